Background: an optimization exercise with open tools, aiming at small area and a short achievable clock period. Do not read the settings as production practice. RTL that was checked went through simulation tests only; none was proved equivalent to the original. The runs stand in the order in which they began. Some may have run side by side, so a run need not build on the results above it, and the first need not be the original design. The series may have gaps, and a smaller design here may also do less where the tests do not look. Only the layout flow was run in runs 3 and 8; the RTL was not checked for function there. Power and IR drop assume default switching activity.

$ cat flow/config.mk
export PLATFORM = sky130hd
export DESIGN_NAME = silicon_net_top
export DESIGN_NICKNAME = silicon_net_top
export VERILOG_FILES = /design/flow/design.v
export SDC_FILE = /design/flow/constraint.sdc
export NUM_CORES = 4
export LEC_CHECK = 0
export CAP_MARGIN = 20
export CORE_MARGIN = 2
export CORE_UTILIZATION = 40
export SLEW_MARGIN = 20
$ cat flow/constraint.sdc
create_clock -name core_clock -period 7.0 [get_ports {clk}]
set_input_delay 1.4000 -clock core_clock [delete_from_list [all_inputs] [get_ports {clk}]]
set_output_delay 1.4000 -clock core_clock [all_outputs]
set_load 0.01 [all_outputs]
$ cat flow/design.v
package net_pkg;
    localparam int NUM_PORTS   = 4;
    localparam int PORT_W      = 2;
    localparam int DATA_W      = 32;
    localparam int KEY_W       = 8;
    localparam int NUM_ENTRIES = 8;
    localparam int ENTRY_W     = 3;
    localparam int CNT_W       = 16;
    localparam int ADDR_W      = 16;
    localparam int KEY_LSB     = 0;
    localparam int MASK_LSB    = 8;
    localparam int EP_LSB      = 16;
    localparam int VALID_BIT   = 18;
    localparam int IDX_LSB     = 0;
    localparam int PORT_LSB    = 4;
    localparam int OP_LSB      = 8;
    typedef enum logic [3:0] {
        OP_WRITE_ENTRY  = 4'd1,
        OP_READ_ENTRY   = 4'd2,
        OP_READ_COUNTER = 4'd3
    } ctl_op_e;
    typedef enum logic {
        CNT_FORWARDED = 1'b0,
        CNT_DROPPED   = 1'b1
    } cnt_sel_e;
endpackage
`timescale 1ns/1ps
import net_pkg::*;
module forward_table (
    input  logic                        clk,
    input  logic                        rst_n_i,
    input  logic                        wr_i,
    input  logic [net_pkg::ENTRY_W-1:0] wr_idx_i,
    input  logic [net_pkg::DATA_W-1:0]  wr_entry_i,
    input  logic [net_pkg::KEY_W-1:0]   lookup_key_i,
    output logic                        hit_o,
    output logic [net_pkg::PORT_W-1:0]  hit_ep_o,
    input  logic [net_pkg::ENTRY_W-1:0] rd_idx_i,
    output logic [net_pkg::DATA_W-1:0]  rd_entry_o
);
    logic [NUM_ENTRIES-1:0] valid_q;
    logic [KEY_W-1:0]       key_q  [NUM_ENTRIES];
    logic [KEY_W-1:0]       mask_q [NUM_ENTRIES];
    logic [PORT_W-1:0]      ep_q   [NUM_ENTRIES];
    always_ff @(posedge clk or negedge rst_n_i) begin
        if (!rst_n_i) begin
            valid_q <= '0;
        end else if (wr_i) begin
            valid_q[wr_idx_i] <= wr_entry_i[VALID_BIT];
        end
    end
    always_ff @(posedge clk) begin
        if (wr_i) begin
            key_q[wr_idx_i]  <= wr_entry_i[KEY_LSB +: KEY_W];
            mask_q[wr_idx_i] <= wr_entry_i[MASK_LSB +: KEY_W];
            ep_q[wr_idx_i]   <= wr_entry_i[EP_LSB +: PORT_W];
        end
    end
    always_comb begin
        hit_o    = 1'b0;
        hit_ep_o = '0;
        for (int e = NUM_ENTRIES - 1; e >= 0; e--) begin
            if (valid_q[e] && (((lookup_key_i ^ key_q[e]) & mask_q[e]) == '0)) begin
                hit_o    = 1'b1;
                hit_ep_o = ep_q[e];
            end
        end
    end
    always_comb begin
        rd_entry_o                        = '0;
        rd_entry_o[KEY_LSB +: KEY_W]      = key_q[rd_idx_i];
        rd_entry_o[MASK_LSB +: KEY_W]     = mask_q[rd_idx_i];
        rd_entry_o[EP_LSB +: PORT_W]      = ep_q[rd_idx_i];
        rd_entry_o[VALID_BIT]             = valid_q[rd_idx_i];
    end
endmodule
`timescale 1ns/1ps
import net_pkg::*;
module net_controller (
    input  logic                        clk,
    input  logic                        rst_n_i,
    input  logic                        ctl_read_i,
    input  logic                        ctl_write_i,
    input  logic [net_pkg::ADDR_W-1:0]  ctl_addr_i,
    input  logic [net_pkg::DATA_W-1:0]  ctl_wrdata_i,
    output logic [net_pkg::DATA_W-1:0]  ctl_rddata_o,
    output logic                        ctl_rdvalid_o,
    input  logic                        [net_pkg::NUM_PORTS-1:0] rd_valid_i,
    input  logic [net_pkg::NUM_PORTS-1:0][net_pkg::DATA_W-1:0] rd_data_i,
    output logic                        [net_pkg::NUM_PORTS-1:0] cfg_wr_o,
    output logic                        [net_pkg::NUM_PORTS-1:0] cfg_rd_entry_o,
    output logic                        [net_pkg::NUM_PORTS-1:0] cnt_rd_o,
    output logic [net_pkg::ENTRY_W-1:0] cfg_idx_o,
    output logic [net_pkg::DATA_W-1:0]  cfg_entry_o,
    output net_pkg::cnt_sel_e           cnt_sel_o
);
    net_pkg::ctl_op_e  op;
    logic [PORT_W-1:0] port;
    logic              rd_pend_q;
    logic [PORT_W-1:0] rd_port_q;
    assign op          = net_pkg::ctl_op_e'(ctl_addr_i[OP_LSB +: 4]);
    assign port        = ctl_addr_i[PORT_LSB +: PORT_W];
    assign cfg_idx_o   = ctl_addr_i[IDX_LSB +: ENTRY_W];
    assign cfg_entry_o = ctl_wrdata_i;
    assign cnt_sel_o   = net_pkg::cnt_sel_e'(ctl_addr_i[IDX_LSB]);
    always_comb begin
        for (int p = 0; p < NUM_PORTS; p++) begin
            cfg_wr_o[p]       = ctl_write_i && (op == OP_WRITE_ENTRY) && (port == PORT_W'(p));
            cfg_rd_entry_o[p] = ctl_read_i && (op == OP_READ_ENTRY) && (port == PORT_W'(p));
            cnt_rd_o[p]       = ctl_read_i && (op == OP_READ_COUNTER) && (port == PORT_W'(p));
        end
    end
    always_ff @(posedge clk or negedge rst_n_i) begin
        if (!rst_n_i) begin
            rd_pend_q     <= 1'b0;
            ctl_rdvalid_o <= 1'b0;
        end else begin
            rd_pend_q     <= ctl_read_i;
            ctl_rdvalid_o <= rd_pend_q;
        end
    end
    always_ff @(posedge clk) begin
        rd_port_q    <= port;
        ctl_rddata_o <= rd_valid_i[rd_port_q] ? rd_data_i[rd_port_q] : '0;
    end
endmodule
`timescale 1ns/1ps
import net_pkg::*;
module port_connector (
    input  logic                        clk,
    input  logic                        rst_n_i,
    input  logic [net_pkg::DATA_W-1:0]  sa_data_i,
    input  logic                        sa_valid_i,
    input  logic                        sa_first_i,
    input  logic                        sa_last_i,
    output logic                        sa_ready_o,
    input  logic                        cfg_wr_i,
    input  logic                        cfg_rd_entry_i,
    input  logic                        cnt_rd_i,
    input  logic [net_pkg::ENTRY_W-1:0] cfg_idx_i,
    input  logic [net_pkg::DATA_W-1:0]  cfg_entry_i,
    input  net_pkg::cnt_sel_e           cnt_sel_i,
    output logic                        rd_valid_o,
    output logic [net_pkg::DATA_W-1:0]  rd_data_o,
    output logic                        req_valid_o,
    output logic                        req_first_o,
    output logic                        req_last_o,
    output logic [net_pkg::DATA_W-1:0]  req_data_o,
    output logic [net_pkg::PORT_W-1:0]  req_dest_o,
    input  logic                        req_ready_i
);
    typedef enum logic [1:0] {
        ST_IDLE,
        ST_FWD,
        ST_DROP
    } state_e;
    state_e            state_q;
    logic [PORT_W-1:0] dest_q;
    logic              hit;
    logic [PORT_W-1:0] hit_ep;
    logic [DATA_W-1:0] tbl_entry;
    logic              fwd_now;
    logic              drop_now;
    logic              beat;
    logic [CNT_W-1:0]  fwd_cnt_q;
    logic [CNT_W-1:0]  drop_cnt_q;
    forward_table u_table (
        .clk          (clk),
        .rst_n_i      (rst_n_i),
        .wr_i         (cfg_wr_i),
        .wr_idx_i     (cfg_idx_i),
        .wr_entry_i   (cfg_entry_i),
        .lookup_key_i (sa_data_i[KEY_W-1:0]),
        .hit_o        (hit),
        .hit_ep_o     (hit_ep),
        .rd_idx_i     (cfg_idx_i),
        .rd_entry_o   (tbl_entry)
    );
    always_comb begin
        fwd_now    = 1'b0;
        drop_now   = 1'b0;
        req_dest_o = dest_q;
        case (state_q)
            ST_IDLE: begin
                fwd_now    = hit;
                drop_now   = !hit;
                req_dest_o = hit_ep;
            end
            ST_FWD:  fwd_now  = 1'b1;
            default: drop_now = 1'b1;
        endcase
    end
    assign req_valid_o = sa_valid_i && fwd_now;
    assign req_first_o = sa_first_i;
    assign req_last_o  = sa_last_i;
    assign req_data_o  = sa_data_i;
    assign sa_ready_o  = drop_now || (fwd_now && req_ready_i);
    assign beat        = sa_valid_i && sa_ready_o;
    always_ff @(posedge clk or negedge rst_n_i) begin
        if (!rst_n_i) begin
            state_q    <= ST_IDLE;
            fwd_cnt_q  <= '0;
            drop_cnt_q <= '0;
        end else if (beat) begin
            if (sa_last_i) begin
                state_q <= ST_IDLE;
            end else if (state_q == ST_IDLE) begin
                state_q <= hit ? ST_FWD : ST_DROP;
            end
            if (sa_last_i && fwd_now) begin
                fwd_cnt_q <= fwd_cnt_q + 1'b1;
            end
            if (sa_last_i && drop_now) begin
                drop_cnt_q <= drop_cnt_q + 1'b1;
            end
        end
    end
    always_ff @(posedge clk) begin
        if (state_q == ST_IDLE) begin
            dest_q <= hit_ep;
        end
    end
    always_ff @(posedge clk or negedge rst_n_i) begin
        if (!rst_n_i) begin
            rd_valid_o <= 1'b0;
        end else begin
            rd_valid_o <= cfg_rd_entry_i || cnt_rd_i;
        end
    end
    always_ff @(posedge clk) begin
        if (cfg_rd_entry_i) begin
            rd_data_o <= tbl_entry;
        end else begin
            case (cnt_sel_i)
                CNT_FORWARDED: rd_data_o <= DATA_W'(fwd_cnt_q);
                default:       rd_data_o <= DATA_W'(drop_cnt_q);
            endcase
        end
    end
endmodule
`timescale 1ns/1ps
import net_pkg::*;
module switch_fabric (
    input  logic                       clk,
    input  logic                       rst_n_i,
    input  logic                       [net_pkg::NUM_PORTS-1:0] req_valid_i,
    input  logic                       [net_pkg::NUM_PORTS-1:0] req_first_i,
    input  logic                       [net_pkg::NUM_PORTS-1:0] req_last_i,
    input  logic [net_pkg::NUM_PORTS-1:0][net_pkg::DATA_W-1:0] req_data_i,
    input  logic [net_pkg::NUM_PORTS-1:0][net_pkg::PORT_W-1:0] req_dest_i,
    output logic                       [net_pkg::NUM_PORTS-1:0] req_ready_o,
    output logic                       [net_pkg::NUM_PORTS-1:0] out_valid_o,
    output logic                       [net_pkg::NUM_PORTS-1:0] out_first_o,
    output logic                       [net_pkg::NUM_PORTS-1:0] out_last_o,
    output logic [net_pkg::NUM_PORTS-1:0][net_pkg::DATA_W-1:0] out_data_o,
    input  logic                       [net_pkg::NUM_PORTS-1:0] out_ready_i
);
    logic              [NUM_PORTS-1:0] busy_q;
    logic [NUM_PORTS-1:0][PORT_W-1:0] owner_q;
    logic [NUM_PORTS-1:0][PORT_W-1:0] last_q;
    logic              [NUM_PORTS-1:0] grant_v;
    logic [NUM_PORTS-1:0][PORT_W-1:0] grant_idx;
    always_comb begin
        logic [PORT_W-1:0] cand;
        for (int o = 0; o < NUM_PORTS; o++) begin
            grant_v[o]   = 1'b0;
            grant_idx[o] = last_q[o];
            for (int k = NUM_PORTS; k >= 1; k--) begin
                cand = last_q[o] + PORT_W'(k);
                if (req_valid_i[cand] && req_first_i[cand] && (req_dest_i[cand] == PORT_W'(o))) begin
                    grant_v[o]   = 1'b1;
                    grant_idx[o] = cand;
                end
            end
        end
    end
    always_ff @(posedge clk or negedge rst_n_i) begin
        if (!rst_n_i) begin
            for (int o = 0; o < NUM_PORTS; o++) begin
                busy_q[o]  <= 1'b0;
                owner_q[o] <= '0;
                last_q[o]  <= PORT_W'(NUM_PORTS - 1);
            end
        end else begin
            for (int o = 0; o < NUM_PORTS; o++) begin
                if (!busy_q[o] && grant_v[o]) begin
                    busy_q[o]  <= 1'b1;
                    owner_q[o] <= grant_idx[o];
                    last_q[o]  <= grant_idx[o];
                end else if (out_valid_o[o] && out_ready_i[o] && out_last_o[o]) begin
                    busy_q[o] <= 1'b0;
                end
            end
        end
    end
    always_comb begin
        for (int o = 0; o < NUM_PORTS; o++) begin
            out_valid_o[o] = busy_q[o] && req_valid_i[owner_q[o]];
            out_first_o[o] = req_first_i[owner_q[o]];
            out_last_o[o]  = req_last_i[owner_q[o]];
            out_data_o[o]  = req_data_i[owner_q[o]];
        end
    end
    always_comb begin
        for (int i = 0; i < NUM_PORTS; i++) begin
            req_ready_o[i] = 1'b0;
        end
        for (int o = 0; o < NUM_PORTS; o++) begin
            if (busy_q[o]) begin
                req_ready_o[owner_q[o]] = out_ready_i[o];
            end
        end
    end
endmodule
`timescale 1ns/1ps
import net_pkg::*;
module silicon_net (
    input  logic                        clk,
    input  logic                        rst_n_i,
    output logic [net_pkg::NUM_PORTS-1:0][net_pkg::DATA_W-1:0] sa_data_o,
    output logic                        [net_pkg::NUM_PORTS-1:0] sa_valid_o,
    output logic                        [net_pkg::NUM_PORTS-1:0] sa_first_o,
    output logic                        [net_pkg::NUM_PORTS-1:0] sa_last_o,
    input  logic                        [net_pkg::NUM_PORTS-1:0] sa_ready_i,
    input  logic [net_pkg::NUM_PORTS-1:0][net_pkg::DATA_W-1:0] sa_data_i,
    input  logic                        [net_pkg::NUM_PORTS-1:0] sa_valid_i,
    input  logic                        [net_pkg::NUM_PORTS-1:0] sa_first_i,
    input  logic                        [net_pkg::NUM_PORTS-1:0] sa_last_i,
    output logic                        [net_pkg::NUM_PORTS-1:0] sa_ready_o,
    input  logic                        ctl_read_i,
    input  logic                        ctl_write_i,
    input  logic [net_pkg::ADDR_W-1:0]  ctl_addr_i,
    input  logic [net_pkg::DATA_W-1:0]  ctl_wrdata_i,
    output logic [net_pkg::DATA_W-1:0]  ctl_rddata_o,
    output logic                        ctl_rdvalid_o
);
    logic               [NUM_PORTS-1:0] cfg_wr;
    logic               [NUM_PORTS-1:0] cfg_rd_entry;
    logic               [NUM_PORTS-1:0] cnt_rd;
    logic [ENTRY_W-1:0] cfg_idx;
    logic [DATA_W-1:0]  cfg_entry;
    net_pkg::cnt_sel_e  cnt_sel;
    logic               [NUM_PORTS-1:0] rd_valid;
    logic [NUM_PORTS-1:0][DATA_W-1:0] rd_data;
    logic               [NUM_PORTS-1:0] req_valid;
    logic               [NUM_PORTS-1:0] req_first;
    logic               [NUM_PORTS-1:0] req_last;
    logic [NUM_PORTS-1:0][DATA_W-1:0] req_data;
    logic [NUM_PORTS-1:0][PORT_W-1:0] req_dest;
    logic               [NUM_PORTS-1:0] req_ready;
    net_controller u_ctrl (
        .clk            (clk),
        .rst_n_i        (rst_n_i),
        .ctl_read_i     (ctl_read_i),
        .ctl_write_i    (ctl_write_i),
        .ctl_addr_i     (ctl_addr_i),
        .ctl_wrdata_i   (ctl_wrdata_i),
        .ctl_rddata_o   (ctl_rddata_o),
        .ctl_rdvalid_o  (ctl_rdvalid_o),
        .rd_valid_i     (rd_valid),
        .rd_data_i      (rd_data),
        .cfg_wr_o       (cfg_wr),
        .cfg_rd_entry_o (cfg_rd_entry),
        .cnt_rd_o       (cnt_rd),
        .cfg_idx_o      (cfg_idx),
        .cfg_entry_o    (cfg_entry),
        .cnt_sel_o      (cnt_sel)
    );
    for (genvar p = 0; p < NUM_PORTS; p++) begin : gen_port
        port_connector u_conn (
            .clk            (clk),
            .rst_n_i        (rst_n_i),
            .sa_data_i      (sa_data_i[p]),
            .sa_valid_i     (sa_valid_i[p]),
            .sa_first_i     (sa_first_i[p]),
            .sa_last_i      (sa_last_i[p]),
            .sa_ready_o     (sa_ready_o[p]),
            .cfg_wr_i       (cfg_wr[p]),
            .cfg_rd_entry_i (cfg_rd_entry[p]),
            .cnt_rd_i       (cnt_rd[p]),
            .cfg_idx_i      (cfg_idx),
            .cfg_entry_i    (cfg_entry),
            .cnt_sel_i      (cnt_sel),
            .rd_valid_o     (rd_valid[p]),
            .rd_data_o      (rd_data[p]),
            .req_valid_o    (req_valid[p]),
            .req_first_o    (req_first[p]),
            .req_last_o     (req_last[p]),
            .req_data_o     (req_data[p]),
            .req_dest_o     (req_dest[p]),
            .req_ready_i    (req_ready[p])
        );
    end
    switch_fabric u_switch (
        .clk         (clk),
        .rst_n_i     (rst_n_i),
        .req_valid_i (req_valid),
        .req_first_i (req_first),
        .req_last_i  (req_last),
        .req_data_i  (req_data),
        .req_dest_i  (req_dest),
        .req_ready_o (req_ready),
        .out_valid_o (sa_valid_o),
        .out_first_o (sa_first_o),
        .out_last_o  (sa_last_o),
        .out_data_o  (sa_data_o),
        .out_ready_i (sa_ready_i)
    );
endmodule
`timescale 1ns/1ps
module silicon_net_top (
    input  logic          clk,
    input  logic          rst_n_i,
    output logic [127:0]  sa_data_o,
    output logic [3:0]    sa_valid_o,
    output logic [3:0]    sa_first_o,
    output logic [3:0]    sa_last_o,
    input  logic [3:0]    sa_ready_i,
    input  logic [127:0]  sa_data_i,
    input  logic [3:0]    sa_valid_i,
    input  logic [3:0]    sa_first_i,
    input  logic [3:0]    sa_last_i,
    output logic [3:0]    sa_ready_o,
    input  logic          ctl_read_i,
    input  logic          ctl_write_i,
    input  logic [15:0]   ctl_addr_i,
    input  logic [31:0]   ctl_wrdata_i,
    output logic [31:0]   ctl_rddata_o,
    output logic          ctl_rdvalid_o
);
    silicon_net u_net (
        .clk           (clk),
        .rst_n_i       (rst_n_i),
        .sa_data_o     (sa_data_o),
        .sa_valid_o    (sa_valid_o),
        .sa_first_o    (sa_first_o),
        .sa_last_o     (sa_last_o),
        .sa_ready_i    (sa_ready_i),
        .sa_data_i     (sa_data_i),
        .sa_valid_i    (sa_valid_i),
        .sa_first_i    (sa_first_i),
        .sa_last_i     (sa_last_i),
        .sa_ready_o    (sa_ready_o),
        .ctl_read_i    (ctl_read_i),
        .ctl_write_i   (ctl_write_i),
        .ctl_addr_i    (ctl_addr_i),
        .ctl_wrdata_i  (ctl_wrdata_i),
        .ctl_rddata_o  (ctl_rddata_o),
        .ctl_rdvalid_o (ctl_rdvalid_o)
    );
endmodule
$ cat flow/run.sh
#!/bin/bash
# synth_recipe.tcl (not shown) runs the flow's synth.tcl, then flattens the netlist and writes it again
# the make line also repeats each setting of config.mk as NAME=value (left out here)
make -C /OpenROAD-flow-scripts/flow DESIGN_CONFIG=/design/flow/config.mk WORK_HOME=/design/flow/orfs CLKGATE_MAP_FILE= SYNTH_SCRIPT=/design/flow/synth_recipe.tcl finish
==> reports/qor.csv, run 1 <==
stage,metric,value,unit
place,port_buffers,339,
route,wire_per_inst,29.90,um
pwr,leakage,18.01,nW
clocking,cts-hold-fix-buffers,0,
sta,skew,0.02503,ns
sta,timing_worst_slew_pin_value,1.156,ns
global_routing,grt-ovfl-total,0,
route,drtPass1Iterations,7,
final_layout,layout_commonest_cell,edfxtp_1,
route,detail-route-antenna-nets,0,
route,met1_length,62060,um
pwr,p_per_area,289.2,nW/um2
route,drt_wl_total,149900,um
setup_path,critical_path_class,in2out,
die,die_y,328.9,um
final_layout,stdcell_count,5013,
clocking,cts_tree,done,
die,num_rows,119,
final_layout,utilization,0.4833,
setup_path,required,5.60,ns
yosys,postSynthCellCount,3160,
outcome,status,"complete, no violations",
clocking,numCtsBuffers,96,
clocking,root_buffer,clkbuf_16,
route,via_per_inst,6.108,
global_routing,track_usage,0.2727,
yosys,yosysWarnings,4,
sta,min_period,6.787,ns
setup_path,arrival,5.39,ns
die,dieWidth,328.9,um
final_layout,drive_gt1_frac,0.1550,
route,top_layer,met5,
global_routing,grt_pass1_wl,212900,um
pwr,p_total,14.67,mW
yosys,post_synth.cell_area_avg,13.36,um2
setup_path,crit_path_start_kind,primary input,
sta,slew_headroom,0.2296,
clocking,postCtsSetupRepairBufs,0,
route,route.met3.wl,14970,um
hold_path,hold_class,reg2reg,
final_layout,syn_to_final_growth,20.19,%
pwr,ir_drop,0.0001881,V
sta,fin_crit_sh,0.9696,
global_routing,antenna_found_initial,12,
final_layout,mostFrequentLayoutCells,"edfxtp_1 (576), a22oi_1 (350), clkdlybuf4s50_1 (337), xor2_1 (298), dfrtp_1 (178)",
die,initial_core_util,0.4021,
die,core_region_area,105000,um2
yosys,synth-main-ff-cell,edfxtp_1,
final_layout,fillers,9270,
route,routed-wl-met2,67740,um
die,boundaryPins,373,
run,cap_violations,0,
yosys,synth-seq-cells,875,
place,dp.cells,4832,
place,gp_congestion,0.9149,
clocking,cts-resized-gates,0,
sta,hold_viol_final,0,
yosys,seq_area_frac_synth,0.5748,
clocking,clk_latency,0.67,ns
yosys,async_flop_share,0.2217,
setup_path,crit_path_end_kind,output pin,
global_routing,grt_max_degree,95,
sta,finalSetupViolCount,0,
final_layout,nNetsFinal,3747,
yosys,synth-edff-count,576,
route,drc,0,
route,routed-via-count,30620,
global_routing,first_global_vias,29470,
die,dieArea,108100,um2
clocking,cts_htree_levels,3,
clocking,ctsLongestPathBuffers,3,
yosys,synth_cell_type_count,98,
place,hpwlAfterDp,105600,um
sta,fin_tns_setup,0,ns
yosys,synth.cell_area,42210,um2
sta,rsz0062_at_grt,no,
setup_path,critPathMaxFanout,8,
clocking,clk_pin_slew,0.05,ns
route,drt-initial-drc-count,4315,
clocking,cts.sinks,875,
sta,fmax,0.1473,GHz
sta,slew_viol_final,0,
[registers in the layout, summed over array words and instances, names as in the netlist, 19 cells and up]
| register | cells |
|---|---|
| u_net.gen_port.u_conn.drop_cnt_q | 64 |
| u_net.gen_port.u_conn.fwd_cnt_q | 64 |
| u_net.gen_port.u_conn.rd_data_o | 76 |
| u_net.gen_port.u_conn.u_table.ep_q | 64 |
| u_net.gen_port.u_conn.u_table.key_q | 256 |
| u_net.gen_port.u_conn.u_table.mask_q | 256 |
| u_net.gen_port.u_conn.u_table.valid_q | 32 |
| u_net.u_ctrl.ctl_rddata_o | 19 |
[cell families (layout without fill, tap and decap cells)]
logic type               Yosys count  after routing  synth area share
AO/OA/AOI/OAI                    671            671            0.1178
multiplexers                     259            259            0.1097
AND/OR/NAND/NOR                  722            722           0.08946
XOR/XNOR                         382            382           0.07926
buffers and inverters            238            685           0.02540
adder cells (fa/ha/maj)           12             12          0.003557
flip-flops                       875            875            0.5748
other                              1             16        0.00008884
[power by group]
part	switching (mW)	internal, mW	leakage [nW]
combinational	1.92	1.76	7.88
sequential	0.253	5.74	8.61
clock	2.11	2.89	1.52
total	4.28	10.4	18.0
[metal layers]
layer,GRT usage,vias to the layer above
li1,-,13080
met1,0.3874,15630
met2,0.4162,1665
met3,0.05970,236
met4,0.08636,2
met5,0,-
[final cells by class]
type	instances	area (um2)	share of cell area
multi-input combinational	2059	17060	0.3363
clock inverter	43	369.1	0.007275
clock buffer	135	2723	0.05366
inverter	41	153.9	0.003033
tap	1391	1740	0.03430
antenna	3	7.507	0.0001480
timing repair buffer	466	4405	0.08683
sequential	875	24270	0.4784
[cell usage after synthesis (6+ instances only)]
cell / count / share of area
nor3b_1: 8 / 0.0014
nand2b_1: 7 / 0.0010
nor3_1: 28 / 0.0033
nand3b_1: 12 / 0.0021
o21ai_0: 64 / 0.0076
edfxtp_1: 576 / 0.41
nand3_1: 61 / 0.0072
nand2_1: 147 / 0.013
xnor2_1: 84 / 0.017
a221oi_1: 23 / 0.0048
clkbuf_1: 110 / 0.0098
ha_1: 12 / 0.0036
o211ai_1: 6 / 0.0011
dfxtp_1: 105 / 0.050
and2_1: 9 / 0.0013
nor2b_1: 26 / 0.0039
mux4_2: 161 / 0.086
a22o_1: 17 / 0.0035
and3_1: 23 / 0.0034
or3_1: 11 / 0.0016
buf_4: 37 / 0.0066
buf_2: 12 / 0.0014
a211oi_1: 9 / 0.0016
dfstp_2: 8 / 0.0050
buf_1: 33 / 0.0029
dfrtp_1: 186 / 0.11
a21boi_0: 11 / 0.0020
a21oi_1: 92 / 0.011
a31oi_1: 21 / 0.0031
nor2_1: 203 / 0.018
mux2i_1: 80 / 0.019
nor4_2: 6 / 0.0018
and4_1: 21 / 0.0044
a22oi_1: 350 / 0.062
a222oi_1: 16 / 0.0038
mux2_2: 17 / 0.0045
nand4_1: 119 / 0.018
inv_1: 36 / 0.0032
xor2_1: 298 / 0.062
[through the flow]
stage	hold slack, ns	setup slack [ns]	instance area [um2]
6_report	0.3523	0.2128	50740
3_5_place_dp	0.3479	0.2640	47620
4_1_cts	0.3513	0.2601	50710
2_1_floorplan	0.3312	2.220	42260
5_1_grt	0.3546	0.1450	50730
3_3_place_gp	0.3359	0.2829	47600
[worst paths after layout]
| check | from | end | slack, ns | depth (start not counted) |
|---|---|---|---|---|
| worst max-delay path | sa_data_i[98] | sa_valid_o[0] | 0.21 | 11 |
| worst min-delay path | u_net.u_ctrl.rd_pend_q$_DFF_PN0_ | u_net.u_ctrl.ctl_rdvalid_o$_DFF_PN0_ | 0.35 | 0 |
| worst max register to register | u_net.gen_port[3].u_conn.u_table.key_q[4][3]$_DFFE_PP_ | u_net.u_switch.owner_q[1]$_DFFE_PN0P_ | 2.68 | 12 |
| worst min register to register | u_net.u_ctrl.rd_pend_q$_DFF_PN0_ | u_net.u_ctrl.ctl_rdvalid_o$_DFF_PN0_ | 0.35 | 0 |
| max in group asynchronous | rst_n_i | u_net.gen_port[2].u_conn.drop_cnt_q[9]$_DFFE_PN0P_ | 4.65 | 2 |
| min in group asynchronous | rst_n_i | u_net.u_switch.busy_q[0]$_DFFE_PN0P_ | 0.80 | 1 |
[critical path: stages]
cell and delay [ns]:
clkdlybuf4s50_1 0.90, buf_4 0.31, xor2_1 0.17, a22oi_1 0.08, nand3_1 0.17, o221ai_1 0.24, o41ai_2 0.63, nor2_2 0.25
mux4_2 0.53, and2_1 0.19, clkdlybuf4s50_1 0.48
==> run 2, diff against run 1 <==
==> flow/design.v (replaced) <==
package net_pkg;
    localparam int NUM_PORTS   = 4;
    localparam int PORT_W      = 2;
    localparam int DATA_W      = 32;
    localparam int KEY_W       = 8;
    localparam int NUM_ENTRIES = 8;
    localparam int ENTRY_W     = 3;
    localparam int CNT_W       = 16;
    localparam int ADDR_W      = 16;
    localparam int KEY_LSB     = 0;
    localparam int MASK_LSB    = 8;
    localparam int EP_LSB      = 16;
    localparam int VALID_BIT   = 18;
    localparam int IDX_LSB     = 0;
    localparam int PORT_LSB    = 4;
    localparam int OP_LSB      = 8;
    typedef enum logic [3:0] {
        OP_WRITE_ENTRY  = 4'd1,
        OP_READ_ENTRY   = 4'd2,
        OP_READ_COUNTER = 4'd3
    } ctl_op_e;
    typedef enum logic {
        CNT_FORWARDED = 1'b0,
        CNT_DROPPED   = 1'b1
    } cnt_sel_e;
endpackage
`timescale 1ns/1ps
module silicon_net_top (
    input  logic          clk,
    input  logic          rst_n_i,
    output logic [127:0]  sa_data_o,
    output logic [3:0]    sa_valid_o,
    output logic [3:0]    sa_first_o,
    output logic [3:0]    sa_last_o,
    input  logic [3:0]    sa_ready_i,
    input  logic [127:0]  sa_data_i,
    input  logic [3:0]    sa_valid_i,
    input  logic [3:0]    sa_first_i,
    input  logic [3:0]    sa_last_i,
    output logic [3:0]    sa_ready_o,
    input  logic          ctl_read_i,
    input  logic          ctl_write_i,
    input  logic [15:0]   ctl_addr_i,
    input  logic [31:0]   ctl_wrdata_i,
    output logic [31:0]   ctl_rddata_o,
    output logic          ctl_rdvalid_o
);
    logic [3:0] op;
    logic [1:0] aport;
    logic [2:0] aidx;
    logic       tbl_wr;
    assign op     = ctl_addr_i[11:8];
    assign aport  = ctl_addr_i[5:4];
    assign aidx   = ctl_addr_i[2:0];
    assign tbl_wr = ctl_write_i && (op == 4'd1);
    logic [31:0]          tv_q;             
    logic [31:0][7:0]     tk_q;             
    logic [31:0][7:0]     tm_q;             
    logic [31:0][1:0]     te_q;             
    always_ff @(posedge clk or negedge rst_n_i) begin
        if (!rst_n_i) begin
            tv_q <= '0;
        end else if (tbl_wr) begin
            tv_q[{aport, aidx}] <= ctl_wrdata_i[18];
        end
    end
    always_ff @(posedge clk) begin
        if (tbl_wr) begin
            tk_q[{aport, aidx}] <= ctl_wrdata_i[7:0];
            tm_q[{aport, aidx}] <= ctl_wrdata_i[15:8];
            te_q[{aport, aidx}] <= ctl_wrdata_i[17:16];
        end
    end
    logic [3:0]      hit;
    logic [3:0][1:0] hit_ep;
    always_comb begin
        for (int p = 0; p < 4; p++) begin
            hit[p]    = 1'b0;
            hit_ep[p] = '0;
            for (int e = 7; e >= 0; e--) begin
                if (tv_q[8*p+e] && (((sa_data_i[32*p +: 8] ^ tk_q[8*p+e]) & tm_q[8*p+e]) == '0)) begin
                    hit[p]    = 1'b1;
                    hit_ep[p] = te_q[8*p+e];
                end
            end
        end
    end
    logic [3:0]      busy_q;
    logic [3:0][1:0] own_q;
    logic [3:0] owned;
    logic [3:0] own_rdy;
    always_comb begin
        owned   = '0;
        own_rdy = '0;
        for (int o = 0; o < 4; o++) begin
            for (int i = 0; i < 4; i++) begin
                if (busy_q[o] && (own_q[o] == 2'(i))) begin
                    owned[i]   = 1'b1;
                    own_rdy[i] = sa_ready_i[o];
                end
            end
        end
    end
    logic [3:0] drop_q;
    logic [3:0] beat;
    logic [3:0] fwd_inc;
    logic [3:0] drop_inc;
    always_comb begin
        for (int p = 0; p < 4; p++) begin
            sa_ready_o[p] = own_rdy[p] || drop_q[p] || !(owned[p] || hit[p]);
            beat[p]       = sa_valid_i[p] && sa_ready_o[p];
            fwd_inc[p]    = sa_valid_i[p] && sa_last_i[p] && own_rdy[p];
            drop_inc[p]   = sa_valid_i[p] && sa_last_i[p] && !owned[p] && (drop_q[p] || !hit[p]);
        end
    end
    always_ff @(posedge clk or negedge rst_n_i) begin
        if (!rst_n_i) begin
            drop_q <= '0;
        end else begin
            for (int p = 0; p < 4; p++) begin
                if (beat[p]) drop_q[p] <= !sa_last_i[p] && !owned[p];
            end
        end
    end
    logic [3:0]      gnt_v;
    logic [3:0][1:0] gnt_idx;
    always_comb begin
        logic [1:0] cand;
        for (int o = 0; o < 4; o++) begin
            gnt_v[o]   = 1'b0;
            gnt_idx[o] = own_q[o];
            for (int k = 4; k >= 1; k--) begin
                cand = own_q[o] + 2'(k);
                if (sa_valid_i[cand] && sa_first_i[cand] && hit[cand] && (hit_ep[cand] == 2'(o))) begin
                    gnt_v[o]   = 1'b1;
                    gnt_idx[o] = cand;
                end
            end
        end
    end
    always_ff @(posedge clk or negedge rst_n_i) begin
        if (!rst_n_i) begin
            busy_q <= '0;
            own_q  <= {4{2'd3}};
        end else begin
            for (int o = 0; o < 4; o++) begin
                if (!busy_q[o]) begin
                    if (gnt_v[o]) begin
                        busy_q[o] <= 1'b1;
                        own_q[o]  <= gnt_idx[o];
                    end
                end else if (sa_valid_o[o] && sa_ready_i[o] && sa_last_o[o]) begin
                    busy_q[o] <= 1'b0;
                end
            end
        end
    end
    always_comb begin
        for (int o = 0; o < 4; o++) begin
            sa_valid_o[o]        = busy_q[o] && sa_valid_i[own_q[o]];
            sa_first_o[o]        = sa_first_i[own_q[o]];
            sa_last_o[o]         = sa_last_i[own_q[o]];
            sa_data_o[32*o +: 32] = sa_data_i[32*own_q[o] +: 32];
        end
    end
    logic [3:0][15:0] fcnt_q;
    logic [3:0][15:0] dcnt_q;
    always_ff @(posedge clk or negedge rst_n_i) begin
        if (!rst_n_i) begin
            fcnt_q <= '0;
            dcnt_q <= '0;
        end else begin
            for (int p = 0; p < 4; p++) begin
                if (fwd_inc[p])  fcnt_q[p] <= fcnt_q[p] + 16'd1;
                if (drop_inc[p]) dcnt_q[p] <= dcnt_q[p] + 16'd1;
            end
        end
    end
    logic       rd_pend_q;
    logic       rs_ent_q;
    logic       rs_cnt_q;
    logic [1:0] rs_port_q;
    logic [2:0] rs_idx_q;
    logic       rs_inc_q;
    logic [18:0] rdata_q;
    always_ff @(posedge clk or negedge rst_n_i) begin
        if (!rst_n_i) begin
            rd_pend_q     <= 1'b0;
            ctl_rdvalid_o <= 1'b0;
        end else begin
            rd_pend_q     <= ctl_read_i;
            ctl_rdvalid_o <= rd_pend_q;
        end
    end
    always_ff @(posedge clk) begin
        rs_ent_q  <= (op == 4'd2);
        rs_cnt_q  <= (op == 4'd3);
        rs_port_q <= aport;
        rs_idx_q  <= aidx;
        rs_inc_q  <= aidx[0] ? drop_inc[aport] : fwd_inc[aport];
    end
    logic [15:0] cnt_sel;
    assign cnt_sel = rs_idx_q[0] ? dcnt_q[rs_port_q] : fcnt_q[rs_port_q];
    always_ff @(posedge clk) begin
        if (rs_ent_q) begin
            rdata_q <= {tv_q[{rs_port_q, rs_idx_q}], te_q[{rs_port_q, rs_idx_q}],
                        tm_q[{rs_port_q, rs_idx_q}], tk_q[{rs_port_q, rs_idx_q}]};
        end else if (rs_cnt_q) begin
            rdata_q <= {3'b000, cnt_sel - 16'(rs_inc_q)};
        end else begin
            rdata_q <= '0;
        end
    end
    assign ctl_rddata_o = {13'd0, rdata_q};
endmodule
==> run 2 against run 1 <==
Register-to-register slack lost 0.11 ns. Clock-buffer cell count down 14. Clock power is 4.6% lower. Worst setup slack improved by 0.44 ns. Combinational power up 7.1%. Non-clock buffer count fell by 5. Sequential power down 5.7%. Fmax grew 7.0%. Clock skew rose by 0.0088 ns. Critical endpoint is now sa_ready_o[0]. Largest power group unchanged.
==> reports/qor.csv, run 2 <==
stage,metric,value,unit,change
outcome,status,"complete, no violations",,unchanged
clocking,root_buffer,clkbuf_16,,unchanged
pwr,power_frac_comb,0.274,,was 0.250
yosys,synth_area_leader_cell,edfxtp_1,,unchanged
final_layout,syn_to_final_growth,17.21,%,was 20.19%
pwr,p_total,14.36,mW,was 14.67 mW
sta,timing_worst_slew_pin_value,1.202,ns,was 1.156 ns
hold_path,min_path_cells,0,,unchanged
setup_path,r2r_cells,14,,was 12
yosys,synth_top_area_frac,0.3650,,was 0.4098
setup_path,crit_path_end_kind,output pin,,unchanged
setup_path,cp_slowest_cell,clkdlybuf4s50_1,,unchanged
yosys,synth-edff-count,576,,unchanged
die,boundaryPins,373,,unchanged
hold_path,hold_class,reg2reg,,unchanged
setup_path,arrival,4.94,ns,was 5.39 ns
yosys,synth_cell_type_count,86,,was 98
setup_path,cp.depth,10,,was 11
yosys,async_flop_share,0.2279,,was 0.2217
setup_path,critPathTopFamily,buffers and inverters,,unchanged
setup_path,reg2reg_slack,2.57,ns,was 2.68 ns
route,drt_wl_total,184400,um,was 149900 um
route,wire_per_inst,32.04,um,was 29.90 um
pwr,ir_drop,0.0002286,V,was 0.0001881 V
global_routing,track_usage,0.2999,,was 0.2727
setup_path,slowest_delay,0.95,ns,was 0.90 ns
die,initial_core_util,0.4024,,was 0.4021
pwr,p_per_area,258.6,nW/um2,was 289.2 nW/um2
route,via_per_inst,6.498,,was 6.108
setup_path,worstPathCellList,"clkdlybuf4s50_1, buf_4, xor2_1, a221oi_1, and4_1, nor2_1, nand3_1, or3b_1, o21ai_0, clkdlybuf4s50_1",,"was clkdlybuf4s50_1, buf_4, xor2_1, a22oi_1, nand3_1, o221ai_1, o41ai_2, nor2_2, mux4_2, and2_1, clkdlybuf4s50_1"
sta,min_period,6.345,ns,was 6.787 ns
final_layout,stdcell_area,55540,um2,was 50740 um2
yosys,yosysMostFrequentCell,edfxtp_1,,unchanged
pwr,pwr-share-seq,0.394,,was 0.409
sta,hold_viol_final,0,,unchanged
sta,slew_headroom,0.1989,,was 0.2296
sta,slew_viol_final,0,,unchanged
die,die_y,348.2,um,was 328.9 um
run,cap_violations,0,,unchanged
setup_path,crit_path_start_kind,primary input,,unchanged
die,num_rows,126,,was 119
final_layout,layout_commonest_cell,edfxtp_1,,unchanged
final_layout,drive_gt1_frac,0.1843,,was 0.1550
pwr,power_switching,4.518,mW,was 4.280 mW
sta,fmax,0.1576,GHz,was 0.1473 GHz
die,core_region_area,117800,um2,was 105000 um2
global_routing,antenna_found_initial,15,,was 12
clocking,cts.sinks,781,,was 875
yosys,synth-seq-cells,781,,was 875
hold_path,min_from,rd_pend_q$_DFF_PN0_,,was u_net.u_ctrl.rd_pend_q$_DFF_PN0_
hold_path,hold_end,ctl_rdvalid_o$_DFF_PN0_,,was u_net.u_ctrl.ctl_rdvalid_o$_DFF_PN0_
pwr,pwr-share-clk,0.332,,was 0.341
setup_path,cp_common_cell,clkdlybuf4s50_1,,unchanged
global_routing,first_global_vias,35570,,was 29470
sta,fin_crit_sh,0.9064,,was 0.9696
yosys,post_synth.cell_area_avg,12.30,um2,was 13.36 um2
route,drc,0,,unchanged
clocking,cts-hold-fix-buffers,0,,unchanged
place,dp.cells,5586,,was 4832
setup_path,r2r_start,own_q[2]$_DFFE_PN1P_,,was u_net.gen_port[3].u_conn.u_table.key_q[4][3]$_DFFE_PP_
yosys,synth.cell_area,47380,um2,was 42210 um2
clocking,cts_htree_levels,3,,unchanged
sta,fin_tns_setup,0,ns,unchanged
clocking,ctsLongestPathBuffers,3,,unchanged
pwr,cellInternalPower,9.847,mW,was 10.39 mW
route,routed-via-count,37390,,was 30620
place,port_buffers,339,,unchanged
final_layout,reg_top3,"tk_q (256), tm_q (256)",,"was u_net.gen_port.u_conn.u_table.key_q (256), u_net.gen_port.u_conn.u_table.mask_q (256), u_net.gen_port.u_conn.rd_data_o (76)"
final_layout,mostFrequentLayoutCells,"edfxtp_1 (576), nand2_1 (540), mux4_2 (366), o21ai_0 (363), clkdlybuf4s50_1 (338)",,"was edfxtp_1 (576), a22oi_1 (350), clkdlybuf4s50_1 (337), xor2_1 (298), dfrtp_1 (178)"
global_routing,grt_max_degree,157,,was 95
clocking,cts_tree,done,,unchanged
yosys,seq_area_frac_synth,0.4707,,was 0.5748
yosys,postSynthCellCount,3852,,was 3160
die,dieArea,121200,um2,was 108100 um2
final_layout,fillers,10610,,was 9270
final_layout,nNetsFinal,4364,,was 3747
global_routing,grt_pass1_wl,263900,um,was 212900 um
clocking,clk_latency,0.68,ns,was 0.67 ns
setup_path,crit-reg2reg-capture,fcnt_q[47]$_DFFE_PN0P_,,was u_net.u_switch.owner_q[1]$_DFFE_PN0P_
die,dieWidth,348.2,um,was 328.9 um
place,dpl-instance-area,52630,um2,was 47620 um2
setup_path,required,5.60,ns,about the same
yosys,yosysWarnings,1,,was 4
route,drtPass1Iterations,6,,was 7
setup_path,path_buf_inv,3,,unchanged
route,drt-initial-drc-count,5753,,was 4315
clocking,numCtsBuffers,88,,was 96
place,hpwlAfterDp,131200,um,was 105600 um
yosys,synth-main-ff-cell,edfxtp_1,,unchanged
global_routing,grt-ovfl-total,0,,unchanged
place,gp_congestion,1.043,,was 0.9149
pwr,leakage,20.35,nW,was 18.01 nW
final_layout,multi_input_area,23780,um2,was 17060 um2
setup_path,critPathMaxFanout,9,,was 8
route,detail-route-antenna-nets,0,,unchanged
sta,skew,0.03383,ns,was 0.02503 ns
yosys,ys_top_cells_by_area,"edfxtp_1 (37%), mux4_2 (17%), dfrtp_1 (9.0%)",,"was edfxtp_1 (41%), dfrtp_1 (11%), mux4_2 (8.6%)"
setup_path,critical_path_class,in2out,,unchanged
sta,finalSetupViolCount,0,,unchanged
sta,rsz0062_at_grt,no,,unchanged
pwr,sw_frac_of_total,0.3145,,was 0.2917
clocking,cts-resized-gates,0,,unchanged
clocking,postCtsSetupRepairBufs,0,,unchanged
final_layout,stdcell_count,5754,,was 5013
yosys,synth.top_cells.by_count,"edfxtp_1 (576), nand2_1 (541), mux4_2 (366), o21ai_0 (363), xor2_1 (293)",,"was edfxtp_1 (576), a22oi_1 (350), xor2_1 (298), nor2_1 (203), dfrtp_1 (186)"
final_layout,regArea,22330,um2,was 24270 um2
clocking,clk_pin_slew,0.06,ns,was 0.05 ns
[run 2: changes by cell type after synthesis, moves of 84 or more]
cell | before | now
mux2_2 | 17 | 101
a22o_1 | 17 | 213
a22oi_1 | 350 | 71
mux4_2 | 161 | 366
nand2_1 | 147 | 541
o21ai_0 | 64 | 363
[run 2: stage by stage]
stage	setup slack, ns	utilization	hold WS (ns)
after floorplan	1.605	-	0.3312
after global placement	0.7103	0.4469	0.3355
after detailed placement	0.7286	0.4469	0.3464
after CTS	0.7274	0.4714	0.3530
after global routing	0.5764	0.4715	0.3709
final	0.6554	0.4716	0.3504
[run 2: cells by family (layout without fill, tap and decap cells)]
kind of cell	after synthesis	after routing	synth area share
adder cells (fa/ha/maj)	28	28	0.007394
AND/OR/NAND/NOR	1014	1014	0.09847
flip-flops	781	781	0.4707
multiplexers	492	492	0.2032
buffers and inverters	328	675	0.02923
other	1	20	0.00007914
AO/OA/AOI/OAI	810	810	0.1174
XOR/XNOR	398	398	0.07357
[run 2: worst max path at each step]
stage,slack [ns],start,endpoint
after CTS,0.73,sa_data_i[66],sa_ready_o[2]
after floorplan,1.60,ctl_addr_i[11],tv_q[10]$_DFFE_PN0P_
after detailed placement,0.73,sa_data_i[66],sa_ready_o[2]
after global placement,0.71,sa_data_i[1],sa_ready_o[0]
final,0.66,sa_data_i[1],sa_ready_o[0]
after global routing,0.58,sa_data_i[1],sa_ready_o[0]
[run 2: cell type report]
cell class                 instances  area share
clock inverter                    40    0.006916
sequential                       781      0.4021
inverter                          53    0.003582
timing repair buffer             461     0.07923
clock buffer                     121     0.04503
antenna                            7   0.0003154
tap                             1536     0.03460
multi-input combinational       2755      0.4282
[run 2: power by group through the flow]
stage          clock network, mW  registers (mW)  logic, mW
5_1_grt                     4.98            5.72       4.12
2_1_floorplan                  0            5.39       2.31
3_5_place_dp                   0            5.76       3.90
4_1_cts                     4.81            5.66       3.92
3_3_place_gp                   0            5.75       3.87
6_report                    4.77            5.66       3.93
[run 2: metal layers]
layer,track usage,up-vias,part of all wire
li1,-,15450,-
met1,0.4210,19260,0.40
met3,0.06480,294,0.11
met4,0.1349,4,0.048
met2,0.4461,2383,0.44
met5,0,-,0.00015
==> run 3, diff against run 2 <==
--- a/flow/design.v
+++ b/flow/design.v
@@ -87,5 +87,5 @@
     end
     logic [3:0]      busy_q;
-    logic [3:0][1:0] own_q;
+    logic [15:0]     own_q;             
     logic [3:0] owned;
     logic [3:0] own_rdy;
@@ -93,10 +93,8 @@
         owned   = '0;
         own_rdy = '0;
-        for (int o = 0; o < 4; o++) begin
-            for (int i = 0; i < 4; i++) begin
-                if (busy_q[o] && (own_q[o] == 2'(i))) begin
-                    owned[i]   = 1'b1;
-                    own_rdy[i] = sa_ready_i[o];
-                end
+        for (int i = 0; i < 4; i++) begin
+            for (int o = 0; o < 4; o++) begin
+                owned[i]   = owned[i]   | (busy_q[o] & own_q[4*o+i]);
+                own_rdy[i] = own_rdy[i] | (busy_q[o] & own_q[4*o+i] & sa_ready_i[o]);
             end
         end
@@ -123,17 +121,26 @@
         end
     end
-    logic [3:0]      gnt_v;
-    logic [3:0][1:0] gnt_idx;
-    always_comb begin
-        logic [1:0] cand;
+    logic [15:0]     req;               
+    logic [15:0]     gnt;               
+    always_comb begin
         for (int o = 0; o < 4; o++) begin
-            gnt_v[o]   = 1'b0;
-            gnt_idx[o] = own_q[o];
-            for (int k = 4; k >= 1; k--) begin
-                cand = own_q[o] + 2'(k);
-                if (sa_valid_i[cand] && sa_first_i[cand] && hit[cand] && (hit_ep[cand] == 2'(o))) begin
-                    gnt_v[o]   = 1'b1;
-                    gnt_idx[o] = cand;
+            for (int i = 0; i < 4; i++) begin
+                req[4*o+i] = sa_valid_i[i] && sa_first_i[i] && hit[i] && (hit_ep[i] == 2'(o));
+            end
+        end
+    end
+    always_comb begin
+        for (int o = 0; o < 4; o++) begin
+            gnt[4*o +: 4] = '0;
+            for (int l = 0; l < 4; l++) begin
+                logic [3:0] g;
+                g = '0;
+                for (int k = 4; k >= 1; k--) begin
+                    if (req[4*o+(l + k) % 4]) begin
+                        g = '0;
+                        g[(l + k) % 4] = 1'b1;
+                    end
                 end
+                if (own_q[4*o+l]) gnt[4*o +: 4] = gnt[4*o +: 4] | g;
             end
         end
@@ -142,11 +149,11 @@
         if (!rst_n_i) begin
             busy_q <= '0;
-            own_q  <= {4{2'd3}};
+            own_q  <= {4{4'b1000}};
         end else begin
             for (int o = 0; o < 4; o++) begin
                 if (!busy_q[o]) begin
-                    if (gnt_v[o]) begin
+                    if (|req[4*o +: 4]) begin
                         busy_q[o] <= 1'b1;
-                        own_q[o]  <= gnt_idx[o];
+                        own_q[4*o +: 4] <= gnt[4*o +: 4];
                     end
                 end else if (sa_valid_o[o] && sa_ready_i[o] && sa_last_o[o]) begin
@@ -158,8 +165,11 @@
     always_comb begin
         for (int o = 0; o < 4; o++) begin
-            sa_valid_o[o]        = busy_q[o] && sa_valid_i[own_q[o]];
-            sa_first_o[o]        = sa_first_i[own_q[o]];
-            sa_last_o[o]         = sa_last_i[own_q[o]];
-            sa_data_o[32*o +: 32] = sa_data_i[32*own_q[o] +: 32];
+            sa_valid_o[o]         = busy_q[o] && |(own_q[4*o +: 4] & sa_valid_i);
+            sa_first_o[o]         = |(own_q[4*o +: 4] & sa_first_i);
+            sa_last_o[o]          = |(own_q[4*o +: 4] & sa_last_i);
+            sa_data_o[32*o +: 32] = '0;
+            for (int i = 0; i < 4; i++) begin
+                sa_data_o[32*o +: 32] = sa_data_o[32*o +: 32] | ({32{own_q[4*o+i]}} & sa_data_i[32*i +: 32]);
+            end
         end
     end
@@ -200,15 +210,20 @@
         rs_inc_q  <= aidx[0] ? drop_inc[aport] : fwd_inc[aport];
     end
-    logic [15:0] cnt_sel;
-    assign cnt_sel = rs_idx_q[0] ? dcnt_q[rs_port_q] : fcnt_q[rs_port_q];
+    logic [31:0] ent_sel;
+    logic [7:0]  cnt_sel;
+    logic [18:0] ent_rd;
+    logic [15:0] cnt_rd;
+    always_comb begin
+        for (int j = 0; j < 32; j++) ent_sel[j] = rs_ent_q && ({rs_port_q, rs_idx_q} == 5'(j));
+        for (int j = 0; j < 8; j++)  cnt_sel[j] = rs_cnt_q && ({rs_port_q, rs_idx_q[0]} == 3'(j));
+        ent_rd = '0;
+        for (int j = 0; j < 32; j++)
+            ent_rd = ent_rd | ({19{ent_sel[j]}} & {tv_q[j], te_q[j], tm_q[j], tk_q[j]});
+        cnt_rd = '0;
+        for (int j = 0; j < 4; j++)
+            cnt_rd = cnt_rd | ({16{cnt_sel[2*j]}} & fcnt_q[j]) | ({16{cnt_sel[2*j+1]}} & dcnt_q[j]);
+    end
     always_ff @(posedge clk) begin
-        if (rs_ent_q) begin
-            rdata_q <= {tv_q[{rs_port_q, rs_idx_q}], te_q[{rs_port_q, rs_idx_q}],
-                        tm_q[{rs_port_q, rs_idx_q}], tk_q[{rs_port_q, rs_idx_q}]};
-        end else if (rs_cnt_q) begin
-            rdata_q <= {3'b000, cnt_sel - 16'(rs_inc_q)};
-        end else begin
-            rdata_q <= '0;
-        end
+        rdata_q <= ent_rd | {3'b000, cnt_rd - 16'(rs_inc_q & rs_cnt_q)};
     end
     assign ctl_rddata_o = {13'd0, rdata_q};
==> run 3 against run 2 <==
Still clean on timing, DRC and antenna. Synthesized cell count rose by 19%. Sequential cell count up 8. Utilization rose by 0.99 points. Global-route usage rose by 14 points. Critical path type unchanged. Largest cell class is now registers.
==> reports/qor.csv, run 3 <==
stage,metric,value,unit,change
outcome,status,"complete, no violations",,unchanged
yosys,synth.top_cells.by_count,"nand2_1 (899), edfxtp_1 (576), o21ai_0 (567), a22oi_1 (519), xor2_1 (294)",,"was edfxtp_1 (576), nand2_1 (541), mux4_2 (366), o21ai_0 (363), xor2_1 (293)"
sta,fin_tns_setup,0,ns,unchanged
place,hpwlAfterDp,194100,um,was 131200 um
final_layout,reg_top3,"tk_q (256), tm_q (256)",,unchanged
die,initial_core_util,0.4043,,was 0.4024
die,dieArea,116600,um2,was 121200 um2
setup_path,arrival,5.05,ns,was 4.94 ns
clocking,cts-hold-fix-buffers,0,,unchanged
final_layout,layout_commonest_cell,nand2_1,,was edfxtp_1
setup_path,critical_path_class,in2out,,unchanged
route,wire_per_inst,40.99,um,was 32.04 um
route,drt-initial-drc-count,7476,,was 5753
hold_path,hold_class,reg2reg,,unchanged
yosys,synth_cell_type_count,107,,was 86
sta,slew_headroom,0.1226,,was 0.1989
yosys,synth.cell_area,45540,um2,was 47380 um2
yosys,ys_top_cells_by_area,"edfxtp_1 (38%), dfrtp_1 (10%), a22oi_1 (8.6%)",,"was edfxtp_1 (37%), mux4_2 (17%), dfrtp_1 (9.0%)"
setup_path,cp_slowest_cell,nor4_4,,was clkdlybuf4s50_1
final_layout,stdcell_count,6479,,was 5754
sta,fin_crit_sh,0.9214,,was 0.9064
pwr,power_switching,3.726,mW,was 4.518 mW
setup_path,cp_common_cell,clkdlybuf4s50_1,,unchanged
yosys,yosys.area_share.xor_xnor,0.07539,,was 0.07357
setup_path,required,5.60,ns,about the same
route,drtPass1Iterations,9,,was 6
global_routing,antenna_found_initial,36,,was 15
pwr,cellInternalPower,9.000,mW,was 9.847 mW
clocking,cts_tree,done,,unchanged
setup_path,worstPathCellList,"clkdlybuf4s50_1, buf_4, xor2_1, a221oi_2, nand4_1, nand2_1, nor4_4, a211o_1, clkdlybuf4s50_1",,"was clkdlybuf4s50_1, buf_4, xor2_1, a221oi_1, and4_1, nor2_1, nand3_1, or3b_1, o21ai_0, clkdlybuf4s50_1"
pwr,ir_drop,0.0002471,V,was 0.0002286 V
clocking,clk_pin_slew,0.06,ns,about the same
die,num_rows,123,,was 126
clocking,clk_latency,0.73,ns,was 0.68 ns
die,die_y,341.4,um,was 348.2 um
clocking,numCtsBuffers,94,,was 88
pwr,sw_frac_of_total,0.2928,,was 0.3145
final_layout,mostFrequentLayoutCells,"nand2_1 (899), edfxtp_1 (576), o21ai_0 (567), a22oi_1 (519), clkdlybuf4s50_1 (338)",,"was edfxtp_1 (576), nand2_1 (540), mux4_2 (366), o21ai_0 (363), clkdlybuf4s50_1 (338)"
route,drc,0,,unchanged
final_layout,multi_input_area,21590,um2,was 23780 um2
setup_path,crit_path_end_kind,output pin,,unchanged
global_routing,first_global_vias,40400,,was 35570
yosys,postSynthCellCount,4597,,was 3852
final_layout,fillers,10730,,was 10610
sta,skew,0.04673,ns,was 0.03383 ns
final_layout,drive_gt1_frac,0.1004,,was 0.1843
clocking,cts_htree_levels,3,,unchanged
sta,finalSetupViolCount,0,,unchanged
place,port_buffers,339,,unchanged
clocking,ctsLongestPathBuffers,3,,unchanged
place,dp.cells,6294,,was 5586
yosys,synth-adder-area-share,0.003297,,was 0.007394
yosys,synth_compound_area_frac,0.2214,,was 0.1174
sta,min_period,6.450,ns,was 6.345 ns
yosys,synth-main-ff-cell,edfxtp_1,,unchanged
place,gp_congestion,1.087,,was 1.043
yosys,synth_top_area_frac,0.3798,,was 0.3650
setup_path,crit_path_start_kind,primary input,,unchanged
sta,hold_viol_final,0,,unchanged
global_routing,grt-ovfl-total,0,,unchanged
route,drt_wl_total,265600,um,was 184400 um
sta,rsz0062_at_grt,no,,unchanged
final_layout,syn_to_final_growth,19.11,%,was 17.21%
route,routed-via-count,44300,,was 37390
yosys,synth-edff-count,576,,unchanged
clocking,root_buffer,clkbuf_16,,unchanged
sta,slew_viol_final,0,,unchanged
yosys,synth_comb_area_leader,compound AO/OA/AOI/OAI gates,,was multiplexers
yosys,yosysWarnings,1,,unchanged
global_routing,track_usage,0.4424,,was 0.2999
sta,timing_worst_slew_pin_value,1.316,ns,was 1.202 ns
pwr,leakage,20.93,nW,was 20.35 nW
global_routing,grt_max_degree,156,,was 157
yosys,synth_area_leader_cell,edfxtp_1,,unchanged
setup_path,slowest_delay,0.93,ns,was 0.95 ns
die,dieWidth,341.4,um,was 348.2 um
pwr,p_total,12.73,mW,was 14.36 mW
yosys,synth-seq-cells,789,,was 781
clocking,cts-resized-gates,0,,unchanged
yosys,yosysMostFrequentCell,nand2_1,,was edfxtp_1
final_layout,regArea,22500,um2,was 22330 um2
final_layout,nNetsFinal,5099,,was 4364
setup_path,critPathMaxFanout,8,,was 9
yosys,seq_area_frac_synth,0.4940,,was 0.4707
yosys,post_synth.cell_area_avg,9.907,um2,was 12.30 um2
global_routing,grt_pass1_wl,353900,um,was 263900 um
route,detail-route-antenna-nets,0,,unchanged
clocking,cts.sinks,789,,was 781
sta,fmax,0.1550,GHz,was 0.1576 GHz
clocking,postCtsSetupRepairBufs,0,,unchanged
pwr,pwr-share-clk,0.419,,was 0.332
route,via_per_inst,6.838,,was 6.498
yosys,yosys.area_share.simple,0.1456,,was 0.09847
die,boundaryPins,373,,unchanged
run,cap_violations,0,,unchanged
yosys,synth.area.mux_share,0.02302,,was 0.2032
pwr,p_per_area,234.6,nW/um2,was 258.6 nW/um2
die,core_region_area,112700,um2,was 117800 um2
pwr,power_frac_comb,0.153,,was 0.274
yosys,async_flop_share,0.2357,,was 0.2279
pwr,pwr-share-seq,0.428,,was 0.394
## run 3: changes by cell type in the layout (fill, tap and decap cells not counted), sizes merged, moves of 88 or more
cell    previous run  this run
a22oi             71       520
a221oi            14       102
a22o             213        91
nand2            542       900
o21ai            366       571
mux4             366         3
## run 3: stage by stage
stage | area (um2) | setup slack [ns] | util | hold slack (ns)
floorplan | 45640 | -0.6981 | - | 0.3312
global route | 54230 | 0.5553 | 0.4814 | 0.3672
detailed placement | 50900 | 0.7699 | 0.4519 | 0.3381
global placement | 50900 | 0.7915 | 0.4519 | 0.3326
finish | 54240 | 0.5501 | 0.4815 | 0.3469
CTS | 54200 | 0.7640 | 0.4811 | 0.3511
## run 3: final cells by class
type | count | area share
sequential | 789 | 0.4147
multi-input combinational | 3434 | 0.3980
timing repair buffer | 508 | 0.08717
clock buffer | 120 | 0.04703
tap | 1500 | 0.03460
clock inverter | 57 | 0.01375
inverter | 64 | 0.004429
antenna | 7 | 0.0003229
## run 3: critical path: cells and delay by family
family	cells	cell delay [ns]
compound gates	2	0.36
xor+xnor	1	0.21
buf+inv	3	1.74
simple gates	3	1.30
## run 3: power by group through the flow
stage                     combinational, mW  clock, mW  sequential, mW
after floorplan                       0.959          0            5.38
after global placement                 1.88          0            5.53
after detailed placement               1.89          0            5.53
after CTS                              1.90       5.33            5.44
after global routing                   2.04       5.50            5.46
final                                  1.95       5.33            5.45
## run 3: worst paths after layout
kind | startpoint | endpoint | slack, ns | cells after the start
worst max-delay path | sa_data_i[67] | sa_ready_o[2] | 0.55 | 9
worst min-delay path | rd_pend_q$_DFF_PN0_ | ctl_rdvalid_o$_DFF_PN0_ | 0.35 | 0
worst max register to register | rs_port_q[0]$_DFF_P_ | rdata_q[14]$_DFF_P_ | 2.41 | 9
worst min register to register | rd_pend_q$_DFF_PN0_ | ctl_rdvalid_o$_DFF_PN0_ | 0.35 | 0
max in group asynchronous | rst_n_i | tv_q[2]$_DFFE_PN0P_ | 4.90 | 2
min in group asynchronous | rst_n_i | dcnt_q[31]$_DFFE_PN0P_ | 0.70 | 1
## run 3: cells by family (layout without fill, tap and decap cells)
family                     count (synthesis)  after routing
AOI/OAI and AO/OA                       1467           1467
xor gates and xnor gates                 392            392
adders and majority gates                 12             12
buffers and inverters                    386            749
DFF                                      789            789
muxes                                     91             91
other                                      1             20
and+or+nand+nor                         1459           1459
## run 3: per-layer routing
metal | vias to the layer above | track usage | routed length [um]
met5 | - | 0 | 165
met4 | 24 | 0.3331 | 24340
met3 | 867 | 0.1357 | 32820
met2 | 3449 | 0.6370 | 110500
met1 | 22060 | 0.5567 | 97700
li1 | 17910 | - | -
==> run 4, diff against run 3 <==
--- a/flow/design.v
+++ b/flow/design.v
@@ -58,16 +58,24 @@
     logic [31:0][7:0]     tm_q;             
     logic [31:0][1:0]     te_q;             
+    logic [31:0] ent_wr;
+    always_comb begin
+        for (int j = 0; j < 32; j++) ent_wr[j] = tbl_wr && ({aport, aidx} == 5'(j));
+    end
     always_ff @(posedge clk or negedge rst_n_i) begin
         if (!rst_n_i) begin
             tv_q <= '0;
-        end else if (tbl_wr) begin
-            tv_q[{aport, aidx}] <= ctl_wrdata_i[18];
+        end else begin
+            for (int j = 0; j < 32; j++) begin
+                if (ent_wr[j]) tv_q[j] <= ctl_wrdata_i[18];
+            end
         end
     end
     always_ff @(posedge clk) begin
-        if (tbl_wr) begin
-            tk_q[{aport, aidx}] <= ctl_wrdata_i[7:0];
-            tm_q[{aport, aidx}] <= ctl_wrdata_i[15:8];
-            te_q[{aport, aidx}] <= ctl_wrdata_i[17:16];
+        for (int j = 0; j < 32; j++) begin
+            if (ent_wr[j]) begin
+                tk_q[j] <= ctl_wrdata_i[7:0];
+                tm_q[j] <= ctl_wrdata_i[15:8];
+                te_q[j] <= ctl_wrdata_i[17:16];
+            end
         end
     end
==> flow/flow/run.sh (new file) <==
#!/bin/bash
# Standard ORFS layout with lighter port buffers and a smaller clock tree.
# Each tool's output goes to ORFS's own logs under orfs/logs; the make output to flow_make.log.
set -euo pipefail
export BUFFER_PORTS_ARGS="-buffer_cell sky130_fd_sc_hd__buf_1"
export CTS_ARGS="-sink_clustering_enable -repair_clock_nets -dont_use_dummy_load -buf_list sky130_fd_sc_hd__clkbuf_8 -sink_clustering_size 15 -sink_clustering_max_diameter 50"
bash standard.sh > flow_make.log 2>&1
==> flow/standard.sh (new file) <==
#!/bin/bash
# synth_recipe.tcl (not shown) runs the flow's synth.tcl, then flattens the netlist and writes it again
# the make line also repeats each setting of config.mk as NAME=value (left out here)
make -C /OpenROAD-flow-scripts/flow DESIGN_CONFIG=/design/flow/config.mk WORK_HOME=/design/flow/orfs CLKGATE_MAP_FILE= SYNTH_SCRIPT=/design/flow/synth_recipe.tcl "${@:-finish}"
--- a/flow/config.mk
+++ b/flow/config.mk
@@ -8,4 +8,5 @@
 export CAP_MARGIN = 20
 export CORE_MARGIN = 2
-export CORE_UTILIZATION = 40
+export CORE_UTILIZATION = 60
+export SETUP_SLACK_MARGIN = 3.5
 export SLEW_MARGIN = 20
removed: flow/run.sh
==> run 4 against run 3 <==
Clock power decreased by about 50%. Highest routed layer unchanged. Critical endpoint is now sa_ready_o[0]. Still clean. Final cell count is 29% lower. Via count decreased by 18%.
==> reports/qor.csv, run 4 <==
stage,metric,value,unit,change
outcome,status,"complete, no violations",,unchanged
die,core_region_area,64120,um2,was 112700 um2
final_layout,syn_to_final_growth,21.73,%,was 19.11%
place,hpwlAfterDp,124200,um,was 194100 um
setup_path,required,5.60,ns,about the same
yosys,synth_cell_type_count,91,,was 107
yosys,postSynthCellCount,3171,,was 4597
place,pre_cts_ws,1.358,ns,was 0.7699 ns
global_routing,first_global_vias,33720,,was 40400
setup_path,critPathMaxFanout,4,,was 8
route,wire_per_inst,41.56,um,was 40.99 um
setup_path,critical_path_class,in2out,,unchanged
sta,fin_tns_setup,0,ns,unchanged
setup_path,crit-reg2reg-capture,drop_q[2]$_DFFE_PN0P_,,was rdata_q[14]$_DFF_P_
yosys,synth.cell_area,38760,um2,was 45540 um2
clocking,ctsLongestPathBuffers,3,,unchanged
global_routing,grt_pass1_wl,252200,um,was 353900 um
yosys,synth_area_leader_cell,edfxtp_1,,unchanged
final_layout,reg_top3,"tk_q (256), tm_q (256)",,unchanged
yosys,post_synth.cell_area_avg,12.22,um2,was 9.907 um2
sta,timing_worst_slew_pin_value,1.241,ns,was 1.316 ns
yosys,synth-main-ff-cell,edfxtp_1,,unchanged
die,dieArea,66640,um2,was 116600 um2
route,drtPass1Iterations,13,,was 9
place,gp_congestion,1.169,,was 1.087
pwr,p_per_area,211.0,nW/um2,was 234.6 nW/um2
hold_path,hold_class,reg2reg,,unchanged
clocking,cts.sinks,789,,unchanged
clocking,clk_pin_slew,0.09,ns,was 0.06 ns
sta,timing.hold.ws,0.3570,ns,was 0.3469 ns
route,drc,0,,unchanged
yosys,synth-seq-cells,789,,unchanged
sta,hold_viol_final,0,,unchanged
route,routed-via-count,36520,,was 44300
global_routing,antenna_found_initial,18,,was 36
sta,slew_viol_final,0,,unchanged
clocking,cts_htree_levels,3,,unchanged
final_layout,nNetsFinal,3916,,was 5099
clocking,root_buffer,clkbuf_8,,was clkbuf_16
global_routing,grt_max_degree,151,,was 156
pwr,leakage,17.31,nW,was 20.93 nW
setup_path,r2r_cells,24,,was 9
yosys,yosysMostFrequentCell,edfxtp_1,,was nand2_1
setup_path,reg2reg_slack,2.47,ns,was 2.41 ns
route,drt-initial-drc-count,8387,,was 7476
yosys,async_flop_share,0.2357,,unchanged
die,die_y,258.2,um,was 341.4 um
die,initial_core_util,0.6045,,was 0.4043
hold_path,min_path_cells,0,,unchanged
sta,slew_headroom,0.1720,,was 0.1226
sta,fmax,0.1990,GHz,was 0.1550 GHz
pwr,pwr-share-seq,0.546,,was 0.428
sta,rsz0062_at_grt,yes,,was no
pwr,power_switching,3.015,mW,was 3.726 mW
route,detail-route-antenna-nets,0,,unchanged
final_layout,layout_commonest_cell,edfxtp_1,,was nand2_1
sta,finalSetupViolCount,0,,unchanged
final_layout,drive_gt1_frac,0.2441,,was 0.1004
clocking,clk_latency,0.78,ns,was 0.73 ns
yosys,seq_area_frac_synth,0.5804,,was 0.4940
route,via_per_inst,7.994,,was 6.838
setup_path,crit_path_start_kind,primary input,,unchanged
pwr,sw_frac_of_total,0.3030,,was 0.2928
yosys,synth-edff-count,576,,unchanged
yosys,synth_top_area_frac,0.4463,,was 0.3798
global_routing,grt-ovfl-total,0,,unchanged
run,cap_violations,0,,unchanged
yosys,yosysWarnings,1,,unchanged
sta,fin_ws,1.976,ns,was 0.5501 ns
route,drt_wl_total,189900,um,was 265600 um
die,num_rows,93,,was 123
pwr,cellInternalPower,6.937,mW,was 9.000 mW
die,dieWidth,258.2,um,was 341.4 um
hold_path,hold_end,ctl_rdvalid_o$_DFF_PN0_,,unchanged
final_layout,fillers,4247,,was 10730
yosys,synth.top_cells.by_count,"edfxtp_1 (576), a22oi_1 (522), xor2_1 (300), nand2_1 (290), dfrtp_1 (182)",,"was nand2_1 (899), edfxtp_1 (576), o21ai_0 (567), a22oi_1 (519), xor2_1 (294)"
final_layout,mostFrequentLayoutCells,"edfxtp_1 (576), a22oi_1 (449), nand2_1 (266), buf_1 (260), xor2_1 (253)",,"was nand2_1 (899), edfxtp_1 (576), o21ai_0 (567), a22oi_1 (519), clkdlybuf4s50_1 (338)"
global_routing,track_usage,0.5458,,was 0.4424
clocking,cts_tree,done,,unchanged
setup_path,arrival,3.62,ns,was 5.05 ns
yosys,ys_top_cells_by_area,"edfxtp_1 (45%), dfrtp_1 (12%), a22oi_1 (10%)",,"was edfxtp_1 (38%), dfrtp_1 (10%), a22oi_1 (8.6%)"
setup_path,crit_path_end_kind,output pin,,unchanged
sta,min_period,5.024,ns,was 6.450 ns
hold_path,min_from,rd_pend_q$_DFF_PN0_,,unchanged
sta,fin_crit_sh,0.7177,,was 0.9214
place,port_buffers,339,,unchanged
clocking,numCtsBuffers,86,,was 94
setup_path,r2r_start,tk_q[133]$_DFFE_PP_,,was rs_port_q[0]$_DFF_P_
sta,skew,0.1168,ns,was 0.04673 ns
pwr,power_frac_comb,0.185,,was 0.153
pwr,ir_drop,0.0002244,V,was 0.0002471 V
die,boundaryPins,373,,unchanged
pwr,pwr-share-clk,0.270,,was 0.419
==> run 4: cell count changes after synthesis, moves of 12 or more <==
cell | before | now
buf_2 | 13 | 33
nand3_1 | 107 | 85
clkbuf_1 | 235 | 112
o21ai_0 | 567 | 26
o22ai_1 | 12 | 0
nand2_1 | 899 | 290
buf_6 | 13 | 1
mux2_2 | 76 | 42
inv_1 | 63 | 39
==> run 4: kinds of logic (layout without fill, tap and decap cells) <==
family | count (synthesis) | after routing | synth area share
DFF | 789 | 789 | 0.5804
and+or+nand+nor | 813 | 813 | 0.1049
adders and majority gates | 10 | 10 | 0.003228
buffers and inverters | 223 | 748 | 0.02508
AOI/OAI and AO/OA | 888 | 888 | 0.1801
other | 1 | 19 | 0.00009676
xor gates and xnor gates | 390 | 390 | 0.08813
muxes | 57 | 57 | 0.01801
==> run 4: worst max path at each step <==
| stage | slack, ns | from | cells after the start | endpoint |
|---|---|---|---|---|
| 2_1_floorplan | 2.95 | ctl_addr_i[2] | 5 | tv_q[8]$_DFFE_PN0P_ |
| 3_3_place_gp | 1.39 | sa_data_i[38] | 8 | sa_ready_o[1] |
| 3_5_place_dp | 1.36 | sa_data_i[38] | 8 | sa_ready_o[1] |
| 4_1_cts | 2.28 | sa_data_i[33] | 10 | sa_ready_o[1] |
| 5_1_grt | 2.10 | sa_data_i[3] | 11 | sa_ready_o[0] |
| 6_report | 1.98 | sa_data_i[3] | 11 | sa_ready_o[0] |
==> run 4: through the flow <==
step | cell area [um2] | power [mW] | util | std cells
after detailed placement | 41860 | 6.823 | 0.6528 | 4316
after floorplan | 39420 | 6.198 | - | 3183
after global placement | 41860 | 6.767 | 0.6528 | 4316
after global routing | 47170 | 10.12 | 0.7357 | 4566
final | 47180 | 9.953 | 0.7358 | 4569
after CTS | 45510 | 9.533 | 0.7098 | 4499
==> run 4: worst max-delay path, cell delays in order <==
cell and delay (ns):
buf_12 0.11, buf_16 0.13, xor2_2 0.17, a22oi_2 0.80, nand4_1 0.24, buf_6 0.21, nor2_4 0.15, nor3_4 0.07
nand3_4 0.10, o21ai_2 0.07, buf_2 0.15
==> run 4: what timing repair did <==
action,4_1_cts,5_1_grt
hold buffers,0,0
pin swaps,103,76
endpoints found under the setup margin,305,180
setup buffers,96,62
resized for setup,394,243
endpoints found under the hold margin,0,0
gates cloned,1,1
==> run 4: per-layer routing <==
metal | global-route usage | wire length (um) | up-vias
li1 | - | - | 13430
met1 | 0.6494 | 58140 | 17410
met2 | 0.7410 | 74120 | 4316
met3 | 0.2876 | 35930 | 1345
met4 | 0.4205 | 21370 | 22
met5 | 0.01496 | 311 | -
==> run 4: final cells by class <==
cell class / count / area, um2 / share of cell area
inverters: 40 / 150.1 / 0.003182
multi-input cells: 2171 / 17710 / 0.3753
well taps: 855 / 1070 / 0.02267
repair buffers: 622 / 4498 / 0.09534
diodes: 6 / 15.01 / 0.0003182
clock buffers: 86 / 1184 / 0.02509
flip-flops and latches: 789 / 22550 / 0.4781
==> run 4: power groups by stage <==
stage,sequential (mW),combinational [mW],clock (mW)
floorplan,5.35,0.849,0
global placement,5.53,1.23,0
detailed placement,5.55,1.28,0
CTS,5.44,1.47,2.63
global route,5.43,1.88,2.81
finish,5.43,1.84,2.68
==> run 5, diff against run 4 <==
--- a/flow/config.mk
+++ b/flow/config.mk
@@ -9,4 +9,4 @@
 export CORE_MARGIN = 2
 export CORE_UTILIZATION = 60
-export SETUP_SLACK_MARGIN = 3.5
+export SETUP_SLACK_MARGIN = 2.5
 export SLEW_MARGIN = 20
==> run 5 against run 4 <==
Worst setup slack improved by 0.059 ns. Hold slack improved by 0.0055 ns. Final area fell by 4.3%. Power fell by 3.1%. Largest power group unchanged. Non-clock buffer count fell by 40. Fmax rose by 1.2%. Highest routed layer unchanged. Area after synthesis did not move. Sequential power barely moved.
==> reports/qor.csv, run 5 <==
stage,metric,value,unit,change
sta,fmax,0.2014,GHz,was 0.1990 GHz
route,drt-initial-drc-count,9272,,was 8387
sta,hold_viol_final,0,,unchanged
pwr,ir_drop,0.0002240,V,was 0.0002244 V
sta,min_period,4.965,ns,was 5.024 ns
yosys,post_synth.cell_area_avg,12.22,um2,unchanged
clocking,clk_pin_slew,0.10,ns,was 0.09 ns
sta,skew,0.1344,ns,was 0.1168 ns
yosys,postSynthCellCount,3171,,unchanged
pwr,leakage,16.61,nW,was 17.31 nW
final_layout,layout_commonest_cell,edfxtp_1,,unchanged
pwr,p_per_area,213.5,nW/um2,was 211.0 nW/um2
die,dieWidth,258.2,um,unchanged
setup_path,r2r_start,tk_q[165]$_DFFE_PP_,,was tk_q[133]$_DFFE_PP_
global_routing,antenna_found_initial,19,,was 18
yosys,synth_comb_area_leader,compound AO/OA/AOI/OAI gates,,unchanged
die,num_rows,93,,unchanged
global_routing,first_global_vias,33830,,was 33720
yosys,synth-main-ff-cell,edfxtp_1,,unchanged
final_layout,nNetsFinal,3872,,was 3916
global_routing,use_met3,0.2689,,was 0.2876
route,routed-via-count,36230,,was 36520
yosys,synth.top_cells.by_count,"edfxtp_1 (576), a22oi_1 (522), xor2_1 (300), nand2_1 (290), dfrtp_1 (182)",,unchanged
run,cap_violations,0,,unchanged
yosys,async_flop_share,0.2357,,unchanged
yosys,yosys.area_share.simple,0.1049,,unchanged
route,wire_per_inst,42.11,um,was 41.56 um
clocking,clk_latency,0.76,ns,was 0.78 ns
clocking,cts_tree,done,,unchanged
global_routing,grt-ovfl-total,0,,unchanged
sta,fin_tns_setup,0,ns,unchanged
die,dieArea,66640,um2,unchanged
setup_path,reg2reg_slack,2.47,ns,about the same
yosys,yosys.area_share.xor_xnor,0.08813,,unchanged
yosys,yosysWarnings,1,,unchanged
yosys,synth_top_area_frac,0.4463,,unchanged
yosys,synth.cell_area,38760,um2,unchanged
sta,slew_viol_final,0,,unchanged
setup_path,r2r_cells,25,,was 24
setup_path,crit_path_start_kind,primary input,,unchanged
yosys,synth-edff-count,576,,unchanged
place,dpl-instance-area,41610,um2,was 41860 um2
place,hpwlAfterDp,129100,um,was 124200 um
route,drtPass1Iterations,11,,was 13
global_routing,track_usage,0.5574,,was 0.5458
final_layout,syn_to_final_growth,16.51,%,was 21.73%
die,initial_core_util,0.6045,,unchanged
yosys,yosysMostFrequentCell,edfxtp_1,,unchanged
route,drt_wl_total,190700,um,was 189900 um
global_routing,met1_usage,0.6648,,was 0.6494
final_layout,mostFrequentLayoutCells,"edfxtp_1 (576), a22oi_1 (496), buf_1 (308), nand2_1 (278), xor2_1 (254)",,"was edfxtp_1 (576), a22oi_1 (449), nand2_1 (266), buf_1 (260), xor2_1 (253)"
yosys,synth-seq-cells,789,,unchanged
clocking,root_buffer,clkbuf_8,,unchanged
sta,fin_crit_sh,0.7093,,was 0.7177
clocking,cts-hold-fix-buffers,0,,unchanged
yosys,synth.area.mux_share,0.01801,,unchanged
setup_path,crit_path_end_kind,output pin,,unchanged
place,port_buffers,339,,unchanged
clocking,numCtsBuffers,82,,was 86
place,gp_congestion,1.142,,was 1.169
sta,timing_worst_slew_pin_value,1.235,ns,was 1.241 ns
setup_path,arrival,3.56,ns,was 3.62 ns
die,die_y,258.2,um,unchanged
yosys,synth_cell_type_count,91,,unchanged
setup_path,critPathLaunch,sa_data_i[66],,was sa_data_i[3]
setup_path,endpoint,sa_ready_o[2],,was sa_ready_o[0]
outcome,status,"complete, no violations",,unchanged
clocking,cts.sinks,789,,unchanged
route,via_per_inst,8.000,,was 7.994
route,drc,0,,unchanged
global_routing,met2_usage,0.7714,,was 0.7410
yosys,synth-adder-area-share,0.003228,,unchanged
global_routing,grt_max_degree,74,,was 151
setup_path,required,5.60,ns,about the same
clocking,cts_htree_levels,3,,unchanged
hold_path,min_path_cells,0,,unchanged
final_layout,reg_top3,"tk_q (256), tm_q (256)",,unchanged
setup_path,critical_path_class,in2out,,unchanged
sta,slew_headroom,0.1706,,was 0.1720
hold_path,hold_class,reg2reg,,unchanged
die,boundaryPins,373,,unchanged
yosys,ys_top_cells_by_area,"edfxtp_1 (45%), dfrtp_1 (12%), a22oi_1 (10%)",,unchanged
sta,finalSetupViolCount,0,,unchanged
final_layout,stdcell_area,45160,um2,was 47180 um2
setup_path,crit-reg2reg-capture,drop_q[2]$_DFFE_PN0P_,,unchanged
global_routing,busiest_layer,met2,,unchanged
die,core_region_area,64120,um2,unchanged
clocking,ctsLongestPathBuffers,3,,unchanged
yosys,synth_area_leader_cell,edfxtp_1,,unchanged
yosys,synth_compound_area_frac,0.1801,,unchanged
final_layout,fillers,4428,,was 4247
sta,rsz0062_at_grt,yes,,unchanged
route,detail-route-antenna-nets,0,,unchanged
final_layout,drive_gt1_frac,0.1766,,was 0.2441
setup_path,critPathMaxFanout,12,,was 4
global_routing,grt_pass1_wl,256600,um,was 252200 um
yosys,seq_area_frac_synth,0.5804,,unchanged
run 5: cell types whose count changed in the layout (fill, tap and decap cells not counted), moves of 15 or more:
| cell | delta |
|---|---|
| a22oi_1 | +47 |
| a22oi_2 | -47 |
| buf_1 | +48 |
| buf_12 | -24 |
| buf_2 | -19 |
| buf_4 | +16 |
| buf_6 | -39 |
| clkbuf_2 | -22 |
| nand2_2 | -15 |
run 5: where the power goes:
| group | internal, mW | switching [mW] | total (mW) |
|---|---|---|---|
| combinational | 0.554 | 1.01 | 1.57 |
| sequential | 5.14 | 0.299 | 5.44 |
| clock | 1.04 | 1.59 | 2.63 |
| total | 6.74 | 2.90 | 9.64 |
run 5: cell families (layout without fill, tap and decap cells):
kind of cell / count (synthesis) / after routing
buf+inv: 223 / 704
compound gates: 888 / 888
mux: 57 / 57
other cells: 1 / 23
flops: 789 / 789
fa+ha+maj: 10 / 10
xor+xnor: 390 / 390
simple gates: 813 / 813
run 5: what timing repair did:
action / in CTS / in global routing
pin swaps: 52 / 37
gates cloned: 1 / 1
gates resized for setup: 278 / 82
setup endpoints to repair: 60 / 34
setup buffers: 77 / 26
run 5: area by class of cell:
| class | count | area (um2) | area share |
|---|---|---|---|
| Antenna cell | 10 | 25.02 | 0.0005542 |
| Clock buffer | 82 | 1129 | 0.02499 |
| Inverter | 40 | 150.1 | 0.003325 |
| Multi-Input combinational cell | 2171 | 16630 | 0.3682 |
| Sequential cell | 789 | 22500 | 0.4983 |
| Tap cell | 855 | 1070 | 0.02369 |
| Timing Repair Buffer | 582 | 3655 | 0.08093 |
run 5: routing by layer:
layer / part of all wire / wire, um
met4: 0.10 / 19700
met2: 0.40 / 76240
met3: 0.18 / 35000
met5: 0.0020 / 374
met1: 0.31 / 59420
run 5: worst min-delay path by stage:
stage | start | endpoint | slack [ns]
2_1_floorplan | rd_pend_q$_DFF_PN0_ | ctl_rdvalid_o$_DFF_PN0_ | 0.33
3_3_place_gp | rd_pend_q$_DFF_PN0_ | ctl_rdvalid_o$_DFF_PN0_ | 0.33
3_5_place_dp | rd_pend_q$_DFF_PN0_ | ctl_rdvalid_o$_DFF_PN0_ | 0.37
4_1_cts | rd_pend_q$_DFF_PN0_ | ctl_rdvalid_o$_DFF_PN0_ | 0.37
5_1_grt | rd_pend_q$_DFF_PN0_ | ctl_rdvalid_o$_DFF_PN0_ | 0.38
6_report | rd_pend_q$_DFF_PN0_ | ctl_rdvalid_o$_DFF_PN0_ | 0.36
run 5: through the flow:
stage | util | power, mW | std cells | setup WS, ns | hold slack (ns)
after floorplan | - | 6.163 | 3183 | 2.523 | 0.3312
after global placement | 0.6490 | 6.767 | 4329 | 1.164 | 0.3319
after detailed placement | 0.6490 | 6.835 | 4329 | 1.106 | 0.3700
after CTS | 0.6933 | 9.412 | 4489 | 2.098 | 0.3654
after global routing | 0.7041 | 9.811 | 4523 | 2.088 | 0.3751
final | 0.7043 | 9.639 | 4529 | 2.035 | 0.3626
run 5: worst max-delay path, cell delays in order:
cell     delay [ns]
buf_1          0.13
buf_12         0.21
xor2_1         0.15
nand2_1        0.40
and4_4         0.42
nor2_4         0.12
nand4_1        0.27
o21ai_2        0.27
buf_2          0.17
==> run 6, diff against run 5 <==
==> flow/flow/run.sh (replaced) <==
#!/bin/bash
# Standard ORFS layout with lighter port buffers, a smaller clock tree and pin sides grouped
# by function. The make output goes to flow_make.log; each ORFS step logs under orfs/logs.
set -euo pipefail
here=$(cd "$(dirname "$0")" && pwd)
export BUFFER_PORTS_ARGS="-buffer_cell sky130_fd_sc_hd__buf_1"
export CTS_ARGS="-sink_clustering_enable -repair_clock_nets -dont_use_dummy_load -buf_list sky130_fd_sc_hd__clkbuf_8 -sink_clustering_size 15 -sink_clustering_max_diameter 50"
export IO_CONSTRAINTS="$here/io.tcl"
bash standard.sh > flow_make.log 2>&1
==> flow/flow/io.tcl (new file) <==
# Pin sides: lookup and handshake pins on the left, data bit slices top and bottom, register bus right
set_io_pin_constraint -region left:* -pin_names {sa_valid_i[0] sa_first_i[0] sa_last_i[0] sa_data_i[0] sa_data_i[1] sa_data_i[2] sa_data_i[3] sa_data_i[4] sa_data_i[5] sa_data_i[6] sa_data_i[7] sa_ready_o[0] sa_valid_i[1] sa_first_i[1] sa_last_i[1] sa_data_i[32] sa_data_i[33] sa_data_i[34] sa_data_i[35] sa_data_i[36] sa_data_i[37] sa_data_i[38] sa_data_i[39] sa_ready_o[1] sa_valid_i[2] sa_first_i[2] sa_last_i[2] sa_data_i[64] sa_data_i[65] sa_data_i[66] sa_data_i[67] sa_data_i[68] sa_data_i[69] sa_data_i[70] sa_data_i[71] sa_ready_o[2] sa_valid_i[3] sa_first_i[3] sa_last_i[3] sa_data_i[96] sa_data_i[97] sa_data_i[98] sa_data_i[99] sa_data_i[100] sa_data_i[101] sa_data_i[102] sa_data_i[103] sa_ready_o[3] sa_ready_i[0] sa_valid_o[0] sa_first_o[0] sa_last_o[0] sa_ready_i[1] sa_valid_o[1] sa_first_o[1] sa_last_o[1] sa_ready_i[2] sa_valid_o[2] sa_first_o[2] sa_last_o[2] sa_ready_i[3] sa_valid_o[3] sa_first_o[3] sa_last_o[3] sa_data_o[0] sa_data_o[1] sa_data_o[2] sa_data_o[3] sa_data_o[4] sa_data_o[5] sa_data_o[6] sa_data_o[7] sa_data_o[32] sa_data_o[33] sa_data_o[34] sa_data_o[35] sa_data_o[36] sa_data_o[37] sa_data_o[38] sa_data_o[39] sa_data_o[64] sa_data_o[65] sa_data_o[66] sa_data_o[67] sa_data_o[68] sa_data_o[69] sa_data_o[70] sa_data_o[71] sa_data_o[96] sa_data_o[97] sa_data_o[98] sa_data_o[99] sa_data_o[100] sa_data_o[101] sa_data_o[102] sa_data_o[103]}
set_io_pin_constraint -region top:* -pin_names {sa_data_i[8] sa_data_i[40] sa_data_i[72] sa_data_i[104] sa_data_o[8] sa_data_o[40] sa_data_o[72] sa_data_o[104] sa_data_i[9] sa_data_i[41] sa_data_i[73] sa_data_i[105] sa_data_o[9] sa_data_o[41] sa_data_o[73] sa_data_o[105] sa_data_i[10] sa_data_i[42] sa_data_i[74] sa_data_i[106] sa_data_o[10] sa_data_o[42] sa_data_o[74] sa_data_o[106] sa_data_i[11] sa_data_i[43] sa_data_i[75] sa_data_i[107] sa_data_o[11] sa_data_o[43] sa_data_o[75] sa_data_o[107] sa_data_i[12] sa_data_i[44] sa_data_i[76] sa_data_i[108] sa_data_o[12] sa_data_o[44] sa_data_o[76] sa_data_o[108] sa_data_i[13] sa_data_i[45] sa_data_i[77] sa_data_i[109] sa_data_o[13] sa_data_o[45] sa_data_o[77] sa_data_o[109] sa_data_i[14] sa_data_i[46] sa_data_i[78] sa_data_i[110] sa_data_o[14] sa_data_o[46] sa_data_o[78] sa_data_o[110] sa_data_i[15] sa_data_i[47] sa_data_i[79] sa_data_i[111] sa_data_o[15] sa_data_o[47] sa_data_o[79] sa_data_o[111] sa_data_i[16] sa_data_i[48] sa_data_i[80] sa_data_i[112] sa_data_o[16] sa_data_o[48] sa_data_o[80] sa_data_o[112] sa_data_i[17] sa_data_i[49] sa_data_i[81] sa_data_i[113] sa_data_o[17] sa_data_o[49] sa_data_o[81] sa_data_o[113] sa_data_i[18] sa_data_i[50] sa_data_i[82] sa_data_i[114] sa_data_o[18] sa_data_o[50] sa_data_o[82] sa_data_o[114] sa_data_i[19] sa_data_i[51] sa_data_i[83] sa_data_i[115] sa_data_o[19] sa_data_o[51] sa_data_o[83] sa_data_o[115]}
set_io_pin_constraint -region bottom:* -pin_names {sa_data_i[20] sa_data_i[52] sa_data_i[84] sa_data_i[116] sa_data_o[20] sa_data_o[52] sa_data_o[84] sa_data_o[116] sa_data_i[21] sa_data_i[53] sa_data_i[85] sa_data_i[117] sa_data_o[21] sa_data_o[53] sa_data_o[85] sa_data_o[117] sa_data_i[22] sa_data_i[54] sa_data_i[86] sa_data_i[118] sa_data_o[22] sa_data_o[54] sa_data_o[86] sa_data_o[118] sa_data_i[23] sa_data_i[55] sa_data_i[87] sa_data_i[119] sa_data_o[23] sa_data_o[55] sa_data_o[87] sa_data_o[119] sa_data_i[24] sa_data_i[56] sa_data_i[88] sa_data_i[120] sa_data_o[24] sa_data_o[56] sa_data_o[88] sa_data_o[120] sa_data_i[25] sa_data_i[57] sa_data_i[89] sa_data_i[121] sa_data_o[25] sa_data_o[57] sa_data_o[89] sa_data_o[121] sa_data_i[26] sa_data_i[58] sa_data_i[90] sa_data_i[122] sa_data_o[26] sa_data_o[58] sa_data_o[90] sa_data_o[122] sa_data_i[27] sa_data_i[59] sa_data_i[91] sa_data_i[123] sa_data_o[27] sa_data_o[59] sa_data_o[91] sa_data_o[123] sa_data_i[28] sa_data_i[60] sa_data_i[92] sa_data_i[124] sa_data_o[28] sa_data_o[60] sa_data_o[92] sa_data_o[124] sa_data_i[29] sa_data_i[61] sa_data_i[93] sa_data_i[125] sa_data_o[29] sa_data_o[61] sa_data_o[93] sa_data_o[125] sa_data_i[30] sa_data_i[62] sa_data_i[94] sa_data_i[126] sa_data_o[30] sa_data_o[62] sa_data_o[94] sa_data_o[126] sa_data_i[31] sa_data_i[63] sa_data_i[95] sa_data_i[127] sa_data_o[31] sa_data_o[63] sa_data_o[95] sa_data_o[127]}
set_io_pin_constraint -region right:* -pin_names {ctl_addr_i[0] ctl_addr_i[1] ctl_addr_i[2] ctl_addr_i[3] ctl_addr_i[4] ctl_addr_i[5] ctl_addr_i[6] ctl_addr_i[7] ctl_addr_i[8] ctl_addr_i[9] ctl_addr_i[10] ctl_addr_i[11] ctl_addr_i[12] ctl_addr_i[13] ctl_addr_i[14] ctl_addr_i[15] ctl_wrdata_i[0] ctl_wrdata_i[1] ctl_wrdata_i[2] ctl_wrdata_i[3] ctl_wrdata_i[4] ctl_wrdata_i[5] ctl_wrdata_i[6] ctl_wrdata_i[7] ctl_wrdata_i[8] ctl_wrdata_i[9] ctl_wrdata_i[10] ctl_wrdata_i[11] ctl_wrdata_i[12] ctl_wrdata_i[13] ctl_wrdata_i[14] ctl_wrdata_i[15] ctl_wrdata_i[16] ctl_wrdata_i[17] ctl_wrdata_i[18] ctl_wrdata_i[19] ctl_wrdata_i[20] ctl_wrdata_i[21] ctl_wrdata_i[22] ctl_wrdata_i[23] ctl_wrdata_i[24] ctl_wrdata_i[25] ctl_wrdata_i[26] ctl_wrdata_i[27] ctl_wrdata_i[28] ctl_wrdata_i[29] ctl_wrdata_i[30] ctl_wrdata_i[31] ctl_rddata_o[0] ctl_rddata_o[1] ctl_rddata_o[2] ctl_rddata_o[3] ctl_rddata_o[4] ctl_rddata_o[5] ctl_rddata_o[6] ctl_rddata_o[7] ctl_rddata_o[8] ctl_rddata_o[9] ctl_rddata_o[10] ctl_rddata_o[11] ctl_rddata_o[12] ctl_rddata_o[13] ctl_rddata_o[14] ctl_rddata_o[15] ctl_rddata_o[16] ctl_rddata_o[17] ctl_rddata_o[18] ctl_rddata_o[19] ctl_rddata_o[20] ctl_rddata_o[21] ctl_rddata_o[22] ctl_rddata_o[23] ctl_rddata_o[24] ctl_rddata_o[25] ctl_rddata_o[26] ctl_rddata_o[27] ctl_rddata_o[28] ctl_rddata_o[29] ctl_rddata_o[30] ctl_rddata_o[31] ctl_read_i ctl_write_i ctl_rdvalid_o rst_n_i}
==> run 6 against run 5 <==
Still clean on timing, DRC and antenna. Power decreased by 0.92%. Sequential power increased by 3%. Global-route usage decreased by 1.5 points. Critical endpoint is now sa_ready_o[0].
==> reports/qor.csv, run 6 <==
stage,metric,value,unit,change
setup_path,arrival,3.61,ns,was 3.56 ns
hold_path,min_from,rd_pend_q$_DFF_PN0_,,unchanged
setup_path,r2r_start,rs_port_q[1]$_DFF_P_,,was tk_q[165]$_DFFE_PP_
yosys,seq_area_frac_synth,0.5804,,unchanged
pwr,ir_drop,0.0001630,V,was 0.0002240 V
place,hpwlAfterDp,130600,um,was 129100 um
route,drtPass1Iterations,15,,was 11
yosys,ys_top_cells_by_area,"edfxtp_1 (45%), dfrtp_1 (12%), a22oi_1 (10%)",,unchanged
setup_path,slowest_delay,0.52,ns,was 0.42 ns
global_routing,grt_max_degree,74,,unchanged
route,wire_per_inst,41.29,um,was 42.11 um
global_routing,track_usage,0.5425,,was 0.5574
place,pre_cts_ws,1.127,ns,was 1.106 ns
setup_path,crit_path_end_kind,output pin,,unchanged
final_layout,syn_to_final_growth,13.31,%,was 16.51%
final_layout,fillers,4748,,was 4428
pwr,power_switching,2.892,mW,was 2.901 mW
pwr,leakage,16.06,nW,was 16.61 nW
clocking,cts_tree,done,,unchanged
pwr,power_frac_comb,0.142,,was 0.163
yosys,postSynthCellCount,3171,,unchanged
die,core_region_area,64120,um2,unchanged
sta,finalSetupViolCount,0,,unchanged
route,via_per_inst,8.015,,was 8.000
place,port_buffers,339,,unchanged
yosys,synth.cell_area,38760,um2,unchanged
setup_path,worstPathCellList,"clkbuf_4, xor2_1, a22oi_2, nand4_1, nor2_1, nor2_2, nand3_2, o21ai_4, buf_2",,"was buf_1, buf_12, xor2_1, nand2_1, and4_4, nor2_4, nand4_1, o21ai_2, buf_2"
hold_path,hold_end,ctl_rdvalid_o$_DFF_PN0_,,unchanged
hold_path,hold_class,reg2reg,,unchanged
final_layout,mostFrequentLayoutCells,"edfxtp_1 (576), a22oi_1 (514), buf_1 (307), nand2_1 (284), xor2_1 (274)",,"was edfxtp_1 (576), a22oi_1 (496), buf_1 (308), nand2_1 (278), xor2_1 (254)"
clocking,numCtsBuffers,80,,was 82
sta,fmax,0.1997,GHz,was 0.2014 GHz
route,drt-initial-drc-count,8001,,was 9272
yosys,synth-seq-cells,789,,unchanged
setup_path,cp_slowest_cell,a22oi_2,,was and4_4
sta,slew_viol_final,0,,unchanged
setup_path,r2r_cells,11,,was 25
sta,fin_tns_setup,0,ns,unchanged
pwr,pwr-share-clk,0.272,,was 0.273
setup_path,crit_path_start_kind,primary input,,unchanged
setup_path,crit-reg2reg-capture,rdata_q[15]$_DFF_P_,,was drop_q[2]$_DFFE_PN0P_
place,gp_congestion,1.095,,was 1.142
sta,skew,0.09175,ns,was 0.1344 ns
sta,min_period,5.007,ns,was 4.965 ns
pwr,p_per_area,217.5,nW/um2,was 213.5 nW/um2
clocking,clk_latency,0.73,ns,was 0.76 ns
yosys,synth_top_area_frac,0.4463,,unchanged
route,detail-route-antenna-nets,0,,unchanged
outcome,status,"complete, no violations",,unchanged
global_routing,grt-ovfl-total,0,,unchanged
yosys,post_synth.cell_area_avg,12.22,um2,unchanged
global_routing,antenna_found_initial,17,,was 19
final_layout,multi_input_area,16160,um2,was 16630 um2
clocking,clk_pin_slew,0.06,ns,was 0.10 ns
die,dieArea,66640,um2,unchanged
sta,timing_worst_slew_pin_value,1.359,ns,was 1.235 ns
final_layout,reg_top3,"tk_q (256), tm_q (256)",,unchanged
setup_path,reg2reg_slack,2.65,ns,was 2.47 ns
yosys,synth-main-ff-cell,edfxtp_1,,unchanged
yosys,async_flop_share,0.2357,,unchanged
clocking,cts_htree_levels,3,,unchanged
sta,fin_crit_sh,0.7152,,was 0.7093
sta,slew_headroom,0.09395,,was 0.1706
hold_path,min_path_cells,0,,unchanged
pwr,sw_frac_of_total,0.3028,,was 0.3010
pwr,pwr-share-seq,0.586,,was 0.565
place,dpl-instance-area,41470,um2,was 41610 um2
clocking,cts.sinks,789,,unchanged
pwr,cellInternalPower,6.658,mW,was 6.738 mW
final_layout,stdcell_area,43910,um2,was 45160 um2
setup_path,critPathTopFamily,simple AND/OR/NAND/NOR gates,,unchanged
final_layout,layout_commonest_cell,edfxtp_1,,unchanged
die,num_rows,93,,unchanged
yosys,synth_cell_type_count,91,,unchanged
route,drc,0,,unchanged
sta,hold_viol_final,0,,unchanged
yosys,yosysWarnings,1,,unchanged
setup_path,critPathMaxFanout,10,,was 12
sta,fin_ws,1.993,ns,was 2.035 ns
final_layout,regArea,22550,um2,was 22500 um2
yosys,synth_area_leader_cell,edfxtp_1,,unchanged
die,dieWidth,258.2,um,unchanged
final_layout,nNetsFinal,3796,,was 3872
die,initial_core_util,0.6045,,unchanged
final_layout,drive_gt1_frac,0.1421,,was 0.1766
route,routed-via-count,35730,,was 36230
setup_path,critical_path_class,in2out,,unchanged
die,die_y,258.2,um,unchanged
sta,rsz0062_at_grt,yes,,unchanged
yosys,yosysMostFrequentCell,edfxtp_1,,unchanged
die,boundaryPins,373,,unchanged
clocking,root_buffer,clkbuf_8,,unchanged
yosys,synth.top_cells.by_count,"edfxtp_1 (576), a22oi_1 (522), xor2_1 (300), nand2_1 (290), dfrtp_1 (182)",,unchanged
run,cap_violations,0,,unchanged
clocking,ctsLongestPathBuffers,3,,unchanged
global_routing,first_global_vias,32890,,was 33830
setup_path,path_buf_inv,2,,was 3
route,drt_wl_total,184100,um,was 190700 um
setup_path,required,5.60,ns,about the same
yosys,synth-edff-count,576,,unchanged
global_routing,grt_pass1_wl,249300,um,was 256600 um
-- run 6: worst max path at each step --
stage / startpoint / to / slack, ns / depth (start not counted)
detailed placement: sa_data_i[103] / sa_ready_o[3] / 1.13 / 9
floorplan: sa_data_i[38] / sa_ready_o[1] / 2.52 / 8
global placement: sa_data_i[34] / sa_ready_o[1] / 1.18 / 8
CTS: sa_data_i[6] / sa_ready_o[0] / 2.14 / 9
finish: sa_data_i[5] / sa_ready_o[0] / 1.99 / 9
global route: sa_data_i[7] / sa_ready_o[0] / 2.09 / 9
-- run 6: what timing repair did --
action | in CTS | in global routing
endpoints found under the setup margin | 54 | 33
setup buffers | 34 | 11
resized for setup | 208 | 47
pin swaps | 33 | 28
hold buffers | 0 | 0
-- run 6: worst register-to-register path, stage by stage, from the launching register on --
cell and delay (ns):
dfxtp_1 0.32, buf_4 0.37, mux2i_1 0.34, mux4_2 0.27, o21ai_0 0.29, o41ai_1 0.56
or3b_1 0.41, or2_2 0.31, nor2_1 0.09, nand3_1 0.18, xnor2_1 0.29, or4_1 0.70
-- run 6: cell families after synthesis --
group | Yosys count | share of synthesized area
buffers and inverters | 223 | 0.02508
AOI/OAI and AO/OA | 888 | 0.1801
muxes | 57 | 0.01801
xor gates and xnor gates | 390 | 0.08813
adders and majority gates | 10 | 0.003228
DFF | 789 | 0.5804
and+or+nand+nor | 813 | 0.1049
other | 1 | 0.00009676
-- run 6: power by group through the flow --
stage / logic [mW] / registers [mW] / clock network [mW]
after floorplan: 0.817 / 5.35 / 0
final: 1.36 / 5.60 / 2.60
after global routing: 1.42 / 5.58 / 2.70
after global placement: 1.13 / 5.65 / 0
after CTS: 1.24 / 5.57 / 2.55
after detailed placement: 1.18 / 5.67 / 0
-- run 6: layer usage --
layer  vias up  global-route usage  wire (um)
met3      1201              0.2717      35480
met1     17030              0.6694      57790
li1      13220                   -          -
met4        14              0.4082      20120
met5         -                   0        227
met2      4269              0.7266      70460
-- run 6: final cells by class --
class                      count  area share
multi-input combinational   2171      0.3679
inverter                      40    0.003419
antenna                       15   0.0008547
sequential                   789      0.5134
timing repair buffer         508     0.06490
clock buffer                  80     0.02507
tap                          855     0.02436
-- run 6: stage by stage --
| stage | hold slack (ns) | utilization | power, mW | cells |
|---|---|---|---|---|
| final | 0.3497 | 0.6849 | 9.551 | 4458 |
| after detailed placement | 0.3449 | 0.6468 | 6.858 | 4315 |
| after floorplan | 0.3312 | - | 6.163 | 3183 |
| after global routing | 0.3672 | 0.6845 | 9.700 | 4446 |
| after global placement | 0.3425 | 0.6468 | 6.774 | 4315 |
| after CTS | 0.3535 | 0.6783 | 9.356 | 4429 |
==> run 7, diff against run 6 <==
--- a/flow/flow/run.sh
+++ b/flow/flow/run.sh
@@ -6,4 +6,6 @@
 export BUFFER_PORTS_ARGS="-buffer_cell sky130_fd_sc_hd__buf_1"
 export CTS_ARGS="-sink_clustering_enable -repair_clock_nets -dont_use_dummy_load -buf_list sky130_fd_sc_hd__clkbuf_8 -sink_clustering_size 15 -sink_clustering_max_diameter 50"
+# Keep delay cells and the weak a222oi out of the logic and the port buffers
+export DONT_USE_CELLS="sky130_fd_sc_hd__clkdlybuf4s15_1 sky130_fd_sc_hd__clkdlybuf4s15_2 sky130_fd_sc_hd__clkdlybuf4s18_1 sky130_fd_sc_hd__clkdlybuf4s18_2 sky130_fd_sc_hd__clkdlybuf4s25_1 sky130_fd_sc_hd__clkdlybuf4s25_2 sky130_fd_sc_hd__clkdlybuf4s50_1 sky130_fd_sc_hd__clkdlybuf4s50_2 sky130_fd_sc_hd__dlygate4sd1_1 sky130_fd_sc_hd__dlygate4sd2_1 sky130_fd_sc_hd__dlygate4sd3_1 sky130_fd_sc_hd__dlymetal6s2s_1 sky130_fd_sc_hd__dlymetal6s4s_1 sky130_fd_sc_hd__dlymetal6s6s_1 sky130_fd_sc_hd__a222oi_1"
 export IO_CONSTRAINTS="$here/io.tcl"
 bash standard.sh > flow_make.log 2>&1
==> run 7 against run 6 <==
First-iteration DRC count unchanged. Utilization unchanged. Combinational power about the same. Critical path depth unchanged. Fmax unchanged. Synthesized cell count unchanged. Final cell count unchanged. Non-clock buffer count unchanged. Sequential cell count unchanged. Global-route usage unchanged. Sequential power about the same.
==> reports/qor.csv, run 7 <==
stage,metric,value,unit,change
outcome,status,"complete, no violations",,unchanged
die,num_rows,93,,unchanged
final_layout,nNetsFinal,3796,,unchanged
place,dp.cells,4315,,unchanged
yosys,synth_area_leader_cell,edfxtp_1,,unchanged
clocking,root_buffer,clkbuf_8,,unchanged
final_layout,layout_commonest_cell,edfxtp_1,,unchanged
route,drtPass1Iterations,15,,unchanged
setup_path,critPathMaxFanout,10,,unchanged
final_layout,mostFrequentLayoutCells,"edfxtp_1 (576), a22oi_1 (514), buf_1 (307), nand2_1 (284), xor2_1 (274)",,unchanged
yosys,synth_top_area_frac,0.4463,,unchanged
setup_path,reg2reg_slack,2.65,ns,about the same
yosys,post_synth.cell_area_avg,12.22,um2,unchanged
setup_path,critical_path_class,in2out,,unchanged
place,dpl-instance-area,41470,um2,unchanged
sta,hold_viol_final,0,,unchanged
final_layout,drive_gt1_frac,0.1421,,unchanged
yosys,synth-edff-count,576,,unchanged
yosys,synth.cell_area,38760,um2,unchanged
global_routing,track_usage,0.5425,,unchanged
global_routing,grt-ovfl-total,0,,unchanged
setup_path,crit-reg2reg-capture,rdata_q[15]$_DFF_P_,,unchanged
setup_path,cp_slowest_cell,a22oi_2,,unchanged
yosys,yosysWarnings,1,,unchanged
hold_path,hold_class,reg2reg,,unchanged
global_routing,first_global_vias,32890,,unchanged
final_layout,stdcell_area,43910,um2,unchanged
pwr,p_total,9.551,mW,unchanged
pwr,leakage,16.06,nW,unchanged
sta,rsz0062_at_grt,yes,,unchanged
route,drc,0,,unchanged
pwr,ir_drop,0.0001630,V,unchanged
yosys,synth-main-ff-cell,edfxtp_1,,unchanged
final_layout,syn_to_final_growth,13.31,%,unchanged
yosys,synth.top_cells.by_count,"edfxtp_1 (576), a22oi_1 (522), xor2_1 (300), nand2_1 (290), dfrtp_1 (182)",,unchanged
place,hpwlAfterDp,130600,um,unchanged
yosys,seq_area_frac_synth,0.5804,,unchanged
route,wire_per_inst,41.29,um,unchanged
hold_path,min_path_cells,0,,unchanged
setup_path,crit_path_end_kind,output pin,,unchanged
clocking,cts.sinks,789,,unchanged
sta,timing.hold.ws,0.3497,ns,unchanged
clocking,ctsLongestPathBuffers,3,,unchanged
route,drt_wl_total,184100,um,unchanged
final_layout,reg_top3,"tk_q (256), tm_q (256)",,unchanged
sta,finalSetupViolCount,0,,unchanged
clocking,cts_htree_levels,3,,unchanged
place,pre_cts_ws,1.127,ns,unchanged
sta,fin_crit_sh,0.7152,,unchanged
sta,slew_viol_final,0,,unchanged
die,dieArea,66640,um2,unchanged
yosys,postSynthCellCount,3171,,unchanged
clocking,clk_latency,0.73,ns,about the same
yosys,yosysMostFrequentCell,edfxtp_1,,unchanged
setup_path,crit_path_start_kind,primary input,,unchanged
place,gp_congestion,1.095,,unchanged
sta,fin_ws,1.993,ns,unchanged
final_layout,stdcell_count,4458,,unchanged
global_routing,antenna_found_initial,17,,unchanged
hold_path,min_from,rd_pend_q$_DFF_PN0_,,unchanged
sta,timing_worst_slew_pin_value,1.359,ns,unchanged
global_routing,grt_pass1_wl,249300,um,unchanged
clocking,cts_tree,done,,unchanged
die,initial_core_util,0.6045,,unchanged
clocking,numCtsBuffers,80,,unchanged
route,via_per_inst,8.015,,unchanged
sta,fin_tns_setup,0,ns,unchanged
pwr,p_per_area,217.5,nW/um2,unchanged
yosys,ys_top_cells_by_area,"edfxtp_1 (45%), dfrtp_1 (12%), a22oi_1 (10%)",,unchanged
setup_path,critPathLaunch,sa_data_i[5],,unchanged
run,cap_violations,0,,unchanged
setup_path,required,5.60,ns,about the same
yosys,synth-seq-cells,789,,unchanged
die,boundaryPins,373,,unchanged
setup_path,worstPathCellList,"clkbuf_4, xor2_1, a22oi_2, nand4_1, nor2_1, nor2_2, nand3_2, o21ai_4, buf_2",,unchanged
sta,fmax,0.1997,GHz,unchanged
hold_path,hold_end,ctl_rdvalid_o$_DFF_PN0_,,unchanged
die,core_region_area,64120,um2,unchanged
sta,slew_headroom,0.09395,,unchanged
route,detail-route-antenna-nets,0,,unchanged
yosys,async_flop_share,0.2357,,unchanged
clocking,clk_pin_slew,0.06,ns,about the same
setup_path,arrival,3.61,ns,about the same
sta,skew,0.09175,ns,unchanged
setup_path,r2r_start,rs_port_q[1]$_DFF_P_,,unchanged
setup_path,r2r_cells,11,,unchanged
yosys,synth_cell_type_count,91,,unchanged
setup_path,slowest_delay,0.52,ns,about the same
place,port_buffers,339,,unchanged
global_routing,grt_max_degree,74,,unchanged
die,dieWidth,258.2,um,unchanged
route,drt-initial-drc-count,8001,,unchanged
route,routed-via-count,35730,,unchanged
final_layout,utilization,0.6849,,unchanged
sta,min_period,5.007,ns,unchanged
die,die_y,258.2,um,unchanged
-- run 7: cell counts after synthesis --
No cell type changed its count.
-- run 7: area by class of cell --
class | instances | area [um2]
sequential | 789 | 22550
tap | 855 | 1070
multi-input combinational | 2171 | 16160
clock buffer | 80 | 1101
antenna | 15 | 37.54
fill | 4748 | 20200
inverter | 40 | 150.1
timing repair buffer | 508 | 2850
-- run 7: how the worst max path moves through the flow --
stage	depth (start not counted)	endpoint
after floorplan	8	sa_ready_o[1]
after global routing	9	sa_ready_o[0]
after global placement	8	sa_ready_o[1]
after CTS	9	sa_ready_o[0]
final	9	sa_ready_o[0]
after detailed placement	9	sa_ready_o[3]
-- run 7: worst max-delay path, delay by kind of cell --
kind,cells,cell delay [ns]
simple gates,4,0.97
buf+inv,2,0.39
compound gates,2,0.62
xor+xnor,1,0.21
-- run 7: layer usage --
metal / part of all wire / track usage / wire length [um] / vias up
met2: 0.38 / 0.7266 / 70460 / 4269
met3: 0.19 / 0.2717 / 35480 / 1201
met5: 0.0012 / 0 / 227 / -
met4: 0.11 / 0.4082 / 20120 / 14
li1: - / - / - / 13220
met1: 0.31 / 0.6694 / 57790 / 17030
-- run 7: cells by family (layout without fill, tap and decap cells) --
kind of cell	count (synthesis)	in the layout	synth area share
mux	57	57	0.01801
simple gates	813	813	0.1049
buf+inv	223	628	0.02508
compound gates	888	888	0.1801
xor+xnor	390	390	0.08813
other cells	1	28	0.00009676
flops	789	789	0.5804
fa+ha+maj	10	10	0.003228
-- run 7: where the power goes --
part / leakage [nW] / internal (mW) / switching [mW]
combinational: 7.63 / 0.491 / 0.868
sequential: 7.86 / 5.15 / 0.446
clock: 0.575 / 1.02 / 1.58
-- run 7: repair_timing --
item	CTS	global route
gates resized for setup	208	47
setup endpoints to repair	54	33
setup buffers	34	11
pin swaps	33	28
hold buffers	0	0
==> run 8, diff against run 7 <==
--- a/flow/design.v
+++ b/flow/design.v
@@ -140,15 +140,10 @@
     always_comb begin
         for (int o = 0; o < 4; o++) begin
-            gnt[4*o +: 4] = '0;
-            for (int l = 0; l < 4; l++) begin
-                logic [3:0] g;
-                g = '0;
-                for (int k = 4; k >= 1; k--) begin
-                    if (req[4*o+(l + k) % 4]) begin
-                        g = '0;
-                        g[(l + k) % 4] = 1'b1;
-                    end
-                end
-                if (own_q[4*o+l]) gnt[4*o +: 4] = gnt[4*o +: 4] | g;
+            for (int i = 0; i < 4; i++) begin
+                gnt[4*o+i] = req[4*o+i] &&
+                    ( own_q[4*o+(i+3)%4]
+                    | (own_q[4*o+(i+2)%4] & !req[4*o+(i+3)%4])
+                    | (own_q[4*o+(i+1)%4] & !req[4*o+(i+3)%4] & !req[4*o+(i+2)%4])
+                    | (own_q[4*o+i]       & !req[4*o+(i+3)%4] & !req[4*o+(i+2)%4] & !req[4*o+(i+1)%4]));
             end
         end
==> flow/flow/run.sh (replaced) <==
#!/bin/bash
# Standard ORFS layout (standard.sh's make command) with these changes:
#  - port buffers are buf_1 cells, sized up later by the repair steps where timing needs it;
#  - the clock tree uses clkbuf_8 cells in clusters of at most 15 sinks, without dummy loads;
#  - pins are grouped by function (io.tcl);
#  - delay cells and the weak a222oi are added to DONT_USE_CELLS, through a config file
#    that includes the standard flow's config.mk.
# The make output goes to flow_make.log; each ORFS step logs under orfs/logs.
set -euo pipefail
here=$(cd "$(dirname "$0")" && pwd)
work=$(pwd)
export BUFFER_PORTS_ARGS="-buffer_cell sky130_fd_sc_hd__buf_1"
export CTS_ARGS="-sink_clustering_enable -repair_clock_nets -dont_use_dummy_load -buf_list sky130_fd_sc_hd__clkbuf_8 -sink_clustering_size 15 -sink_clustering_max_diameter 50"
export IO_CONSTRAINTS="$here/io.tcl"
dont=""
for c in clkdlybuf4s15_1 clkdlybuf4s15_2 clkdlybuf4s18_1 clkdlybuf4s18_2 clkdlybuf4s25_1 \
         clkdlybuf4s25_2 clkdlybuf4s50_1 clkdlybuf4s50_2 dlygate4sd1_1 dlygate4sd2_1 \
         dlygate4sd3_1 dlymetal6s2s_1 dlymetal6s4s_1 dlymetal6s6s_1 a222oi_1; do
  dont="$dont sky130_fd_sc_hd__$c"
done
printf 'include %s\nexport DONT_USE_CELLS =%s\n' "$work/config.mk" "$dont" > "$work/flow_config.mk"
sed "s#DESIGN_CONFIG=[^ ]*#DESIGN_CONFIG=$work/flow_config.mk#" standard.sh > flow_standard.sh
bash flow_standard.sh > flow_make.log 2>&1
==> flow/flow/io.tcl (replaced) <==
# Pin groups: each TX port's handshake and key bits with its ready on the left, data bit slices
# (four inputs and four outputs of a bit) on top and bottom, the register bus in one block on the right
set_io_pin_constraint -group -order -pin_names {sa_valid_i[0] sa_first_i[0] sa_last_i[0] sa_data_i[0] sa_data_i[1] sa_data_i[2] sa_data_i[3] sa_data_i[4] sa_data_i[5] sa_data_i[6] sa_data_i[7] sa_ready_o[0]}
set_io_pin_constraint -region left:* -pin_names {sa_valid_i[0] sa_first_i[0] sa_last_i[0] sa_data_i[0] sa_data_i[1] sa_data_i[2] sa_data_i[3] sa_data_i[4] sa_data_i[5] sa_data_i[6] sa_data_i[7] sa_ready_o[0]}
set_io_pin_constraint -group -order -pin_names {sa_valid_i[1] sa_first_i[1] sa_last_i[1] sa_data_i[32] sa_data_i[33] sa_data_i[34] sa_data_i[35] sa_data_i[36] sa_data_i[37] sa_data_i[38] sa_data_i[39] sa_ready_o[1]}
set_io_pin_constraint -region left:* -pin_names {sa_valid_i[1] sa_first_i[1] sa_last_i[1] sa_data_i[32] sa_data_i[33] sa_data_i[34] sa_data_i[35] sa_data_i[36] sa_data_i[37] sa_data_i[38] sa_data_i[39] sa_ready_o[1]}
set_io_pin_constraint -group -order -pin_names {sa_valid_i[2] sa_first_i[2] sa_last_i[2] sa_data_i[64] sa_data_i[65] sa_data_i[66] sa_data_i[67] sa_data_i[68] sa_data_i[69] sa_data_i[70] sa_data_i[71] sa_ready_o[2]}
set_io_pin_constraint -region left:* -pin_names {sa_valid_i[2] sa_first_i[2] sa_last_i[2] sa_data_i[64] sa_data_i[65] sa_data_i[66] sa_data_i[67] sa_data_i[68] sa_data_i[69] sa_data_i[70] sa_data_i[71] sa_ready_o[2]}
set_io_pin_constraint -group -order -pin_names {sa_valid_i[3] sa_first_i[3] sa_last_i[3] sa_data_i[96] sa_data_i[97] sa_data_i[98] sa_data_i[99] sa_data_i[100] sa_data_i[101] sa_data_i[102] sa_data_i[103] sa_ready_o[3]}
set_io_pin_constraint -region left:* -pin_names {sa_valid_i[3] sa_first_i[3] sa_last_i[3] sa_data_i[96] sa_data_i[97] sa_data_i[98] sa_data_i[99] sa_data_i[100] sa_data_i[101] sa_data_i[102] sa_data_i[103] sa_ready_o[3]}
set_io_pin_constraint -region left:* -pin_names {sa_ready_i[0] sa_valid_o[0] sa_first_o[0] sa_last_o[0] sa_ready_i[1] sa_valid_o[1] sa_first_o[1] sa_last_o[1] sa_ready_i[2] sa_valid_o[2] sa_first_o[2] sa_last_o[2] sa_ready_i[3] sa_valid_o[3] sa_first_o[3] sa_last_o[3] sa_data_o[0] sa_data_o[1] sa_data_o[2] sa_data_o[3] sa_data_o[4] sa_data_o[5] sa_data_o[6] sa_data_o[7] sa_data_o[32] sa_data_o[33] sa_data_o[34] sa_data_o[35] sa_data_o[36] sa_data_o[37] sa_data_o[38] sa_data_o[39] sa_data_o[64] sa_data_o[65] sa_data_o[66] sa_data_o[67] sa_data_o[68] sa_data_o[69] sa_data_o[70] sa_data_o[71] sa_data_o[96] sa_data_o[97] sa_data_o[98] sa_data_o[99] sa_data_o[100] sa_data_o[101] sa_data_o[102] sa_data_o[103]}
set_io_pin_constraint -group -order -pin_names {sa_data_i[8] sa_data_i[40] sa_data_i[72] sa_data_i[104] sa_data_o[8] sa_data_o[40] sa_data_o[72] sa_data_o[104]}
set_io_pin_constraint -region top:* -pin_names {sa_data_i[8] sa_data_i[40] sa_data_i[72] sa_data_i[104] sa_data_o[8] sa_data_o[40] sa_data_o[72] sa_data_o[104]}
set_io_pin_constraint -group -order -pin_names {sa_data_i[9] sa_data_i[41] sa_data_i[73] sa_data_i[105] sa_data_o[9] sa_data_o[41] sa_data_o[73] sa_data_o[105]}
set_io_pin_constraint -region top:* -pin_names {sa_data_i[9] sa_data_i[41] sa_data_i[73] sa_data_i[105] sa_data_o[9] sa_data_o[41] sa_data_o[73] sa_data_o[105]}
set_io_pin_constraint -group -order -pin_names {sa_data_i[10] sa_data_i[42] sa_data_i[74] sa_data_i[106] sa_data_o[10] sa_data_o[42] sa_data_o[74] sa_data_o[106]}
set_io_pin_constraint -region top:* -pin_names {sa_data_i[10] sa_data_i[42] sa_data_i[74] sa_data_i[106] sa_data_o[10] sa_data_o[42] sa_data_o[74] sa_data_o[106]}
set_io_pin_constraint -group -order -pin_names {sa_data_i[11] sa_data_i[43] sa_data_i[75] sa_data_i[107] sa_data_o[11] sa_data_o[43] sa_data_o[75] sa_data_o[107]}
set_io_pin_constraint -region top:* -pin_names {sa_data_i[11] sa_data_i[43] sa_data_i[75] sa_data_i[107] sa_data_o[11] sa_data_o[43] sa_data_o[75] sa_data_o[107]}
set_io_pin_constraint -group -order -pin_names {sa_data_i[12] sa_data_i[44] sa_data_i[76] sa_data_i[108] sa_data_o[12] sa_data_o[44] sa_data_o[76] sa_data_o[108]}
set_io_pin_constraint -region top:* -pin_names {sa_data_i[12] sa_data_i[44] sa_data_i[76] sa_data_i[108] sa_data_o[12] sa_data_o[44] sa_data_o[76] sa_data_o[108]}
set_io_pin_constraint -group -order -pin_names {sa_data_i[13] sa_data_i[45] sa_data_i[77] sa_data_i[109] sa_data_o[13] sa_data_o[45] sa_data_o[77] sa_data_o[109]}
set_io_pin_constraint -region top:* -pin_names {sa_data_i[13] sa_data_i[45] sa_data_i[77] sa_data_i[109] sa_data_o[13] sa_data_o[45] sa_data_o[77] sa_data_o[109]}
set_io_pin_constraint -group -order -pin_names {sa_data_i[14] sa_data_i[46] sa_data_i[78] sa_data_i[110] sa_data_o[14] sa_data_o[46] sa_data_o[78] sa_data_o[110]}
set_io_pin_constraint -region top:* -pin_names {sa_data_i[14] sa_data_i[46] sa_data_i[78] sa_data_i[110] sa_data_o[14] sa_data_o[46] sa_data_o[78] sa_data_o[110]}
set_io_pin_constraint -group -order -pin_names {sa_data_i[15] sa_data_i[47] sa_data_i[79] sa_data_i[111] sa_data_o[15] sa_data_o[47] sa_data_o[79] sa_data_o[111]}
set_io_pin_constraint -region top:* -pin_names {sa_data_i[15] sa_data_i[47] sa_data_i[79] sa_data_i[111] sa_data_o[15] sa_data_o[47] sa_data_o[79] sa_data_o[111]}
set_io_pin_constraint -group -order -pin_names {sa_data_i[16] sa_data_i[48] sa_data_i[80] sa_data_i[112] sa_data_o[16] sa_data_o[48] sa_data_o[80] sa_data_o[112]}
set_io_pin_constraint -region top:* -pin_names {sa_data_i[16] sa_data_i[48] sa_data_i[80] sa_data_i[112] sa_data_o[16] sa_data_o[48] sa_data_o[80] sa_data_o[112]}
set_io_pin_constraint -group -order -pin_names {sa_data_i[17] sa_data_i[49] sa_data_i[81] sa_data_i[113] sa_data_o[17] sa_data_o[49] sa_data_o[81] sa_data_o[113]}
set_io_pin_constraint -region top:* -pin_names {sa_data_i[17] sa_data_i[49] sa_data_i[81] sa_data_i[113] sa_data_o[17] sa_data_o[49] sa_data_o[81] sa_data_o[113]}
set_io_pin_constraint -group -order -pin_names {sa_data_i[18] sa_data_i[50] sa_data_i[82] sa_data_i[114] sa_data_o[18] sa_data_o[50] sa_data_o[82] sa_data_o[114]}
set_io_pin_constraint -region top:* -pin_names {sa_data_i[18] sa_data_i[50] sa_data_i[82] sa_data_i[114] sa_data_o[18] sa_data_o[50] sa_data_o[82] sa_data_o[114]}
set_io_pin_constraint -group -order -pin_names {sa_data_i[19] sa_data_i[51] sa_data_i[83] sa_data_i[115] sa_data_o[19] sa_data_o[51] sa_data_o[83] sa_data_o[115]}
set_io_pin_constraint -region top:* -pin_names {sa_data_i[19] sa_data_i[51] sa_data_i[83] sa_data_i[115] sa_data_o[19] sa_data_o[51] sa_data_o[83] sa_data_o[115]}
set_io_pin_constraint -group -order -pin_names {sa_data_i[20] sa_data_i[52] sa_data_i[84] sa_data_i[116] sa_data_o[20] sa_data_o[52] sa_data_o[84] sa_data_o[116]}
set_io_pin_constraint -region bottom:* -pin_names {sa_data_i[20] sa_data_i[52] sa_data_i[84] sa_data_i[116] sa_data_o[20] sa_data_o[52] sa_data_o[84] sa_data_o[116]}
set_io_pin_constraint -group -order -pin_names {sa_data_i[21] sa_data_i[53] sa_data_i[85] sa_data_i[117] sa_data_o[21] sa_data_o[53] sa_data_o[85] sa_data_o[117]}
set_io_pin_constraint -region bottom:* -pin_names {sa_data_i[21] sa_data_i[53] sa_data_i[85] sa_data_i[117] sa_data_o[21] sa_data_o[53] sa_data_o[85] sa_data_o[117]}
set_io_pin_constraint -group -order -pin_names {sa_data_i[22] sa_data_i[54] sa_data_i[86] sa_data_i[118] sa_data_o[22] sa_data_o[54] sa_data_o[86] sa_data_o[118]}
set_io_pin_constraint -region bottom:* -pin_names {sa_data_i[22] sa_data_i[54] sa_data_i[86] sa_data_i[118] sa_data_o[22] sa_data_o[54] sa_data_o[86] sa_data_o[118]}
set_io_pin_constraint -group -order -pin_names {sa_data_i[23] sa_data_i[55] sa_data_i[87] sa_data_i[119] sa_data_o[23] sa_data_o[55] sa_data_o[87] sa_data_o[119]}
set_io_pin_constraint -region bottom:* -pin_names {sa_data_i[23] sa_data_i[55] sa_data_i[87] sa_data_i[119] sa_data_o[23] sa_data_o[55] sa_data_o[87] sa_data_o[119]}
set_io_pin_constraint -group -order -pin_names {sa_data_i[24] sa_data_i[56] sa_data_i[88] sa_data_i[120] sa_data_o[24] sa_data_o[56] sa_data_o[88] sa_data_o[120]}
set_io_pin_constraint -region bottom:* -pin_names {sa_data_i[24] sa_data_i[56] sa_data_i[88] sa_data_i[120] sa_data_o[24] sa_data_o[56] sa_data_o[88] sa_data_o[120]}
set_io_pin_constraint -group -order -pin_names {sa_data_i[25] sa_data_i[57] sa_data_i[89] sa_data_i[121] sa_data_o[25] sa_data_o[57] sa_data_o[89] sa_data_o[121]}
set_io_pin_constraint -region bottom:* -pin_names {sa_data_i[25] sa_data_i[57] sa_data_i[89] sa_data_i[121] sa_data_o[25] sa_data_o[57] sa_data_o[89] sa_data_o[121]}
set_io_pin_constraint -group -order -pin_names {sa_data_i[26] sa_data_i[58] sa_data_i[90] sa_data_i[122] sa_data_o[26] sa_data_o[58] sa_data_o[90] sa_data_o[122]}
set_io_pin_constraint -region bottom:* -pin_names {sa_data_i[26] sa_data_i[58] sa_data_i[90] sa_data_i[122] sa_data_o[26] sa_data_o[58] sa_data_o[90] sa_data_o[122]}
set_io_pin_constraint -group -order -pin_names {sa_data_i[27] sa_data_i[59] sa_data_i[91] sa_data_i[123] sa_data_o[27] sa_data_o[59] sa_data_o[91] sa_data_o[123]}
set_io_pin_constraint -region bottom:* -pin_names {sa_data_i[27] sa_data_i[59] sa_data_i[91] sa_data_i[123] sa_data_o[27] sa_data_o[59] sa_data_o[91] sa_data_o[123]}
set_io_pin_constraint -group -order -pin_names {sa_data_i[28] sa_data_i[60] sa_data_i[92] sa_data_i[124] sa_data_o[28] sa_data_o[60] sa_data_o[92] sa_data_o[124]}
set_io_pin_constraint -region bottom:* -pin_names {sa_data_i[28] sa_data_i[60] sa_data_i[92] sa_data_i[124] sa_data_o[28] sa_data_o[60] sa_data_o[92] sa_data_o[124]}
set_io_pin_constraint -group -order -pin_names {sa_data_i[29] sa_data_i[61] sa_data_i[93] sa_data_i[125] sa_data_o[29] sa_data_o[61] sa_data_o[93] sa_data_o[125]}
set_io_pin_constraint -region bottom:* -pin_names {sa_data_i[29] sa_data_i[61] sa_data_i[93] sa_data_i[125] sa_data_o[29] sa_data_o[61] sa_data_o[93] sa_data_o[125]}
set_io_pin_constraint -group -order -pin_names {sa_data_i[30] sa_data_i[62] sa_data_i[94] sa_data_i[126] sa_data_o[30] sa_data_o[62] sa_data_o[94] sa_data_o[126]}
set_io_pin_constraint -region bottom:* -pin_names {sa_data_i[30] sa_data_i[62] sa_data_i[94] sa_data_i[126] sa_data_o[30] sa_data_o[62] sa_data_o[94] sa_data_o[126]}
set_io_pin_constraint -group -order -pin_names {sa_data_i[31] sa_data_i[63] sa_data_i[95] sa_data_i[127] sa_data_o[31] sa_data_o[63] sa_data_o[95] sa_data_o[127]}
set_io_pin_constraint -region bottom:* -pin_names {sa_data_i[31] sa_data_i[63] sa_data_i[95] sa_data_i[127] sa_data_o[31] sa_data_o[63] sa_data_o[95] sa_data_o[127]}
set_io_pin_constraint -group -order -pin_names {ctl_addr_i[8] ctl_addr_i[9] ctl_addr_i[10] ctl_addr_i[11] ctl_addr_i[4] ctl_addr_i[5] ctl_addr_i[0] ctl_addr_i[1] ctl_addr_i[2] ctl_read_i ctl_write_i ctl_rdvalid_o ctl_wrdata_i[0] ctl_rddata_o[0] ctl_wrdata_i[1] ctl_rddata_o[1] ctl_wrdata_i[2] ctl_rddata_o[2] ctl_wrdata_i[3] ctl_rddata_o[3] ctl_wrdata_i[4] ctl_rddata_o[4] ctl_wrdata_i[5] ctl_rddata_o[5] ctl_wrdata_i[6] ctl_rddata_o[6] ctl_wrdata_i[7] ctl_rddata_o[7] ctl_wrdata_i[8] ctl_rddata_o[8] ctl_wrdata_i[9] ctl_rddata_o[9] ctl_wrdata_i[10] ctl_rddata_o[10] ctl_wrdata_i[11] ctl_rddata_o[11] ctl_wrdata_i[12] ctl_rddata_o[12] ctl_wrdata_i[13] ctl_rddata_o[13] ctl_wrdata_i[14] ctl_rddata_o[14] ctl_wrdata_i[15] ctl_rddata_o[15] ctl_wrdata_i[16] ctl_rddata_o[16] ctl_wrdata_i[17] ctl_rddata_o[17] ctl_wrdata_i[18] ctl_rddata_o[18]}
set_io_pin_constraint -region right:* -pin_names {ctl_addr_i[8] ctl_addr_i[9] ctl_addr_i[10] ctl_addr_i[11] ctl_addr_i[4] ctl_addr_i[5] ctl_addr_i[0] ctl_addr_i[1] ctl_addr_i[2] ctl_read_i ctl_write_i ctl_rdvalid_o ctl_wrdata_i[0] ctl_rddata_o[0] ctl_wrdata_i[1] ctl_rddata_o[1] ctl_wrdata_i[2] ctl_rddata_o[2] ctl_wrdata_i[3] ctl_rddata_o[3] ctl_wrdata_i[4] ctl_rddata_o[4] ctl_wrdata_i[5] ctl_rddata_o[5] ctl_wrdata_i[6] ctl_rddata_o[6] ctl_wrdata_i[7] ctl_rddata_o[7] ctl_wrdata_i[8] ctl_rddata_o[8] ctl_wrdata_i[9] ctl_rddata_o[9] ctl_wrdata_i[10] ctl_rddata_o[10] ctl_wrdata_i[11] ctl_rddata_o[11] ctl_wrdata_i[12] ctl_rddata_o[12] ctl_wrdata_i[13] ctl_rddata_o[13] ctl_wrdata_i[14] ctl_rddata_o[14] ctl_wrdata_i[15] ctl_rddata_o[15] ctl_wrdata_i[16] ctl_rddata_o[16] ctl_wrdata_i[17] ctl_rddata_o[17] ctl_wrdata_i[18] ctl_rddata_o[18]}
set_io_pin_constraint -region right:* -pin_names {ctl_addr_i[3] ctl_addr_i[6] ctl_addr_i[7] ctl_addr_i[12] ctl_addr_i[13] ctl_addr_i[14] ctl_addr_i[15] ctl_wrdata_i[19] ctl_wrdata_i[20] ctl_wrdata_i[21] ctl_wrdata_i[22] ctl_wrdata_i[23] ctl_wrdata_i[24] ctl_wrdata_i[25] ctl_wrdata_i[26] ctl_wrdata_i[27] ctl_wrdata_i[28] ctl_wrdata_i[29] ctl_wrdata_i[30] ctl_wrdata_i[31] ctl_rddata_o[19] ctl_rddata_o[20] ctl_rddata_o[21] ctl_rddata_o[22] ctl_rddata_o[23] ctl_rddata_o[24] ctl_rddata_o[25] ctl_rddata_o[26] ctl_rddata_o[27] ctl_rddata_o[28] ctl_rddata_o[29] ctl_rddata_o[30] ctl_rddata_o[31] rst_n_i}
==> run 8 against run 7 <==
Register-to-register slack worse by 0.47 ns. Clock-buffer cell count up 1. Sequential power up 0.7%. Fmax up 3.7%. Wire length up 7.1%. Still clean. Critical endpoint is now sa_ready_o[1]. Area after synthesis down 0.18%. Hold slack better by 0.029 ns. Final cell count up 3.3%. First-iteration DRC count up 6.5%. Clock skew down 0.014 ns.
==> reports/qor.csv, run 8 <==
stage,metric,value,unit,change
outcome,status,"complete, no violations",,unchanged
clocking,numCtsBuffers,81,,was 80
setup_path,critPathLaunch,sa_data_i[39],,was sa_data_i[5]
setup_path,crit_path_end_kind,output pin,,unchanged
global_routing,first_global_vias,33630,,was 32890
yosys,synth_area_leader_cell,edfxtp_1,,unchanged
route,drc,0,,unchanged
final_layout,syn_to_final_growth,14.84,%,was 13.31%
setup_path,crit_path_start_kind,primary input,,unchanged
final_layout,nNetsFinal,3933,,was 3796
setup_path,r2r_start,rs_port_q[0]$_DFF_P_,,was rs_port_q[1]$_DFF_P_
clocking,ctsLongestPathBuffers,3,,unchanged
setup_path,critPathMaxFanout,6,,was 10
yosys,synth-edff-count,576,,unchanged
yosys,seq_area_frac_synth,0.5815,,was 0.5804
sta,skew,0.07762,ns,was 0.09175 ns
sta,fin_crit_sh,0.6896,,was 0.7152
yosys,synth-seq-cells,789,,unchanged
sta,min_period,4.827,ns,was 5.007 ns
yosys,synth.cell_area,38690,um2,was 38760 um2
setup_path,slowest_delay,0.55,ns,was 0.52 ns
global_routing,grt-ovfl-total,0,,unchanged
yosys,yosysMostFrequentCell,edfxtp_1,,unchanged
sta,timing_worst_slew_pin_value,1.333,ns,was 1.359 ns
setup_path,critPathTopFamily,simple AND/OR/NAND/NOR gates,,unchanged
global_routing,grt_max_degree,69,,was 74
setup_path,path_buf_inv,3,,was 2
sta,fin_tns_setup,0,ns,unchanged
die,core_region_area,64120,um2,unchanged
place,dpl-instance-area,41220,um2,was 41470 um2
sta,rsz0062_at_grt,yes,,unchanged
setup_path,worstPathCellList,"buf_8, buf_8, xor2_1, a22oi_2, nand2_2, or2_4, nand4_1, o21ai_2, buf_6",,"was clkbuf_4, xor2_1, a22oi_2, nand4_1, nor2_1, nor2_2, nand3_2, o21ai_4, buf_2"
clocking,cts.sinks,789,,unchanged
sta,finalSetupViolCount,0,,unchanged
clocking,clk_latency,0.76,ns,was 0.73 ns
final_layout,mostFrequentLayoutCells,"edfxtp_1 (576), a22oi_1 (532), buf_1 (407), nand2_1 (311), xor2_1 (285)",,"was edfxtp_1 (576), a22oi_1 (514), buf_1 (307), nand2_1 (284), xor2_1 (274)"
yosys,post_synth.cell_area_avg,12.01,um2,was 12.22 um2
die,boundaryPins,373,,unchanged
global_routing,grt_pass1_wl,261600,um,was 249300 um
setup_path,cp_common_cell,buf_8,,
die,dieArea,66520,um2,was 66640 um2
sta,hold_viol_final,0,,unchanged
final_layout,stdcell_area,44430,um2,was 43910 um2
sta,fmax,0.2072,GHz,was 0.1997 GHz
die,num_rows,93,,unchanged
yosys,async_flop_share,0.2357,,unchanged
pwr,leakage,16.14,nW,was 16.06 nW
setup_path,cp_slowest_cell,a22oi_2,,unchanged
clocking,cts_htree_levels,3,,unchanged
global_routing,antenna_found_initial,25,,was 17
yosys,synth-main-ff-cell,edfxtp_1,,unchanged
place,hpwlAfterDp,141000,um,was 130600 um
die,initial_core_util,0.6034,,was 0.6045
route,drtPass1Iterations,14,,was 15
global_routing,track_usage,0.5772,,was 0.5425
route,wire_per_inst,42.82,um,was 41.29 um
final_layout,fillers,4630,,was 4748
hold_path,hold_class,reg2reg,,unchanged
place,port_buffers,339,,unchanged
yosys,synth.top_cells.by_count,"edfxtp_1 (576), a22oi_1 (548), nand2_1 (323), xor2_1 (303), dfrtp_1 (182)",,"was edfxtp_1 (576), a22oi_1 (522), xor2_1 (300), nand2_1 (290), dfrtp_1 (182)"
route,detail-route-antenna-nets,0,,unchanged
setup_path,arrival,3.43,ns,was 3.61 ns
final_layout,layout_commonest_cell,edfxtp_1,,unchanged
place,gp_congestion,1.229,,was 1.095
sta,slew_headroom,0.1113,,was 0.09395
clocking,clk_pin_slew,0.09,ns,was 0.06 ns
setup_path,required,5.60,ns,about the same
yosys,synth_top_area_frac,0.4471,,was 0.4463
clocking,root_buffer,clkbuf_8,,unchanged
yosys,ys_top_cells_by_area,"edfxtp_1 (45%), dfrtp_1 (12%), a22oi_1 (11%)",,"was edfxtp_1 (45%), dfrtp_1 (12%), a22oi_1 (10%)"
pwr,p_per_area,220.9,nW/um2,was 217.5 nW/um2
sta,slew_viol_final,0,,unchanged
route,via_per_inst,8.064,,was 8.015
pwr,p_total,9.814,mW,was 9.551 mW
clocking,cts_tree,done,,unchanged
run,cap_violations,0,,unchanged
setup_path,critical_path_class,in2out,,unchanged
final_layout,drive_gt1_frac,0.1286,,was 0.1421
die,die_y,257.9,um,was 258.2 um
route,routed-via-count,37120,,was 35730
pwr,ir_drop,0.0005026,V,was 0.0001630 V
yosys,postSynthCellCount,3220,,was 3171
yosys,yosysWarnings,1,,unchanged
die,dieWidth,257.9,um,was 258.2 um
route,drt-initial-drc-count,8521,,was 8001
route,drt_wl_total,197100,um,was 184100 um
hold_path,min_from,rd_pend_q$_DFF_PN0_,,unchanged
final_layout,utilization,0.6929,,was 0.6849
final_layout,reg_top3,"tk_q (256), tm_q (256)",,unchanged
yosys,synth_cell_type_count,81,,was 91
[run 8: cell families (layout without fill, tap and decap cells)]
| logic type | Yosys count | in the layout | synth area share |
|---|---|---|---|
| compound gates | 904 | 904 | 0.1784 |
| xor+xnor | 390 | 390 | 0.08830 |
| fa+ha+maj | 10 | 10 | 0.003234 |
| buf+inv | 220 | 713 | 0.02403 |
| flops | 789 | 789 | 0.5815 |
| mux | 67 | 67 | 0.02135 |
| other cells | 1 | 36 | 0.00009693 |
| simple gates | 839 | 839 | 0.1031 |
[run 8: metal layers]
layer | vias up | global-route usage | wire, um
met1 | 17660 | 0.6784 | 60540
li1 | 13470 | - | -
met4 | 24 | 0.4247 | 20800
met5 | - | 0.07407 | 866
met3 | 1301 | 0.3790 | 41640
met2 | 4660 | 0.7392 | 73240
[run 8: through the flow]
step	instances	hold WS [ns]	setup WS, ns
floorplan	3232	0.3312	2.569
global placement	4404	0.3446	0.9913
detailed placement	4405	0.3623	1.048
CTS	4539	0.3744	2.392
global route	4593	0.3926	2.313
finish	4603	0.3783	2.173
[run 8: final cells by class]
cell class | count | area (um2) | share of cell area
diodes | 23 | 57.56 | 0.001296
inverters | 44 | 165.2 | 0.003718
well taps | 855 | 1070 | 0.02408
multi-input cells | 2223 | 16170 | 0.3641
clock buffers | 81 | 1115 | 0.02509
flip-flops and latches | 789 | 22550 | 0.5076
repair buffers | 588 | 3292 | 0.07410
[run 8: what timing repair did]
action                                  4_1_cts  5_1_grt
setup buffers                                52       35
endpoints found under the setup margin       73       25
pin swaps                                    51       48
hold buffers                                  0        0
gates resized for setup                     296       68
gates cloned                                  1        0
[run 8: where the power goes]
part / internal (mW) / switching (mW)
Sequential: 5.16 / 0.484
Combinational: 0.571 / 0.986
Clock: 1.03 / 1.58
Total: 6.76 / 3.05
[run 8: path summary, 6_finish.rpt]
| path | endpoint | slack [ns] | depth (start not counted) |
|---|---|---|---|
| setup / recovery | sa_ready_o[1] | 2.17 | 9 |
| hold / removal | ctl_rdvalid_o$_DFF_PN0_ | 0.38 | 0 |
| setup reg to reg | rdata_q[1]$_DFF_P_ | 2.18 | 12 |
| hold reg to reg | ctl_rdvalid_o$_DFF_PN0_ | 0.38 | 0 |
| max in group asynchronous | tv_q[9]$_DFFE_PN0P_ | 4.90 | 2 |
| min in group asynchronous | fcnt_q[51]$_DFFE_PN0P_ | 0.76 | 1 |
==> run 9, diff against run 8 <==
--- a/flow/design.v
+++ b/flow/design.v
@@ -177,15 +177,34 @@
         end
     end
-    logic [3:0][15:0] fcnt_q;
-    logic [3:0][15:0] dcnt_q;
-    always_ff @(posedge clk or negedge rst_n_i) begin
-        if (!rst_n_i) begin
+    logic [63:0]      fcnt_q;             
+    logic [63:0]      dcnt_q;             
+    logic [3:0]       finc_q;
+    logic [3:0]       dinc_q;
+    logic [63:0] fcnt_nx;
+    logic [63:0] dcnt_nx;
+    always_comb begin
+        for (int p = 0; p < 4; p++) begin
+            logic fc, dc;
+            fc = finc_q[p];
+            dc = dinc_q[p];
+            for (int b = 0; b < 16; b++) begin
+                fcnt_nx[16*p+b] = fcnt_q[16*p+b] ^ fc;
+                dcnt_nx[16*p+b] = dcnt_q[16*p+b] ^ dc;
+                fc = fc & fcnt_q[16*p+b];
+                dc = dc & dcnt_q[16*p+b];
+            end
+        end
+    end
+    always_ff @(posedge clk or negedge rst_n_i) begin
+        if (!rst_n_i) begin
+            finc_q <= '0;
+            dinc_q <= '0;
             fcnt_q <= '0;
             dcnt_q <= '0;
         end else begin
-            for (int p = 0; p < 4; p++) begin
-                if (fwd_inc[p])  fcnt_q[p] <= fcnt_q[p] + 16'd1;
-                if (drop_inc[p]) dcnt_q[p] <= dcnt_q[p] + 16'd1;
-            end
+            finc_q <= fwd_inc;
+            dinc_q <= drop_inc;
+            fcnt_q <= fcnt_nx;
+            dcnt_q <= dcnt_nx;
         end
     end
@@ -195,5 +214,4 @@
     logic [1:0] rs_port_q;
     logic [2:0] rs_idx_q;
-    logic       rs_inc_q;
     logic [18:0] rdata_q;
     always_ff @(posedge clk or negedge rst_n_i) begin
@@ -211,5 +229,4 @@
         rs_port_q <= aport;
         rs_idx_q  <= aidx;
-        rs_inc_q  <= aidx[0] ? drop_inc[aport] : fwd_inc[aport];
     end
     logic [31:0] ent_sel;
@@ -225,8 +242,8 @@
         cnt_rd = '0;
         for (int j = 0; j < 4; j++)
-            cnt_rd = cnt_rd | ({16{cnt_sel[2*j]}} & fcnt_q[j]) | ({16{cnt_sel[2*j+1]}} & dcnt_q[j]);
+            cnt_rd = cnt_rd | ({16{cnt_sel[2*j]}} & fcnt_q[16*j +: 16]) | ({16{cnt_sel[2*j+1]}} & dcnt_q[16*j +: 16]);
     end
     always_ff @(posedge clk) begin
-        rdata_q <= ent_rd | {3'b000, cnt_rd - 16'(rs_inc_q & rs_cnt_q)};
+        rdata_q <= ent_rd | {3'b000, cnt_rd};
     end
     assign ctl_rddata_o = {13'd0, rdata_q};
==> run 9 against run 8 <==
Synthesized cell count decreased by 7.6%. Clock-buffer cell count rose by 2. First-iteration DRC count shrank 10%. Hold slack got worse by 0.021 ns. Still clean on timing, DRC and antenna. Highest routed layer unchanged. Via count is 7.8% lower. Fmax increased by 0.66%. Critical path depth did not move. Clock skew rose by 0.022 ns. Sequential cell count is 7 higher. Final cell count fell by 6.0%. Power decreased by 3.1%. Worst setup slack gained 0.032 ns.
==> reports/qor.csv, run 9 <==
stage,metric,value,unit,change
yosys,async_flop_share,0.2437,,was 0.2357
die,dieWidth,255.5,um,was 257.9 um
yosys,synth.cell_area,37960,um2,was 38690 um2
route,via_per_inst,7.912,,was 8.064
sta,fin_tns_setup,0,ns,unchanged
route,drc,0,,unchanged
setup_path,critical_path_class,in2out,,unchanged
final_layout,drive_gt1_frac,0.1516,,was 0.1286
route,wire_per_inst,41.62,um,was 42.82 um
yosys,seq_area_frac_synth,0.5974,,was 0.5815
yosys,synth-main-ff-cell,edfxtp_1,,unchanged
die,die_y,255.5,um,was 257.9 um
place,port_buffers,339,,unchanged
global_routing,busiest_layer,met2,,unchanged
outcome,status,"complete, no violations",,unchanged
setup_path,crit_path_end_kind,output pin,,unchanged
place,hpwlAfterDp,125500,um,was 141000 um
pwr,sw_frac_of_total,0.2956,,was 0.3112
global_routing,grt_max_degree,105,,was 69
run,cap_violations,0,,unchanged
yosys,synth-seq-cells,796,,was 789
yosys,synth-edff-count,576,,unchanged
sta,fmax,0.2085,GHz,was 0.2072 GHz
route,detail-route-antenna-nets,0,,unchanged
global_routing,first_global_vias,32160,,was 33630
clocking,ctsLongestPathBuffers,3,,unchanged
final_layout,mostFrequentLayoutCells,"edfxtp_1 (576), a22oi_1 (509), buf_1 (416), nand2_1 (254), xor2_1 (226)",,"was edfxtp_1 (576), a22oi_1 (532), buf_1 (407), nand2_1 (311), xor2_1 (285)"
clocking,numCtsBuffers,83,,was 81
final_layout,syn_to_final_growth,15.29,%,was 14.84%
final_layout,reg_top3,"tk_q (256), tm_q (256)",,unchanged
yosys,yosysMostFrequentCell,edfxtp_1,,unchanged
route,routed-via-count,34230,,was 37120
global_routing,met1_usage,0.6560,,was 0.6784
clocking,cts_tree,done,,unchanged
pwr,pwr-share-seq,0.582,,was 0.575
yosys,synth_area_leader_cell,edfxtp_1,,unchanged
sta,slew_viol_final,0,,unchanged
yosys,synth_cell_type_count,84,,was 81
hold_path,hold_class,reg2reg,,unchanged
global_routing,grt_pass1_wl,242200,um,was 261600 um
pwr,power_switching,2.812,mW,was 3.054 mW
pwr,p_per_area,217.3,nW/um2,was 220.9 nW/um2
final_layout,nNetsFinal,3794,,was 3933
sta,finalSetupViolCount,0,,unchanged
place,dpl-instance-area,40380,um2,was 41220 um2
route,drt-initial-drc-count,7660,,was 8521
clocking,clk_pin_slew,0.08,ns,was 0.09 ns
yosys,postSynthCellCount,2975,,was 3220
final_layout,stdcell_area,43760,um2,was 44430 um2
sta,skew,0.09955,ns,was 0.07762 ns
sta,min_period,4.795,ns,was 4.827 ns
global_routing,grt-ovfl-total,0,,unchanged
global_routing,use_met3,0.2798,,was 0.3790
clocking,clk_latency,0.75,ns,was 0.76 ns
final_layout,utilization,0.6963,,was 0.6929
pwr,power_frac_comb,0.141,,was 0.159
pwr,pwr-share-clk,0.277,,was 0.266
yosys,post_synth.cell_area_avg,12.76,um2,was 12.01 um2
clocking,cts-hold-fix-buffers,0,,unchanged
sta,rsz0062_at_grt,yes,,unchanged
sta,fin_crit_sh,0.6851,,was 0.6896
pwr,ir_drop,0.0002059,V,was 0.0005026 V
yosys,ys_top_cells_by_area,"edfxtp_1 (46%), dfrtp_1 (13%), a22oi_1 (11%)",,"was edfxtp_1 (45%), dfrtp_1 (12%), a22oi_1 (11%)"
route,drtPass1Iterations,10,,was 14
die,num_rows,92,,was 93
yosys,yosysWarnings,1,,unchanged
global_routing,antenna_found_initial,19,,was 25
global_routing,track_usage,0.5354,,was 0.5772
clocking,cts_htree_levels,3,,unchanged
route,drt_wl_total,180000,um,was 197100 um
yosys,synth.top_cells.by_count,"edfxtp_1 (576), a22oi_1 (542), nand2_1 (270), xor2_1 (264), dfrtp_1 (190)",,"was edfxtp_1 (576), a22oi_1 (548), nand2_1 (323), xor2_1 (303), dfrtp_1 (182)"
final_layout,fillers,4463,,was 4630
setup_path,arrival,3.40,ns,was 3.43 ns
pwr,cellInternalPower,6.700,mW,was 6.760 mW
die,core_region_area,62850,um2,was 64120 um2
sta,timing_worst_slew_pin_value,1.306,ns,was 1.333 ns
pwr,leakage,16.47,nW,was 16.14 nW
clocking,cts.sinks,796,,was 789
clocking,root_buffer,clkbuf_8,,unchanged
final_layout,layout_commonest_cell,edfxtp_1,,unchanged
setup_path,required,5.60,ns,about the same
global_routing,met2_usage,0.7079,,was 0.7392
place,gp_congestion,1.156,,was 1.229
sta,hold_viol_final,0,,unchanged
sta,slew_headroom,0.1291,,was 0.1113
setup_path,critPathMaxFanout,9,,was 6
setup_path,crit_path_start_kind,primary input,,unchanged
yosys,synth_top_area_frac,0.4556,,was 0.4471
die,boundaryPins,373,,unchanged
die,initial_core_util,0.6040,,was 0.6034
die,dieArea,65300,um2,was 66520 um2
[run 9: routing by layer]
metal,up-vias,part of all wire
met5,-,0.00072
met4,8,0.11
met3,1183,0.20
met2,4112,0.38
met1,16260,0.31
li1,12670,-
[run 9: kinds of logic (layout without fill, tap and decap cells)]
| logic type | count (synthesis) | after routing | share of synthesized area |
|---|---|---|---|
| DFF | 796 | 796 | 0.5974 |
| xor gates and xnor gates | 264 | 264 | 0.06091 |
| buffers and inverters | 207 | 696 | 0.02620 |
| other | 1 | 17 | 0.00009878 |
| adders and majority gates | 120 | 120 | 0.03955 |
| AOI/OAI and AO/OA | 893 | 893 | 0.1841 |
| and+or+nand+nor | 658 | 658 | 0.08115 |
| muxes | 36 | 36 | 0.01061 |
[run 9: critical path, cell delays in order]
cell      delay, ns
buf_12         0.15
xor2_2         0.19
a22oi_2        0.18
nand4_1        0.40
a211oi_4       0.54
nor4_4         0.12
nand2_1        0.16
o21ai_2        0.09
buf_2          0.14
[run 9: what timing repair did]
item,in CTS,in global routing
endpoints found under the setup margin,23,25
cloned,1,1
resized for setup,257,142
setup buffers,63,31
pin swaps,59,64
[run 9: worst paths after layout]
kind,endpoint,slack (ns),cells past startpoint,from
setup / recovery,sa_ready_o[3],2.20,9,sa_data_i[98]
hold / removal,ctl_rdvalid_o$_DFF_PN0_,0.36,0,rd_pend_q$_DFF_PN0_
setup reg to reg,own_q[9]$_DFFE_PN0P_,2.73,24,tk_q[223]$_DFFE_PP_
hold reg to reg,ctl_rdvalid_o$_DFF_PN0_,0.36,0,rd_pend_q$_DFF_PN0_
max in group asynchronous,own_q[4]$_DFFE_PN0P_,4.77,2,rst_n_i
min in group asynchronous,fcnt_q[27]$_DFF_PN0_,0.80,1,rst_n_i
[run 9: power by group through the flow]
stage	Combinational, mW	Sequential, mW	Clock [mW]
3_5_place_dp	1.16	5.59	0
4_1_cts	1.22	5.49	2.59
2_1_floorplan	0.750	5.35	0
6_report	1.34	5.53	2.64
5_1_grt	1.40	5.52	2.76
3_3_place_gp	1.11	5.57	0
[run 9: metrics by stage]
step	setup slack [ns]	instances	hold WS [ns]	power (mW)
global placement	1.254	4136	0.3449	6.677
finish	2.205	4326	0.3573	9.512
CTS	2.394	4285	0.3576	9.307
detailed placement	1.226	4138	0.3471	6.753
global route	2.256	4325	0.3617	9.686
floorplan	2.744	2987	0.3312	6.096
[run 9: cell type report]
class	count	area [um2]	area share
sequential	796	22700	0.5186
multi-input combinational	1984	15620	0.3568
timing repair buffer	575	3097	0.07076
clock buffer	83	1142	0.02610
tap	846	1059	0.02419
inverter	38	142.6	0.003259
antenna	4	10.01	0.0002287
==> run 10, diff against run 9 <==
--- a/flow/config.mk
+++ b/flow/config.mk
@@ -9,4 +9,4 @@
 export CORE_MARGIN = 2
 export CORE_UTILIZATION = 60
-export SETUP_SLACK_MARGIN = 2.5
+export SETUP_SLACK_MARGIN = 3.5
 export SLEW_MARGIN = 20
==> run 10 against run 9 <==
Still clean on timing, DRC and antenna. Wire length is 13% higher. Critical path depth is 19 higher. Fmax is 0.96% lower. Critical endpoint is now drop_q[2]$_DFFE_PN0P_.
==> reports/qor.csv, run 10 <==
stage,metric,value,unit,change
setup_path,endpoint,drop_q[2]$_DFFE_PN0P_,,was sa_ready_o[3]
die,die_y,255.5,um,unchanged
route,via_per_inst,8.265,,was 7.912
sta,hold_viol_final,0,,unchanged
clocking,cts_htree_levels,3,,unchanged
sta,slew_headroom,0.1166,,was 0.1291
sta,fin_ws,2.158,ns,was 2.205 ns
route,routed-wl-met2,74930,um,was 68850 um
sta,fin_crit_sh,0.6917,,was 0.6851
route,drtPass1Iterations,17,,was 10
final_layout,utilization,0.7409,,was 0.6963
final_layout,mostFrequentLayoutCells,"edfxtp_1 (576), a22oi_1 (432), buf_1 (373), nand2_1 (242), xor2_1 (208)",,"was edfxtp_1 (576), a22oi_1 (509), buf_1 (416), nand2_1 (254), xor2_1 (226)"
setup_path,r2r_cells,28,,was 24
final_layout,reg_top3,"tk_q (256), tm_q (256)",,unchanged
global_routing,first_global_vias,33750,,was 32160
sta,timing.hold.ws,0.3705,ns,was 0.3573 ns
sta,timing_worst_slew_pin_value,1.324,ns,was 1.306 ns
outcome,status,"complete, no violations",,unchanged
route,top_layer,met5,,unchanged
final_layout,drive_gt1_frac,0.2543,,was 0.1516
clocking,cts-hold-fix-buffers,0,,unchanged
clocking,cts.sinks,796,,unchanged
final_layout,nNetsFinal,3932,,was 3794
route,route.met3.wl,43240,um,was 35130 um
yosys,synth_area_leader_cell,edfxtp_1,,unchanged
die,core_region_area,62850,um2,unchanged
hold_path,min_from,rd_pend_q$_DFF_PN0_,,unchanged
route,detail-route-antenna-nets,0,,unchanged
place,gp_congestion,1.126,,was 1.156
yosys,ys_top_cells_by_area,"edfxtp_1 (46%), dfrtp_1 (13%), a22oi_1 (11%)",,unchanged
yosys,synth-seq-cells,796,,unchanged
final_layout,regArea,22740,um2,was 22700 um2
yosys,seq_area_frac_synth,0.5974,,unchanged
place,hpwlAfterDp,126100,um,was 125500 um
setup_path,r2r_start,tk_q[135]$_DFFE_PP_,,was tk_q[223]$_DFFE_PP_
route,drt-initial-drc-count,8424,,was 7660
place,dp.cells,4124,,was 4138
setup_path,critPathLaunch,sa_data_i[64],,was sa_data_i[98]
yosys,synth_top_area_frac,0.4556,,unchanged
clocking,cts_tree,done,,unchanged
yosys,synth_cell_type_count,84,,unchanged
setup_path,critical_path_class,in2reg,,was in2out
sta,skew,0.08981,ns,was 0.09955 ns
clocking,clk_pin_slew,0.10,ns,was 0.08 ns
die,num_rows,92,,unchanged
final_layout,syn_to_final_growth,22.66,%,was 15.29%
sta,fin_tns_setup,0,ns,unchanged
die,boundaryPins,373,,unchanged
route,drt_wl_total,203700,um,was 180000 um
final_layout,stdcell_count,4471,,was 4326
setup_path,crit_path_end_kind,register,,was output pin
setup_path,arrival,5.49,ns,was 3.40 ns
place,pre_cts_ws,1.328,ns,was 1.226 ns
yosys,synth-edff-count,576,,unchanged
setup_path,required,7.65,ns,was 5.60 ns
pwr,p_per_area,218.8,nW/um2,was 217.3 nW/um2
sta,rsz0062_at_grt,yes,,unchanged
place,port_buffers,339,,unchanged
global_routing,grt-ovfl-total,0,,unchanged
route,wire_per_inst,45.55,um,was 41.62 um
sta,fmax,0.2065,GHz,was 0.2085 GHz
final_layout,fillers,4021,,was 4463
pwr,p_total,10.19,mW,was 9.512 mW
yosys,yosysMostFrequentCell,edfxtp_1,,unchanged
clocking,ctsLongestPathBuffers,3,,unchanged
yosys,postSynthCellCount,2975,,unchanged
global_routing,grt_pass1_wl,263300,um,was 242200 um
route,routed-via-count,36950,,was 34230
final_layout,stdcell_area,46560,um2,was 43760 um2
die,initial_core_util,0.6040,,unchanged
global_routing,antenna_found_initial,20,,was 19
yosys,post_synth.cell_area_avg,12.76,um2,unchanged
yosys,async_flop_share,0.2437,,unchanged
setup_path,critPathMaxFanout,8,,was 9
sta,slew_viol_final,0,,unchanged
clocking,numCtsBuffers,82,,was 83
pwr,leakage,17.28,nW,was 16.47 nW
setup_path,crit_path_start_kind,primary input,,unchanged
global_routing,grt_max_degree,107,,was 105
place,dpl-instance-area,40500,um2,was 40380 um2
run,cap_violations,0,,unchanged
yosys,synth-main-ff-cell,edfxtp_1,,unchanged
final_layout,multi_input_area,16830,um2,was 15620 um2
sta,finalSetupViolCount,0,,unchanged
die,dieArea,65300,um2,unchanged
die,dieWidth,255.5,um,unchanged
setup_path,crit-reg2reg-capture,drop_q[2]$_DFFE_PN0P_,,was own_q[9]$_DFFE_PN0P_
pwr,ir_drop,0.0002818,V,was 0.0002059 V
setup_path,reg2reg_slack,2.47,ns,was 2.73 ns
yosys,synth.cell_area,37960,um2,unchanged
global_routing,track_usage,0.5897,,was 0.5354
clocking,root_buffer,clkbuf_8,,unchanged
yosys,synth.top_cells.by_count,"edfxtp_1 (576), a22oi_1 (542), nand2_1 (270), xor2_1 (264), dfrtp_1 (190)",,unchanged
route,met1_length,59670,um,was 56410 um
sta,min_period,4.842,ns,was 4.795 ns
yosys,yosysWarnings,1,,unchanged
clocking,clk_latency,0.76,ns,was 0.75 ns
final_layout,layout_commonest_cell,edfxtp_1,,unchanged
hold_path,hold_class,reg2reg,,unchanged
route,drc,0,,unchanged
-- run 10: logic make-up (layout without fill, tap and decap cells) --
logic type / after synthesis / after routing / share of synthesized area
compound gates: 893 / 893 / 0.1841
xor+xnor: 264 / 264 / 0.06091
simple gates: 658 / 658 / 0.08115
fa+ha+maj: 120 / 120 / 0.03955
other cells: 1 / 24 / 0.00009878
flops: 796 / 796 / 0.5974
mux: 36 / 36 / 0.01061
buf+inv: 207 / 834 / 0.02620
-- run 10: power breakdown --
| group | total [mW] | switching, mW | internal [mW] |
|---|---|---|---|
| combinational | 2.21 | 1.50 | 0.712 |
| clock | 2.65 | 1.61 | 1.04 |
| sequential | 5.32 | 0.127 | 5.19 |
| total | 10.2 | 3.24 | 6.95 |
-- run 10: layout make-up --
type | instances | area share
inverters | 38 | 0.003063
repair buffers | 714 | 0.09950
flip-flops and latches | 796 | 0.4883
multi-input cells | 1984 | 0.3615
clock buffers | 82 | 0.02424
diodes | 11 | 0.0005912
well taps | 846 | 0.02273
-- run 10: layer usage --
layer | track usage | vias to the layer above
li1 | - | 12950
met1 | 0.6651 | 17500
met2 | 0.7522 | 4847
met3 | 0.3867 | 1621
met4 | 0.5167 | 36
met5 | 0.03582 | -
-- run 10: worst max-delay path: stages --
cell	delay, ns
buf_8	0.14
buf_12	0.16
xor2_2	0.47
a221oi_4	0.12
nor2b_4	0.17
nor4_4	0.32
nand2_2	0.22
o21ai_2	0.20
buf_2	0.16
buf_1	0.09
buf_1	0.09
buf_1	0.11
buf_1	0.15
buf_1	0.11
buf_1	0.09
buf_1	0.09
buf_1	0.08
buf_1	0.11
buf_1	0.14
buf_1	0.11
buf_1	0.10
buf_1	0.12
buf_1	0.11
buf_1	0.11
buf_1	0.09
buf_1	0.08
nand3_1	0.11
o21ai_1	0.21
-- run 10: worst min path at each step --
| stage | endpoint | slack, ns | cells past startpoint |
|---|---|---|---|
| global placement | ctl_rdvalid_o$_DFF_PN0_ | 0.34 | 0 |
| global route | ctl_rdvalid_o$_DFF_PN0_ | 0.38 | 0 |
| CTS | ctl_rdvalid_o$_DFF_PN0_ | 0.37 | 0 |
| detailed placement | ctl_rdvalid_o$_DFF_PN0_ | 0.35 | 0 |
| floorplan | ctl_rdvalid_o$_DFF_PN0_ | 0.33 | 0 |
| finish | ctl_rdvalid_o$_DFF_PN0_ | 0.37 | 0 |
-- run 10: timing repair --
action / in CTS / in global routing
gates resized for setup: 581 / 326
gates cloned: 2 / 0
endpoints found under the setup margin: 200 / 234
setup buffers: 198 / 52
pin swaps: 104 / 87
==> run 11, diff against run 10 <==
--- a/flow/flow/run.sh
+++ b/flow/flow/run.sh
@@ -3,5 +3,5 @@
 #  - port buffers are buf_1 cells, sized up later by the repair steps where timing needs it;
 #  - the clock tree uses clkbuf_8 cells in clusters of at most 15 sinks, without dummy loads;
-#  - pins are grouped by function (io.tcl);
+#  - pins are placed by port, one port per side (io.tcl);
 #  - delay cells and the weak a222oi are added to DONT_USE_CELLS, through a config file
 #    that includes the standard flow's config.mk.
==> flow/flow/io.tcl (replaced) <==
# Pin sides: port p's pins on side p (left, top, right, bottom), its TX handshake, key bits and
# ready in one ordered group; the register bus in one block on the left
set_io_pin_constraint -group -order -pin_names {sa_valid_i[0] sa_first_i[0] sa_last_i[0] sa_data_i[0] sa_data_i[1] sa_data_i[2] sa_data_i[3] sa_data_i[4] sa_data_i[5] sa_data_i[6] sa_data_i[7] sa_ready_o[0]}
set_io_pin_constraint -region left:* -pin_names {sa_valid_i[0] sa_first_i[0] sa_last_i[0] sa_data_i[0] sa_data_i[1] sa_data_i[2] sa_data_i[3] sa_data_i[4] sa_data_i[5] sa_data_i[6] sa_data_i[7] sa_ready_o[0]}
set_io_pin_constraint -region left:* -pin_names {sa_data_i[8] sa_data_i[9] sa_data_i[10] sa_data_i[11] sa_data_i[12] sa_data_i[13] sa_data_i[14] sa_data_i[15] sa_data_i[16] sa_data_i[17] sa_data_i[18] sa_data_i[19] sa_data_i[20] sa_data_i[21] sa_data_i[22] sa_data_i[23] sa_data_i[24] sa_data_i[25] sa_data_i[26] sa_data_i[27] sa_data_i[28] sa_data_i[29] sa_data_i[30] sa_data_i[31] sa_data_o[0] sa_data_o[1] sa_data_o[2] sa_data_o[3] sa_data_o[4] sa_data_o[5] sa_data_o[6] sa_data_o[7] sa_data_o[8] sa_data_o[9] sa_data_o[10] sa_data_o[11] sa_data_o[12] sa_data_o[13] sa_data_o[14] sa_data_o[15] sa_data_o[16] sa_data_o[17] sa_data_o[18] sa_data_o[19] sa_data_o[20] sa_data_o[21] sa_data_o[22] sa_data_o[23] sa_data_o[24] sa_data_o[25] sa_data_o[26] sa_data_o[27] sa_data_o[28] sa_data_o[29] sa_data_o[30] sa_data_o[31] sa_ready_i[0] sa_valid_o[0] sa_first_o[0] sa_last_o[0]}
set_io_pin_constraint -group -order -pin_names {sa_valid_i[1] sa_first_i[1] sa_last_i[1] sa_data_i[32] sa_data_i[33] sa_data_i[34] sa_data_i[35] sa_data_i[36] sa_data_i[37] sa_data_i[38] sa_data_i[39] sa_ready_o[1]}
set_io_pin_constraint -region top:* -pin_names {sa_valid_i[1] sa_first_i[1] sa_last_i[1] sa_data_i[32] sa_data_i[33] sa_data_i[34] sa_data_i[35] sa_data_i[36] sa_data_i[37] sa_data_i[38] sa_data_i[39] sa_ready_o[1]}
set_io_pin_constraint -region top:* -pin_names {sa_data_i[40] sa_data_i[41] sa_data_i[42] sa_data_i[43] sa_data_i[44] sa_data_i[45] sa_data_i[46] sa_data_i[47] sa_data_i[48] sa_data_i[49] sa_data_i[50] sa_data_i[51] sa_data_i[52] sa_data_i[53] sa_data_i[54] sa_data_i[55] sa_data_i[56] sa_data_i[57] sa_data_i[58] sa_data_i[59] sa_data_i[60] sa_data_i[61] sa_data_i[62] sa_data_i[63] sa_data_o[32] sa_data_o[33] sa_data_o[34] sa_data_o[35] sa_data_o[36] sa_data_o[37] sa_data_o[38] sa_data_o[39] sa_data_o[40] sa_data_o[41] sa_data_o[42] sa_data_o[43] sa_data_o[44] sa_data_o[45] sa_data_o[46] sa_data_o[47] sa_data_o[48] sa_data_o[49] sa_data_o[50] sa_data_o[51] sa_data_o[52] sa_data_o[53] sa_data_o[54] sa_data_o[55] sa_data_o[56] sa_data_o[57] sa_data_o[58] sa_data_o[59] sa_data_o[60] sa_data_o[61] sa_data_o[62] sa_data_o[63] sa_ready_i[1] sa_valid_o[1] sa_first_o[1] sa_last_o[1]}
set_io_pin_constraint -group -order -pin_names {sa_valid_i[2] sa_first_i[2] sa_last_i[2] sa_data_i[64] sa_data_i[65] sa_data_i[66] sa_data_i[67] sa_data_i[68] sa_data_i[69] sa_data_i[70] sa_data_i[71] sa_ready_o[2]}
set_io_pin_constraint -region right:* -pin_names {sa_valid_i[2] sa_first_i[2] sa_last_i[2] sa_data_i[64] sa_data_i[65] sa_data_i[66] sa_data_i[67] sa_data_i[68] sa_data_i[69] sa_data_i[70] sa_data_i[71] sa_ready_o[2]}
set_io_pin_constraint -region right:* -pin_names {sa_data_i[72] sa_data_i[73] sa_data_i[74] sa_data_i[75] sa_data_i[76] sa_data_i[77] sa_data_i[78] sa_data_i[79] sa_data_i[80] sa_data_i[81] sa_data_i[82] sa_data_i[83] sa_data_i[84] sa_data_i[85] sa_data_i[86] sa_data_i[87] sa_data_i[88] sa_data_i[89] sa_data_i[90] sa_data_i[91] sa_data_i[92] sa_data_i[93] sa_data_i[94] sa_data_i[95] sa_data_o[64] sa_data_o[65] sa_data_o[66] sa_data_o[67] sa_data_o[68] sa_data_o[69] sa_data_o[70] sa_data_o[71] sa_data_o[72] sa_data_o[73] sa_data_o[74] sa_data_o[75] sa_data_o[76] sa_data_o[77] sa_data_o[78] sa_data_o[79] sa_data_o[80] sa_data_o[81] sa_data_o[82] sa_data_o[83] sa_data_o[84] sa_data_o[85] sa_data_o[86] sa_data_o[87] sa_data_o[88] sa_data_o[89] sa_data_o[90] sa_data_o[91] sa_data_o[92] sa_data_o[93] sa_data_o[94] sa_data_o[95] sa_ready_i[2] sa_valid_o[2] sa_first_o[2] sa_last_o[2]}
set_io_pin_constraint -group -order -pin_names {sa_valid_i[3] sa_first_i[3] sa_last_i[3] sa_data_i[96] sa_data_i[97] sa_data_i[98] sa_data_i[99] sa_data_i[100] sa_data_i[101] sa_data_i[102] sa_data_i[103] sa_ready_o[3]}
set_io_pin_constraint -region bottom:* -pin_names {sa_valid_i[3] sa_first_i[3] sa_last_i[3] sa_data_i[96] sa_data_i[97] sa_data_i[98] sa_data_i[99] sa_data_i[100] sa_data_i[101] sa_data_i[102] sa_data_i[103] sa_ready_o[3]}
set_io_pin_constraint -region bottom:* -pin_names {sa_data_i[104] sa_data_i[105] sa_data_i[106] sa_data_i[107] sa_data_i[108] sa_data_i[109] sa_data_i[110] sa_data_i[111] sa_data_i[112] sa_data_i[113] sa_data_i[114] sa_data_i[115] sa_data_i[116] sa_data_i[117] sa_data_i[118] sa_data_i[119] sa_data_i[120] sa_data_i[121] sa_data_i[122] sa_data_i[123] sa_data_i[124] sa_data_i[125] sa_data_i[126] sa_data_i[127] sa_data_o[96] sa_data_o[97] sa_data_o[98] sa_data_o[99] sa_data_o[100] sa_data_o[101] sa_data_o[102] sa_data_o[103] sa_data_o[104] sa_data_o[105] sa_data_o[106] sa_data_o[107] sa_data_o[108] sa_data_o[109] sa_data_o[110] sa_data_o[111] sa_data_o[112] sa_data_o[113] sa_data_o[114] sa_data_o[115] sa_data_o[116] sa_data_o[117] sa_data_o[118] sa_data_o[119] sa_data_o[120] sa_data_o[121] sa_data_o[122] sa_data_o[123] sa_data_o[124] sa_data_o[125] sa_data_o[126] sa_data_o[127] sa_ready_i[3] sa_valid_o[3] sa_first_o[3] sa_last_o[3]}
set_io_pin_constraint -group -order -pin_names {ctl_addr_i[8] ctl_addr_i[9] ctl_addr_i[10] ctl_addr_i[11] ctl_addr_i[4] ctl_addr_i[5] ctl_addr_i[0] ctl_addr_i[1] ctl_addr_i[2] ctl_read_i ctl_write_i ctl_rdvalid_o ctl_wrdata_i[0] ctl_rddata_o[0] ctl_wrdata_i[1] ctl_rddata_o[1] ctl_wrdata_i[2] ctl_rddata_o[2] ctl_wrdata_i[3] ctl_rddata_o[3] ctl_wrdata_i[4] ctl_rddata_o[4] ctl_wrdata_i[5] ctl_rddata_o[5] ctl_wrdata_i[6] ctl_rddata_o[6] ctl_wrdata_i[7] ctl_rddata_o[7] ctl_wrdata_i[8] ctl_rddata_o[8] ctl_wrdata_i[9] ctl_rddata_o[9] ctl_wrdata_i[10] ctl_rddata_o[10] ctl_wrdata_i[11] ctl_rddata_o[11] ctl_wrdata_i[12] ctl_rddata_o[12] ctl_wrdata_i[13] ctl_rddata_o[13] ctl_wrdata_i[14] ctl_rddata_o[14] ctl_wrdata_i[15] ctl_rddata_o[15] ctl_wrdata_i[16] ctl_rddata_o[16] ctl_wrdata_i[17] ctl_rddata_o[17] ctl_wrdata_i[18] ctl_rddata_o[18]}
set_io_pin_constraint -region left:* -pin_names {ctl_addr_i[8] ctl_addr_i[9] ctl_addr_i[10] ctl_addr_i[11] ctl_addr_i[4] ctl_addr_i[5] ctl_addr_i[0] ctl_addr_i[1] ctl_addr_i[2] ctl_read_i ctl_write_i ctl_rdvalid_o ctl_wrdata_i[0] ctl_rddata_o[0] ctl_wrdata_i[1] ctl_rddata_o[1] ctl_wrdata_i[2] ctl_rddata_o[2] ctl_wrdata_i[3] ctl_rddata_o[3] ctl_wrdata_i[4] ctl_rddata_o[4] ctl_wrdata_i[5] ctl_rddata_o[5] ctl_wrdata_i[6] ctl_rddata_o[6] ctl_wrdata_i[7] ctl_rddata_o[7] ctl_wrdata_i[8] ctl_rddata_o[8] ctl_wrdata_i[9] ctl_rddata_o[9] ctl_wrdata_i[10] ctl_rddata_o[10] ctl_wrdata_i[11] ctl_rddata_o[11] ctl_wrdata_i[12] ctl_rddata_o[12] ctl_wrdata_i[13] ctl_rddata_o[13] ctl_wrdata_i[14] ctl_rddata_o[14] ctl_wrdata_i[15] ctl_rddata_o[15] ctl_wrdata_i[16] ctl_rddata_o[16] ctl_wrdata_i[17] ctl_rddata_o[17] ctl_wrdata_i[18] ctl_rddata_o[18]}
set_io_pin_constraint -region left:* -pin_names {ctl_addr_i[3] ctl_addr_i[6] ctl_addr_i[7] ctl_addr_i[12] ctl_addr_i[13] ctl_addr_i[14] ctl_addr_i[15] ctl_wrdata_i[19] ctl_wrdata_i[20] ctl_wrdata_i[21] ctl_wrdata_i[22] ctl_wrdata_i[23] ctl_wrdata_i[24] ctl_wrdata_i[25] ctl_wrdata_i[26] ctl_wrdata_i[27] ctl_wrdata_i[28] ctl_wrdata_i[29] ctl_wrdata_i[30] ctl_wrdata_i[31] ctl_rddata_o[19] ctl_rddata_o[20] ctl_rddata_o[21] ctl_rddata_o[22] ctl_rddata_o[23] ctl_rddata_o[24] ctl_rddata_o[25] ctl_rddata_o[26] ctl_rddata_o[27] ctl_rddata_o[28] ctl_rddata_o[29] ctl_rddata_o[30] ctl_rddata_o[31] rst_n_i}
--- a/flow/config.mk
+++ b/flow/config.mk
@@ -9,4 +9,4 @@
 export CORE_MARGIN = 2
 export CORE_UTILIZATION = 60
-export SETUP_SLACK_MARGIN = 3.5
+export SETUP_SLACK_MARGIN = 3.0
 export SLEW_MARGIN = 20
==> run 11 against run 10 <==
First-iteration DRC count up 16%. Power down 1.8%. Sequential share of layout area increased by 2.3 points. Largest power group unchanged. Wire length increased by 2.1%. Final cell count down 1.5%. Combinational power shrank 13%. Global-route usage increased by 2.6 points. Fmax is 4.4% lower. Critical path depth shrank 17. Clock skew is 0.035 ns higher. Synthesized cell count unchanged. Non-clock buffer count fell by 97. Critical path type is now in2out.
==> reports/qor.csv, run 11 <==
stage,metric,value,unit,change
setup_path,critical_path_class,in2out,,was in2reg
yosys,synth_area_leader_cell,edfxtp_1,,unchanged
sta,hold_viol_final,0,,unchanged
setup_path,path_buf_inv,4,,was 20
route,drtPass1Iterations,22,,was 17
sta,fmax,0.1974,GHz,was 0.2065 GHz
yosys,synth-main-ff-cell,edfxtp_1,,unchanged
global_routing,track_usage,0.6160,,was 0.5897
route,via_per_inst,8.186,,was 8.265
sta,fin_crit_sh,0.7238,,was 0.6917
setup_path,arrival,3.67,ns,was 5.49 ns
setup_path,critPathLaunch,sa_data_i[2],,was sa_data_i[64]
yosys,synth.area.mux_share,0.01061,,unchanged
route,drt_wl_total,207900,um,was 203700 um
final_layout,reg_top3,"tk_q (256), tm_q (256)",,unchanged
pwr,ir_drop,0.0002427,V,was 0.0002818 V
global_routing,grt-ovfl-total,0,,unchanged
clocking,cts-hold-fix-buffers,0,,unchanged
sta,timing.hold.ws,0.3946,ns,was 0.3705 ns
die,dieArea,65300,um2,unchanged
setup_path,cp_slowest_cell,nor4_4,,was xor2_2
yosys,synth_comb_area_leader,compound AO/OA/AOI/OAI gates,,unchanged
clocking,ctsLongestPathBuffers,3,,unchanged
sta,slew_headroom,0.1282,,was 0.1166
sta,finalSetupViolCount,0,,unchanged
setup_path,r2r_start,tk_q[31]$_DFFE_PP_,,was tk_q[135]$_DFFE_PP_
pwr,leakage,16.81,nW,was 17.28 nW
yosys,seq_area_frac_synth,0.5974,,unchanged
sta,skew,0.1248,ns,was 0.08981 ns
clocking,clk_latency,0.78,ns,was 0.76 ns
setup_path,reg2reg_slack,2.28,ns,was 2.47 ns
sta,min_period,5.067,ns,was 4.842 ns
yosys,post_synth.cell_area_avg,12.76,um2,unchanged
yosys,yosys.area_share.xor_xnor,0.06091,,unchanged
yosys,synth.cell_area,37960,um2,unchanged
setup_path,slowest_delay,0.48,ns,was 0.47 ns
setup_path,required,5.60,ns,was 7.65 ns
clocking,root_buffer,clkbuf_8,,unchanged
final_layout,fillers,4363,,was 4021
route,drc,0,,unchanged
final_layout,nNetsFinal,3833,,was 3932
yosys,synth_top_area_frac,0.4556,,unchanged
sta,slew_viol_final,0,,unchanged
yosys,synth_compound_area_frac,0.1841,,unchanged
final_layout,stdcell_area,44410,um2,was 46560 um2
final_layout,stdcell_count,4405,,was 4471
clocking,cts.sinks,796,,unchanged
pwr,p_total,10.00,mW,was 10.19 mW
die,core_region_area,62850,um2,unchanged
die,dieWidth,255.5,um,unchanged
hold_path,hold_class,reg2reg,,unchanged
route,drt-initial-drc-count,9751,,was 8424
hold_path,min_path_cells,0,,unchanged
yosys,synth-adder-area-share,0.03955,,unchanged
yosys,synth.top_cells.by_count,"edfxtp_1 (576), a22oi_1 (542), nand2_1 (270), xor2_1 (264), dfrtp_1 (190)",,unchanged
run,cap_violations,0,,unchanged
setup_path,endpoint,sa_ready_o[0],,was drop_q[2]$_DFFE_PN0P_
setup_path,critPathMaxFanout,8,,unchanged
place,port_buffers,339,,unchanged
outcome,status,"complete, no violations",,unchanged
final_layout,mostFrequentLayoutCells,"edfxtp_1 (576), a22oi_1 (507), buf_1 (390), nand2_1 (243), xor2_1 (211)",,"was edfxtp_1 (576), a22oi_1 (432), buf_1 (373), nand2_1 (242), xor2_1 (208)"
yosys,yosysWarnings,1,,unchanged
setup_path,crit_path_start_kind,primary input,,unchanged
sta,timing_worst_slew_pin_value,1.306,ns,was 1.324 ns
place,dpl-instance-area,40380,um2,was 40500 um2
setup_path,r2r_cells,28,,unchanged
final_layout,layout_commonest_cell,edfxtp_1,,unchanged
place,hpwlAfterDp,151400,um,was 126100 um
setup_path,crit_path_end_kind,output pin,,was register
pwr,p_per_area,225.2,nW/um2,was 218.8 nW/um2
global_routing,grt_pass1_wl,270600,um,was 263300 um
clocking,cts_tree,done,,unchanged
final_layout,syn_to_final_growth,16.99,%,was 22.66%
global_routing,grt_max_degree,175,,was 107
yosys,yosys.area_share.simple,0.08115,,unchanged
yosys,synth_cell_type_count,84,,unchanged
yosys,postSynthCellCount,2975,,unchanged
yosys,synth-edff-count,576,,unchanged
place,gp_congestion,1.174,,was 1.126
die,num_rows,92,,unchanged
final_layout,utilization,0.7066,,was 0.7409
setup_path,worstPathCellList,"buf_6, xor2_2, a22oi_2, nand4_1, buf_6, nor2_2, nor4_4, nand2_2, buf_6, o21ai_4, buf_6",,
yosys,synth-seq-cells,796,,unchanged
die,die_y,255.5,um,unchanged
clocking,numCtsBuffers,80,,was 82
route,routed-via-count,36060,,was 36950
clocking,cts_htree_levels,3,,unchanged
yosys,ys_top_cells_by_area,"edfxtp_1 (46%), dfrtp_1 (13%), a22oi_1 (11%)",,unchanged
sta,fin_ws,1.933,ns,was 2.158 ns
yosys,async_flop_share,0.2437,,unchanged
global_routing,antenna_found_initial,52,,was 20
clocking,clk_pin_slew,0.09,ns,was 0.10 ns
final_layout,drive_gt1_frac,0.1730,,was 0.2543
setup_path,crit-reg2reg-capture,drop_q[0]$_DFFE_PN0P_,,was drop_q[2]$_DFFE_PN0P_
yosys,yosysMostFrequentCell,edfxtp_1,,unchanged
place,pre_cts_ws,1.152,ns,was 1.328 ns
die,boundaryPins,373,,unchanged
sta,fin_tns_setup,0,ns,unchanged
route,wire_per_inst,47.20,um,was 45.55 um
setup_path,cp.depth,11,,was 28
die,initial_core_util,0.6040,,unchanged
global_routing,first_global_vias,32470,,was 33750
route,detail-route-antenna-nets,0,,unchanged
sta,rsz0062_at_grt,yes,,unchanged
setup_path,critPathTopFamily,simple AND/OR/NAND/NOR gates,,was buffers and inverters
place,dp.cells,4144,,was 4124
setup_path,cp_common_cell,buf_6,,was buf_1
## run 11: cell counts after synthesis
No cell type changed its count.
## run 11: cell type report
type / count / area, um2 / area share
sequential: 796 / 22710 / 0.5112
multi-input combinational: 1984 / 15770 / 0.3551
timing repair buffer: 617 / 3526 / 0.07939
clock buffer: 80 / 1101 / 0.02479
tap: 846 / 1059 / 0.02383
inverter: 38 / 142.6 / 0.003212
antenna: 44 / 110.1 / 0.002479
## run 11: logic make-up after synthesis
logic type / after synthesis
compound gates: 893
flops: 796
simple gates: 658
xor+xnor: 264
buf+inv: 207
fa+ha+maj: 120
mux: 36
other cells: 1
## run 11: worst min path at each step
stage | from | slack [ns] | endpoint
final | rd_pend_q$_DFF_PN0_ | 0.39 | ctl_rdvalid_o$_DFF_PN0_
after global routing | rd_pend_q$_DFF_PN0_ | 0.39 | ctl_rdvalid_o$_DFF_PN0_
after CTS | rd_pend_q$_DFF_PN0_ | 0.40 | ctl_rdvalid_o$_DFF_PN0_
after detailed placement | rd_pend_q$_DFF_PN0_ | 0.37 | ctl_rdvalid_o$_DFF_PN0_
after global placement | rd_pend_q$_DFF_PN0_ | 0.34 | ctl_rdvalid_o$_DFF_PN0_
after floorplan | rd_pend_q$_DFF_PN0_ | 0.33 | ctl_rdvalid_o$_DFF_PN0_
## run 11: what timing repair did
item                                    CTS  global route
endpoints found under the setup margin  149            95
pin swaps                                67            79
gates cloned                              1             0
resized for setup                       288           212
hold endpoints to repair                  0             0
setup buffers                           100            33
## run 11: where the power goes
group          internal, mW  switching [mW]
registers              5.19           0.266
clock network          1.02            1.61
logic                 0.491            1.43
## run 11: layer usage
metal	global-route usage	share of wire	vias up	routed length (um)
met5	0.06725	0.0042	-	874
li1	-	-	12790	-
met1	0.6802	0.29	17040	60580
met4	0.5533	0.13	34	27870
met3	0.4196	0.21	1484	43380
met2	0.7803	0.36	4713	75210
==> run 12, diff against run 11 <==
--- a/flow/flow/run.sh
+++ b/flow/flow/run.sh
@@ -3,5 +3,5 @@
 #  - port buffers are buf_1 cells, sized up later by the repair steps where timing needs it;
 #  - the clock tree uses clkbuf_8 cells in clusters of at most 15 sinks, without dummy loads;
-#  - pins are placed by port, one port per side (io.tcl);
+#  - pins are grouped by function (io.tcl);
 #  - delay cells and the weak a222oi are added to DONT_USE_CELLS, through a config file
 #    that includes the standard flow's config.mk.
==> flow/flow/io.tcl: back to that of run 8 <==
--- a/flow/config.mk
+++ b/flow/config.mk
@@ -8,5 +8,5 @@
 export CAP_MARGIN = 20
 export CORE_MARGIN = 2
-export CORE_UTILIZATION = 60
+export CORE_UTILIZATION = 55
 export SETUP_SLACK_MARGIN = 3.0
 export SLEW_MARGIN = 20
==> run 12 against run 11 <==
Hold slack got worse by 0.037 ns. Fmax rose by 4.2%. Worst setup slack improved by 0.20 ns. Register-to-register slack improved by 0.95 ns. Critical path depth fell by 1. Final area fell by 1.4%. Area after synthesis did not move. Non-clock buffer count fell by 68. Sequential power rose by 1%. Critical path type unchanged. Critical endpoint unchanged. Largest cell class unchanged.
==> reports/qor.csv, run 12 <==
stage,metric,value,unit,change
route,drc,0,,unchanged
pwr,power_switching,2.824,mW,was 3.304 mW
sta,fmax,0.2056,GHz,was 0.1974 GHz
place,hpwlAfterDp,130000,um,was 151400 um
yosys,synth_cell_type_count,84,,unchanged
setup_path,arrival,3.46,ns,was 3.67 ns
route,drtPass1Iterations,14,,was 22
route,routed-via-count,33850,,was 36060
setup_path,crit_path_end_kind,output pin,,unchanged
sta,timing_worst_slew_pin_value,1.408,ns,was 1.306 ns
yosys,seq_area_frac_synth,0.5974,,unchanged
sta,rsz0062_at_grt,yes,,unchanged
clocking,root_buffer,clkbuf_8,,unchanged
place,gp_congestion,1.126,,was 1.174
yosys,post_synth.cell_area_avg,12.76,um2,unchanged
global_routing,grt_max_degree,87,,was 175
pwr,pwr-share-seq,0.578,,was 0.546
sta,fin_tns_setup,0,ns,unchanged
clocking,cts_htree_levels,3,,unchanged
yosys,synth-main-ff-cell,edfxtp_1,,unchanged
setup_path,critPathMaxFanout,6,,was 8
die,initial_core_util,0.5545,,was 0.6040
die,core_region_area,68470,um2,was 62850 um2
run,cap_violations,0,,unchanged
yosys,synth.top_cells.by_count,"edfxtp_1 (576), a22oi_1 (542), nand2_1 (270), xor2_1 (264), dfrtp_1 (190)",,unchanged
place,port_buffers,339,,unchanged
pwr,ir_drop,0.0005599,V,was 0.0002427 V
yosys,yosysWarnings,1,,unchanged
route,via_per_inst,7.791,,was 8.186
sta,skew,0.07527,ns,was 0.1248 ns
global_routing,grt-ovfl-total,0,,unchanged
clocking,cts_tree,done,,unchanged
route,wire_per_inst,42.48,um,was 47.20 um
die,dieArea,71140,um2,was 65300 um2
route,detail-route-antenna-nets,0,,unchanged
yosys,async_flop_share,0.2437,,unchanged
pwr,cellInternalPower,6.759,mW,was 6.698 mW
final_layout,mostFrequentLayoutCells,"edfxtp_1 (576), a22oi_1 (512), buf_1 (389), nand2_1 (256), xor2_1 (223)",,"was edfxtp_1 (576), a22oi_1 (507), buf_1 (390), nand2_1 (243), xor2_1 (211)"
clocking,cts.sinks,796,,unchanged
die,die_y,266.7,um,was 255.5 um
pwr,p_total,9.583,mW,was 10.00 mW
pwr,p_per_area,218.9,nW/um2,was 225.2 nW/um2
clocking,clk_latency,0.75,ns,was 0.78 ns
pwr,pwr-share-clk,0.284,,was 0.262
yosys,synth.cell_area,37960,um2,unchanged
outcome,status,"complete, no violations",,unchanged
sta,slew_viol_final,0,,unchanged
pwr,leakage,16.43,nW,was 16.81 nW
sta,hold_viol_final,0,,unchanged
pwr,sw_frac_of_total,0.2947,,was 0.3303
yosys,synth_top_area_frac,0.4556,,unchanged
sta,slew_headroom,0.06128,,was 0.1282
setup_path,crit_path_start_kind,primary input,,unchanged
die,dieWidth,266.7,um,was 255.5 um
global_routing,first_global_vias,31600,,was 32470
sta,fin_crit_sh,0.6949,,was 0.7238
final_layout,syn_to_final_growth,15.30,%,was 16.99%
clocking,numCtsBuffers,88,,was 80
route,drt_wl_total,184600,um,was 207900 um
final_layout,reg_top3,"tk_q (256), tm_q (256)",,unchanged
clocking,cts-hold-fix-buffers,0,,unchanged
die,boundaryPins,373,,unchanged
sta,min_period,4.864,ns,was 5.067 ns
final_layout,fillers,5383,,was 4363
pwr,power_frac_comb,0.138,,was 0.192
yosys,postSynthCellCount,2975,,unchanged
final_layout,layout_commonest_cell,edfxtp_1,,unchanged
setup_path,critical_path_class,in2out,,unchanged
sta,finalSetupViolCount,0,,unchanged
final_layout,nNetsFinal,3773,,was 3833
route,drt-initial-drc-count,7334,,was 9751
die,num_rows,96,,was 92
clocking,clk_pin_slew,0.07,ns,was 0.09 ns
global_routing,grt_pass1_wl,247400,um,was 270600 um
yosys,synth-seq-cells,796,,unchanged
yosys,synth_area_leader_cell,edfxtp_1,,unchanged
global_routing,track_usage,0.5123,,was 0.6160
yosys,synth-edff-count,576,,unchanged
final_layout,drive_gt1_frac,0.1548,,was 0.1730
final_layout,multi_input_area,15630,um2,was 15770 um2
final_layout,regArea,22730,um2,was 22710 um2
hold_path,hold_class,reg2reg,,unchanged
global_routing,antenna_found_initial,11,,was 52
yosys,yosysMostFrequentCell,edfxtp_1,,unchanged
clocking,ctsLongestPathBuffers,3,,unchanged
yosys,ys_top_cells_by_area,"edfxtp_1 (46%), dfrtp_1 (13%), a22oi_1 (11%)",,unchanged
setup_path,required,5.60,ns,about the same
==> run 12: cell counts after synthesis <==
Identical to the previous run, type by type.
==> run 12: stage by stage <==
step	utilization	setup slack, ns	instances	area [um2]	hold slack (ns)
CTS	0.6292	2.240	4300	43080	0.3591
floorplan	-	3.000	2987	38030	0.3312
global placement	0.5909	1.064	4156	40460	0.3449
detailed placement	0.5916	1.084	4158	40500	0.3505
global route	0.6390	2.166	4338	43750	0.3681
finish	0.6393	2.136	4345	43770	0.3575
==> run 12: layout make-up <==
type / count / share of cell area
Antenna cell: 8 / 0.0004574
Sequential cell: 796 / 0.5194
Timing Repair Buffer: 549 / 0.06695
Multi-Input combinational cell: 1984 / 0.3570
Inverter: 38 / 0.003259
Tap cell: 882 / 0.02521
Clock buffer: 88 / 0.02767
==> run 12: power groups by stage <==
stage               Sequential [mW]  Combinational [mW]  Clock [mW]
CTS                            5.51                1.23        2.69
global placement               5.58                1.12           0
finish                         5.54                1.32        2.72
global route                   5.54                1.39        2.86
detailed placement             5.61                1.17           0
floorplan                      5.35               0.756           0
==> run 12: worst max-delay path: stages <==
cell and delay (ns):
buf_4 0.23, buf_2 0.22, xor2_1 0.20, nand2_2 0.13
nand4_1 0.27, o21ai_2 0.15, nor4_4 0.31, nand2_2 0.13
o21ai_4 0.25, buf_6 0.14
==> run 12: final timing paths <==
check,startpoint,to,slack (ns),cells past startpoint
worst max-delay path,sa_data_i[6],sa_ready_o[0],2.14,10
worst min-delay path,rd_pend_q$_DFF_PN0_,ctl_rdvalid_o$_DFF_PN0_,0.36,0
worst max register to register,tk_q[129]$_DFFE_PP_,busy_q[1]$_DFF_PN0_,3.23,13
worst min register to register,rd_pend_q$_DFF_PN0_,ctl_rdvalid_o$_DFF_PN0_,0.36,0
max in group asynchronous,rst_n_i,own_q[10]$_DFFE_PN0P_,4.98,2
min in group asynchronous,rst_n_i,fcnt_q[24]$_DFF_PN0_,0.66,1
==> run 12: per-layer routing <==
layer  up-vias  share of wire  track usage
li1      12630              -            -
met1     16420           0.33       0.6321
met2      3805           0.39       0.6909
met3       978           0.18       0.2535
met4        16          0.098       0.3743
met5         -        0.00076     0.002079
==> run 12: repair_timing <==
item,4_1_cts,5_1_grt
resized for setup,248,118
gates cloned,0,1
endpoints found under the hold margin,0,0
setup endpoints to repair,109,72
pin swaps,57,46
setup buffers,54,36
==> run 12: kinds of logic (layout without fill, tap and decap cells) <==
group / after synthesis / after routing / share of synthesized area
AO/OA/AOI/OAI: 893 / 893 / 0.1841
buffers and inverters: 207 / 675 / 0.02620
adder cells (fa/ha/maj): 120 / 120 / 0.03955
XOR/XNOR: 264 / 264 / 0.06091
other: 1 / 21 / 0.00009878
multiplexers: 36 / 36 / 0.01061
AND/OR/NAND/NOR: 658 / 658 / 0.08115
flip-flops: 796 / 796 / 0.5974
==> run 13, diff against run 12 <==
--- a/flow/flow/run.sh
+++ b/flow/flow/run.sh
@@ -2,5 +2,5 @@
 # Standard ORFS layout (standard.sh's make command) with these changes:
 #  - port buffers are buf_1 cells, sized up later by the repair steps where timing needs it;
-#  - the clock tree uses clkbuf_8 cells in clusters of at most 15 sinks, without dummy loads;
+#  - the clock tree uses clkbuf_8 cells in clusters of at most 17 sinks, without dummy loads;
 #  - pins are grouped by function (io.tcl);
 #  - delay cells and the weak a222oi are added to DONT_USE_CELLS, through a config file
@@ -11,5 +11,5 @@
 work=$(pwd)
 export BUFFER_PORTS_ARGS="-buffer_cell sky130_fd_sc_hd__buf_1"
-export CTS_ARGS="-sink_clustering_enable -repair_clock_nets -dont_use_dummy_load -buf_list sky130_fd_sc_hd__clkbuf_8 -sink_clustering_size 15 -sink_clustering_max_diameter 50"
+export CTS_ARGS="-sink_clustering_enable -repair_clock_nets -dont_use_dummy_load -buf_list sky130_fd_sc_hd__clkbuf_8 -sink_clustering_size 17 -sink_clustering_max_diameter 50"
 export IO_CONSTRAINTS="$here/io.tcl"
 dont=""
--- a/flow/config.mk
+++ b/flow/config.mk
@@ -8,5 +8,5 @@
 export CAP_MARGIN = 20
 export CORE_MARGIN = 2
-export CORE_UTILIZATION = 55
+export CORE_UTILIZATION = 60
 export SETUP_SLACK_MARGIN = 3.0
 export SLEW_MARGIN = 20
==> run 13 against run 12 <==
Still clean. Global-route usage rose by 3.1 points. Utilization increased by 5.3 points. Non-clock buffer count rose by 3. Combinational power barely moved. Area after synthesis unchanged. Synthesized cell count did not move. Power shrank 0.34%. Sequential power about the same. Largest power group unchanged.
==> reports/qor.csv, run 13 <==
stage,metric,value,unit,change
outcome,status,"complete, no violations",,unchanged
sta,hold_viol_final,0,,unchanged
yosys,seq_area_frac_synth,0.5974,,unchanged
clocking,ctsLongestPathBuffers,3,,unchanged
yosys,synth-edff-count,576,,unchanged
yosys,yosysMostFrequentCell,edfxtp_1,,unchanged
sta,fin_tns_setup,0,ns,unchanged
global_routing,grt_pass1_wl,245200,um,was 247400 um
yosys,postSynthCellCount,2975,,unchanged
global_routing,first_global_vias,32050,,was 31600
yosys,synth.cell_area,37960,um2,unchanged
route,drc,0,,unchanged
die,num_rows,92,,was 96
sta,skew,0.09200,ns,was 0.07527 ns
sta,fin_crit_sh,0.6819,,was 0.6949
place,port_buffers,339,,unchanged
pwr,ir_drop,0.0003167,V,was 0.0005599 V
yosys,synth-main-ff-cell,edfxtp_1,,unchanged
setup_path,required,5.60,ns,about the same
setup_path,arrival,3.37,ns,was 3.46 ns
setup_path,critical_path_class,in2out,,unchanged
final_layout,nNetsFinal,3773,,unchanged
yosys,synth_top_area_frac,0.4556,,unchanged
final_layout,reg_top3,"tk_q (256), tm_q (256)",,unchanged
route,detail-route-antenna-nets,0,,unchanged
die,dieWidth,255.5,um,was 266.7 um
pwr,power_switching,2.829,mW,was 2.824 mW
sta,fin_ws,2.227,ns,was 2.136 ns
place,hpwlAfterDp,127700,um,was 130000 um
place,gp_congestion,1.136,,was 1.126
die,core_region_area,62850,um2,was 68470 um2
hold_path,hold_class,reg2reg,,unchanged
clocking,clk_latency,0.76,ns,was 0.75 ns
yosys,synth_area_leader_cell,edfxtp_1,,unchanged
yosys,synth_cell_type_count,84,,unchanged
place,dp.cells,4131,,was 4158
setup_path,crit_path_start_kind,primary input,,unchanged
route,drtPass1Iterations,14,,unchanged
sta,finalSetupViolCount,0,,unchanged
final_layout,fillers,4526,,was 5383
clocking,cts.sinks,796,,unchanged
global_routing,antenna_found_initial,18,,was 11
sta,min_period,4.773,ns,was 4.864 ns
run,cap_violations,0,,unchanged
clocking,numCtsBuffers,85,,was 88
pwr,pwr-share-clk,0.281,,was 0.284
sta,slew_headroom,0.07990,,was 0.06128
place,pre_cts_ws,1.373,ns,was 1.084 ns
route,drt-initial-drc-count,7311,,was 7334
clocking,clk_pin_slew,0.09,ns,was 0.07 ns
final_layout,mostFrequentLayoutCells,"edfxtp_1 (576), a22oi_1 (509), buf_1 (399), nand2_1 (259), xor2_1 (224)",,"was edfxtp_1 (576), a22oi_1 (512), buf_1 (389), nand2_1 (256), xor2_1 (223)"
pwr,leakage,16.36,nW,was 16.43 nW
clocking,cts_htree_levels,3,,unchanged
sta,slew_viol_final,0,,unchanged
yosys,synth-seq-cells,796,,unchanged
die,boundaryPins,373,,unchanged
die,dieArea,65300,um2,was 71140 um2
die,initial_core_util,0.6040,,was 0.5545
pwr,power_frac_comb,0.139,,was 0.138
global_routing,track_usage,0.5430,,was 0.5123
global_routing,grt_max_degree,154,,was 87
route,drt_wl_total,181800,um,was 184600 um
pwr,pwr-share-seq,0.580,,was 0.578
final_layout,syn_to_final_growth,14.67,%,was 15.30%
die,die_y,255.5,um,was 266.7 um
clocking,cts_tree,done,,unchanged
final_layout,stdcell_count,4309,,was 4345
final_layout,layout_commonest_cell,edfxtp_1,,unchanged
yosys,post_synth.cell_area_avg,12.76,um2,unchanged
route,wire_per_inst,42.19,um,was 42.48 um
sta,fmax,0.2095,GHz,was 0.2056 GHz
global_routing,grt-ovfl-total,0,,unchanged
pwr,sw_frac_of_total,0.2962,,was 0.2947
setup_path,critPathMaxFanout,4,,was 6
setup_path,crit_path_end_kind,output pin,,unchanged
yosys,ys_top_cells_by_area,"edfxtp_1 (46%), dfrtp_1 (13%), a22oi_1 (11%)",,unchanged
yosys,synth.top_cells.by_count,"edfxtp_1 (576), a22oi_1 (542), nand2_1 (270), xor2_1 (264), dfrtp_1 (190)",,unchanged
pwr,p_per_area,219.4,nW/um2,was 218.9 nW/um2
yosys,yosysWarnings,1,,unchanged
sta,timing_worst_slew_pin_value,1.379,ns,was 1.408 ns
route,via_per_inst,7.948,,was 7.791
clocking,root_buffer,clkbuf_8,,unchanged
route,routed-via-count,34250,,was 33850
pwr,cellInternalPower,6.721,mW,was 6.759 mW
sta,rsz0062_at_grt,yes,,unchanged
final_layout,drive_gt1_frac,0.1453,,was 0.1548
yosys,async_flop_share,0.2437,,unchanged
[run 13: logic make-up (layout without fill, tap and decap cells)]
group | after synthesis | count (layout) | share of synthesized area
flops | 796 | 796 | 0.5974
simple gates | 658 | 658 | 0.08115
xor+xnor | 264 | 264 | 0.06091
mux | 36 | 36 | 0.01061
buf+inv | 207 | 675 | 0.02620
fa+ha+maj | 120 | 120 | 0.03955
other cells | 1 | 21 | 0.00009878
compound gates | 893 | 893 | 0.1841
[run 13: power by group through the flow]
stage / sequential (mW) / combinational, mW / clock (mW)
after detailed placement: 5.59 / 1.16 / 0
final: 5.54 / 1.33 / 2.68
after global placement: 5.57 / 1.11 / 0
after global routing: 5.53 / 1.40 / 2.80
after CTS: 5.50 / 1.22 / 2.63
after floorplan: 5.35 / 0.756 / 0
[run 13: metrics by stage]
stage          area, um2    util  power [mW]  hold WS, ns
4_1_cts            43090  0.6857       9.351       0.3663
5_1_grt            43520  0.6924       9.728       0.3838
2_1_floorplan      38030       -       6.102       0.3312
3_5_place_dp       40410  0.6430       6.753       0.3380
6_report           43530  0.6926       9.550       0.3678
3_3_place_gp       40380  0.6425       6.677       0.3431
[run 13: worst max-delay path, cell delays in order]
cell and delay [ns]:
buf_8 0.14, xor2_1 0.18, a22oi_2 0.24, nand4_1 0.37
a211oi_4 0.48, nor4_4 0.11, nand2_1 0.19, o21ai_2 0.10
buf_2 0.15
[run 13: final timing paths]
| kind | start | to | slack, ns | depth (start not counted) |
|---|---|---|---|---|
| worst max-delay path | sa_data_i[98] | sa_ready_o[3] | 2.23 | 9 |
| worst min-delay path | rd_pend_q$_DFF_PN0_ | ctl_rdvalid_o$_DFF_PN0_ | 0.37 | 0 |
| worst max register to register | rs_port_q[1]$_DFF_P_ | rdata_q[13]$_DFF_P_ | 2.82 | 8 |
| worst min register to register | rd_pend_q$_DFF_PN0_ | ctl_rdvalid_o$_DFF_PN0_ | 0.37 | 0 |
| max in group asynchronous | rst_n_i | own_q[10]$_DFFE_PN0P_ | 4.66 | 2 |
| min in group asynchronous | rst_n_i | ctl_rdvalid_o$_DFF_PN0_ | 0.78 | 1 |
[run 13: per-layer routing]
layer / global-route usage / part of all wire / wire (um)
met5: 0.01023 / 0.00090 / 163
met4: 0.4152 / 0.11 / 19440
met3: 0.3193 / 0.20 / 36560
met2: 0.7099 / 0.38 / 68870
met1: 0.6498 / 0.31 / 56770
[run 13: area by class of cell]
cell class | instances | area [um2] | share of cell area
Antenna cell | 8 | 20.02 | 0.0004599
Clock buffer | 85 | 1170 | 0.02688
Inverter | 38 | 142.6 | 0.003277
Multi-Input combinational cell | 1984 | 15550 | 0.3573
Sequential cell | 796 | 22740 | 0.5223
Tap cell | 846 | 1059 | 0.02432
Timing Repair Buffer | 552 | 2846 | 0.06539
[run 13: timing repair]
| action | in CTS | in global routing |
|---|---|---|
| setup endpoints to repair | 107 | 64 |
| resized for setup | 280 | 60 |
| hold buffers | 0 | 0 |
| setup buffers | 61 | 22 |
| pin swaps | 66 | 26 |
==> run 14, diff against run 13 <==
--- a/flow/flow/run.sh
+++ b/flow/flow/run.sh
@@ -2,5 +2,5 @@
 # Standard ORFS layout (standard.sh's make command) with these changes:
 #  - port buffers are buf_1 cells, sized up later by the repair steps where timing needs it;
-#  - the clock tree uses clkbuf_8 cells in clusters of at most 17 sinks, without dummy loads;
+#  - the clock tree uses clkbuf_8 cells in clusters of at most 15 sinks, without dummy loads;
 #  - pins are grouped by function (io.tcl);
 #  - delay cells and the weak a222oi are added to DONT_USE_CELLS, through a config file
@@ -11,5 +11,5 @@
 work=$(pwd)
 export BUFFER_PORTS_ARGS="-buffer_cell sky130_fd_sc_hd__buf_1"
-export CTS_ARGS="-sink_clustering_enable -repair_clock_nets -dont_use_dummy_load -buf_list sky130_fd_sc_hd__clkbuf_8 -sink_clustering_size 17 -sink_clustering_max_diameter 50"
+export CTS_ARGS="-sink_clustering_enable -repair_clock_nets -dont_use_dummy_load -buf_list sky130_fd_sc_hd__clkbuf_8 -sink_clustering_size 15 -sink_clustering_max_diameter 50"
 export IO_CONSTRAINTS="$here/io.tcl"
 dont=""
--- a/flow/config.mk
+++ b/flow/config.mk
@@ -9,4 +9,4 @@
 export CORE_MARGIN = 2
 export CORE_UTILIZATION = 60
-export SETUP_SLACK_MARGIN = 3.0
+export SETUP_SLACK_MARGIN = 2.75
 export SLEW_MARGIN = 20
==> run 14 against run 13 <==
Synthesized cell count did not move. Sequential share of layout area fell by 0.84 points. Power fell by 0.98%. Final cell count rose by 2.2%. Wire length rose by 1.1%. Critical endpoint is now sa_ready_o[0]. Clock power fell by 4%. Critical path depth rose by 1.
==> reports/qor.csv, run 14 <==
stage,metric,value,unit,change
yosys,synth_area_leader_cell,edfxtp_1,,unchanged
die,initial_core_util,0.6040,,unchanged
clocking,ctsLongestPathBuffers,3,,unchanged
setup_path,critical_path_class,in2out,,unchanged
sta,min_period,4.845,ns,was 4.773 ns
setup_path,critPathMaxFanout,5,,was 4
pwr,ir_drop,0.0004128,V,was 0.0003167 V
sta,fin_crit_sh,0.6922,,was 0.6819
global_routing,first_global_vias,32650,,was 32050
final_layout,nNetsFinal,3860,,was 3773
place,dpl-instance-area,40390,um2,was 40410 um2
clocking,cts_htree_levels,3,,unchanged
yosys,synth.top_cells.by_count,"edfxtp_1 (576), a22oi_1 (542), nand2_1 (270), xor2_1 (264), dfrtp_1 (190)",,unchanged
final_layout,regArea,22720,um2,was 22740 um2
yosys,synth-main-ff-cell,edfxtp_1,,unchanged
route,detail-route-antenna-nets,0,,unchanged
place,pre_cts_ws,1.231,ns,was 1.373 ns
route,wire_per_inst,41.76,um,was 42.19 um
final_layout,mostFrequentLayoutCells,"edfxtp_1 (576), a22oi_1 (507), buf_1 (453), nand2_1 (252), xor2_1 (221)",,"was edfxtp_1 (576), a22oi_1 (509), buf_1 (399), nand2_1 (259), xor2_1 (224)"
yosys,synth_cell_type_count,84,,unchanged
yosys,seq_area_frac_synth,0.5974,,unchanged
place,gp_congestion,1.131,,was 1.136
sta,fin_ws,2.155,ns,was 2.227 ns
clocking,numCtsBuffers,77,,was 85
setup_path,crit_path_end_kind,output pin,,unchanged
global_routing,track_usage,0.5463,,was 0.5430
route,drc,0,,unchanged
pwr,power_switching,2.816,mW,was 2.829 mW
route,routed-via-count,34750,,was 34250
sta,rsz0062_at_grt,yes,,unchanged
setup_path,slowest_delay,0.45,ns,was 0.48 ns
setup_path,path_buf_inv,3,,was 2
pwr,sw_frac_of_total,0.2978,,was 0.2962
setup_path,crit_path_start_kind,primary input,,unchanged
clocking,clk_pin_slew,0.09,ns,about the same
clocking,root_buffer,clkbuf_8,,unchanged
global_routing,antenna_found_initial,19,,was 18
run,cap_violations,0,,unchanged
outcome,status,"complete, no violations",,unchanged
yosys,synth-seq-cells,796,,unchanged
pwr,pwr-share-clk,0.270,,was 0.281
setup_path,arrival,3.45,ns,was 3.37 ns
route,drtPass1Iterations,10,,was 14
clocking,clk_latency,0.75,ns,was 0.76 ns
die,dieArea,65300,um2,unchanged
die,dieWidth,255.5,um,unchanged
pwr,cellInternalPower,6.640,mW,was 6.721 mW
route,via_per_inst,7.895,,was 7.948
yosys,ys_top_cells_by_area,"edfxtp_1 (46%), dfrtp_1 (13%), a22oi_1 (11%)",,unchanged
die,num_rows,92,,unchanged
yosys,async_flop_share,0.2437,,unchanged
final_layout,drive_gt1_frac,0.1621,,was 0.1453
sta,finalSetupViolCount,0,,unchanged
yosys,yosysMostFrequentCell,edfxtp_1,,unchanged
final_layout,reg_top3,"tk_q (256), tm_q (256)",,unchanged
sta,hold_viol_final,0,,unchanged
yosys,postSynthCellCount,2975,,unchanged
clocking,cts_tree,done,,unchanged
global_routing,grt_max_degree,101,,was 154
pwr,power_frac_comb,0.142,,was 0.139
pwr,p_per_area,213.9,nW/um2,was 219.4 nW/um2
final_layout,stdcell_area,44210,um2,was 43530 um2
pwr,pwr-share-seq,0.588,,was 0.580
setup_path,cp_slowest_cell,nand4_1,,was a211oi_4
sta,slew_viol_final,0,,unchanged
global_routing,grt_pass1_wl,246700,um,was 245200 um
yosys,synth_top_area_frac,0.4556,,unchanged
sta,slew_headroom,0.1538,,was 0.07990
sta,skew,0.08834,ns,was 0.09200 ns
place,port_buffers,339,,unchanged
yosys,post_synth.cell_area_avg,12.76,um2,unchanged
die,core_region_area,62850,um2,unchanged
sta,fin_tns_setup,0,ns,unchanged
pwr,leakage,16.67,nW,was 16.36 nW
route,drt_wl_total,183800,um,was 181800 um
setup_path,worstPathCellList,"buf_16, xor2_2, a22oi_2, nand4_1, a211oi_4, buf_6, nor4_4, nand2_1, o21ai_1, buf_4",,"was buf_8, xor2_1, a22oi_2, nand4_1, a211oi_4, nor4_4, nand2_1, o21ai_2, buf_2"
final_layout,multi_input_area,15720,um2,was 15550 um2
final_layout,layout_commonest_cell,edfxtp_1,,unchanged
yosys,synth-edff-count,576,,unchanged
yosys,synth.cell_area,37960,um2,unchanged
die,die_y,255.5,um,unchanged
final_layout,syn_to_final_growth,16.47,%,was 14.67%
die,boundaryPins,373,,unchanged
sta,timing_worst_slew_pin_value,1.269,ns,was 1.379 ns
place,hpwlAfterDp,128400,um,was 127700 um
clocking,cts.sinks,796,,unchanged
final_layout,fillers,4444,,was 4526
setup_path,required,5.60,ns,about the same
yosys,yosysWarnings,1,,unchanged
route,drt-initial-drc-count,6952,,was 7311
setup_path,critPathTopFamily,compound AO/OA/AOI/OAI gates,,unchanged
global_routing,grt-ovfl-total,0,,unchanged
hold_path,hold_class,reg2reg,,unchanged
sta,fmax,0.2064,GHz,was 0.2095 GHz
## run 14: changes by cell type in the layout (fill, tap and decap cells not counted), sizes merged
cell,previous run,this run
buf,533,636
clkbuf,104,88
diode,8,14
## run 14: final cells by class
cell class,count,area share
Multi-Input combinational cell,1984,0.3555
Inverter,38,0.003226
Tap cell,846,0.02394
Clock buffer,77,0.02397
Timing Repair Buffer,647,0.07864
Antenna cell,14,0.0007924
Sequential cell,796,0.5139
## run 14: worst paths after layout
kind | startpoint | to | slack (ns) | cells past startpoint
worst max-delay path | sa_data_i[7] | sa_ready_o[0] | 2.15 | 10
worst min register to register | rd_pend_q$_DFF_PN0_ | ctl_rdvalid_o$_DFF_PN0_ | 0.38 | 0
min in group asynchronous | rst_n_i | dcnt_q[12]$_DFF_PN0_ | 0.81 | 1
worst max register to register | tk_q[63]$_DFFE_PP_ | own_q[6]$_DFFE_PN0P_ | 2.45 | 24
worst min-delay path | rd_pend_q$_DFF_PN0_ | ctl_rdvalid_o$_DFF_PN0_ | 0.38 | 0
max in group asynchronous | rst_n_i | dcnt_q[21]$_DFF_PN0_ | 4.76 | 2
## run 14: metrics by stage
stage | hold WS, ns | power, mW | utilization | instances
after global routing | 0.3806 | 9.628 | 0.7030 | 4391
after global placement | 0.3440 | 6.672 | 0.6419 | 4128
after CTS | 0.3797 | 9.237 | 0.6888 | 4343
final | 0.3830 | 9.456 | 0.7035 | 4402
after floorplan | 0.3312 | 6.096 | - | 2987
after detailed placement | 0.3628 | 6.756 | 0.6427 | 4129
## run 14: power by group through the flow
stage | sequential (mW) | clock, mW | combinational [mW]
3_3_place_gp | 5.59 | 0 | 1.09
5_1_grt | 5.56 | 2.67 | 1.40
2_1_floorplan | 5.35 | 0 | 0.750
4_1_cts | 5.51 | 2.50 | 1.22
6_report | 5.56 | 2.56 | 1.34
3_5_place_dp | 5.62 | 0 | 1.14
## run 14: kinds of logic (layout without fill, tap and decap cells)
| family | after synthesis | in the layout | synth area share |
|---|---|---|---|
| muxes | 36 | 36 | 0.01061 |
| DFF | 796 | 796 | 0.5974 |
| other | 1 | 27 | 0.00009878 |
| buffers and inverters | 207 | 762 | 0.02620 |
| adders and majority gates | 120 | 120 | 0.03955 |
| AOI/OAI and AO/OA | 893 | 893 | 0.1841 |
| xor gates and xnor gates | 264 | 264 | 0.06091 |
| and+or+nand+nor | 658 | 658 | 0.08115 |
## run 14: metal layers
| layer | GRT usage | share of wire | routed length (um) |
|---|---|---|---|
| met5 | 0 | 0.0013 | 246 |
| met4 | 0.4306 | 0.10 | 19200 |
| met1 | 0.6492 | 0.32 | 58230 |
| met3 | 0.3020 | 0.19 | 34740 |
| met2 | 0.7291 | 0.39 | 71420 |
## run 14: timing repair
action                     CTS  global route
hold buffers                 0             0
cloned                       0             2
resized for setup          300           141
pin swaps                   61            66
setup buffers              137            40
setup endpoints to repair   35            61
==> run 15, diff against run 14 <==
--- a/flow/flow/run.sh
+++ b/flow/flow/run.sh
@@ -2,5 +2,5 @@
 # Standard ORFS layout (standard.sh's make command) with these changes:
 #  - port buffers are buf_1 cells, sized up later by the repair steps where timing needs it;
-#  - the clock tree uses clkbuf_8 cells in clusters of at most 15 sinks, without dummy loads;
+#  - the clock tree uses clkbuf_8 cells in clusters of at most 18 sinks, without dummy loads;
 #  - pins are grouped by function (io.tcl);
 #  - delay cells and the weak a222oi are added to DONT_USE_CELLS, through a config file
@@ -11,5 +11,5 @@
 work=$(pwd)
 export BUFFER_PORTS_ARGS="-buffer_cell sky130_fd_sc_hd__buf_1"
-export CTS_ARGS="-sink_clustering_enable -repair_clock_nets -dont_use_dummy_load -buf_list sky130_fd_sc_hd__clkbuf_8 -sink_clustering_size 15 -sink_clustering_max_diameter 50"
+export CTS_ARGS="-sink_clustering_enable -repair_clock_nets -dont_use_dummy_load -buf_list sky130_fd_sc_hd__clkbuf_8 -sink_clustering_size 18 -sink_clustering_max_diameter 50"
 export IO_CONSTRAINTS="$here/io.tcl"
 dont=""
--- a/flow/config.mk
+++ b/flow/config.mk
@@ -9,4 +9,4 @@
 export CORE_MARGIN = 2
 export CORE_UTILIZATION = 60
-export SETUP_SLACK_MARGIN = 2.75
+export SETUP_SLACK_MARGIN = 3.0
 export SLEW_MARGIN = 20
==> run 15 against run 14 <==
Still clean on timing, DRC and antenna. Area after synthesis is the same. Fmax grew 1.2%. Via count shrank 0.87%. Critical path type unchanged.
==> reports/qor.csv, run 15 <==
stage,metric,value,unit,change
setup_path,r2r_start,rs_port_q[1]$_DFF_P_,,was tk_q[63]$_DFFE_PP_
die,boundaryPins,373,,unchanged
sta,fin_tns_setup,0,ns,unchanged
pwr,sw_frac_of_total,0.2945,,was 0.2978
setup_path,critical_path_class,in2out,,unchanged
global_routing,track_usage,0.5435,,was 0.5463
route,drc,0,,unchanged
die,dieArea,65300,um2,unchanged
yosys,synth-main-ff-cell,edfxtp_1,,unchanged
final_layout,layout_commonest_cell,edfxtp_1,,unchanged
setup_path,cp_common_cell,buf_6,,
hold_path,min_path_cells,0,,unchanged
sta,min_period,4.787,ns,was 4.845 ns
place,dp.cells,4131,,was 4129
pwr,cellInternalPower,6.713,mW,was 6.640 mW
setup_path,slowest_delay,0.44,ns,was 0.45 ns
setup_path,r2r_cells,8,,was 24
setup_path,crit_path_end_kind,output pin,,unchanged
clocking,cts.sinks,796,,unchanged
yosys,synth_top_area_frac,0.4556,,unchanged
sta,rsz0062_at_grt,yes,,unchanged
route,drt_wl_total,181800,um,was 183800 um
place,port_buffers,339,,unchanged
die,die_y,255.5,um,unchanged
route,via_per_inst,7.967,,was 7.895
clocking,root_buffer,clkbuf_8,,unchanged
setup_path,arrival,3.39,ns,was 3.45 ns
final_layout,reg_top3,"tk_q (256), tm_q (256)",,unchanged
pwr,p_per_area,217.8,nW/um2,was 213.9 nW/um2
final_layout,nNetsFinal,3782,,was 3860
yosys,synth.top_cells.by_count,"edfxtp_1 (576), a22oi_1 (542), nand2_1 (270), xor2_1 (264), dfrtp_1 (190)",,unchanged
yosys,yosysMostFrequentCell,edfxtp_1,,unchanged
sta,timing_worst_slew_pin_value,1.325,ns,was 1.269 ns
sta,hold_viol_final,0,,unchanged
place,gp_congestion,1.136,,was 1.131
sta,fin_crit_sh,0.6839,,was 0.6922
yosys,async_flop_share,0.2437,,unchanged
yosys,post_synth.cell_area_avg,12.76,um2,unchanged
global_routing,antenna_found_initial,20,,was 19
yosys,seq_area_frac_synth,0.5974,,unchanged
clocking,cts_htree_levels,3,,unchanged
hold_path,min_from,rd_pend_q$_DFF_PN0_,,unchanged
die,initial_core_util,0.6040,,unchanged
yosys,synth.cell_area,37960,um2,unchanged
sta,finalSetupViolCount,0,,unchanged
clocking,clk_latency,0.79,ns,was 0.75 ns
sta,fmax,0.2089,GHz,was 0.2064 GHz
run,cap_violations,0,,unchanged
route,drtPass1Iterations,10,,unchanged
setup_path,worstPathCellList,"buf_12, xor2_2, a22oi_2, nand4_1, a211oi_4, buf_6, nor4_4, nand2_2, o21ai_4, buf_6",,"was buf_16, xor2_2, a22oi_2, nand4_1, a211oi_4, buf_6, nor4_4, nand2_1, o21ai_1, buf_4"
clocking,ctsLongestPathBuffers,3,,unchanged
route,wire_per_inst,42.04,um,was 41.76 um
hold_path,hold_class,reg2reg,,unchanged
clocking,cts_tree,done,,unchanged
sta,slew_headroom,0.1170,,was 0.1538
final_layout,syn_to_final_growth,15.08,%,was 16.47%
place,hpwlAfterDp,127700,um,was 128400 um
clocking,clk_pin_slew,0.08,ns,was 0.09 ns
die,dieWidth,255.5,um,unchanged
pwr,power_frac_comb,0.139,,was 0.142
global_routing,grt_pass1_wl,245100,um,was 246700 um
die,num_rows,92,,unchanged
pwr,pwr-share-seq,0.582,,was 0.588
yosys,ys_top_cells_by_area,"edfxtp_1 (46%), dfrtp_1 (13%), a22oi_1 (11%)",,unchanged
yosys,synth-edff-count,576,,unchanged
yosys,synth-seq-cells,796,,unchanged
yosys,synth_area_leader_cell,edfxtp_1,,unchanged
yosys,synth_cell_type_count,84,,unchanged
sta,skew,0.09911,ns,was 0.08834 ns
global_routing,grt-ovfl-total,0,,unchanged
route,detail-route-antenna-nets,0,,unchanged
yosys,postSynthCellCount,2975,,unchanged
setup_path,crit-reg2reg-capture,rdata_q[13]$_DFF_P_,,was own_q[6]$_DFFE_PN0P_
final_layout,mostFrequentLayoutCells,"edfxtp_1 (576), a22oi_1 (508), buf_1 (396), nand2_1 (257), xor2_1 (227)",,"was edfxtp_1 (576), a22oi_1 (507), buf_1 (453), nand2_1 (252), xor2_1 (221)"
setup_path,cp_slowest_cell,a22oi_2,,was nand4_1
route,routed-via-count,34450,,was 34750
global_routing,grt_max_degree,154,,was 101
setup_path,required,5.60,ns,about the same
die,core_region_area,62850,um2,unchanged
pwr,power_switching,2.803,mW,was 2.816 mW
setup_path,critPathMaxFanout,4,,was 5
setup_path,reg2reg_slack,3.00,ns,was 2.45 ns
setup_path,crit_path_start_kind,primary input,,unchanged
pwr,pwr-share-clk,0.279,,was 0.270
yosys,yosysWarnings,1,,unchanged
final_layout,drive_gt1_frac,0.1527,,was 0.1621
route,drt-initial-drc-count,7402,,was 6952
global_routing,first_global_vias,32060,,was 32650
hold_path,hold_end,ctl_rdvalid_o$_DFF_PN0_,,unchanged
final_layout,stdcell_count,4324,,was 4402
outcome,status,"complete, no violations",,unchanged
pwr,leakage,16.41,nW,was 16.67 nW
clocking,numCtsBuffers,84,,was 77
sta,slew_viol_final,0,,unchanged
pwr,ir_drop,0.0003219,V,was 0.0004128 V
## run 15: cell types whose count changed in the layout (fill, tap and decap cells not counted), sizes merged
cell	delta
clkbuf	+17
buf	-95
## run 15: repair_timing
action / in CTS / in global routing
endpoints found under the hold margin: 0 / 0
setup buffers: 61 / 33
pin swaps: 66 / 37
setup endpoints to repair: 107 / 67
hold buffers: 0 / 0
gates resized for setup: 280 / 89
## run 15: routing by layer
layer / vias up / track usage / share of wire
li1: 12670 / - / -
met1: 16530 / 0.6445 / 0.31
met2: 4047 / 0.7084 / 0.38
met3: 1192 / 0.3271 / 0.20
met4: 10 / 0.4170 / 0.11
met5: - / 0.03070 / 0.0015
## run 15: final cells by class
| class | count | area [um2] |
|---|---|---|
| sequential | 796 | 22740 |
| fill | 4496 | 19170 |
| multi-input combinational | 1984 | 15640 |
| timing repair buffer | 562 | 2913 |
| clock buffer | 84 | 1156 |
| tap | 846 | 1059 |
| inverter | 38 | 142.6 |
| antenna | 14 | 35.03 |
## run 15: critical path: cells and delay by family
kind | cells | cell delay [ns]
compound gates | 3 | 0.80
xor+xnor | 1 | 0.15
buf+inv | 3 | 0.45
simple gates | 3 | 0.58
## run 15: cells by family (layout without fill, tap and decap cells)
family,after synthesis,after routing,share of synthesized area
and+or+nand+nor,658,658,0.08115
muxes,36,36,0.01061
DFF,796,796,0.5974
adders and majority gates,120,120,0.03955
xor gates and xnor gates,264,264,0.06091
other,1,27,0.00009878
buffers and inverters,207,684,0.02620
AOI/OAI and AO/OA,893,893,0.1841
## run 15: how the worst max path moves through the flow
stage / start / end / slack, ns / depth (start not counted)
after floorplan: sa_data_i[102] / sa_ready_o[3] / 3.00 / 8
after global placement: sa_data_i[69] / sa_ready_o[2] / 1.40 / 10
after detailed placement: sa_data_i[69] / sa_ready_o[2] / 1.37 / 10
after CTS: sa_data_i[7] / sa_ready_o[0] / 2.37 / 11
after global routing: sa_data_i[2] / sa_ready_o[0] / 2.24 / 10
final: sa_data_i[2] / sa_ready_o[0] / 2.21 / 10
## run 15: power by group through the flow
stage	combinational, mW	sequential (mW)	clock (mW)
floorplan	0.756	5.35	0
global placement	1.11	5.57	0
detailed placement	1.16	5.59	0
CTS	1.22	5.50	2.61
global route	1.39	5.54	2.79
finish	1.32	5.54	2.66
## run 15: per-stage QoR
step           cell area (um2)    util  worst slack [ns]  power, mW  hold WS [ns]
4_1_cts                  43080  0.6854             2.368      9.333        0.3663
5_1_grt                  43660  0.6947             2.237      9.707        0.3838
3_5_place_dp             40410  0.6430             1.373      6.753        0.3380
2_1_floorplan            38030       -             3.000      6.102        0.3312
3_3_place_gp             40380  0.6425             1.402      6.677        0.3431
6_report                 43680  0.6951             2.213      9.516        0.3655

## separate check: timing with driven ports
How much do the figures lean on ideal ports? The routed layouts below were timed once more, with nothing changed but the port constraints.
Step 1, drivers: a clkbuf_16 drives clk and a buf_2 each remaining input, both assumed.
Step 2 also shifts input and output timing later by t, the mid clock arrival at the registers, as if the neighbouring blocks saw the same clock.
Three values: ideal, step 1, step 2; two values: the first two.
run | t (ns) | setup WS [ns] | worst setup path at the end | worst slew at a driven data input, ns
run 1 | 0.730 | 0.213 / 0.176 / 0.176 | input to output | 0.15
run 2 | 0.744 | 0.655 / 0.628 / 0.628 | input to output | 0.14
run 3 | 0.780 | 0.550 / 0.521 / 0.521 | input to output | 0.10
run 4 | 0.781 | 1.976 / 1.906 / 1.542 | input to register | 0.21
run 5 | 0.761 | 2.035 / 2.004 / 1.355 | input to register | 0.20
run 6 | 0.757 | 1.993 / 1.962 / 1.615 | input to register | 0.11
run 7 | 0.757 | 1.993 / 1.962 / 1.615 | input to register | 0.11
run 8 | 0.784 | 2.173 / 2.130 / 1.761 | input to register | 0.18
run 9 | 0.774 | 2.205 / 2.156 / 1.456 | input to register | 0.10
run 10 | 0.782 | 2.158 / 2.149 / 1.380 | input to register | 0.27
run 11 | 0.765 | 1.933 / 1.878 / 1.263 | input to register | 0.26
run 12 | 0.779 | 2.136 / 2.100 / 2.100 | input to output | 0.07
run 13 | 0.781 | 2.227 / 2.172 / 2.059 | input to register | 0.10
run 14 | 0.782 | 2.155 / 2.094 / 1.411 | input to register | 0.13
run 15 | 0.806 | 2.213 / 2.150 / 2.087 | input to register | 0.10
After both steps setup and hold are still met in every run listed. The setup slack of run 10, which loses most, moves by -0.009 ns with the drivers and by -0.778 ns with both steps.
